This design comes from an exercise in tuning for small area, a short achievable clock period and few clock cycles per item on the open sky130 flow, not from production work.
At most, simulation tests tie the RTL to the original design; equivalence was not proved.
Order is by start time. A run may have started before the one above it ended, and the first run may already hold edits.
Some runs may be left out. An edit can pass the tests and still lose a function that they never use.
No functional check of the RTL was part of runs 3 to 12, 14 to 16 and 23.
Power figures rest on the tool's default switching activity, not on a simulated workload.

**flow/config.mk**
```make
export PLATFORM = sky130hd
export DESIGN_NAME = streaming_top_k_selector_core
export DESIGN_NICKNAME = streaming_top_k_selector_core
export VERILOG_FILES = /design/flow/design.v
export SDC_FILE = /design/flow/constraint.sdc
export NUM_CORES = 4
export LEC_CHECK = 0
export CAP_MARGIN = 20
export CORE_MARGIN = 2
export CORE_UTILIZATION = 40
export PLACE_DENSITY = 0.6
export SLEW_MARGIN = 20
```
**flow/constraint.sdc**
```tcl
create_clock -name core_clock -period 6.0 [get_ports {clk}]
set_input_delay 1.2000 -clock core_clock [delete_from_list [all_inputs] [get_ports {clk}]]
set_output_delay 1.2000 -clock core_clock [all_outputs]
set_load 0.01 [all_outputs]
```
**flow/design.v**
```verilog
package stk_pkg;
    localparam int K_MAX     = 8;
    localparam int MAX_ITEMS = 262144;
    localparam int SCORE_W   = 32;
    localparam int IDX_W     = 18;
    localparam int KCFG_W    = 4;
    localparam int POS_W     = $clog2(MAX_ITEMS);
    localparam int K_W       = $clog2(K_MAX + 1);
    localparam int RANK_W    = (K_MAX > 1) ? $clog2(K_MAX) : 1;
    localparam int QDEPTH    = 4;
    localparam int QPTR_W    = $clog2(QDEPTH);
    localparam int QCNT_W    = $clog2(QDEPTH + 1);
    localparam int MTDATA_W  = ((IDX_W + SCORE_W + 7) / 8) * 8;
    localparam int ITEM_W    = SCORE_W + IDX_W + 1 + K_W;
    localparam logic [KCFG_W-1:0] K_RESET = KCFG_W'(4);
    localparam logic [POS_W-1:0]  POS_LIMIT = POS_W'(MAX_ITEMS - 1);
    localparam logic [SCORE_W-1:0] SCORE_MOST_NEG = {1'b1, {(SCORE_W-1){1'b0}}};
    typedef logic signed [SCORE_W-1:0] score_t;
    typedef logic [IDX_W-1:0]          index_t;
    typedef logic [K_W-1:0]            kcnt_t;
    typedef struct packed {
        logic [SCORE_W-1:0] score;   
        index_t index;
        logic   last;
        kcnt_t  k;
    } item_t;
endpackage
import stk_pkg::*;
module stk_front
(
    input  logic              clk,
    input  logic              rst_n,
    input  logic              cfg_we,
    input  logic [KCFG_W-1:0] cfg_wdata,
    input  logic              s_tvalid,
    output logic              s_tready,
    input  logic [SCORE_W-1:0]         in_score,
    input  logic              in_last,
    input  logic              q_full,
    output logic              q_push,
    output stk_pkg::item_t             q_item
);
    logic [KCFG_W-1:0] k_reg;
    logic [KCFG_W-1:0] k_next;
    logic [POS_W-1:0]  pos_reg;
    logic [POS_W-1:0]  pos_next;
    assign s_tready = !q_full;
    assign q_push   = s_tvalid && !q_full;
    always_comb
    begin
        q_item.score = in_score;
        q_item.index = IDX_W'(pos_reg);
        q_item.last  = in_last;
        if (k_reg > KCFG_W'(K_MAX))
        begin
            q_item.k = K_W'(K_MAX);
        end
        else if (k_reg == '0)
        begin
            q_item.k = K_W'(1);
        end
        else
        begin
            q_item.k = K_W'(k_reg);
        end
    end
    always_comb
    begin
        k_next   = cfg_we ? cfg_wdata : k_reg;
        pos_next = pos_reg;
        if (q_push)
        begin
            if (in_last)
            begin
                pos_next = '0;
            end
            else if (pos_reg < POS_LIMIT)
            begin
                pos_next = pos_reg + POS_W'(1);
            end
        end
    end
    always_ff @(posedge clk or negedge rst_n)
    begin
        if (!rst_n)
        begin
            k_reg   <= K_RESET;
            pos_reg <= '0;
        end
        else
        begin
            k_reg   <= k_next;
            pos_reg <= pos_next;
        end
    end
endmodule
import stk_pkg::*;
module stk_fifo
(
    input  logic  clk,
    input  logic  rst_n,
    input  logic  push,
    input  stk_pkg::item_t push_item,
    output logic  full,
    output stk_pkg::item_t head,
    output logic  head_valid,
    input  logic  pop
);
    logic [ITEM_W-1:0] mem_reg [QDEPTH];
    logic [QPTR_W-1:0] wr_ptr_reg;
    logic [QPTR_W-1:0] wr_ptr_next;
    logic [QPTR_W-1:0] rd_ptr_reg;
    logic [QPTR_W-1:0] rd_ptr_next;
    logic [QCNT_W-1:0] count_reg;
    logic [QCNT_W-1:0] count_next;
    logic              do_push;
    logic              do_pop;
    assign full       = (count_reg == QCNT_W'(QDEPTH));
    assign head_valid = (count_reg != '0);
    assign head       = mem_reg[rd_ptr_reg];
    assign do_push    = push && !full;
    assign do_pop     = pop && head_valid;
    always_comb
    begin
        wr_ptr_next = do_push ? wr_ptr_reg + QPTR_W'(1) : wr_ptr_reg;
        rd_ptr_next = do_pop ? rd_ptr_reg + QPTR_W'(1) : rd_ptr_reg;
        count_next  = count_reg;
        if (do_push && !do_pop)
        begin
            count_next = count_reg + QCNT_W'(1);
        end
        else if (do_pop && !do_push)
        begin
            count_next = count_reg - QCNT_W'(1);
        end
    end
    always_ff @(posedge clk or negedge rst_n)
    begin
        if (!rst_n)
        begin
            wr_ptr_reg <= '0;
            rd_ptr_reg <= '0;
            count_reg  <= '0;
        end
        else
        begin
            wr_ptr_reg <= wr_ptr_next;
            rd_ptr_reg <= rd_ptr_next;
            count_reg  <= count_next;
        end
    end
    always_ff @(posedge clk)
    begin
        if (do_push)
        begin
            mem_reg[wr_ptr_reg] <= push_item;
        end
    end
endmodule
import stk_pkg::*;
module stk_back
(
    input  logic                clk,
    input  logic                rst_n,
    input  stk_pkg::item_t               head,
    input  logic                head_valid,
    output logic                pop,
    output logic                m_tvalid,
    input  logic                m_tready,
    output logic [IDX_W-1:0]    out_index,
    output logic [SCORE_W-1:0]           out_score,
    output logic                out_filled,
    output logic                out_last
);
    logic [SCORE_W-1:0]                score_reg [K_MAX];
    logic [IDX_W-1:0]            index_reg [K_MAX];
    logic [K_MAX-1:0]  valid_reg;
    logic [SCORE_W-1:0]                score_next [K_MAX];
    logic [IDX_W-1:0]            index_next [K_MAX];
    logic [K_MAX-1:0]  valid_next;
    logic [SCORE_W-1:0]                eb_score_reg [K_MAX];
    logic [IDX_W-1:0]            eb_index_reg [K_MAX];
    logic [K_MAX-1:0]  eb_valid_reg;
    logic              busy_reg;
    logic              busy_next;
    logic [RANK_W-1:0] rank_reg;
    logic [RANK_W-1:0] rank_next;
    logic [K_W-1:0]        emit_k_reg;
    logic [K_W-1:0]        emit_k_next;
    logic [K_MAX-1:0]  better;
    logic [K_MAX-1:0]  shift_down;
    logic              emit_free;
    logic              load_emit;
    always_comb
    begin
        for (int j = 0; j < K_MAX; j++)
        begin
            better[j] = (j < int'(head.k)) && (!valid_reg[j] || ($signed(head.score) > $signed(score_reg[j])));
        end
        shift_down[0] = 1'b0;
        for (int m = 1; m < K_MAX; m++)
        begin
            shift_down[m] = shift_down[m-1] || better[m-1];
        end
    end
    always_comb
    begin
        for (int m = 0; m < K_MAX; m++)
        begin
            score_next[m] = score_reg[m];
            index_next[m] = index_reg[m];
            valid_next[m] = valid_reg[m];
            if (shift_down[m])
            begin
                score_next[m] = score_reg[(m > 0) ? m - 1 : 0];
                index_next[m] = index_reg[(m > 0) ? m - 1 : 0];
                valid_next[m] = valid_reg[(m > 0) ? m - 1 : 0];
            end
            else if (better[m])
            begin
                score_next[m] = head.score;
                index_next[m] = head.index;
                valid_next[m] = 1'b1;
            end
        end
    end
    assign m_tvalid   = busy_reg;
    assign out_last   = (rank_reg == RANK_W'(emit_k_reg - K_W'(1)));
    assign out_filled = eb_valid_reg[rank_reg];
    assign out_index  = eb_valid_reg[rank_reg] ? eb_index_reg[rank_reg] : '0;
    assign out_score  = eb_valid_reg[rank_reg] ? eb_score_reg[rank_reg] : SCORE_MOST_NEG;
    assign emit_free  = !busy_reg || (m_tready && out_last);
    assign pop        = head_valid && (!head.last || emit_free);
    assign load_emit  = pop && head.last;
    always_comb
    begin
        busy_next   = busy_reg;
        rank_next   = rank_reg;
        emit_k_next = emit_k_reg;
        if (load_emit)
        begin
            busy_next   = 1'b1;
            rank_next   = '0;
            emit_k_next = head.k;
        end
        else if (busy_reg && m_tready)
        begin
            if (out_last)
            begin
                busy_next = 1'b0;
            end
            else
            begin
                rank_next = rank_reg + RANK_W'(1);
            end
        end
    end
    always_ff @(posedge clk or negedge rst_n)
    begin
        if (!rst_n)
        begin
            valid_reg  <= '0;
            busy_reg   <= 1'b0;
            rank_reg   <= '0;
            emit_k_reg <= K_W'(1);
        end
        else
        begin
            if (pop)
            begin
                valid_reg <= head.last ? '0 : valid_next;
            end
            busy_reg   <= busy_next;
            rank_reg   <= rank_next;
            emit_k_reg <= emit_k_next;
        end
    end
    always_ff @(posedge clk)
    begin
        if (pop)
        begin
            for (int m = 0; m < K_MAX; m++)
            begin
                score_reg[m] <= score_next[m];
                index_reg[m] <= index_next[m];
            end
        end
        if (load_emit)
        begin
            eb_valid_reg <= valid_next;
            for (int m = 0; m < K_MAX; m++)
            begin
                eb_score_reg[m] <= score_next[m];
                eb_index_reg[m] <= index_next[m];
            end
        end
    end
endmodule
import stk_pkg::*;
module streaming_top_k_selector_core
(
    input  logic                clk,
    input  logic                rst_n,
    input  logic                cfg_we,
    input  logic [KCFG_W-1:0]   cfg_wdata,
    input  logic                s_tvalid,
    output logic                s_tready,
    input  logic [SCORE_W-1:0]  s_tdata,    
    input  logic                s_tlast,    
    output logic                m_tvalid,
    input  logic                m_tready,
    output logic [MTDATA_W-1:0] m_tdata,    
    output logic [0:0]          m_tuser,    
    output logic                m_tlast     
);
    logic               q_full;
    logic               q_push;
    stk_pkg::item_t        q_item;
    stk_pkg::item_t        q_head;
    logic               q_head_valid;
    logic               q_pop;
    logic [IDX_W-1:0]   out_index;
    logic [SCORE_W-1:0]       out_score;
    logic               out_filled;
    stk_front u_front
    (
        .clk       (clk),
        .rst_n     (rst_n),
        .cfg_we    (cfg_we),
        .cfg_wdata (cfg_wdata),
        .s_tvalid  (s_tvalid),
        .s_tready  (s_tready),
        .in_score  (s_tdata),
        .in_last   (s_tlast),
        .q_full    (q_full),
        .q_push    (q_push),
        .q_item    (q_item)
    );
    stk_fifo u_fifo
    (
        .clk        (clk),
        .rst_n      (rst_n),
        .push       (q_push),
        .push_item  (q_item),
        .full       (q_full),
        .head       (q_head),
        .head_valid (q_head_valid),
        .pop        (q_pop)
    );
    stk_back u_back
    (
        .clk        (clk),
        .rst_n      (rst_n),
        .head       (q_head),
        .head_valid (q_head_valid),
        .pop        (q_pop),
        .m_tvalid   (m_tvalid),
        .m_tready   (m_tready),
        .out_index  (out_index),
        .out_score  (out_score),
        .out_filled (out_filled),
        .out_last   (m_tlast)
    );
    assign m_tdata    = MTDATA_W'({out_score, out_index});
    assign m_tuser[0] = out_filled;
endmodule
```
**flow/run.sh**
```bash
#!/bin/bash
# synth_recipe.tcl (not shown) runs the flow's synth.tcl, then flattens the netlist and writes it again
# the make line also repeats each setting of config.mk as NAME=value (left out here)
make -C /OpenROAD-flow-scripts/flow DESIGN_CONFIG=/design/flow/config.mk WORK_HOME=/design/flow/orfs CLKGATE_MAP_FILE= SYNTH_SCRIPT=/design/flow/synth_recipe.tcl finish
```
==> results of run 1 <==
==> worst max-delay path, delay by kind of cell, from the launching register on <==
kind                     cells  cell delay [ns]
buffers and inverters        2             0.41
multiplexers                 2             1.10
AO/OA/AOI/OAI                3             0.78
AND/OR/NAND/NOR              5             2.03
adder cells (fa/ha/maj)      1             0.51
flip-flops                   1             0.65
==> what timing repair did <==
action	in CTS	in global routing
endpoints found under the setup margin	2	0
setup buffers	1	0
hold buffers	0	0
==> metrics by stage <==
step | setup slack, ns | utilization, % | hold slack [ns] | instance area (µm²)
floorplan | -4.195 | - | 0.4636 | 51700
global placement | 0.4212 | 42.97 | 0.4846 | 54940
detailed placement | 0.3367 | 42.97 | 0.4873 | 54940
CTS | 0.2660 | 46.07 | 0.4989 | 58900
global route | 0.1874 | 46.07 | 0.5206 | 58900
finish | 0.2829 | 46.07 | 0.4968 | 58900
==> worst min-delay path by stage <==
stage,from,endpoint,slack (ns),depth (start not counted)
6_report,u_fifo.count_reg[2],u_fifo.count_reg[2],0.50,1
5_1_grt,u_fifo.count_reg[2],u_fifo.count_reg[2],0.52,1
4_1_cts,u_fifo.count_reg[2],u_fifo.count_reg[2],0.50,1
3_5_place_dp,u_fifo.count_reg[2],u_fifo.count_reg[2],0.49,1
3_3_place_gp,u_back.emit_k_reg[2],u_back.emit_k_reg[2],0.48,2
2_1_floorplan,u_fifo.count_reg[2],u_fifo.count_reg[2],0.46,1
==> area by class of cell <==
class / instances / area [µm²]
clock buffer: 134 / 2945
clock inverter: 69 / 1012
fill: 11290 / 68950
inverter: 281 / 1085
multi-input combinational: 2427 / 17830
sequential: 1072 / 31980
tap: 1662 / 2079
timing repair buffer: 186 / 1967
==> Yosys cell counts (all sizes together), types with 8 or more instances <==
library cell  number  share of area [%]
mux4              57                2.5
nor3              16               0.16
inv              280                2.0
nand3             33               0.33
nand4             57               0.69
o211ai            12               0.17
clkbuf           190                1.4
a221oi            22               0.37
nor2             321                2.4
a222oi            50               0.97
buf               49               0.48
mux2i            272                5.3
ha               269                6.5
o21ai            214                2.1
a22o              19               0.32
mux2             128                2.8
a41oi             31               0.53
nor4              13               0.17
and2               8              0.097
nor2b             14               0.17
nand2b             8              0.097
a21o              24               0.35
or3                8              0.097
xor2              13               0.22
nand2            351                2.6
xnor2             11               0.19
dfrtp             42                2.0
edfxtp          1028                 60
a21oi            364                3.5
a31oi             21               0.25
==> logic make-up (layout without fill, tap and decap cells) <==
logic type | count (synthesis) | count (layout) | share of synthesized area (%)
AO/OA/AOI/OAI | 816 | 816 | 9.561
XOR/XNOR | 24 | 24 | 0.4070
buffers and inverters | 520 | 670 | 3.906
adder cells (fa/ha/maj) | 270 | 270 | 6.556
AND/OR/NAND/NOR | 854 | 854 | 7.101
flip-flops | 1072 | 1072 | 61.91
multiplexers | 457 | 457 | 10.55
other | 1 | 6 | 0.007262
==> metal layers <==
layer,GRT usage [%],routed length (µm)
met1,32.48,66660
met2,34.81,67970
met3,3.622,11870
met4,6.761,3797
met5,0,0
==> parameters.txt, run 1 <==
Parameter                              Value

Floorplan
  Die ar.    between 100,000 and 150,000 µm²
  Die extent in x    between 300 and 400 µm
  Core Footprint    around 130,000 µm²
  Number of primary I/O pins    slightly above 100
  Floorplan die height    ~360 µm
  Count of standard-cell rows    around 130
  Initial standard-cell utilization of the core    roughly two fifths

Drt
  DR DRC count    0
  Final routed wire length divided by cell count    approximately 26 µm
  Number of violations reported at the end of detailed-routing iteration 0    roughly 3,900
  Detailed-routing iteration count for the pre-antenna-repair pass    6
  Detailed-route via count    33,610
  Antenna violation net count after detailed routing    0
  Via density per instance    between 5 and 6
  Total Wirelength    150,300 µm

Global routing
  Global-route wire length before repair    about 220,000 µm
  Remaining global-route overflow    0
  Antenna violations before repair    1
  Global-route usage over all layers    between 20% and 30%
  Number of global-route vias before repair    around 33,000
  Maximum number of pins on one net before global-route repair    ~150

Yosys
  Synthesized instance count    4,014
  Portion of the post-synthesis area used by sequential elements    approximately three fifths
  Flip-flop and latch count after synthesis    1,072
  Mean instance size in the synthesized netlist    ~13 µm²
  Yosys warns    9
  Combined area of all synthesized cells    51,640 µm²
  Commonest register cell after synthesis    edfxtp_1
  Distinct cells, synth    77
  Share of synthesized flip-flops with an asynchronous set or reset    roughly 4%
  Post-synth EDFFs    1,028

Setup path
  Slowest cell on crit path    mux4_2
  Cell breakdown of the critical path    mux4_2 > ha_1 > nand3_1 > nor4_1 > a22oi_1 > and2_1 > o221ai_1 > o211ai_1 > or4_2 > nor2_8 > buf_12 > buf_12 > mux2i_1
  Reg2Reg Depth    13
  Destination of the worst register-to-register timing path    u_back.score_reg[7][18]
  Arrival time reported for the critical path endpoint    about 6.3 ns
  Required time at the worst-slack endpoint    between 6 and 7 ns
  Slack of the worst reg-to-reg path    approximately 0.28 ns
  Timing startpoint of the critical path    u_fifo.rd_ptr_reg[0]
  Most common cell on crit path    buf_12
  Worst setup path end    u_back.score_reg[7][18]
  Crit Path Max Fanout    17
  Crit Path Class    reg -> reg
  Type of destination of the critical path    flop
  Launching element type of the critical path    flop
  Crit path largest cell delay    approximately 0.80 ns
  Source of the worst register-to-register timing path    u_fifo.rd_ptr_reg[0]

Layout
  Most common cell after layout, fill and taps aside    edfxtp_1
  Number of non-filler instances in the completed layout    just under 6,000
  Net total in the final layout    4,390
  Fraction of layout instances using a drive strength above 1    a little under an eighth
  Commonest cells after routing, fill and taps aside    edfxtp_1 (1,028), a21oi_1 (364), nand2_1 (350), nor2_1 (318), inv_1 (279)
  P&R area growth vs syn    14.06%
  Number of antenna repair diodes    0

Clocking
  Clk pin slew, worst setup/hold paths    0.06 ns
  TritonCTS clock tree    done
  Clock tree buffer depth    3
  Clk latency of the worst-skew pair    around 0.75 ns
  Sinks on Clock Net    roughly 1,100
  Num CTS Buffers    110
  Master cell of the clock root buffer    clkbuf_16
  Post-cts resize count    0
  Deepest level of the CTS H-tree    3

Place
  GPL Wtd Cong    a little over 0.9
  Buffers added on ports    95
  Dpl cells    ~5,600
  DPL Wire Length    ~96,000 µm

STA
  Pins Over Slew Limit    0
  Final Skew    approximately 0.039 ns
  Setup repair after global routing missed its margin    no
  Worst rel slew slack    about a fifth
  Endpoints failing setup    0
  Sum Neg Setup Slack    0 ns
  Slew @ Worst Pin    ~1.2 ns
  Part of the cycle the worst path needs    95.28%
  Final min period    about 5.7 ns
  Fmax    about 170 MHz
  Final Hold Violating Endpoints    0

Job
  Maxcap violations    0

Outcome
  Result of the run    finished clean

Hold path
  Worst hold-check path type    reg -> reg
Testbench counts, summed over its fixed seeds: cycles 20,676, items 20,354.
Power of run 1 is not shown: default switching activity piles up to over one toggle a cycle in this logic, so the estimate is an artifact.
==> inputs of run 2 (changes only) <==
==> flow/design.v (replaced) <==
package stk_pkg;
    localparam int K_MAX     = 8;
    localparam int SCORE_W   = 32;
    localparam int IDX_W     = 18;
    localparam int KCFG_W    = 4;
    localparam int MTDATA_W  = 56;
endpackage
module streaming_top_k_selector_core
(
    input  logic         clk,
    input  logic         rst_n,
    input  logic         cfg_we,
    input  logic [3:0]   cfg_wdata,
    input  logic         s_tvalid,
    output logic         s_tready,
    input  logic [31:0]  s_tdata,
    input  logic         s_tlast,
    output logic         m_tvalid,
    input  logic         m_tready,
    output logic [55:0]  m_tdata,
    output logic [0:0]   m_tuser,
    output logic         m_tlast
);
    localparam logic [17:0] POS_LIMIT = 18'h3FFFF;
    logic [2:0]  kc_reg;         
    logic [17:0] pos_reg;        
    logic        first_reg;      
    logic        s1_v;
    logic        s1_last;
    logic [2:0]  s1_km1;
    logic [31:0] s1_score;
    logic        s2_v;
    logic        s2_last;
    logic [2:0]  s2_km1;
    logic [31:0] s2_score;
    logic [17:0] s2_idx;
    logic [7:0]  g_reg;          
    logic [31:0] sc_reg [8];
    logic [17:0] ix_reg [8];
    logic [3:0]  n_reg;          
    logic        act_reg;        
    logic [2:0]  ptr_reg;        
    logic [2:0]  tail_reg;       
    logic [3:0]  fr_reg;         
    logic [7:0]  vld;
    logic [7:0]  upto;
    logic [7:0]  better;
    logic [7:0]  chain;
    logic [7:0]  at;
    logic [7:0]  sd;
    logic        ins;
    logic        adj;
    logic        s2_end;
    always_comb
    begin
        for (int j = 0; j < 8; j++)
        begin
            vld[j]    = (4'(j) < n_reg);
            upto[j]   = (4'(j) <= n_reg);
            better[j] = s2_v && (3'(j) <= s2_km1) && (!vld[j] || g_reg[j]);
        end
        chain[0] = 1'b0;
        for (int m = 1; m < 8; m++)
        begin
            chain[m] = chain[m-1] || better[m-1];
        end
        ins = |better;
        adj = act_reg && (n_reg == {1'b0, ptr_reg});
        for (int m = 0; m < 8; m++)
        begin
            at[m] = better[m] && !chain[m];
            sd[m] = chain[m] && (upto[m] || adj);
        end
        s2_end = s2_v && s2_last;
    end
    logic [7:0] gl;
    logic       gi;
    always_comb
    begin
        for (int j = 0; j < 8; j++)
        begin
            gl[j] = $signed(s1_score) > $signed(sc_reg[j]);
        end
        gi = $signed(s1_score) > $signed(s2_score);
    end
    logic blocked_last;
    logic safe;
    logic move;
    logic accept;
    logic beat;
    always_comb
    begin
        blocked_last = s1_last && (act_reg || s2_end);
        if (s2_end)
        begin
            safe = (s2_km1 != 3'd7);
        end
        else if (!act_reg)
        begin
            safe = 1'b1;
        end
        else if (n_reg == {1'b0, ptr_reg})
        begin
            safe = s2_v ? (tail_reg <= 3'd5) : (tail_reg <= 3'd6);
        end
        else
        begin
            safe = ({1'b0, ptr_reg} > (n_reg + 4'(s2_v))) || (tail_reg <= 3'd6);
        end
        move = s1_v && !blocked_last && safe;
    end
    assign s_tready = !s1_v || move;
    assign accept   = s_tvalid && s_tready;
    assign beat     = act_reg && m_tready;
    logic filled;
    assign filled   = (fr_reg != 4'd0);
    assign m_tvalid = act_reg;
    assign m_tlast  = (ptr_reg == tail_reg);
    assign m_tuser  = filled;
    assign m_tdata  = {6'b0,
                       filled ? sc_reg[ptr_reg] : 32'h8000_0000,
                       filled ? ix_reg[ptr_reg] : 18'b0};
    always_ff @(posedge clk or negedge rst_n)
    begin
        if (!rst_n)
        begin
            kc_reg    <= 3'd3;
            first_reg <= 1'b1;
            s1_v      <= 1'b0;
            s2_v      <= 1'b0;
            n_reg     <= 4'd0;
            act_reg   <= 1'b0;
        end
        else
        begin
            if (cfg_we)
            begin
                if (cfg_wdata == 4'd0)
                    kc_reg <= 3'd0;
                else if (cfg_wdata > 4'd8)
                    kc_reg <= 3'd7;
                else
                    kc_reg <= 3'(cfg_wdata - 4'd1);
            end
            if (accept)
            begin
                first_reg <= s_tlast;
            end
            s1_v <= accept || (s1_v && !move);
            s2_v <= move;
            if (s2_end)
            begin
                n_reg   <= 4'd0;
                act_reg <= 1'b1;
            end
            else
            begin
                if (ins && n_reg != 4'd8)
                    n_reg <= n_reg + 4'd1;
                if (beat && ptr_reg == tail_reg)
                    act_reg <= 1'b0;
            end
        end
    end
    always_ff @(posedge clk)
    begin
        if (accept)
        begin
            if (first_reg)
                pos_reg <= '0;
            else if (pos_reg != POS_LIMIT)
                pos_reg <= pos_reg + 18'd1;
        end
        if (!s1_v || move)
        begin
            s1_last  <= s_tlast;
            s1_km1   <= kc_reg;
            s1_score <= s_tdata;
        end
        s2_last  <= s1_last;
        s2_km1   <= s1_km1;
        s2_score <= s1_score;
        s2_idx   <= pos_reg;
        for (int m = 0; m < 8; m++)
        begin
            if (sd[m])
            begin
                sc_reg[m] <= sc_reg[(m > 0) ? m - 1 : 0];
                ix_reg[m] <= ix_reg[(m > 0) ? m - 1 : 0];
                g_reg[m]  <= gl[(m > 0) ? m - 1 : 0];
            end
            else if (at[m])
            begin
                sc_reg[m] <= s2_score;
                ix_reg[m] <= s2_idx;
                g_reg[m]  <= gi;
            end
            else
            begin
                g_reg[m]  <= gl[m];
            end
        end
        if (s2_end)
        begin
            ptr_reg  <= 3'd0;
            tail_reg <= s2_km1;
            fr_reg   <= (ins && n_reg != 4'd8) ? n_reg + 4'd1 : n_reg;
        end
        else
        begin
            ptr_reg  <= ptr_reg + 3'(beat) + 3'(adj && ins);
            tail_reg <= tail_reg + 3'(adj && ins);
            if (beat && filled)
                fr_reg <= fr_reg - 4'd1;
        end
    end
endmodule
==> run 2 against run 1 <==
  * Global-route usage increased by 3.7 points
  * Wire length down 28%
  * Fmax up 3.2%
  * Final cell count fell by 30%
  * Via count shrank 28%
  * Critical path type is now reg -> out
  * Setup slack gained 0.18 ns
  * Non-clock buffer count decreased by 41
  * Synthesized cell count fell by 27%
  * Area after synthesis down 39%
  * Clock skew down 0.015 ns
  * Register-to-register slack improved by 1.6 ns
  * Final area is 40% lower
==> parameters.txt, run 2 <==
Parameter                              Value

Outcome
  Result of the run    finished clean

Hold path
  Worst hold-check path type    reg -> reg
  Worst hold path startpoint    s1_km1[0]
  Hold Path End    s2_km1[0]
  Hold Crit Depth    0 (-1)

Setup path
  Slack of the worst reg-to-reg path    1.87 ns (+1.59 ns)
  Launching element type of the critical path    flop
  Crit path largest cell delay    0.80 ns (about the same)
  Required time at the worst-slack endpoint    4.80 ns (-1.74 ns)
  Destination of the worst register-to-register timing path    g_reg[2]
  Arrival time reported for the critical path endpoint    4.34 ns (-1.92 ns)
  Crit Path Class    reg -> out
  Type of destination of the critical path    output port
  Crit Path Max Fanout    42 (+25)
  Buffers & Inverters on Critical Path    3 (+1)
  Slowest cell on crit path    nor2_1
  Largest delay contributor family on the critical path    simple AND/OR/NAND/NOR gates
  Cell breakdown of the critical path    buf_4 > nand2_1 > nor2_1 > buf_4 > a221oi_1 > nor2_1 > clkdlybuf4s50_1
  Reg2Reg Depth    9 (-4)
  Source of the worst register-to-register timing path    ptr_reg[2]

Clocking
  Number of buffers added for setup after CTS    0 (-1)
  Master cell of the clock root buffer    clkbuf_16
  Post-cts resize count    0 (unchanged)
  Clk latency of the worst-skew pair    0.66 ns (-0.09 ns)
  TritonCTS clock tree    done
  Sinks on Clock Net    537 (-50%)
  Clock tree buffer depth    3 (unchanged)
  Cts-stage hold buffer count    0 (unchanged)
  Clk pin slew, worst setup/hold paths    0.07 ns (about the same)
  Num CTS Buffers    60 (-45%)
  Deepest level of the CTS H-tree    2 (-1)

Job
  Maxcap violations    0 (unchanged)

Drt
  Number of violations reported at the end of detailed-routing iteration 0    2,723 (-30%)
  Final routed wire length divided by cell count    26.32 µm (+2.1%)
  Detailed-route via count    24,150 (-28%)
  Antenna violation net count after detailed routing    0 (unchanged)
  Total Wirelength    107,800 µm (-28%)
  Via density per instance    5.897 (+2.3%)
  DR DRC count    0 (unchanged)
  Detailed-routing iteration count for the pre-antenna-repair pass    6 (unchanged)

Floorplan
  Number of primary I/O pins    102 (unchanged)
  Die extent in x    284.1 µm (-22%)
  Core Footprint    77,590 µm² (-39%)
  Count of standard-cell rows    102 (-22%)
  Die ar.    80,690 µm² (-39%)
  Floorplan die height    284.1 µm (-22%)
  Initial standard-cell utilization of the core    40.43% (about the same)

STA
  Part of the cycle the worst path needs    92.31% (-3.0 points)
  Fmax    180.5 MHz (+3.2%)
  Final Skew    0.02369 ns (-0.01501 ns)
  Sum Neg Setup Slack    0 ns (unchanged)
  Setup repair after global routing missed its margin    no
  Worst rel slew slack    24.02% (+4.1 points)
  Final min period    5.539 ns (-0.1782 ns)
  Endpoints failing setup    0 (unchanged)
  Slew @ Worst Pin    1.111 ns (-0.06442 ns)
  Pins Over Slew Limit    0 (unchanged)
  Final Hold Violating Endpoints    0 (unchanged)

Global routing
  Global-route usage over all layers    26.13% (+3.7 points)
  Remaining global-route overflow    0 (unchanged)
  Global-route wire length before repair    157,400 µm (-28%)
  Number of global-route vias before repair    23,740 (-27%)
  Antenna violations before repair    1 (unchanged)
  Maximum number of pins on one net before global-route repair    96 (-36%)

Place
  DPL Wire Length    73,440 µm (-24%)
  Buffers added on ports    95 (unchanged)
  GPL Wtd Cong    0.9763 (+7.3%)

Yosys
  Most repeated cell in the gate-level netlist after synthesis    edfxtp_1
  Top-area cell type share of the netlist area    43.84% (-16 points)
  Portion of the post-synthesis area used by sequential elements    49.07% (-13 points)
  Combined area of all synthesized cells    31,370 µm² (-39%)
  Yosys warns    3 (-6)
  Post-synth EDFFs    458 (-55%)
  Distinct cells, synth    83 (+7.8%)
  Synthesized instance count    2,922 (-27%)
  Cells taking the most area after synthesis    edfxtp_1 (44%), ha_1 (12%), o21ai_0 (5.6%)
  Commonest register cell after synthesis    edfxtp_1
  Flip-flop and latch count after synthesis    537 (-50%)
  Mean instance size in the synthesized netlist    10.74 µm² (-17%)
  Share of synthesized flip-flops with an asynchronous set or reset    2.048% (-2.1 points)
  Cell types with the highest counts after synthesis    edfxtp_1 (458), o21ai_0 (348), nand2_1 (343), inv_1 (312), ha_1 (302)
  Most area-hungry cell type in the Yosys netlist    edfxtp_1

Layout
  P&R area growth vs syn    13.50%
  Commonest cells after routing, fill and taps aside    edfxtp_1 (458), o21ai_0 (347), nand2_1 (341), inv_1 (307), ha_1 (302)
  Net total in the final layout    3,349 (-24%)
  Max FFs per register    between 200 and 300
  Number of antenna repair diodes    0 (unchanged)
  Fraction of layout instances using a drive strength above 1    11.62% (+0.15 points)
  Most common cell after layout, fill and taps aside    edfxtp_1
run 2: cell types whose count changed after synthesis, sizes merged, moves of 18 or more:
cell / previous run / this run
edfxtp: 1028 / 458
mux2i: 272 / 48
nor2: 321 / 110
a21oi: 364 / 182
o21ai: 214 / 352
clkbuf: 190 / 66
dfxtp: 0 / 68
a222oi: 50 / 0
mux4: 57 / 22
dfrtp: 42 / 8
inv: 280 / 314
ha: 269 / 302
a41oi: 31 / 2
a221oi: 22 / 40
run 2: cells by family (layout without fill, tap and decap cells):
kind of cell,after synthesis,in the layout,share of synthesized area (%)
multiplexers,211,211,8.567
adder cells (fa/ha/maj),304,304,12.14
AND/OR/NAND/NOR,638,638,9.261
flip-flops,537,537,49.07
XOR/XNOR,31,31,0.8894
buffers and inverters,444,573,5.827
AO/OA/AOI/OAI,756,756,14.24
other,1,6,0.01195
run 2: worst max path at each step:
stage,from,end,slack [ns],depth (start not counted)
2_1_floorplan,n_reg[1],g_reg[5],0.24,11
6_report,ptr_reg[2],m_tdata[18],0.46,7
3_5_place_dp,ptr_reg[2],m_tdata[4],1.31,7
3_3_place_gp,ptr_reg[2],m_tdata[0],1.36,7
4_1_cts,ptr_reg[2],m_tdata[4],0.58,7
5_1_grt,ptr_reg[2],m_tdata[18],0.50,7
run 2: routing by layer:
layer | vias to the layer above | track usage [%] | routed length [µm]
met5 | - | 0 | 0
li1 | 10840 | - | -
met3 | 218 | 4.783 | 9223
met4 | 0 | 9.803 | 4080
met2 | 1184 | 42.22 | 49660
met1 | 11910 | 34.96 | 44840
run 2: final cells by class:
cell class,instances,area (µm²)
multi-input combinational,1946,14270
clock buffer,87,1725
timing repair buffer,145,1416
tap,1040,1301
fill,7197,41990
clock inverter,27,305.3
inverter,314,1179
sequential,537,15400
run 2: stage by stage:
stage / utilization, % / hold WS, ns / cells / worst slack, ns / instance area [µm²]
3_3_place_gp: 43.20 / 0.3306 / 3980 / 1.357 / 33520
2_1_floorplan: - / 0.3233 / 2927 / 0.2418 / 31390
6_report: 45.89 / 0.3451 / 4096 / 0.4611 / 35610
5_1_grt: 45.89 / 0.3537 / 4096 / 0.5043 / 35610
4_1_cts: 45.85 / 0.3478 / 4095 / 0.5762 / 35580
3_5_place_dp: 43.23 / 0.3300 / 3981 / 1.308 / 33550
Testbench counts for the RTL of run 2, summed over its fixed seeds: cycles 20,731, items 20,354.
Power of run 2 is left out for the same reason.
==> inputs of run 3 (changes only) <==
==> flow/design.v (replaced) <==
package stk_pkg;
    localparam int K_MAX     = 8;
    localparam int SCORE_W   = 32;
    localparam int IDX_W     = 18;
    localparam int KCFG_W    = 4;
    localparam int MTDATA_W  = 56;
endpackage
module stk_gt
(
    input  logic [31:0] a,
    input  logic [31:0] b,
    output logic        gt
);
    logic [31:0] g0, e0;
    logic [15:0] g1, e1;
    logic [7:0]  g2, e2;
    logic [3:0]  g3, e3;
    logic [1:0]  g4, e4;
    always_comb
    begin
        for (int i = 0; i < 31; i++)
        begin
            g0[i] = a[i] & ~b[i];
            e0[i] = ~(a[i] ^ b[i]);
        end
        g0[31] = ~a[31] & b[31];
        e0[31] = ~(a[31] ^ b[31]);
        for (int i = 0; i < 16; i++)
        begin
            g1[i] = g0[2*i+1] | (e0[2*i+1] & g0[2*i]);
            e1[i] = e0[2*i+1] & e0[2*i];
        end
        for (int i = 0; i < 8; i++)
        begin
            g2[i] = g1[2*i+1] | (e1[2*i+1] & g1[2*i]);
            e2[i] = e1[2*i+1] & e1[2*i];
        end
        for (int i = 0; i < 4; i++)
        begin
            g3[i] = g2[2*i+1] | (e2[2*i+1] & g2[2*i]);
            e3[i] = e2[2*i+1] & e2[2*i];
        end
        for (int i = 0; i < 2; i++)
        begin
            g4[i] = g3[2*i+1] | (e3[2*i+1] & g3[2*i]);
            e4[i] = e3[2*i+1] & e3[2*i];
        end
        gt = g4[1] | (e4[1] & g4[0]);
    end
endmodule
module streaming_top_k_selector_core
(
    input  logic         clk,
    input  logic         rst_n,
    input  logic         cfg_we,
    input  logic [3:0]   cfg_wdata,
    input  logic         s_tvalid,
    output logic         s_tready,
    input  logic [31:0]  s_tdata,
    input  logic         s_tlast,
    output logic         m_tvalid,
    input  logic         m_tready,
    output logic [55:0]  m_tdata,
    output logic [0:0]   m_tuser,
    output logic         m_tlast
);
    localparam logic [17:0] POS_LIMIT = 18'h3FFFF;
    logic [7:0]  km_cfg;         
    logic [2:0]  kc_cfg;         
    logic [17:0] pos_reg;        
    logic        first_reg;      
    logic        rdy_reg;        
    logic        ok_reg;         
    logic        s1_v;
    logic        s1_last;
    logic [7:0]  s1_km;
    logic [2:0]  s1_kc;
    logic [31:0] s1_score;
    logic        s2_v;
    logic        s2_last;
    logic [2:0]  s2_kc;
    logic [31:0] s2_score;
    logic [17:0] s2_idx;
    logic [7:0]  bt_reg;         
    logic [31:0] sc_reg [8];
    logic [17:0] ix_reg [8];
    logic [7:0]  vld_reg;        
    logic        act_reg;        
    logic [2:0]  ptr_reg;        
    logic [2:0]  tail_reg;       
    logic [3:0]  fr_reg;         
    logic        out_v;
    logic        out_last;
    logic        out_user;
    logic [49:0] out_data;
    logic [7:0]  chain;
    logic [7:0]  at;
    logic [7:0]  sd;
    logic        ins;
    logic        adj;
    logic        s2_end;
    logic [3:0]  n_cur;
    always_comb
    begin
        chain[0] = 1'b0;
        for (int m = 1; m < 8; m++)
        begin
            chain[m] = chain[m-1] || bt_reg[m-1];
        end
        ins = |bt_reg;
        n_cur = 4'($countones(vld_reg));
        adj = act_reg && (n_cur == {1'b0, ptr_reg});
        for (int m = 0; m < 8; m++)
        begin
            at[m] = bt_reg[m] && !chain[m];
            sd[m] = chain[m] && ((m == 0 ? 1'b1 : vld_reg[(m > 0) ? m - 1 : 0]) || adj);
        end
        s2_end = s2_v && s2_last;
    end
    logic [7:0] gl;
    logic       gi;
    for (genvar j = 0; j < 8; j++)
    begin : g_cmp
        stk_gt u_gt (.a(s1_score), .b(sc_reg[j]), .gt(gl[j]));
    end
    stk_gt u_gti (.a(s1_score), .b(s2_score), .gt(gi));
    logic beat;
    logic load;
    logic drain_end;
    logic filled;
    assign beat      = out_v && m_tready;
    assign load      = act_reg && (!out_v || m_tready);
    assign drain_end = (ptr_reg == tail_reg);
    assign filled    = (fr_reg != 4'd0);
    logic        move;
    logic        accept;
    logic        s1_load;
    logic        s1_v_n;
    logic        s1_last_n;
    logic        s2_v_n;
    logic        s2_last_n;
    logic [2:0]  s2_kc_n;
    logic [7:0]  vld_n;
    logic [7:0]  vld_ins;
    logic        act_n;
    logic [2:0]  ptr_n;
    logic [2:0]  tail_n;
    logic        out_v_n;
    logic [7:0]  g_n;
    logic        ok_n;
    assign move    = s1_v && ok_reg;
    assign accept  = s_tvalid && rdy_reg;
    assign s1_load = !s1_v || ok_reg;
    always_comb
    begin
        s1_v_n    = accept || (s1_v && !ok_reg);
        s1_last_n = s1_load ? s_tlast : s1_last;
        s2_v_n    = move;
        s2_last_n = s1_last;
        s2_kc_n   = s1_kc;
        out_v_n   = load || (out_v && !m_tready);
        vld_ins   = ins ? {vld_reg[6:0], 1'b1} : vld_reg;
        if (s2_end)
        begin
            vld_n  = 8'd0;
            act_n  = 1'b1;
            ptr_n  = 3'd0;
            tail_n = s2_kc;
        end
        else
        begin
            vld_n  = vld_ins;
            act_n  = act_reg && !(load && drain_end);
            ptr_n  = ptr_reg + 3'(load) + 3'(adj && ins);
            tail_n = tail_reg + 3'(adj && ins);
        end
        for (int m = 0; m < 8; m++)
        begin
            if (sd[m])
                g_n[m] = gl[(m > 0) ? m - 1 : 0];
            else if (at[m])
                g_n[m] = gi;
            else
                g_n[m] = gl[m];
        end
    end
    logic [3:0] n1;
    logic [3:0] p1;
    logic [3:0] t1;
    logic       adj1;
    logic       ld1;
    logic       act1;
    logic       safe1;
    logic       blocked1;
    logic [3:0] nn;
    always_comb
    begin
        nn       = 4'($countones(vld_n));
        blocked1 = s1_last_n && (act_n || (s2_v_n && s2_last_n));
        ld1      = act_n && !out_v_n;
        adj1     = (nn == {1'b0, ptr_n});
        n1       = nn + 4'(s2_v_n);
        p1       = {1'b0, ptr_n} + 4'(adj1 && s2_v_n) + 4'(ld1);
        t1       = {1'b0, tail_n} + 4'(adj1 && s2_v_n);
        act1     = !(ld1 && ptr_n == tail_n);
        if (s2_v_n && s2_last_n)
        begin
            safe1 = (s2_kc_n != 3'd7);
        end
        else if (!act_n)
        begin
            safe1 = 1'b1;
        end
        else
        begin
            safe1 = !act1 || (p1 > n1) || (t1 <= 4'd6);
        end
        ok_n = !blocked1 && safe1;
    end
    assign s_tready = rdy_reg;
    assign m_tvalid = out_v;
    assign m_tlast  = out_last;
    assign m_tuser  = out_user;
    assign m_tdata  = {6'b0, out_data};
    always_ff @(posedge clk or negedge rst_n)
    begin
        if (!rst_n)
        begin
            km_cfg    <= 8'h0F;
            kc_cfg    <= 3'd3;
            first_reg <= 1'b1;
            rdy_reg   <= 1'b1;
            ok_reg    <= 1'b1;
            s1_v      <= 1'b0;
            s2_v      <= 1'b0;
            vld_reg   <= 8'd0;
            act_reg   <= 1'b0;
            out_v     <= 1'b0;
        end
        else
        begin
            if (cfg_we)
            begin
                if (cfg_wdata == 4'd0)
                begin
                    kc_cfg <= 3'd0;
                    km_cfg <= 8'h01;
                end
                else if (cfg_wdata > 4'd8)
                begin
                    kc_cfg <= 3'd7;
                    km_cfg <= 8'hFF;
                end
                else
                begin
                    kc_cfg <= 3'(cfg_wdata - 4'd1);
                    km_cfg <= 8'((9'd1 << cfg_wdata) - 9'd1);
                end
            end
            if (accept)
            begin
                first_reg <= s_tlast;
            end
            rdy_reg <= !s1_v_n || ok_n;
            ok_reg  <= ok_n;
            s1_v    <= s1_v_n;
            s2_v    <= s2_v_n;
            vld_reg <= vld_n;
            act_reg <= act_n;
            out_v   <= out_v_n;
        end
    end
    always_ff @(posedge clk)
    begin
        if (accept)
        begin
            if (first_reg)
                pos_reg <= '0;
            else if (pos_reg != POS_LIMIT)
                pos_reg <= pos_reg + 18'd1;
        end
        if (s1_load)
        begin
            s1_km    <= km_cfg;
            s1_kc    <= kc_cfg;
            s1_score <= s_tdata;
        end
        s1_last  <= s1_last_n;
        s2_last  <= s2_last_n;
        s2_kc    <= s2_kc_n;
        s2_score <= s1_score;
        s2_idx   <= pos_reg;
        for (int m = 0; m < 8; m++)
        begin
            bt_reg[m] <= move && s1_km[m] && (!vld_n[m] || g_n[m]);
            if (sd[m])
            begin
                sc_reg[m] <= sc_reg[(m > 0) ? m - 1 : 0];
                ix_reg[m] <= ix_reg[(m > 0) ? m - 1 : 0];
            end
            else if (at[m])
            begin
                sc_reg[m] <= s2_score;
                ix_reg[m] <= s2_idx;
            end
        end
        ptr_reg  <= ptr_n;
        tail_reg <= tail_n;
        if (s2_end)
            fr_reg <= 4'($countones(vld_ins));
        else if (load && filled)
            fr_reg <= fr_reg - 4'd1;
        if (load)
        begin
            out_last <= drain_end;
            out_user <= filled;
            out_data <= filled ? {sc_reg[ptr_reg], ix_reg[ptr_reg]} : {32'h8000_0000, 18'b0};
        end
    end
endmodule
--- a/flow/config.mk
+++ b/flow/config.mk
@@ -11,2 +11,3 @@
 export PLACE_DENSITY = 0.6
+export SETUP_SLACK_MARGIN = 3.4
 export SLEW_MARGIN = 20
==> run 3 against run 2 <==
  * The layout now fails its checks (max-capacitance violations, max-slew violations, negative setup slack)
  * Wire length is 14% higher
  * Via count is 12% higher
  * Clock skew hardly changed
  * Non-clock buffer count is 166 higher
  * Critical endpoint is now rdy_reg
  * Largest cell class unchanged
==> parameters.txt, run 3 <==
Parameter                              Value

Yosys
  Commonest register cell after synthesis    edfxtp_1
  Post-synth EDFFs    517 (+13%)
  Yosys warns    6 (+3)
  Share of synthesized flip-flops with an asynchronous set or reset    4.248% (+2.2 points)
  Mean instance size in the synthesized netlist    10.93 µm² (+1.8%)
  Cell types with the highest counts after synthesis    edfxtp_1 (517), o21ai_0 (362), nand2_1 (337), inv_1 (334), ha_1 (309)
  Synthesized instance count    3,105 (+6.3%)
  Most area-hungry cell type in the Yosys netlist    edfxtp_1
  Cells taking the most area after synthesis    edfxtp_1 (46%), ha_1 (11%), o21ai_0 (5.3%)
  Top-area cell type share of the netlist area    45.73% (+1.9 points)
  Flip-flop and latch count after synthesis    612 (+14%)
  Distinct cells, synth    75 (-9.6%)
  Most repeated cell in the gate-level netlist after synthesis    edfxtp_1
  Portion of the post-synthesis area used by sequential elements    51.75% (+2.7 points)
  Combined area of all synthesized cells    33,950 µm² (+8.2%)

Floorplan
  Die ar.    87,220 µm² (+8.1%)
  Initial standard-cell utilization of the core    40.50% (+0.072 points)
  Floorplan die height    295.3 µm (+4.0%)
  Count of standard-cell rows    106 (+3.9%)
  Core Footprint    83,820 µm² (+8.0%)
  Die extent in x    295.3 µm (+4.0%)
  Number of primary I/O pins    102 (unchanged)

Layout
  Commonest cells after routing, fill and taps aside    edfxtp_1 (517), inv_1 (325), o21ai_0 (303), ha_1 (302), nand2_1 (279)
  Most common cell after layout, fill and taps aside    edfxtp_1
  Footprint of the flip-flops and latches    17,580 µm² (+14%)
  Area occupied by multi-input gates    15,870 µm² (+11%)
  Fraction of layout instances using a drive strength above 1    20.03% (+8.4 points)
  P&R area growth vs syn    25.02%
  Net total in the final layout    3,737 (+12%)
  Filler instances    7,393 (+2.7%)
  Max FFs per register    256 (unchanged)

Drt
  Total Wirelength    122,500 µm (+14%)
  Detailed-routing iteration count for the pre-antenna-repair pass    6 (unchanged)
  Number of violations reported at the end of detailed-routing iteration 0    3,012 (+11%)
  Detailed-route via count    27,000 (+12%)
  Via density per instance    5.914 (+0.29%)
  Antenna violation net count after detailed routing    0 (unchanged)
  DR DRC count    0 (unchanged)
  Final routed wire length divided by cell count    26.84 µm (+2.0%)

Clocking
  Cts-stage hold buffer count    0 (unchanged)
  Master cell of the clock root buffer    clkbuf_16
  Sinks on Clock Net    612 (+14%)
  Clk pin slew, worst setup/hold paths    0.06 ns (about the same)
  Deepest level of the CTS H-tree    3 (+1)
  Clock tree buffer depth    3 (unchanged)
  TritonCTS clock tree    done
  Clk latency of the worst-skew pair    0.63 ns (-0.03 ns)
  Num CTS Buffers    71 (+18%)

Outcome
  Result of the run    complete, but fails checks
  Reasons for failing layout checks    max-capacitance violations, max-slew violations, negative setup slack

Setup path
  Crit path largest cell delay    0.56 ns (-0.24 ns)
  Most common cell on crit path    fa_1
  Crit Path Max Fanout    5 (-88%)
  Arrival time reported for the critical path endpoint    7.06 ns (+2.72 ns)
  Launching element type of the critical path    flop
  Required time at the worst-slack endpoint    6.56 ns (+1.76 ns)
  Slack of the worst reg-to-reg path    -0.50 ns (-2.37 ns)
  Crit Path Class    reg -> reg
  Slowest cell on crit path    fa_2
  Type of destination of the critical path    flop

STA
  Final Skew    0.02326 ns (-0.0004286 ns)
  Final Worst Setup Slack    -0.5004 ns (-0.9616 ns)
  Worst rel slew slack    -0.4221% (-24 points)
  Final min period    6.500 ns (+0.9616 ns)
  Sum Neg Setup Slack    -0.9757 ns (-0.9757 ns)
  Setup repair after global routing missed its margin    yes
  Final Hold Violating Endpoints    0 (unchanged)
  Endpoints failing setup    2 (+2)
  Fmax    153.8 MHz (-15%)
  Pins Over Slew Limit    9 (+9)
  Final hold slack    0.3780 ns (+0.03291 ns)
  Part of the cycle the worst path needs    108.3% (+16 points)
  Slew @ Worst Pin    1.503 ns (+0.3918 ns)

Job
  Maxcap violations    1 (+1)

Global routing
  Maximum number of pins on one net before global-route repair    120 (+25%)
  Global-route usage over all layers    24.62% (-1.5 points)
  Remaining global-route overflow    0 (unchanged)
  Global-route wire length before repair    160,200 µm (+1.8%)
  Antenna violations before repair    3 (+2)
  Number of global-route vias before repair    24,790 (+4.4%)

Place
  DPL Wire Length    67,510 µm (-8.1%)
  Buffers added on ports    95 (unchanged)
  GPL Wtd Cong    0.8922 (-8.6%)

Hold path
  Worst hold-check path type    reg -> reg
run 3: kinds of logic (layout without fill, tap and decap cells):
family	count (synthesis)	in the layout	synth area share [%]
AOI/OAI and AO/OA	793	794	13.61
and+or+nand+nor	647	659	8.487
DFF	612	612	51.75
buffers and inverters	469	776	5.289
adders and majority gates	325	325	12.27
muxes	225	225	7.732
xor gates and xnor gates	33	33	0.8513
other	1	7	0.01105
run 3: area by class of cell:
| cell class | count | area share, % |
|---|---|---|
| flip-flops and latches | 612 | 41.43 |
| multi-input cells | 2042 | 37.39 |
| repair buffers | 311 | 9.530 |
| clock buffers | 95 | 4.540 |
| well taps | 1134 | 3.343 |
| inverters | 334 | 2.954 |
| clock inverters | 36 | 0.8107 |
| diodes | 1 | 0.005896 |
run 3: worst paths after layout:
check	depth (start not counted)	from	end
worst max-delay path	26	bt_reg[1]	rdy_reg
worst min-delay path	0	s1_last	s2_last
worst max register to register	26	bt_reg[1]	rdy_reg
worst min register to register	0	s1_last	s2_last
max in group asynchronous	2	rst_n	km_cfg[3]
min in group asynchronous	2	rst_n	act_reg
run 3: through the flow:
stage | cell area (µm²) | util (%) | cells | setup slack [ns]
2_1_floorplan | 34120 | - | 3110 | -0.8812
3_5_place_dp | 36780 | 43.88 | 4283 | -0.6323
3_3_place_gp | 36780 | 43.88 | 4283 | -0.6113
5_1_grt | 42440 | 50.63 | 4564 | -0.7157
4_1_cts | 39610 | 47.26 | 4434 | -0.5113
6_report | 42440 | 50.64 | 4565 | -0.5004
run 3: critical path, delay by kind of cell, from the launching register on:
family,cells,cell delay (ns)
DFF,1,0.32
buffers and inverters,4,0.39
muxes,1,0.27
adders and majority gates,8,3.08
and+or+nand+nor,7,1.47
xor gates and xnor gates,1,0.17
AOI/OAI and AO/OA,5,0.75
run 3: repair_timing:
action / 4_1_cts / 5_1_grt
endpoints found under the setup margin: 817 / 839
resized for setup: 83 / 342
gates cloned: 5 / 66
setup buffers: 15 / 64
pin swaps: 28 / 65
run 3: routing by layer:
metal	part of all wire [%]	vias up	wire length, µm	GRT usage (%)
met1	40	13120	48840	34.02
li1	-	11940	-	-
met5	0	-	0	0
met2	44	1595	53910	39.26
met3	11	336	13310	4.240
met4	5.3	0	6480	8.134
Power of run 3 is left out for the same reason.
==> inputs of run 4 (changes only) <==
--- a/flow/config.mk
+++ b/flow/config.mk
@@ -7,2 +7,3 @@
 export LEC_CHECK = 0
+export ABC_CLOCK_PERIOD_IN_PS = 2500
 export CAP_MARGIN = 20
==> run 4 against run 3 <==
  * The layout still fails its checks (max-capacitance violations, max-slew violations, negative setup slack)
  * Clock skew unchanged
  * Flip-flop and latch count unchanged
  * Global-route usage unchanged
  * Synthesized cell count unchanged
  * Die area unchanged
  * Non-clock buffer count unchanged
  * Setup slack unchanged
  * Register-to-register slack about the same
==> parameters.txt, run 4 <==
Parameter                              Value

Outcome
  Result of the run    complete, but fails checks
  Reasons for failing layout checks    max-capacitance violations, max-slew violations, negative setup slack

Job
  Maxcap violations    1 (unchanged)

STA
  Slew @ Worst Pin    1.503 ns (unchanged)
  Endpoints failing setup    2 (unchanged)
  Final Skew    0.02326 ns (unchanged)
  Pins Over Slew Limit    9 (unchanged)
  Setup repair after global routing missed its margin    yes
  Final Worst Setup Slack    -0.5004 ns (unchanged)
  Worst rel slew slack    -0.4221% (unchanged)
  Fmax    153.8 MHz (unchanged)
  Final min period    6.500 ns (unchanged)
  Part of the cycle the worst path needs    108.3% (unchanged)
  Final Hold Violating Endpoints    0 (unchanged)

Hold path
  Worst hold-check path type    reg -> reg
  Worst hold path startpoint    s1_last

Yosys
  Most repeated cell in the gate-level netlist after synthesis    edfxtp_1
  Mean instance size in the synthesized netlist    10.93 µm² (unchanged)
  Top-area cell type share of the netlist area    45.73% (unchanged)
  Flip-flop and latch count after synthesis    612 (unchanged)
  Synthesized instance count    3,105 (unchanged)
  Most area-hungry cell type in the Yosys netlist    edfxtp_1
  Yosys warns    6 (unchanged)
  Portion of the post-synthesis area used by sequential elements    51.75% (unchanged)
  Share of synthesized flip-flops with an asynchronous set or reset    4.248% (unchanged)
  Distinct cells, synth    75 (unchanged)
  Cell types with the highest counts after synthesis    edfxtp_1 (517), o21ai_0 (362), nand2_1 (337), inv_1 (334), ha_1 (309)
  Cells taking the most area after synthesis    edfxtp_1 (46%), ha_1 (11%), o21ai_0 (5.3%)
  Combined area of all synthesized cells    33,950 µm² (unchanged)
  Commonest register cell after synthesis    edfxtp_1
  Post-synth EDFFs    517 (unchanged)

Drt
  Total Wirelength    122,500 µm (unchanged)
  Detailed-routing iteration count for the pre-antenna-repair pass    6 (unchanged)
  Via density per instance    5.914 (unchanged)
  Number of violations reported at the end of detailed-routing iteration 0    3,012 (unchanged)
  Detailed-route via count    27,000 (unchanged)
  Antenna violation net count after detailed routing    0 (unchanged)
  DR DRC count    0 (unchanged)
  Final routed wire length divided by cell count    26.84 µm (unchanged)

Clocking
  Clock tree buffer depth    3 (unchanged)
  Deepest level of the CTS H-tree    3 (unchanged)
  Num CTS Buffers    71 (unchanged)
  Clk latency of the worst-skew pair    0.63 ns (about the same)
  Master cell of the clock root buffer    clkbuf_16
  TritonCTS clock tree    done
  Clk pin slew, worst setup/hold paths    0.06 ns (about the same)
  Sinks on Clock Net    612 (unchanged)

Floorplan
  Initial standard-cell utilization of the core    40.50% (unchanged)
  Number of primary I/O pins    102 (unchanged)
  Die extent in x    295.3 µm (unchanged)
  Die ar.    87,220 µm² (unchanged)
  Floorplan die height    295.3 µm (unchanged)
  Core Footprint    83,820 µm² (unchanged)
  Count of standard-cell rows    106 (unchanged)

Setup path
  Required time at the worst-slack endpoint    6.56 ns (about the same)
  Largest delay contributor family on the critical path    adder cells
  Buffers & Inverters on Critical Path    4 (unchanged)
  Crit Path Max Fanout    5 (unchanged)
  Launching element type of the critical path    flop
  Crit Path Class    reg -> reg
  Most common cell on crit path    fa_1
  Arrival time reported for the critical path endpoint    7.06 ns (about the same)
  Timing startpoint of the critical path    bt_reg[1]
  Source of the worst register-to-register timing path    bt_reg[1]
  Type of destination of the critical path    flop
  Slowest cell on crit path    fa_2
  Crit path largest cell delay    0.56 ns (about the same)

Place
  Buffers added on ports    95 (unchanged)
  GPL Wtd Cong    0.8922 (unchanged)
  Setup slack at placement    -0.6323 ns (unchanged)
  DPL Wire Length    67,510 µm (unchanged)

Layout
  Fraction of layout instances using a drive strength above 1    20.03% (unchanged)
  Most common cell after layout, fill and taps aside    edfxtp_1
  Commonest cells after routing, fill and taps aside    edfxtp_1 (517), inv_1 (325), o21ai_0 (303), ha_1 (302), nand2_1 (279)
  Footprint of the flip-flops and latches    17,580 µm² (unchanged)
  Max FFs per register    256 (unchanged)
  P&R area growth vs syn    25.02% (unchanged)
  Filler instances    7,393 (unchanged)
  Area occupied by multi-input gates    15,870 µm² (unchanged)
  Net total in the final layout    3,737 (unchanged)

Global routing
  Global-route usage over all layers    24.62% (unchanged)
  Global-route wire length before repair    160,200 µm (unchanged)
  Number of global-route vias before repair    24,790 (unchanged)
  Remaining global-route overflow    0 (unchanged)
  Maximum number of pins on one net before global-route repair    120 (unchanged)
  Antenna violations before repair    3 (unchanged)
## run 4: worst paths after layout
kind,to,cells past startpoint,slack (ns)
max in group asynchronous,km_cfg[3],2,4.73
min,s2_last,0,0.38
min in group asynchronous,act_reg,2,0.95
max reg2reg,rdy_reg,26,-0.50
max,rdy_reg,26,-0.50
min reg2reg,s2_last,0,0.38
## run 4: cell type report
class / count / share of cell area, %
sequential: 612 / 41.43
multi-input combinational: 2042 / 37.39
timing repair buffer: 311 / 9.530
clock buffer: 95 / 4.540
tap: 1134 / 3.343
inverter: 334 / 2.954
clock inverter: 36 / 0.8107
antenna: 1 / 0.005896
## run 4: metal layers
layer  track usage, %  part of all wire [%]  wire [µm]
met5                0                     0          0
met4            8.134                   5.3       6480
met3            4.240                    11      13310
met2            39.26                    44      53910
met1            34.02                    40      48840
## run 4: cells by family after synthesis
kind of cell,Yosys count,share of synthesized area [%]
buffers and inverters,469,5.289
adders and majority gates,325,12.27
and+or+nand+nor,647,8.487
muxes,225,7.732
xor gates and xnor gates,33,0.8513
other,1,0.01105
AOI/OAI and AO/OA,793,13.61
DFF,612,51.75
## run 4: through the flow
step                util (%)  setup TNS, ns  hold WS, ns  std cells  cell area [µm²]
floorplan                  -         -10.45       0.3462       3110            34120
global placement       43.88         -1.088       0.3609       4283            36780
detailed placement     43.88         -1.119       0.3643       4283            36780
CTS                    47.26        -0.8860       0.3777       4434            39610
global route           50.63         -1.406       0.3852       4564            42440
finish                 50.64        -0.9757       0.3780       4565            42440
## run 4: repair_timing
| action | in CTS | in global routing |
|---|---|---|
| setup endpoints to repair | 817 | 839 |
| cloned | 5 | 66 |
| setup buffers | 15 | 64 |
| pin swaps | 28 | 65 |
| hold buffers | 0 | 0 |
| hold endpoints to repair | 0 | 0 |
| gates resized for setup | 83 | 342 |
Power of run 4 is left out for the same reason.
==> inputs of run 5 (changes only) <==
--- a/flow/design.v
+++ b/flow/design.v
@@ -68,3 +68,2 @@
     logic [7:0]  km_cfg;         
-    logic [2:0]  kc_cfg;         
     logic [17:0] pos_reg;        
@@ -76,3 +75,2 @@
     logic [7:0]  s1_km;
-    logic [2:0]  s1_kc;
     logic [31:0] s1_score;
@@ -80,3 +78,3 @@
     logic        s2_last;
-    logic [2:0]  s2_kc;
+    logic [7:0]  s2_km;
     logic [31:0] s2_score;
@@ -88,5 +86,7 @@
     logic        act_reg;        
-    logic [2:0]  ptr_reg;        
-    logic [2:0]  tail_reg;       
-    logic [3:0]  fr_reg;         
+    logic [7:0]  ptr_reg;        
+    logic [7:0]  rem_reg;        
+    logic [7:0]  fil_reg;        
+    logic [7:0]  gap_reg;        
+    logic [6:0]  room_reg;       
     logic        out_v;
@@ -101,3 +101,2 @@
     logic        s2_end;
-    logic [3:0]  n_cur;
     always_comb
@@ -110,4 +109,3 @@
         ins = |bt_reg;
-        n_cur = 4'($countones(vld_reg));
-        adj = act_reg && (n_cur == {1'b0, ptr_reg});
+        adj = act_reg && !gap_reg[0];
         for (int m = 0; m < 8; m++)
@@ -126,10 +124,15 @@
     stk_gt u_gti (.a(s1_score), .b(s2_score), .gt(gi));
-    logic beat;
-    logic load;
-    logic drain_end;
-    logic filled;
-    assign beat      = out_v && m_tready;
+    logic        load;
+    logic        drain_end;
+    logic [49:0] pick;
     assign load      = act_reg && (!out_v || m_tready);
-    assign drain_end = (ptr_reg == tail_reg);
-    assign filled    = (fr_reg != 4'd0);
+    assign drain_end = !rem_reg[1];
+    always_comb
+    begin
+        pick = '0;
+        for (int j = 0; j < 8; j++)
+        begin
+            pick = pick | ({sc_reg[j], ix_reg[j]} & {50{ptr_reg[j]}});
+        end
+    end
     logic        move;
@@ -140,12 +143,14 @@
     logic        s2_v_n;
-    logic        s2_last_n;
-    logic [2:0]  s2_kc_n;
-    logic [7:0]  vld_n;
+    logic        s2_end_n;
     logic [7:0]  vld_ins;
+    logic [7:0]  vld_n;
     logic        act_n;
-    logic [2:0]  ptr_n;
-    logic [2:0]  tail_n;
+    logic [7:0]  ptr_n;
+    logic [7:0]  rem_n;
+    logic [7:0]  fil_n;
+    logic [7:0]  gap_n;
+    logic [6:0]  room_n;
     logic        out_v_n;
     logic [7:0]  g_n;
-    logic        ok_n;
+    logic        push;           
     assign move    = s1_v && ok_reg;
@@ -153,2 +158,3 @@
     assign s1_load = !s1_v || ok_reg;
+    assign push    = adj && ins;
     always_comb
@@ -158,4 +164,3 @@
         s2_v_n    = move;
-        s2_last_n = s1_last;
-        s2_kc_n   = s1_kc;
+        s2_end_n  = move && s1_last;
         out_v_n   = load || (out_v && !m_tready);
@@ -166,4 +171,10 @@
             act_n  = 1'b1;
-            ptr_n  = 3'd0;
-            tail_n = s2_kc;
+            ptr_n  = 8'd1;
+            rem_n  = s2_km;
+            fil_n  = vld_ins;
+            gap_n  = 8'd0;
+            for (int i = 0; i < 7; i++)
+            begin
+                room_n[i] = !s2_km[7-i];
+            end
         end
@@ -173,4 +184,15 @@
             act_n  = act_reg && !(load && drain_end);
-            ptr_n  = ptr_reg + 3'(load) + 3'(adj && ins);
-            tail_n = tail_reg + 3'(adj && ins);
+            ptr_n  = ptr_reg;
+            if (load)
+                ptr_n = {ptr_n[6:0], 1'b0};
+            if (push)
+                ptr_n = {ptr_n[6:0], 1'b0};
+            rem_n  = load ? {1'b0, rem_reg[7:1]} : rem_reg;
+            fil_n  = load ? {1'b0, fil_reg[7:1]} : fil_reg;
+            gap_n  = gap_reg;
+            if (load && !(ins && !adj))
+                gap_n = {gap_reg[6:0], 1'b1};
+            else if (!load && ins && !adj)
+                gap_n = {1'b0, gap_reg[7:1]};
+            room_n = push ? {1'b0, room_reg[6:1]} : room_reg;
         end
@@ -186,33 +208,20 @@
     end
-    logic [3:0] n1;
-    logic [3:0] p1;
-    logic [3:0] t1;
-    logic       adj1;
-    logic       ld1;
-    logic       act1;
-    logic       safe1;
-    logic       blocked1;
-    logic [3:0] nn;
+    logic ld1;
+    logic safe1;
+    logic blocked1;
+    logic ok_n;
     always_comb
     begin
-        nn       = 4'($countones(vld_n));
-        blocked1 = s1_last_n && (act_n || (s2_v_n && s2_last_n));
         ld1      = act_n && !out_v_n;
-        adj1     = (nn == {1'b0, ptr_n});
-        n1       = nn + 4'(s2_v_n);
-        p1       = {1'b0, ptr_n} + 4'(adj1 && s2_v_n) + 4'(ld1);
-        t1       = {1'b0, tail_n} + 4'(adj1 && s2_v_n);
-        act1     = !(ld1 && ptr_n == tail_n);
-        if (s2_v_n && s2_last_n)
-        begin
-            safe1 = (s2_kc_n != 3'd7);
-        end
+        blocked1 = s1_last_n && (act_n || s2_end_n);
+        if (s2_end_n)
+            safe1 = !s1_km[7];
         else if (!act_n)
-        begin
             safe1 = 1'b1;
-        end
+        else if (!s2_v_n)
+            safe1 = gap_n[0] || room_n[0] || ld1;
+        else if (gap_n[0])
+            safe1 = gap_n[1] || room_n[0] || ld1;
         else
-        begin
-            safe1 = !act1 || (p1 > n1) || (t1 <= 4'd6);
-        end
+            safe1 = room_n[1] || ld1;
         ok_n = !blocked1 && safe1;
@@ -229,3 +238,2 @@
             km_cfg    <= 8'h0F;
-            kc_cfg    <= 3'd3;
             first_reg <= 1'b1;
@@ -244,16 +252,7 @@
                 if (cfg_wdata == 4'd0)
-                begin
-                    kc_cfg <= 3'd0;
                     km_cfg <= 8'h01;
-                end
                 else if (cfg_wdata > 4'd8)
-                begin
-                    kc_cfg <= 3'd7;
                     km_cfg <= 8'hFF;
-                end
                 else
-                begin
-                    kc_cfg <= 3'(cfg_wdata - 4'd1);
                     km_cfg <= 8'((9'd1 << cfg_wdata) - 9'd1);
-                end
             end
@@ -284,3 +283,2 @@
             s1_km    <= km_cfg;
-            s1_kc    <= kc_cfg;
             s1_score <= s_tdata;
@@ -288,4 +286,4 @@
         s1_last  <= s1_last_n;
-        s2_last  <= s2_last_n;
-        s2_kc    <= s2_kc_n;
+        s2_last  <= s1_last;
+        s2_km    <= s1_km;
         s2_score <= s1_score;
@@ -307,7 +305,6 @@
         ptr_reg  <= ptr_n;
-        tail_reg <= tail_n;
-        if (s2_end)
-            fr_reg <= 4'($countones(vld_ins));
-        else if (load && filled)
-            fr_reg <= fr_reg - 4'd1;
+        rem_reg  <= rem_n;
+        fil_reg  <= fil_n;
+        gap_reg  <= gap_n;
+        room_reg <= room_n;
         if (load)
@@ -315,4 +312,4 @@
             out_last <= drain_end;
-            out_user <= filled;
-            out_data <= filled ? {sc_reg[ptr_reg], ix_reg[ptr_reg]} : {32'h8000_0000, 18'b0};
+            out_user <= fil_reg[0];
+            out_data <= fil_reg[0] ? pick : {32'h8000_0000, 18'b0};
         end
--- a/flow/config.mk
+++ b/flow/config.mk
@@ -7,3 +7,2 @@
 export LEC_CHECK = 0
-export ABC_CLOCK_PERIOD_IN_PS = 2500
 export CAP_MARGIN = 20
@@ -12,3 +11,3 @@
 export PLACE_DENSITY = 0.6
-export SETUP_SLACK_MARGIN = 3.4
+export SETUP_SLACK_MARGIN = 3.0
 export SLEW_MARGIN = 20
==> run 5 against run 4 <==
  * Setup slack improved by 3.5 ns
  * Core utilization is 4.3 points lower
  * Critical path depth shrank 21
  * Highest routed layer unchanged
  * The run now finishes clean
  * Die area shrank 2.8%
  * Area after synthesis decreased by 2.8%
  * Global-route usage rose by 0.16 points
  * Clock skew is 0.018 ns higher
==> parameters.txt, run 5 <==
Parameter                              Value

Outcome
  Result of the run    finished clean

Setup path
  Crit path largest cell delay    0.54 ns (-0.02 ns)
  Largest delay contributor family on the critical path    simple AND/OR/NAND/NOR gates
  Launching element type of the critical path    flop
  Type of destination of the critical path    flop
  Arrival time reported for the critical path endpoint    3.33 ns (-3.73 ns)
  Crit Path Class    reg -> reg
  Crit Path Max Fanout    41 (+36)
  Required time at the worst-slack endpoint    6.35 ns (-0.21 ns)
  Cell breakdown of the critical path    or3_4 > or4_4 > o22ai_4 > buf_12 > mux2_2
  Slowest cell on crit path    dfxtp_4
  Buffers & Inverters on Critical Path    1 (-3)

Floorplan
  Floorplan die height    291.2 µm (-1.4%)
  Die ar.    84,810 µm² (-2.8%)
  Initial standard-cell utilization of the core    40.31% (-0.19 points)
  Core Footprint    81,850 µm² (-2.4%)
  Number of primary I/O pins    102 (unchanged)
  Die extent in x    291.2 µm (-1.4%)
  Count of standard-cell rows    105 (-0.94%)

Layout
  Post-route design area    37,950 µm² (-11%)
  Net total in the final layout    3,383 (-9.5%)
  Area occupied by multi-input gates    13,310 µm² (-16%)
  Commonest cells after routing, fill and taps aside    edfxtp_1 (530), nand2_1 (439), inv_1 (289), ha_1 (281), o21ai_0 (270)
  P&R area growth vs syn    15.02%
  Most common cell after layout, fill and taps aside    edfxtp_1
  Number of antenna repair diodes    0 (-1)
  Footprint of the flip-flops and latches    18,220 µm² (+3.6%)
  Max FFs per register    256 (unchanged)
  Fraction of layout instances using a drive strength above 1    11.02% (-9.0 points)
  Number of non-filler instances in the completed layout    4,192 (-8.2%)
  Filler instances    7,327 (-0.89%)

STA
  Part of the cycle the worst path needs    49.60% (-59 points)
  Endpoints failing setup    0 (-2)
  Setup repair after global routing missed its margin    yes
  Pins Over Slew Limit    0 (-9)
  Slew @ Worst Pin    1.229 ns (-0.2740 ns)
  Final Skew    0.04124 ns (+0.01798 ns)
  Final hold slack    0.3830 ns (+0.005014 ns)
  Final min period    2.976 ns (-3.524 ns)
  Sum Neg Setup Slack    0 ns (+0.9757 ns)
  Final Hold Violating Endpoints    0 (unchanged)
  Worst rel slew slack    18.09% (+19 points)
  Fmax    336.0 MHz (+120%)

Clocking
  Clk latency of the worst-skew pair    0.64 ns (about the same)
  Sinks on Clock Net    638 (+4.2%)
  Clk pin slew, worst setup/hold paths    0.06 ns (about the same)
  Num CTS Buffers    74 (+4.2%)
  TritonCTS clock tree    done
  Master cell of the clock root buffer    clkbuf_16
  Cts-stage hold buffer count    0 (unchanged)
  Deepest level of the CTS H-tree    3 (unchanged)
  Clock tree buffer depth    3 (unchanged)

Global routing
  Maximum number of pins on one net before global-route repair    83 (-31%)
  Remaining global-route overflow    0 (unchanged)
  Global-route usage over all layers    24.78% (+0.16 points)
  Number of global-route vias before repair    24,870 (+0.33%)
  Global-route wire length before repair    158,500 µm (-1.0%)
  Antenna violations before repair    0 (-3)

Place
  DPL Wire Length    67,450 µm (about the same)
  Placed Instance Area    34,960 µm² (-4.9%)
  Buffers added on ports    95 (unchanged)
  GPL Wtd Cong    0.9723 (+9.0%)
  Dpl cells    4,010 (-6.4%)

Yosys
  Yosys warns    6 (unchanged)
  Flip-flop and latch count after synthesis    638 (+4.2%)
  Top-area cell type share of the netlist area    48.23% (+2.5 points)
  Commonest register cell after synthesis    edfxtp_1
  Synthesized instance count    2,983 (-3.9%)
  Share of synthesized flip-flops with an asynchronous set or reset    3.605% (-0.64 points)
  Combined area of all synthesized cells    33,000 µm² (-2.8%)
  Mean instance size in the synthesized netlist    11.06 µm² (+1.2%)
  Cell types with the highest counts after synthesis    edfxtp_1 (530), nand2_1 (447), inv_1 (293), ha_1 (281), o21ai_0 (272)
  Most area-hungry cell type in the Yosys netlist    edfxtp_1
  Cells taking the most area after synthesis    edfxtp_1 (48%), ha_1 (11%), dfxtp_1 (5.2%)
  Distinct cells, synth    74 (-1.3%)
  Portion of the post-synthesis area used by sequential elements    55.16% (+3.4 points)
  Most repeated cell in the gate-level netlist after synthesis    edfxtp_1
  Post-synth EDFFs    530 (+2.5%)

Drt
  Number of violations reported at the end of detailed-routing iteration 0    2,727 (-9.5%)
  Via density per instance    5.941 (+0.46%)
  DR DRC count    0 (unchanged)
  Detailed-routing iteration count for the pre-antenna-repair pass    8 (+2)
  Antenna violation net count after detailed routing    0 (unchanged)
  Total Wirelength    107,100 µm (-13%)
  Final routed wire length divided by cell count    25.55 µm (-4.8%)
  Detailed-route via count    24,910 (-7.7%)

Job
  Maxcap violations    0 (-1)

Hold path
  Worst hold-check path type    reg -> reg
-- run 5: worst paths after layout --
check                      slack [ns]  startpoint  cells after the start      endpoint
max                              3.02   bt_reg[0]                      5  ix_reg[7][3]
min                              0.38  pos_reg[6]                      0     s2_idx[6]
max reg2reg                      3.02   bt_reg[0]                      5  ix_reg[7][3]
min reg2reg                      0.38  pos_reg[6]                      0     s2_idx[6]
max in group asynchronous        4.74       rst_n                      2        ok_reg
min in group asynchronous        0.94       rst_n                      2    vld_reg[5]
-- run 5: cell families (layout without fill, tap and decap cells) --
family	count (synthesis)	after routing	synth area share, %
xor+xnor	15	15	0.3982
mux	115	115	3.887
flops	638	638	55.16
simple gates	684	684	8.983
other cells	1	6	0.01136
compound gates	786	786	15.41
buf+inv	463	597	5.498
fa+ha+maj	281	281	10.66
-- run 5: area by class of cell --
type / instances / area share (%)
timing repair inverter: 2 / 0.03956
tap: 1070 / 3.528
multi-input combinational: 1887 / 35.07
inverter: 293 / 2.928
clock inverter: 31 / 0.7615
clock buffer: 107 / 5.525
sequential: 638 / 47.99
timing repair buffer: 164 / 4.151
-- run 5: worst register-to-register path, stage by stage, from the launching register on --
cell,delay [ns]
dfxtp_4,0.54
or3_4,0.53
or4_4,0.50
o22ai_4,0.37
buf_12,0.35
mux2_2,0.41
-- run 5: repair_timing --
| action | 4_1_cts | 5_1_grt |
|---|---|---|
| setup buffers | 9 | 31 |
| gates cloned | 3 | 0 |
| pin swaps | 1 | 2 |
| setup endpoints to repair | 412 | 27 |
| resized for setup | 29 | 10 |
-- run 5: routing by layer --
| metal | track usage (%) | up-vias | routed length, µm |
|---|---|---|---|
| met4 | 10.07 | 0 | 4409 |
| met3 | 4.192 | 243 | 9614 |
| met1 | 33.25 | 12180 | 44220 |
| met5 | 0 | - | 0 |
| met2 | 39.89 | 1340 | 48870 |
| li1 | - | 11140 | - |
-- run 5: through the flow --
step / setup WS, ns / util, %
3_3_place_gp: 2.259 / 42.72
5_1_grt: 2.994 / 46.37
3_5_place_dp: 2.147 / 42.72
4_1_cts: 3.002 / 45.99
2_1_floorplan: 2.904 / -
6_report: 3.024 / 46.37
Power of run 5 is not shown: the default activity estimate is doubtful for this run.
==> inputs of run 6 (changes only) <==
--- a/flow/config.mk
+++ b/flow/config.mk
@@ -11,3 +11,3 @@
 export PLACE_DENSITY = 0.6
-export SETUP_SLACK_MARGIN = 3.0
+export SETUP_SLACK_MARGIN = 3.5
 export SLEW_MARGIN = 20
==> run 6 against run 5 <==
  * Core utilization grew 2.2 points
  * Clock-buffer cell count decreased by 7
  * Register-to-register slack improved by 0.26 ns
  * Global-route usage up 0.69 points
  * Via count grew 2.4%
  * Setup slack improved by 0.26 ns
  * Critical path depth up 7
  * Highest routed layer unchanged
==> parameters.txt, run 6 <==
Parameter                              Value

Layout
  Layout Utilization    48.61% (+2.2 points)
  Filler instances    7,195 (-1.8%)
  Most common cell after layout, fill and taps aside    edfxtp_1
  Number of antenna repair diodes    0 (unchanged)
  Max FFs per register    256 (unchanged)
  Commonest cells after routing, fill and taps aside    edfxtp_1 (530), nand2_1 (437), inv_1 (289), ha_1 (266), o21ai_0 (249)
  Net total in the final layout    3,477 (+2.8%)
  Fraction of layout instances using a drive strength above 1    17.01% (+6.0 points)
  P&R area growth vs syn    20.59%

Yosys
  Yosys warns    6 (unchanged)
  Synthesized instance count    2,983 (unchanged)
  Share of synthesized flip-flops with an asynchronous set or reset    3.605% (unchanged)
  Mean instance size in the synthesized netlist    11.06 µm² (unchanged)
  Distinct cells, synth    74 (unchanged)
  Flip-flop and latch count after synthesis    638 (unchanged)
  Most area-hungry cell type in the Yosys netlist    edfxtp_1
  Portion of the post-synthesis area used by sequential elements    55.16% (unchanged)
  Most repeated cell in the gate-level netlist after synthesis    edfxtp_1
  Top-area cell type share of the netlist area    48.23% (unchanged)
  Post-synth EDFFs    530 (unchanged)
  Cell types with the highest counts after synthesis    edfxtp_1 (530), nand2_1 (447), inv_1 (293), ha_1 (281), o21ai_0 (272)
  Commonest register cell after synthesis    edfxtp_1
  Combined area of all synthesized cells    33,000 µm² (unchanged)
  Cells taking the most area after synthesis    edfxtp_1 (48%), ha_1 (11%), dfxtp_1 (5.2%)

Drt
  Final routed wire length divided by cell count    26.07 µm (+2.0%)
  Antenna violation net count after detailed routing    0 (unchanged)
  Detailed-routing iteration count for the pre-antenna-repair pass    8 (unchanged)
  Number of violations reported at the end of detailed-routing iteration 0    2,806 (+2.9%)
  Total Wirelength    111,500 µm (+4.1%)
  DR DRC count    0 (unchanged)
  Routed length on met1    46,380 µm (+4.9%)
  Max Used Layer    met4
  Detailed route wirelength on metal2    50,480 µm (+3.3%)
  Via density per instance    5.961 (+0.34%)
  Detailed-route via count    25,510 (+2.4%)
  DR WL met3    9907 µm (+3.0%)

Clocking
  Sinks on Clock Net    638 (unchanged)
  Clk latency of the worst-skew pair    0.63 ns (about the same)
  Clk pin slew, worst setup/hold paths    0.06 ns (about the same)
  Clock tree buffer depth    3 (unchanged)
  TritonCTS clock tree    done
  Cts-stage hold buffer count    0 (unchanged)
  Master cell of the clock root buffer    clkbuf_16
  Num CTS Buffers    72 (-2.7%)
  Deepest level of the CTS H-tree    3 (unchanged)

STA
  Pins Over Slew Limit    0 (unchanged)
  Part of the cycle the worst path needs    45.24% (-4.4 points)
  Worst rel slew slack    28.15% (+10 points)
  Fmax    368.4 MHz (+9.7%)
  Endpoints failing setup    0 (unchanged)
  Sum Neg Setup Slack    0 ns (unchanged)
  Final Hold Violating Endpoints    0 (unchanged)
  Slew @ Worst Pin    1.078 ns (-0.1509 ns)
  Final min period    2.714 ns (-0.2620 ns)
  Final Skew    0.02885 ns (-0.01239 ns)
  Setup repair after global routing missed its margin    yes

Floorplan
  Floorplan die height    291.2 µm (unchanged)
  Die extent in x    291.2 µm (unchanged)
  Count of standard-cell rows    105 (unchanged)
  Die ar.    84,810 µm² (unchanged)
  Initial standard-cell utilization of the core    40.31% (unchanged)
  Core Footprint    81,850 µm² (unchanged)
  Number of primary I/O pins    102 (unchanged)

Global routing
  Remaining global-route overflow    0 (unchanged)
  Antenna violations before repair    1 (+1)
  Maximum number of pins on one net before global-route repair    82 (-1.2%)
  Global-route usage over all layers    25.47% (+0.69 points)
  Global-route wire length before repair    162,300 µm (+2.4%)
  Number of global-route vias before repair    25,390 (+2.1%)

Place
  Buffers added on ports    95 (unchanged)
  GPL Wtd Cong    0.9606 (-1.2%)
  DPL Wire Length    67,140 µm (-0.46%)

Setup path
  Launching element type of the critical path    flop
  Crit Path Class    reg -> reg
  Required time at the worst-slack endpoint    6.57 ns (+0.22 ns)
  Slowest cell on crit path    o211ai_1
  Crit path largest cell delay    0.55 ns (about the same)
  Type of destination of the critical path    flop
  Arrival time reported for the critical path endpoint    3.28 ns (-0.05 ns)
  Cell breakdown of the critical path    buf_4 > buf_4 > buf_6 > ha_4 > nand4_1 > nor2_1 > nand4_1 > o211ai_1 > a21oi_4 > buf_6 > o22ai_2 > o211a_1
  Crit Path Max Fanout    6 (-85%)

Job
  Maxcap violations    0 (unchanged)

Outcome
  Result of the run    finished clean

Hold path
  Worst hold-check path type    reg -> reg
## run 6: final timing paths
kind                            slack (ns)  cells after the start         end         start
max in group asynchronous             5.03                      1        s1_v         rst_n
worst min-delay path                  0.38                      0     s2_last       s1_last
min in group asynchronous             0.58                      1  vld_reg[3]         rst_n
worst max register to register        3.29                     12   bt_reg[2]  s1_score[11]
worst min register to register        0.38                      0     s2_last       s1_last
worst max-delay path                  3.29                     12   bt_reg[2]  s1_score[11]
## run 6: final cells by class
cell class	count	area, µm²	share of cell area [%]
flip-flops and latches	638	18230	45.82
multi-input cells	1890	14190	35.67
repair buffers	257	2520	6.333
clock buffers	100	2008	5.047
well taps	1070	1339	3.365
inverters	293	1111	2.792
clock inverters	29	372.9	0.9371
repair inverters	2	15.01	0.03773
## run 6: routing by layer
layer / vias up / track usage [%]
met5: - / 0
met1: 12580 / 34.98
met4: 0 / 10.79
li1: 11350 / -
met3: 255 / 3.833
met2: 1323 / 40.21
## run 6: cells by family after synthesis
kind of cell               count (synthesis)  synth area share [%]
AOI/OAI and AO/OA                        786                 15.41
and+or+nand+nor                          684                 8.983
DFF                                      638                 55.16
buffers and inverters                    463                 5.498
adders and majority gates                281                 10.66
muxes                                    115                 3.887
xor gates and xnor gates                  15                0.3982
other                                      1               0.01136
## run 6: stage by stage
stage	cell area, µm²	hold slack [ns]	setup slack, ns	std cells
detailed placement	35150	0.3763	2.212	4011
finish	39790	0.3802	3.286	4279
CTS	39180	0.3808	3.286	4254
global route	39790	0.3898	3.236	4279
global placement	35160	0.3583	2.289	4011
floorplan	33340	0.3462	2.904	2988
## run 6: what timing repair did
action,CTS,global route
gates resized for setup,262,81
gates cloned,9,4
setup endpoints to repair,842,238
setup buffers,105,20
pin swaps,64,41
## run 6: critical path, delay by kind of cell, from the launching register on
family,cells,cell delay (ns)
AO/OA/AOI/OAI,4,1.01
adder cells (fa/ha/maj),1,0.26
buffers and inverters,4,0.60
flip-flops,1,0.39
AND/OR/NAND/NOR,3,0.42
Power of run 6 is not shown: the default activity estimate is doubtful for this run.
==> inputs of run 7 (changes only) <==
--- a/flow/config.mk
+++ b/flow/config.mk
@@ -11,3 +11,3 @@
 export PLACE_DENSITY = 0.6
-export SETUP_SLACK_MARGIN = 3.5
+export SETUP_SLACK_MARGIN = 3.8
 export SLEW_MARGIN = 20
==> run 7 against run 6 <==
  * Core utilization increased by 3.3 points
  * Critical path type unchanged
  * Clock skew about the same
  * Setup slack improved by 0.00073 ns
  * Clock-buffer cell count up 2
==> parameters.txt, run 7 <==
Parameter                              Value

Place
  Placed Instance Area    35,310 µm² (+0.43%)
  DPL Wire Length    66,830 µm (-0.46%)
  GPL Wtd Cong    0.9504 (-1.1%)
  Buffers added on ports    95 (unchanged)
  Setup slack at placement    2.080 ns (-0.1326 ns)

Yosys
  Cells taking the most area after synthesis    edfxtp_1 (48%), ha_1 (11%), dfxtp_1 (5.2%)
  Commonest register cell after synthesis    edfxtp_1
  Yosys warns    6 (unchanged)
  Mean instance size in the synthesized netlist    11.06 µm² (unchanged)
  Top-area cell type share of the netlist area    48.23% (unchanged)
  Most repeated cell in the gate-level netlist after synthesis    edfxtp_1
  Distinct cells, synth    74 (unchanged)
  Synthesized instance count    2,983 (unchanged)
  Combined area of all synthesized cells    33,000 µm² (unchanged)
  Portion of the post-synthesis area used by sequential elements    55.16% (unchanged)
  Most area-hungry cell type in the Yosys netlist    edfxtp_1
  Cell types with the highest counts after synthesis    edfxtp_1 (530), nand2_1 (447), inv_1 (293), ha_1 (281), o21ai_0 (272)
  Flip-flop and latch count after synthesis    638 (unchanged)
  Post-synth EDFFs    530 (unchanged)
  Share of synthesized flip-flops with an asynchronous set or reset    3.605% (unchanged)

Layout
  Filler instances    6,878 (-4.4%)
  P&R area growth vs syn    28.79%
  Post-route design area    42,500 µm² (+6.8%)
  Net total in the final layout    3,621 (+4.1%)
  Commonest cells after routing, fill and taps aside    edfxtp_1 (530), nand2_1 (400), inv_1 (286), ha_1 (264), a22oi_1 (198)
  Most common cell after layout, fill and taps aside    edfxtp_1
  Area occupied by multi-input gates    14,990 µm² (+5.6%)
  Max FFs per register    256 (unchanged)
  Fraction of layout instances using a drive strength above 1    24.77% (+7.8 points)
  Layout Utilization    51.92% (+3.3 points)
  Footprint of the flip-flops and latches    18,240 µm² (about the same)

Global routing
  Antenna violations before repair    4 (+3)
  Remaining global-route overflow    0 (unchanged)
  Number of global-route vias before repair    26,550 (+4.6%)
  Global-route usage over all layers    27.99% (+2.5 points)
  Maximum number of pins on one net before global-route repair    85 (+3.7%)
  Global-route wire length before repair    176,700 µm (+8.8%)

Setup path
  Source of the worst register-to-register timing path    s1_score[17]
  Crit Path Max Fanout    7 (+1)
  Launching element type of the critical path    flop
  Crit path largest cell delay    0.57 ns (+0.02 ns)
  Arrival time reported for the critical path endpoint    3.25 ns (-0.03 ns)
  Destination of the worst register-to-register timing path    bt_reg[6]
  Cell breakdown of the critical path    buf_4 > ha_1 > a21oi_1 > o21ai_0 > a221oi_1 > o21ai_0 > a21oi_4 > o22ai_2 > o211a_1
  Type of destination of the critical path    flop
  Required time at the worst-slack endpoint    6.54 ns (-0.03 ns)
  Most common cell on crit path    o21ai_0
  Slowest cell on crit path    a221oi_1
  Reg2Reg Depth    9 (-3)
  Crit Path Class    reg -> reg
  Slack of the worst reg-to-reg path    3.29 ns (about the same)

Job
  Maxcap violations    0 (unchanged)

Drt
  Total Wirelength    125,800 µm (+13%)
  DR DRC count    0 (unchanged)
  Detailed-route via count    27,390 (+7.4%)
  Number of violations reported at the end of detailed-routing iteration 0    3,935 (+40%)
  Via density per instance    6.182 (+3.7%)
  Detailed-routing iteration count for the pre-antenna-repair pass    10 (+2)
  Final routed wire length divided by cell count    28.39 µm (+8.9%)
  Antenna violation net count after detailed routing    0 (unchanged)

Clocking
  Deepest level of the CTS H-tree    3 (unchanged)
  Sinks on Clock Net    638 (unchanged)
  Master cell of the clock root buffer    clkbuf_16
  TritonCTS clock tree    done
  Num CTS Buffers    73 (+1.4%)
  Clock tree buffer depth    3 (unchanged)
  Clk pin slew, worst setup/hold paths    0.06 ns (about the same)
  Clk latency of the worst-skew pair    0.65 ns (+0.02 ns)
  Cts-stage hold buffer count    0 (unchanged)

Floorplan
  Floorplan die height    291.2 µm (unchanged)
  Die ar.    84,810 µm² (unchanged)
  Core Footprint    81,850 µm² (unchanged)
  Initial standard-cell utilization of the core    40.31% (unchanged)
  Die extent in x    291.2 µm (unchanged)
  Count of standard-cell rows    105 (unchanged)
  Number of primary I/O pins    102 (unchanged)

STA
  Final min period    2.713 ns (-0.0007300 ns)
  Final Skew    0.02905 ns (+0.0001980 ns)
  Fmax    368.5 MHz (about the same)
  Pins Over Slew Limit    0 (unchanged)
  Final Hold Violating Endpoints    0 (unchanged)
  Sum Neg Setup Slack    0 ns (unchanged)
  Setup repair after global routing missed its margin    yes
  Part of the cycle the worst path needs    45.22% (about the same)
  Slew @ Worst Pin    1.042 ns (-0.03587 ns)
  Worst rel slew slack    30.54% (+2.4 points)
  Final Worst Setup Slack    3.287 ns (+0.0007300 ns)
  Endpoints failing setup    0 (unchanged)

Outcome
  Result of the run    finished clean

Hold path
  Hold Crit Depth    0 (unchanged)
  Worst hold path startpoint    s1_last
  Worst hold-check path type    reg -> reg
  Hold Path End    s2_last
## run 7: cells by family after synthesis
group	share of synthesized area, %
AOI/OAI and AO/OA	15.41
and+or+nand+nor	8.983
DFF	55.16
buffers and inverters	5.498
adders and majority gates	10.66
muxes	3.887
xor gates and xnor gates	0.3982
other	0.01136
## run 7: what timing repair did
| action | in CTS | in global routing |
|---|---|---|
| resized for setup | 523 | 136 |
| pin swaps | 104 | 53 |
| gates cloned | 46 | 14 |
| setup buffers | 179 | 45 |
| setup endpoints to repair | 903 | 484 |
## run 7: worst max-delay path: cells and delay by family, from the launching register on
family / cells / cell delay, ns
fa+ha+maj: 1 / 0.31
compound gates: 7 / 1.73
flops: 1 / 0.40
buf+inv: 1 / 0.19
## run 7: through the flow
| stage | cells | hold slack (ns) |
|---|---|---|
| finish | 4431 | 0.3715 |
| global route | 4429 | 0.3855 |
| CTS | 4370 | 0.3743 |
| detailed placement | 4009 | 0.3643 |
| global placement | 4009 | 0.3546 |
| floorplan | 2988 | 0.3462 |
## run 7: how the worst max path moves through the flow
stage | depth (start not counted) | endpoint | from | slack (ns)
CTS | 9 | bt_reg[4] | s1_score[1] | 3.37
global placement | 6 | ix_reg[7][4] | bt_reg[0] | 2.15
detailed placement | 6 | ix_reg[7][12] | bt_reg[0] | 2.08
finish | 9 | bt_reg[6] | s1_score[17] | 3.29
floorplan | 8 | rdy_reg | m_tready | 2.90
global route | 10 | bt_reg[1] | s1_score[19] | 3.23
## run 7: per-layer routing
metal,track usage [%],vias up,part of all wire [%]
li1,-,11670,-
met1,36.60,13240,38
met5,0,-,0.035
met4,15.57,6,6.4
met3,6.566,474,12
met2,42.82,1998,44
## run 7: area by class of cell
| type | instances | share of cell area, % |
|---|---|---|
| tap | 1070 | 3.150 |
| multi-input combinational | 1906 | 35.28 |
| timing repair inverter | 1 | 0.01767 |
| clock buffer | 102 | 4.814 |
| antenna | 2 | 0.01178 |
| sequential | 638 | 42.93 |
| clock inverter | 34 | 0.7773 |
| timing repair buffer | 385 | 10.38 |
| inverter | 293 | 2.644 |
Power of run 7 is not shown: the default activity estimate is doubtful for this run.
==> inputs of run 8 (changes only) <==
--- a/flow/design.v
+++ b/flow/design.v
@@ -98,2 +98,3 @@
     logic [7:0]  sd;
+    logic [7:0]  hold;
     logic        ins;
@@ -114,2 +115,3 @@
             sd[m] = chain[m] && ((m == 0 ? 1'b1 : vld_reg[(m > 0) ? m - 1 : 0]) || adj);
+            hold[m] = !(sd[m] || at[m]);
         end
@@ -293,12 +295,8 @@
             bt_reg[m] <= move && s1_km[m] && (!vld_n[m] || g_n[m]);
-            if (sd[m])
-            begin
-                sc_reg[m] <= sc_reg[(m > 0) ? m - 1 : 0];
-                ix_reg[m] <= ix_reg[(m > 0) ? m - 1 : 0];
-            end
-            else if (at[m])
-            begin
-                sc_reg[m] <= s2_score;
-                ix_reg[m] <= s2_idx;
-            end
+            sc_reg[m] <= (sc_reg[m] & {32{hold[m]}})
+                       | (sc_reg[(m > 0) ? m - 1 : 0] & {32{sd[m]}})
+                       | (s2_score & {32{at[m]}});
+            ix_reg[m] <= (ix_reg[m] & {18{hold[m]}})
+                       | (ix_reg[(m > 0) ? m - 1 : 0] & {18{sd[m]}})
+                       | (s2_idx & {18{at[m]}});
         end
--- a/flow/config.mk
+++ b/flow/config.mk
@@ -11,3 +11,3 @@
 export PLACE_DENSITY = 0.6
-export SETUP_SLACK_MARGIN = 3.8
+export SETUP_SLACK_MARGIN = 3.5
 export SLEW_MARGIN = 20
==> run 8 against run 7 <==
  * Die area shrank 5.2%
  * Critical path depth is the same
  * Flip-flop and latch count is the same
  * Wire length shrank 4.6%
  * First-iteration DRC count shrank 9.4%
  * Setup slack gained 0.026 ns
  * Synthesized cell count grew 10%
  * Final area shrank 10%
  * Fmax grew 0.95%
  * Core utilization shrank 2.7 points
  * Critical endpoint is now bt_reg[5]
  * Sequential share of layout area shrank 4.3 points
  * Area after synthesis shrank 5.3%
==> parameters.txt, run 8 <==
Parameter                              Value

Outcome
  Result of the run    finished clean

Drt
  DR DRC count    0 (unchanged)
  Number of violations reported at the end of detailed-routing iteration 0    3,566 (-9.4%)
  Detailed-route via count    28,150 (+2.8%)
  Total Wirelength    120,000 µm (-4.6%)
  Antenna violation net count after detailed routing    0 (unchanged)
  Detailed-routing iteration count for the pre-antenna-repair pass    9 (-1)
  Via density per instance    6.175 (-0.11%)
  Final routed wire length divided by cell count    26.32 µm (-7.3%)

Place
  Buffers added on ports    95 (unchanged)
  GPL Wtd Cong    0.9210 (-3.1%)
  DPL Wire Length    68,420 µm (+2.4%)

Layout
  Filler instances    7,184 (+4.4%)
  Max FFs per register    224 (-13%)
  P&R area growth vs syn    21.92%
  Commonest cells after routing, fill and taps aside    nand2_1 (574), dfxtp_1 (419), a22oi_1 (398), inv_1 (286), ha_1 (261)
  Fraction of layout instances using a drive strength above 1    13.81% (-11 points)
  Net total in the final layout    3,782 (+4.4%)
  Most common cell after layout, fill and taps aside    nand2_1

Yosys
  Combined area of all synthesized cells    31,260 µm² (-5.3%)
  Most repeated cell in the gate-level netlist after synthesis    nand2_1
  Mean instance size in the synthesized netlist    9.524 µm² (-14%)
  Yosys warns    6 (unchanged)
  Share of synthesized flip-flops with an asynchronous set or reset    3.605% (unchanged)
  Cells taking the most area after synthesis    dfxtp_1 (28%), edfxtp_1 (17%), ha_1 (11%)
  Top-area cell type share of the netlist area    27.86% (-20 points)
  Cell types with the highest counts after synthesis    nand2_1 (577), dfxtp_1 (435), a22oi_1 (399), inv_1 (290), ha_1 (281)
  Most area-hungry cell type in the Yosys netlist    dfxtp_1
  Distinct cells, synth    69 (-6.8%)
  Synthesized instance count    3,282 (+10%)
  Post-synth EDFFs    180 (-66%)
  Flip-flop and latch count after synthesis    638 (unchanged)
  Commonest register cell after synthesis    dfxtp_1
  Portion of the post-synthesis area used by sequential elements    47.02% (-8.1 points)

Global routing
  Global-route usage over all layers    28.82% (+0.82 points)
  Antenna violations before repair    3 (-1)
  Global-route wire length before repair    175,900 µm (-0.43%)
  Number of global-route vias before repair    26,950 (+1.5%)
  Remaining global-route overflow    0 (unchanged)
  Maximum number of pins on one net before global-route repair    60 (-29%)

Clocking
  Num CTS Buffers    72 (-1.4%)
  Master cell of the clock root buffer    clkbuf_16
  Clock tree buffer depth    3 (unchanged)
  Sinks on Clock Net    638 (unchanged)
  Clk latency of the worst-skew pair    0.64 ns (about the same)
  TritonCTS clock tree    done
  Clk pin slew, worst setup/hold paths    0.06 ns (about the same)
  Cts-stage hold buffer count    0 (unchanged)
  Deepest level of the CTS H-tree    3 (unchanged)

STA
  Endpoints failing setup    0 (unchanged)
  Pins Over Slew Limit    0 (unchanged)
  Worst rel slew slack    28.77% (-1.8 points)
  Fmax    372.1 MHz (+0.95%)
  Setup repair after global routing missed its margin    yes
  Sum Neg Setup Slack    0 ns (unchanged)
  Slew @ Worst Pin    1.068 ns (+0.02652 ns)
  Final Hold Violating Endpoints    0 (unchanged)
  Part of the cycle the worst path needs    44.80% (-0.43 points)
  Final Skew    0.02633 ns (-0.002721 ns)
  Final min period    2.688 ns (-0.02565 ns)

Setup path
  Crit Path Max Fanout    4 (-3)
  Crit Path Class    reg -> reg
  Arrival time reported for the critical path endpoint    3.22 ns (-0.03 ns)
  Type of destination of the critical path    flop
  Launching element type of the critical path    flop
  Required time at the worst-slack endpoint    6.53 ns (about the same)

Floorplan
  Initial standard-cell utilization of the core    40.35% (about the same)
  Die ar.    80,390 µm² (-5.2%)
  Core Footprint    77,470 µm² (-5.4%)
  Count of standard-cell rows    102 (-2.9%)
  Number of primary I/O pins    102 (unchanged)
  Floorplan die height    283.5 µm (-2.6%)
  Die extent in x    283.5 µm (-2.6%)

Hold path
  Worst hold-check path type    reg -> reg

Job
  Maxcap violations    0 (unchanged)
-- run 8: cell families (layout without fill, tap and decap cells) --
logic type / Yosys count / in the layout / synth area share (%)
DFF: 638 / 638 / 47.02
adders and majority gates: 281 / 281 / 11.25
muxes: 11 / 11 / 0.3643
other: 1 / 7 / 0.01200
AOI/OAI and AO/OA: 912 / 914 / 21.88
xor gates and xnor gates: 16 / 16 / 0.4483
buffers and inverters: 488 / 708 / 5.985
and+or+nand+nor: 935 / 944 / 13.03
-- run 8: what timing repair did --
action | CTS | global route
gates cloned | 13 | 4
setup endpoints to repair | 432 | 238
gates resized for setup | 266 | 70
pin swaps | 69 | 44
setup buffers | 120 | 21
-- run 8: final cells by class --
cell class                 count  area [µm²]  share of cell area (%)
sequential                   638       14720                   38.63
multi-input combinational   2172       15830                   41.54
tap                         1040        1301                   3.415
clock buffer                 106        2103                   5.519
timing repair buffer         283        2673                   7.013
inverter                     291        1126                   2.955
antenna                        1       2.502                0.006566
clock inverter                27       339.1                  0.8898
timing repair inverter         1       11.26                 0.02955
-- run 8: critical path, cell delays in order (launching register included) --
cell	delay [ns]
edfxtp_1	0.52
buf_6	0.20
ha_4	0.16
a211oi_2	0.22
a211o_1	0.18
o211ai_1	0.18
a211o_1	0.39
a31oi_4	0.31
nor3_2	0.06
o311a_1	0.35
-- run 8: path summary, 6_finish.rpt --
check                                 start    endpoint  slack (ns)  cells past startpoint
worst max register to register  s1_score[3]   bt_reg[5]        3.31                      9
worst max-delay path            s1_score[3]   bt_reg[5]        3.31                      9
worst min register to register     s1_km[3]    s2_km[3]        0.38                      0
min in group asynchronous             rst_n  vld_reg[2]        0.93                      2
worst min-delay path               s1_km[3]    s2_km[3]        0.38                      0
max in group asynchronous             rst_n   km_cfg[0]        4.76                      2
-- run 8: layer usage --
| layer | up-vias | track usage, % | part of all wire, % | wire, µm |
|---|---|---|---|---|
| li1 | 12510 | - | - | - |
| met1 | 13690 | 39.12 | 41 | 49270 |
| met2 | 1641 | 44.13 | 43 | 52160 |
| met3 | 309 | 5.916 | 11 | 13180 |
| met4 | 4 | 13.10 | 4.4 | 5336 |
| met5 | - | 0 | 0.027 | 32 |
-- run 8: per-stage QoR --
step	instance area [µm²]	setup slack, ns	hold WS [ns]	utilization [%]	std cells
detailed placement	33290	2.484	0.3870	42.97	4267
global placement	33250	2.289	0.3842	42.92	4266
global route	38110	3.283	0.4028	49.19	4558
CTS	37630	3.369	0.3961	48.58	4533
floorplan	31340	3.500	0.3462	-	3287
finish	38110	3.312	0.3839	49.19	4559
Power of run 8 is not shown: the default activity estimate is doubtful for this run.
==> inputs of run 9 (changes only) <==
--- a/flow/design.v
+++ b/flow/design.v
@@ -127,2 +127,3 @@
     logic        load;
+    logic        out_keep;
     logic        drain_end;
@@ -130,2 +131,3 @@
     assign load      = act_reg && (!out_v || m_tready);
+    assign out_keep  = !act_reg || (out_v && !m_tready);
     assign drain_end = !rem_reg[1];
@@ -142,2 +144,3 @@
     logic        s1_load;
+    logic        s1_keep;
     logic        s1_v_n;
@@ -155,3 +158,5 @@
     logic        out_v_n;
-    logic [7:0]  g_n;
+    logic [7:0]  bt_base;
+    logic [7:0]  bt_fix;
+    logic [7:0]  bt_n;
     logic        push;           
@@ -160,2 +165,3 @@
     assign s1_load = !s1_v || ok_reg;
+    assign s1_keep = s1_v && !ok_reg;
     assign push    = adj && ins;
@@ -202,8 +208,11 @@
         begin
-            if (sd[m])
-                g_n[m] = gl[(m > 0) ? m - 1 : 0];
-            else if (at[m])
-                g_n[m] = gi;
-            else
-                g_n[m] = gl[m];
+            bt_base[m]  = move && s1_km[m];
+            bt_fix[m]   = s2_end
+                       || (sd[m] && (m == 0 ? 1'b1 : !vld_reg[(m > 0) ? m - 1 : 0]))
+                       || (hold[m] && !vld_reg[m]);
+            bt_n[m]     = bt_base[m]
+                       && (bt_fix[m]
+                           || (sd[m] && gl[(m > 0) ? m - 1 : 0])
+                           || (at[m] && gi)
+                           || (hold[m] && gl[m]));
         end
@@ -282,7 +291,4 @@
         end
-        if (s1_load)
-        begin
-            s1_km    <= km_cfg;
-            s1_score <= s_tdata;
-        end
+        s1_km    <= (km_cfg & {8{s1_load}}) | (s1_km & {8{s1_keep}});
+        s1_score <= (s_tdata & {32{s1_load}}) | (s1_score & {32{s1_keep}});
         s1_last  <= s1_last_n;
@@ -294,3 +300,3 @@
         begin
-            bt_reg[m] <= move && s1_km[m] && (!vld_n[m] || g_n[m]);
+            bt_reg[m] <= bt_n[m];
             sc_reg[m] <= (sc_reg[m] & {32{hold[m]}})
@@ -307,8 +313,6 @@
         room_reg <= room_n;
-        if (load)
-        begin
-            out_last <= drain_end;
-            out_user <= fil_reg[0];
-            out_data <= fil_reg[0] ? pick : {32'h8000_0000, 18'b0};
-        end
+        out_last <= (drain_end & load) | (out_last & out_keep);
+        out_user <= (fil_reg[0] & load) | (out_user & out_keep);
+        out_data <= ((fil_reg[0] ? pick : {32'h8000_0000, 18'b0}) & {50{load}})
+                  | (out_data & {50{out_keep}});
     end
==> run 9 against run 8 <==
  * Fmax down 0.20%
  * Non-clock buffer count down 9
  * Synthesized cell count up 2.3%
  * Clock-buffer cell count up 8
  * Critical path type unchanged
==> parameters.txt, run 9 <==
Parameter                              Value

Yosys
  Flip-flop and latch count after synthesis    638 (unchanged)
  Cell types with the highest counts after synthesis    nand2_1 (578), a22oi_1 (463), dfxtp_1 (435), inv_1 (294), ha_1 (281)
  Cells taking the most area after synthesis    dfxtp_1 (28%), edfxtp_1 (17%), ha_1 (11%)
  Synthesized instance count    3,359 (+2.3%)
  Distinct cells, synth    69 (unchanged)
  Commonest register cell after synthesis    dfxtp_1
  Share of synthesized flip-flops with an asynchronous set or reset    3.605% (unchanged)
  Yosys warns    6 (unchanged)
  Most area-hungry cell type in the Yosys netlist    dfxtp_1
  Most repeated cell in the gate-level netlist after synthesis    nand2_1
  Combined area of all synthesized cells    31,420 µm² (+0.53%)
  Mean instance size in the synthesized netlist    9.354 µm² (-1.8%)
  Post-synth EDFFs    180 (unchanged)
  Top-area cell type share of the netlist area    27.71% (-0.15 points)
  Portion of the post-synthesis area used by sequential elements    46.78% (-0.25 points)

Clocking
  Deepest level of the CTS H-tree    3 (unchanged)
  Clk latency of the worst-skew pair    0.63 ns (about the same)
  Num CTS Buffers    75 (+4.2%)
  Clk pin slew, worst setup/hold paths    0.06 ns (about the same)
  Clock tree buffer depth    3 (unchanged)
  Master cell of the clock root buffer    clkbuf_16
  Cts-stage hold buffer count    0 (unchanged)
  TritonCTS clock tree    done
  Sinks on Clock Net    638 (unchanged)

Floorplan
  Count of standard-cell rows    102 (unchanged)
  Initial standard-cell utilization of the core    40.49% (+0.15 points)
  Core Footprint    77,590 µm² (+0.16%)
  Die extent in x    284.3 µm (+0.26%)
  Die ar.    80,810 µm² (+0.52%)
  Number of primary I/O pins    102 (unchanged)
  Floorplan die height    284.3 µm (+0.26%)

Setup path
  Crit Path Max Fanout    52 (+48)
  Crit Path Class    reg -> reg
  Launching element type of the critical path    flop
  Type of destination of the critical path    flop
  Arrival time reported for the critical path endpoint    3.22 ns (about the same)
  Required time at the worst-slack endpoint    6.52 ns (about the same)

Place
  DPL Wire Length    67,970 µm (-0.65%)
  GPL Wtd Cong    0.9187 (-0.25%)
  Buffers added on ports    95 (unchanged)
  Placed Instance Area    33,300 µm² (about the same)
  Setup slack at placement    2.047 ns (-0.4370 ns)

Layout
  Filler instances    7,265 (+1.1%)
  Net total in the final layout    3,817 (+0.93%)
  Fraction of layout instances using a drive strength above 1    13.86% (+0.045 points)
  Footprint of the flip-flops and latches    14,730 µm² (about the same)
  Area occupied by multi-input gates    15,800 µm² (-0.17%)
  Most common cell after layout, fill and taps aside    nand2_1
  Post-route design area    38,090 µm² (about the same)
  P&R area growth vs syn    21.24%
  Commonest cells after routing, fill and taps aside    nand2_1 (574), a22oi_1 (463), dfxtp_1 (414), inv_1 (290), ha_1 (262)

Drt
  Total Wirelength    116,900 µm (-2.5%)
  Detailed-routing iteration count for the pre-antenna-repair pass    9 (unchanged)
  Final routed wire length divided by cell count    25.43 µm (-3.4%)
  Detailed-route via count    28,180 (+0.075%)
  Via density per instance    6.126 (-0.80%)
  Antenna violation net count after detailed routing    0 (unchanged)
  DR DRC count    0 (unchanged)
  Number of violations reported at the end of detailed-routing iteration 0    3,633 (+1.9%)

STA
  Slew @ Worst Pin    1.193 ns (+0.1247 ns)
  Part of the cycle the worst path needs    44.89% (+0.091 points)
  Final Worst Setup Slack    3.307 ns (-0.005470 ns)
  Final Skew    0.02128 ns (-0.005047 ns)
  Fmax    371.3 MHz (-0.20%)
  Final Hold Violating Endpoints    0 (unchanged)
  Endpoints failing setup    0 (unchanged)
  Pins Over Slew Limit    0 (unchanged)
  Final min period    2.693 ns (+0.005470 ns)
  Worst rel slew slack    20.09% (-8.7 points)
  Setup repair after global routing missed its margin    yes
  Sum Neg Setup Slack    0 ns (unchanged)

Global routing
  Remaining global-route overflow    0 (unchanged)
  Maximum number of pins on one net before global-route repair    53 (-12%)
  Global-route usage over all layers    27.97% (-0.85 points)
  Antenna violations before repair    3 (unchanged)
  Number of global-route vias before repair    26,990 (+0.15%)
  Global-route wire length before repair    172,600 µm (-1.9%)

Hold path
  Worst hold-check path type    reg -> reg

Outcome
  Result of the run    finished clean

Job
  Maxcap violations    0 (unchanged)
## run 9: cell types whose count changed after synthesis, sizes merged, moves of 6 or more
cell	delta
o21ai	+27
o221ai	-63
nor2	+10
buf	-6
a22oi	+64
a21oi	+22
a21o	-14
nand4	+12
clkbuf	+41
## run 9: per-layer routing
metal / share of wire (%) / vias to the layer above / wire [µm] / global-route usage, %
met5: 0.013 / - / 15 / 0
met4: 4.0 / 4 / 4712 / 11.54
met3: 10 / 328 / 12230 / 5.474
met2: 44 / 1650 / 51170 / 42.99
met1: 42 / 13610 / 48820 / 38.43
li1: - / 12590 / - / -
## run 9: logic make-up (layout without fill, tap and decap cells)
kind of cell / after synthesis / count (layout) / synth area share [%]
AO/OA/AOI/OAI: 933 / 937 / 21.61
AND/OR/NAND/NOR: 950 / 956 / 13.09
buffers and inverters: 526 / 709 / 6.415
flip-flops: 638 / 638 / 46.78
adder cells (fa/ha/maj): 281 / 281 / 11.19
other: 1 / 8 / 0.01193
multiplexers: 13 / 13 / 0.4340
XOR/XNOR: 17 / 17 / 0.4738
## run 9: what timing repair did
| item | in CTS | in global routing |
|---|---|---|
| pin swaps | 68 | 35 |
| gates resized for setup | 272 | 71 |
| endpoints found under the setup margin | 468 | 202 |
| setup buffers | 107 | 24 |
| cloned | 12 | 3 |
## run 9: critical path, cell delays in order (launching register included)
cell	delay, ns
dfrtp_1	0.50
nor2b_1	0.17
buf_4	0.25
nor2_1	0.14
nor2_4	0.23
buf_4	0.76
nor3_1	0.15
o311a_1	0.38
## run 9: path summary, 6_finish.rpt
kind / depth (start not counted) / end / slack, ns / start
setup / recovery: 7 / bt_reg[4] / 3.31 / act_reg
hold / removal: 0 / s2_last / 0.38 / s1_last
setup reg to reg: 7 / bt_reg[4] / 3.31 / act_reg
hold reg to reg: 0 / s2_last / 0.38 / s1_last
max in group asynchronous: 2 / first_reg / 4.75 / rst_n
min in group asynchronous: 2 / km_cfg[7] / 0.94 / rst_n
## run 9: area by class of cell
| type | instances | area share [%] |
|---|---|---|
| Timing Repair Buffer | 274 | 7.016 |
| Clock inverter | 26 | 0.7292 |
| Inverter | 294 | 2.917 |
| Antenna cell | 2 | 0.01314 |
| Timing Repair inverter | 1 | 0.01314 |
| Multi-Input combinational cell | 2210 | 41.49 |
| Clock buffer | 114 | 5.745 |
| Tap cell | 1040 | 3.416 |
| Sequential cell | 638 | 38.67 |
## run 9: stage by stage
step           instances  hold slack, ns  util (%)
5_1_grt             4597          0.3861     49.09
6_report            4599          0.3795     49.09
2_1_floorplan       3364          0.3462         -
3_5_place_dp        4311          0.3700     42.91
4_1_cts             4570          0.3820     48.41
3_3_place_gp        4311          0.3666     42.90
Power of run 9 is not shown: the default activity estimate is doubtful for this run.
==> inputs of run 10 (changes only) <==
--- a/flow/config.mk
+++ b/flow/config.mk
@@ -11,3 +11,3 @@
 export PLACE_DENSITY = 0.6
-export SETUP_SLACK_MARGIN = 3.5
+export SETUP_SLACK_MARGIN = 3.65
 export SLEW_MARGIN = 20
==> run 10 against run 9 <==
  * Setup slack got worse by 0.17 ns
  * Die area unchanged
  * Final area increased by 3.8%
  * Clock skew increased by 0.011 ns
  * Clock-buffer cell count decreased by 12
  * Wire length increased by 3.1%
  * Final cell count increased by 1.3%
  * Flip-flop and latch count unchanged
  * Sequential share of layout area decreased by 1.4 points
  * Largest cell class unchanged
  * Highest routed layer unchanged
==> parameters.txt, run 10 <==
Parameter                              Value

Drt
  DR DRC count    0 (unchanged)
  Number of violations reported at the end of detailed-routing iteration 0    3,542 (-2.5%)
  Total Wirelength    120,600 µm (+3.1%)
  Detailed-routing iteration count for the pre-antenna-repair pass    6 (-3)
  Antenna violation net count after detailed routing    0 (unchanged)
  Detailed-route via count    28,530 (+1.2%)
  Final routed wire length divided by cell count    25.88 µm (+1.8%)
  Via density per instance    6.120 (-0.10%)

Clocking
  Sinks on Clock Net    638 (unchanged)
  TritonCTS clock tree    done
  Clock tree buffer depth    3 (unchanged)
  Clk latency of the worst-skew pair    0.65 ns (+0.02 ns)
  Clk pin slew, worst setup/hold paths    0.07 ns (about the same)
  Cts-stage hold buffer count    0 (unchanged)
  Master cell of the clock root buffer    clkbuf_16
  Num CTS Buffers    73 (-2.7%)
  Deepest level of the CTS H-tree    3 (unchanged)

STA
  Worst rel slew slack    28.22% (+8.1 points)
  Final min period    2.863 ns (+0.1698 ns)
  Endpoints failing setup    0 (unchanged)
  Final Hold Violating Endpoints    0 (unchanged)
  Part of the cycle the worst path needs    47.72% (+2.8 points)
  Final Worst Setup Slack    3.137 ns (-0.1698 ns)
  Slew @ Worst Pin    1.077 ns (-0.1166 ns)
  Final Skew    0.03180 ns (+0.01052 ns)
  Sum Neg Setup Slack    0 ns (unchanged)
  Pins Over Slew Limit    0 (unchanged)
  Fmax    349.3 MHz (-5.9%)
  Setup repair after global routing missed its margin    yes

Floorplan
  Core Footprint    77,590 µm² (unchanged)
  Number of primary I/O pins    102 (unchanged)
  Initial standard-cell utilization of the core    40.49% (unchanged)
  Floorplan die height    284.3 µm (unchanged)
  Count of standard-cell rows    102 (unchanged)
  Die ar.    80,810 µm² (unchanged)
  Die extent in x    284.3 µm (unchanged)

Layout
  Fraction of layout instances using a drive strength above 1    19.02% (+5.2 points)
  Area occupied by multi-input gates    16,580 µm² (+4.9%)
  Net total in the final layout    3,880 (+1.7%)
  Footprint of the flip-flops and latches    14,740 µm² (about the same)
  Commonest cells after routing, fill and taps aside    nand2_1 (570), a22oi_1 (449), dfxtp_1 (411), inv_1 (290), ha_1 (255)
  Number of non-filler instances in the completed layout    4,661 (+1.3%)
  Most common cell after layout, fill and taps aside    nand2_1
  Filler instances    7,035 (-3.2%)
  P&R area growth vs syn    25.86%

Global routing
  Remaining global-route overflow    0 (unchanged)
  Global-route wire length before repair    172,200 µm (-0.26%)
  Met1 track utilization from global routing    37.40% (-1.0 points)
  Antenna violations before repair    5 (+2)
  Global-route usage over all layers    27.99% (about the same)
  Number of global-route vias before repair    26,590 (-1.5%)
  Met2 usage    42.43% (-0.57 points)
  Maximum number of pins on one net before global-route repair    69 (+30%)
  Busiest metal layer after global routing    met2
  Met3 global-route usage    7.384% (+1.9 points)

Place
  Setup slack at placement    2.159 ns (+0.1118 ns)
  Dpl cells    4,305 (-0.14%)
  GPL Wtd Cong    0.9016 (-1.9%)
  DPL Wire Length    66,700 µm (-1.9%)
  Buffers added on ports    95 (unchanged)

Setup path
  Slack of the worst reg-to-reg path    3.14 ns (-0.17 ns)
  Required time at the worst-slack endpoint    6.52 ns (about the same)
  Arrival time reported for the critical path endpoint    3.39 ns (+0.17 ns)
  Buffers & Inverters on Critical Path    2 (unchanged)
  Destination of the worst register-to-register timing path    bt_reg[6]
  Launching element type of the critical path    flop
  Crit path largest cell delay    0.45 ns (-0.31 ns)
  Reg2Reg Depth    10 (+3)
  Largest delay contributor family on the critical path    compound AO/OA/AOI/OAI gates
  Type of destination of the critical path    flop
  Cell breakdown of the critical path    buf_6 > buf_6 > ha_4 > a211oi_2 > nor2_1 > o31ai_2 > a31oi_2 > nor4b_4 > o21ai_1 > o311a_1
  Crit Path Class    reg -> reg
  Slowest cell on crit path    edfxtp_1
  Crit Path Max Fanout    4 (-92%)
  Most common cell on crit path    buf_6

Outcome
  Result of the run    finished clean

Hold path
  Worst hold path startpoint    s1_last
  Hold Path End    s2_last
  Hold Crit Depth    0 (unchanged)
  Worst hold-check path type    reg -> reg

Job
  Maxcap violations    0 (unchanged)

Yosys
  Portion of the post-synthesis area used by sequential elements    46.78% (unchanged)
  Mean instance size in the synthesized netlist    9.354 µm² (unchanged)
  Combined area of all synthesized cells    31,420 µm² (unchanged)
  Post-synth EDFFs    180 (unchanged)
  Top-area cell type share of the netlist area    27.71% (unchanged)
  Cell types with the highest counts after synthesis    nand2_1 (578), a22oi_1 (463), dfxtp_1 (435), inv_1 (294), ha_1 (281)
  Flip-flop and latch count after synthesis    638 (unchanged)
  Share of synthesized flip-flops with an asynchronous set or reset    3.605% (unchanged)
  Cells taking the most area after synthesis    dfxtp_1 (28%), edfxtp_1 (17%), ha_1 (11%)
  Distinct cells, synth    69 (unchanged)
  Most repeated cell in the gate-level netlist after synthesis    nand2_1
  Synthesized instance count    3,359 (unchanged)
  Most area-hungry cell type in the Yosys netlist    dfxtp_1
  Yosys warns    6 (unchanged)
  Commonest register cell after synthesis    dfxtp_1
run 10: how the worst max path moves through the flow:
stage	depth (start not counted)	slack (ns)	from	endpoint
floorplan	9	2.85	m_tready	rdy_reg
global placement	7	2.14	m_tready	ptr_reg[5]
detailed placement	7	2.16	m_tready	ptr_reg[5]
CTS	8	3.32	flop	bt_reg[7]
global route	10	3.08	flop	bt_reg[6]
finish	10	3.14	flop	bt_reg[6]
run 10: final cells by class:
class                           count  area share [%]
Tap cell                         1040           3.290
Multi-Input combinational cell   2212           41.94
Clock inverter                     34           1.057
Antenna cell                        3         0.01898
Clock buffer                      102           5.284
Timing Repair inverter              1         0.01898
Timing Repair Buffer              337           8.318
Inverter                          294           2.810
Sequential cell                   638           37.27
run 10: cells by family after synthesis:
kind of cell    after synthesis  synth area share (%)
other cells                   1               0.01193
simple gates                950                 13.09
mux                          13                0.4340
buf+inv                     526                 6.415
compound gates              933                 21.61
xor+xnor                     17                0.4738
fa+ha+maj                   281                 11.19
flops                       638                 46.78
run 10: repair_timing:
item                                    CTS  global route
endpoints found under the setup margin  510           370
pin swaps                                82           127
gates resized for setup                 422           177
setup buffers                           141            44
cloned                                   16            16
run 10: layer usage:
metal / wire (µm) / vias up / part of all wire, %
li1: - / 12740 / -
met1: 48980 / 13730 / 41
met2: 51790 / 1668 / 43
met3: 13430 / 385 / 11
met4: 6395 / 4 / 5.3
met5: 27 / - / 0.022
run 10: metrics by stage:
stage | hold WS [ns] | utilization, % | area, µm²
4_1_cts | 0.3806 | 48.97 | 38000
3_5_place_dp | 0.3757 | 43.08 | 33430
3_3_place_gp | 0.3662 | 43.08 | 33420
5_1_grt | 0.3917 | 50.96 | 39540
6_report | 0.3769 | 50.97 | 39550
2_1_floorplan | 0.3462 | - | 31800
Power of run 10 is not shown: the default activity estimate is doubtful for this run.
==> inputs of run 11 (changes only) <==
--- a/flow/design.v
+++ b/flow/design.v
@@ -127,3 +127,2 @@
     logic        load;
-    logic        out_keep;
     logic        drain_end;
@@ -131,3 +130,2 @@
     assign load      = act_reg && (!out_v || m_tready);
-    assign out_keep  = !act_reg || (out_v && !m_tready);
     assign drain_end = !rem_reg[1];
@@ -144,3 +142,2 @@
     logic        s1_load;
-    logic        s1_keep;
     logic        s1_v_n;
@@ -158,5 +155,3 @@
     logic        out_v_n;
-    logic [7:0]  bt_base;
-    logic [7:0]  bt_fix;
-    logic [7:0]  bt_n;
+    logic [7:0]  g_n;
     logic        push;           
@@ -165,3 +160,2 @@
     assign s1_load = !s1_v || ok_reg;
-    assign s1_keep = s1_v && !ok_reg;
     assign push    = adj && ins;
@@ -208,11 +202,8 @@
         begin
-            bt_base[m]  = move && s1_km[m];
-            bt_fix[m]   = s2_end
-                       || (sd[m] && (m == 0 ? 1'b1 : !vld_reg[(m > 0) ? m - 1 : 0]))
-                       || (hold[m] && !vld_reg[m]);
-            bt_n[m]     = bt_base[m]
-                       && (bt_fix[m]
-                           || (sd[m] && gl[(m > 0) ? m - 1 : 0])
-                           || (at[m] && gi)
-                           || (hold[m] && gl[m]));
+            if (sd[m])
+                g_n[m] = gl[(m > 0) ? m - 1 : 0];
+            else if (at[m])
+                g_n[m] = gi;
+            else
+                g_n[m] = gl[m];
         end
@@ -291,4 +282,7 @@
         end
-        s1_km    <= (km_cfg & {8{s1_load}}) | (s1_km & {8{s1_keep}});
-        s1_score <= (s_tdata & {32{s1_load}}) | (s1_score & {32{s1_keep}});
+        if (s1_load)
+        begin
+            s1_km    <= km_cfg;
+            s1_score <= s_tdata;
+        end
         s1_last  <= s1_last_n;
@@ -300,3 +294,3 @@
         begin
-            bt_reg[m] <= bt_n[m];
+            bt_reg[m] <= move && s1_km[m] && (!vld_n[m] || g_n[m]);
             sc_reg[m] <= (sc_reg[m] & {32{hold[m]}})
@@ -313,6 +307,8 @@
         room_reg <= room_n;
-        out_last <= (drain_end & load) | (out_last & out_keep);
-        out_user <= (fil_reg[0] & load) | (out_user & out_keep);
-        out_data <= ((fil_reg[0] ? pick : {32'h8000_0000, 18'b0}) & {50{load}})
-                  | (out_data & {50{out_keep}});
+        if (load)
+        begin
+            out_last <= drain_end;
+            out_user <= fil_reg[0];
+            out_data <= fil_reg[0] ? pick : {32'h8000_0000, 18'b0};
+        end
     end
--- a/flow/config.mk
+++ b/flow/config.mk
@@ -10,4 +10,6 @@
 export CORE_UTILIZATION = 40
+export CTS_BUF_LIST = sky130_fd_sc_hd__clkbuf_8
+export CTS_CLUSTER_SIZE = 30
 export PLACE_DENSITY = 0.6
-export SETUP_SLACK_MARGIN = 3.65
+export SETUP_SLACK_MARGIN = 3.5
 export SLEW_MARGIN = 20
==> run 11 against run 10 <==
  * Critical path depth is 2 lower
  * Via count is 0.27% higher
  * First-iteration DRC count decreased by 1.2%
  * Highest routed layer unchanged
  * Final cell count decreased by 0.34%
  * Core utilization down 1.8 points
  * Still clean
  * Global-route usage is 0.87 points higher
  * Die area down 0.52%
==> parameters.txt, run 11 <==
Parameter                              Value

STA
  Sum Neg Setup Slack    0 ns (unchanged)
  Fmax    378.0 MHz (+8.2%)
  Slew @ Worst Pin    1.134 ns (+0.05748 ns)
  Endpoints failing setup    0 (unchanged)
  Pins Over Slew Limit    0 (unchanged)
  Final min period    2.646 ns (-0.2175 ns)
  Final Hold Violating Endpoints    0 (unchanged)
  Final Skew    0.05893 ns (+0.02713 ns)
  Worst rel slew slack    24.31% (-3.9 points)
  Part of the cycle the worst path needs    44.09% (-3.6 points)
  Setup repair after global routing missed its margin    yes

Clocking
  Sinks on Clock Net    638 (unchanged)
  Clk pin slew, worst setup/hold paths    0.07 ns (about the same)
  Num CTS Buffers    110 (+51%)
  Master cell of the clock root buffer    clkbuf_8
  Clock tree buffer depth    3 (unchanged)
  Deepest level of the CTS H-tree    3 (unchanged)
  Clk latency of the worst-skew pair    0.77 ns (+0.12 ns)
  TritonCTS clock tree    done

Setup path
  Type of destination of the critical path    flop
  Crit Path Max Fanout    5 (+1)
  Crit Path Class    reg -> reg
  Launching element type of the critical path    flop
  Slack of the worst reg-to-reg path    3.35 ns (+0.22 ns)
  Required time at the worst-slack endpoint    6.64 ns (+0.12 ns)
  Arrival time reported for the critical path endpoint    3.29 ns (-0.10 ns)
  Source of the worst register-to-register timing path    s1_score[3]
  Reg2Reg Depth    8 (-2)
  Timing startpoint of the critical path    s1_score[3]
  Destination of the worst register-to-register timing path    bt_reg[5]

Drt
  Final routed wire length divided by cell count    25.82 µm (-0.24%)
  DR DRC count    0 (unchanged)
  Via density per instance    6.158 (+0.62%)
  Detailed-route via count    28,600 (+0.27%)
  Antenna violation net count after detailed routing    0 (unchanged)
  Total Wirelength    119,900 µm (-0.59%)
  Detailed-routing iteration count for the pre-antenna-repair pass    7 (+1)
  Number of violations reported at the end of detailed-routing iteration 0    3,500 (-1.2%)

Hold path
  Hold Path End    s2_km[1]
  Hold Crit Depth    0 (unchanged)
  Worst hold path startpoint    s1_km[1]
  Worst hold-check path type    reg -> reg

Yosys
  Most area-hungry cell type in the Yosys netlist    dfxtp_1
  Cell types with the highest counts after synthesis    nand2_1 (577), dfxtp_1 (435), a22oi_1 (399), inv_1 (290), ha_1 (281)
  Post-synth EDFFs    180 (unchanged)
  Share of synthesized flip-flops with an asynchronous set or reset    3.605% (unchanged)
  Cells taking the most area after synthesis    dfxtp_1 (28%), edfxtp_1 (17%), ha_1 (11%)
  Commonest register cell after synthesis    dfxtp_1
  Portion of the post-synthesis area used by sequential elements    47.02% (+0.25 points)
  Most repeated cell in the gate-level netlist after synthesis    nand2_1
  Combined area of all synthesized cells    31,260 µm² (-0.53%)
  Top-area cell type share of the netlist area    27.86% (+0.15 points)
  Synthesized instance count    3,282 (-2.3%)
  Mean instance size in the synthesized netlist    9.524 µm² (+1.8%)
  Flip-flop and latch count after synthesis    638 (unchanged)
  Yosys warns    6 (unchanged)
  Distinct cells, synth    69 (unchanged)

Place
  GPL Wtd Cong    0.9210 (+2.2%)
  Placed Instance Area    33,290 µm² (-0.42%)
  DPL Wire Length    68,420 µm (+2.6%)
  Buffers added on ports    95 (unchanged)

Global routing
  Global-route wire length before repair    176,700 µm (+2.6%)
  Remaining global-route overflow    0 (unchanged)
  Maximum number of pins on one net before global-route repair    60 (-13%)
  Global-route usage over all layers    28.86% (+0.87 points)
  Antenna violations before repair    6 (+1)
  Number of global-route vias before repair    27,220 (+2.4%)

Floorplan
  Die ar.    80,390 µm² (-0.52%)
  Number of primary I/O pins    102 (unchanged)
  Count of standard-cell rows    102 (unchanged)
  Die extent in x    283.5 µm (-0.26%)
  Core Footprint    77,470 µm² (-0.16%)
  Initial standard-cell utilization of the core    40.35% (-0.15 points)
  Floorplan die height    283.5 µm (-0.26%)

Layout
  Footprint of the flip-flops and latches    14,730 µm² (about the same)
  Area occupied by multi-input gates    16,080 µm² (-3.0%)
  P&R area growth vs syn    21.84%
  Commonest cells after routing, fill and taps aside    nand2_1 (572), dfxtp_1 (416), a22oi_1 (398), inv_1 (322), ha_1 (243)
  Most common cell after layout, fill and taps aside    nand2_1
  Fraction of layout instances using a drive strength above 1    17.50% (-1.5 points)
  Net total in the final layout    3,829 (-1.3%)
  Filler instances    7,215 (+2.6%)
  Max FFs per register    about 220
  Post-route design area    38,080 µm² (-3.7%)

Outcome
  Result of the run    finished clean

Job
  Maxcap violations    0 (unchanged)
[run 11: changes by cell type after synthesis, sizes merged, moves of 6 or more]
cell    before  now
o21ai      109   82
a21o        11   25
nand4       50   38
nor2       105   95
a22oi      463  399
clkbuf     211  170
o221ai       2   65
a21oi      122  100
buf         21   27
[run 11: kinds of logic after synthesis]
logic type               count (synthesis)  share of synthesized area, %
multiplexers                            11                        0.3643
XOR/XNOR                                16                        0.4483
AND/OR/NAND/NOR                        935                         13.03
flip-flops                             638                         47.02
other                                    1                       0.01200
buffers and inverters                  488                         5.985
AO/OA/AOI/OAI                          912                         21.88
adder cells (fa/ha/maj)                281                         11.25
[run 11: stage by stage]
step / std cells / util, % / worst slack, ns / hold slack (ns)
after floorplan: 3287 / - / 3.500 / 0.3462
after global placement: 4266 / 42.92 / 2.289 / 0.3842
after detailed placement: 4267 / 42.97 / 2.484 / 0.3870
after CTS: 4612 / 48.14 / 3.358 / 0.3920
after global routing: 4642 / 49.15 / 3.250 / 0.4127
final: 4645 / 49.16 / 3.354 / 0.3956
[run 11: worst max path at each step]
stage	slack, ns	endpoint
3_3_place_gp	2.29	bt_reg[7]
4_1_cts	3.36	s_tready
6_report	3.35	bt_reg[5]
3_5_place_dp	2.48	bt_reg[5]
5_1_grt	3.25	bt_reg[2]
2_1_floorplan	3.50	bt_reg[7]
[run 11: worst max-delay path: stages, from the launching register on]
cell      delay [ns]
edfxtp_1        0.56
ha_2            0.29
a211oi_2        0.17
a211o_1         0.18
o211ai_1        0.19
a211o_1         0.39
a31oi_4         0.31
nor3_2          0.07
o311a_1         0.36
[run 11: what timing repair did]
action                                  4_1_cts  5_1_grt
endpoints found under the setup margin      430      141
setup buffers                               126       26
gates cloned                                 12        3
gates resized for setup                     404       98
pin swaps                                    81       71
hold buffers                                  0        0
[run 11: area by class of cell]
class	count	share of cell area, %
Antenna cell	4	0.02628
Clock buffer	135	4.879
Clock inverter	72	1.081
Inverter	291	2.957
Multi-Input combinational cell	2171	42.23
Sequential cell	638	38.69
Tap cell	1040	3.417
Timing Repair Buffer	294	6.722
[run 11: layer usage]
metal | routed length, µm | up-vias | GRT usage [%]
li1 | - | 12640 | -
met1 | 49080 | 13820 | 39.02
met2 | 52110 | 1780 | 44.62
met3 | 13360 | 366 | 6.198
met4 | 5332 | 4 | 12.17
met5 | 27 | - | 0
Power of run 11 is not shown: the default activity estimate is doubtful for this run.
==> inputs of run 12 (changes only) <==
--- a/flow/config.mk
+++ b/flow/config.mk
@@ -10,4 +10,3 @@
 export CORE_UTILIZATION = 40
-export CTS_BUF_LIST = sky130_fd_sc_hd__clkbuf_8
-export CTS_CLUSTER_SIZE = 30
+export CTS_BUF_LIST = sky130_fd_sc_hd__clkbuf_4 sky130_fd_sc_hd__clkbuf_8
 export PLACE_DENSITY = 0.6
==> run 12 against run 11 <==
  * Sequential share of layout area about the same
  * Core utilization decreased by 0.055 points
  * Global-route usage about the same
  * Critical endpoint unchanged
  * Largest cell class unchanged
  * Highest routed layer unchanged
==> parameters.txt, run 12 <==
Parameter                              Value

Global routing
  Maximum number of pins on one net before global-route repair    60 (unchanged)
  Global-route wire length before repair    176,800 µm (about the same)
  Global-route usage over all layers    28.90% (+0.040 points)
  Antenna violations before repair    7 (+1)
  Remaining global-route overflow    0 (unchanged)
  Number of global-route vias before repair    27,240 (+0.073%)

Setup path
  Launching element type of the critical path    flop
  Reg2Reg Depth    9 (+1)
  Timing startpoint of the critical path    s1_score[15]
  Crit Path Class    reg -> reg
  Crit Path Max Fanout    6 (+1)
  Crit path largest cell delay    0.48 ns (-0.08 ns)
  Worst setup path end    bt_reg[5]
  Cell breakdown of the critical path    buf_6 > buf_4 > ha_1 > nand4_1 > nor2_1 > a2111oi_4 > o22a_2 > nor3_1 > o311a_1
  Slowest cell on crit path    edfxtp_1
  Number of cells on the critical path    9 (+1)
  Arrival time reported for the critical path endpoint    3.26 ns (-0.03 ns)
  Source of the worst register-to-register timing path    s1_score[15]
  Largest delay contributor family on the critical path    compound AO/OA/AOI/OAI gates
  Destination of the worst register-to-register timing path    bt_reg[5]
  Type of destination of the critical path    flop
  Slack of the worst reg-to-reg path    3.38 ns (+0.02 ns)
  Required time at the worst-slack endpoint    6.64 ns (about the same)
  Buffers & Inverters on Critical Path    2 (+2)

Drt
  Antenna violation net count after detailed routing    0 (unchanged)
  DR DRC count    0 (unchanged)
  Total Wirelength    119,900 µm (about the same)
  Via density per instance    6.122 (-0.59%)
  Final routed wire length divided by cell count    25.82 µm (about the same)
  Detailed-routing iteration count for the pre-antenna-repair pass    8 (+1)
  Detailed-route via count    28,440 (-0.59%)
  Number of violations reported at the end of detailed-routing iteration 0    3,438 (-1.8%)

Yosys
  Commonest register cell after synthesis    dfxtp_1
  Combined area of all synthesized cells    31,260 µm² (unchanged)
  Most repeated cell in the gate-level netlist after synthesis    nand2_1
  Top-area cell type share of the netlist area    27.86% (unchanged)
  Synthesized instance count    3,282 (unchanged)
  Cells taking the most area after synthesis    dfxtp_1 (28%), edfxtp_1 (17%), ha_1 (11%)
  Mean instance size in the synthesized netlist    9.524 µm² (unchanged)
  Cell types with the highest counts after synthesis    nand2_1 (577), dfxtp_1 (435), a22oi_1 (399), inv_1 (290), ha_1 (281)
  Most area-hungry cell type in the Yosys netlist    dfxtp_1
  Flip-flop and latch count after synthesis    638 (unchanged)
  Post-synth EDFFs    180 (unchanged)
  Share of synthesized flip-flops with an asynchronous set or reset    3.605% (unchanged)
  Portion of the post-synthesis area used by sequential elements    47.02% (unchanged)
  Yosys warns    6 (unchanged)
  Distinct cells, synth    69 (unchanged)

STA
  Pins Over Slew Limit    0 (unchanged)
  Worst rel slew slack    26.15% (+1.8 points)
  Part of the cycle the worst path needs    43.73% (-0.36 points)
  Final min period    2.624 ns (-0.02147 ns)
  Setup repair after global routing missed its margin    yes
  Slew @ Worst Pin    1.107 ns (-0.02755 ns)
  Final Worst Setup Slack    3.376 ns (+0.02147 ns)
  Final Skew    0.05606 ns (-0.002872 ns)
  Endpoints failing setup    0 (unchanged)
  Fmax    381.1 MHz (+0.82%)
  Final Hold Violating Endpoints    0 (unchanged)
  Sum Neg Setup Slack    0 ns (unchanged)

Layout
  Filler instances    7,165 (-0.69%)
  Most common cell after layout, fill and taps aside    nand2_1
  P&R area growth vs syn    21.70%
  Max FFs per register    224 (unchanged)
  Number of non-filler instances in the completed layout    4,645 (unchanged)
  Net total in the final layout    3,828 (-0.026%)
  Commonest cells after routing, fill and taps aside    nand2_1 (572), dfxtp_1 (416), a22oi_1 (398), inv_1 (287), ha_1 (256)
  Fraction of layout instances using a drive strength above 1    17.81% (+0.31 points)

Job
  Maxcap violations    0 (unchanged)

Clocking
  Clk latency of the worst-skew pair    0.77 ns (about the same)
  Num CTS Buffers    110 (unchanged)
  Sinks on Clock Net    638 (unchanged)
  Clk pin slew, worst setup/hold paths    0.06 ns (about the same)
  TritonCTS clock tree    done
  Cts-stage hold buffer count    0 (unchanged)
  Deepest level of the CTS H-tree    3 (unchanged)
  Clock tree buffer depth    3 (unchanged)
  Master cell of the clock root buffer    clkbuf_8

Floorplan
  Die ar.    80,390 µm² (unchanged)
  Number of primary I/O pins    102 (unchanged)
  Die extent in x    283.5 µm (unchanged)
  Count of standard-cell rows    102 (unchanged)
  Floorplan die height    283.5 µm (unchanged)
  Initial standard-cell utilization of the core    40.35% (unchanged)
  Core Footprint    77,470 µm² (unchanged)

Hold path
  Worst hold-check path type    reg -> reg
  Worst hold path startpoint    s1_km[3]

Outcome
  Result of the run    finished clean

Place
  Dpl cells    4,267 (unchanged)
  DPL Wire Length    68,420 µm (unchanged)
  Buffers added on ports    95 (unchanged)
  Setup slack at placement    2.484 ns (unchanged)
  GPL Wtd Cong    0.9210 (unchanged)
==> run 12: cell type report <==
| type | count | area [µm²] | share of cell area (%) |
|---|---|---|---|
| multi-input cells | 2171 | 15890 | 41.76 |
| flip-flops and latches | 638 | 14730 | 38.73 |
| diodes | 5 | 12.51 | 0.03289 |
| clock buffers | 171 | 2128 | 5.595 |
| clock inverters | 36 | 276.5 | 0.7269 |
| repair buffers | 293 | 2575 | 6.769 |
| inverters | 291 | 1126 | 2.960 |
| well taps | 1040 | 1301 | 3.421 |
==> run 12: per-stage QoR <==
step                utilization (%)  area (µm²)  hold slack, ns
finish                        49.11       38040          0.3937
global route                  49.09       38030          0.4127
CTS                           48.30       37420          0.3920
detailed placement            42.97       33290          0.3870
global placement              42.92       33250          0.3842
floorplan                         -       31340          0.3462
==> run 12: worst register-to-register path: stages, from the launching register on <==
cell	delay [ns]
edfxtp_1	0.48
buf_6	0.18
buf_4	0.16
ha_1	0.33
nand4_1	0.21
nor2_1	0.12
a2111oi_4	0.39
o22a_2	0.26
nor3_1	0.06
o311a_1	0.35
==> run 12: kinds of logic after synthesis <==
logic type	Yosys count	share of synthesized area, %
compound gates	912	21.88
xor+xnor	16	0.4483
fa+ha+maj	281	11.25
buf+inv	488	5.985
flops	638	47.02
mux	11	0.3643
other cells	1	0.01200
simple gates	935	13.03
==> run 12: repair_timing <==
action	in CTS	in global routing
setup buffers	125	26
resized for setup	404	68
gates cloned	12	3
pin swaps	84	50
setup endpoints to repair	430	140
==> run 12: routing by layer <==
layer  up-vias  wire [µm]  global-route usage, %  share of wire (%)
met5         -         27                      0              0.023
met2      1761      51960                  44.36                 43
li1      12630          -                      -                  -
met3       342      13410                  6.117                 11
met4         4       5664                  12.94                4.7
met1     13700      48870                  39.12                 41
==> run 12: worst min-delay path by stage <==
stage	cells past startpoint	end	slack, ns
after floorplan	0	s2_score[0]	0.35
after global placement	0	s2_last	0.38
after detailed placement	0	s2_last	0.39
after CTS	0	s2_last	0.39
after global routing	0	s2_last	0.41
final	0	s2_km[3]	0.39
Power of run 12 is not shown: the default activity estimate is doubtful for this run.
==> inputs of run 13 (changes only) <==
--- a/flow/design.v
+++ b/flow/design.v
@@ -69,9 +69,4 @@
     logic [17:0] pos_reg;        
-    logic        first_reg;      
     logic        rdy_reg;        
-    logic        ok_reg;         
-    logic        s1_v;
-    logic        s1_last;
-    logic [7:0]  s1_km;
-    logic [31:0] s1_score;
+    logic        go_reg;         
     logic        s2_v;
@@ -81,2 +76,3 @@
     logic [17:0] s2_idx;
+    logic [7:0]  bt_raw;         
     logic [7:0]  bt_reg;         
@@ -117,3 +113,3 @@
         end
-        s2_end = s2_v && s2_last;
+        s2_end = go_reg && s2_last;
     end
@@ -123,5 +119,5 @@
     begin : g_cmp
-        stk_gt u_gt (.a(s1_score), .b(sc_reg[j]), .gt(gl[j]));
+        stk_gt u_gt (.a(s_tdata), .b(sc_reg[j]), .gt(gl[j]));
     end
-    stk_gt u_gti (.a(s1_score), .b(s2_score), .gt(gi));
+    stk_gt u_gti (.a(s_tdata), .b(s2_score), .gt(gi));
     logic        load;
@@ -139,9 +135,6 @@
     end
-    logic        move;
     logic        accept;
-    logic        s1_load;
-    logic        s1_v_n;
-    logic        s1_last_n;
+    logic        s2_keep;
     logic        s2_v_n;
-    logic        s2_end_n;
+    logic        s2_last_n;
     logic [7:0]  vld_ins;
@@ -155,7 +148,10 @@
     logic        out_v_n;
-    logic [7:0]  g_n;
+    logic [7:0]  bt_fix;
+    logic [7:0]  bt_new;
+    logic [7:0]  bt_n;
     logic        push;           
-    assign move    = s1_v && ok_reg;
+    logic        wait_n;
+    logic        go_n;
     assign accept  = s_tvalid && rdy_reg;
-    assign s1_load = !s1_v || ok_reg;
+    assign s2_keep = s2_v && !rdy_reg;
     assign push    = adj && ins;
@@ -163,6 +159,4 @@
     begin
-        s1_v_n    = accept || (s1_v && !ok_reg);
-        s1_last_n = s1_load ? s_tlast : s1_last;
-        s2_v_n    = move;
-        s2_end_n  = move && s1_last;
+        s2_v_n    = accept || s2_keep;
+        s2_last_n = accept ? s_tlast : s2_last;
         out_v_n   = load || (out_v && !m_tready);
@@ -202,29 +196,14 @@
         begin
-            if (sd[m])
-                g_n[m] = gl[(m > 0) ? m - 1 : 0];
-            else if (at[m])
-                g_n[m] = gi;
-            else
-                g_n[m] = gl[m];
-        end
-    end
-    logic ld1;
-    logic safe1;
-    logic blocked1;
-    logic ok_n;
-    always_comb
-    begin
-        ld1      = act_n && !out_v_n;
-        blocked1 = s1_last_n && (act_n || s2_end_n);
-        if (s2_end_n)
-            safe1 = !s1_km[7];
-        else if (!act_n)
-            safe1 = 1'b1;
-        else if (!s2_v_n)
-            safe1 = gap_n[0] || room_n[0] || ld1;
-        else if (gap_n[0])
-            safe1 = gap_n[1] || room_n[0] || ld1;
-        else
-            safe1 = room_n[1] || ld1;
-        ok_n = !blocked1 && safe1;
+            bt_fix[m] = s2_end
+                     || (sd[m] && (m == 0 ? 1'b1 : !vld_reg[(m > 0) ? m - 1 : 0]))
+                     || (hold[m] && !vld_reg[m]);
+            bt_new[m] = km_cfg[m]
+                     && (bt_fix[m]
+                         || (sd[m] && gl[(m > 0) ? m - 1 : 0])
+                         || (at[m] && gi)
+                         || (hold[m] && gl[m]));
+        end
+        bt_n = s2_keep ? bt_raw : (accept ? bt_new : 8'd0);
+        wait_n = s2_v_n && ((s2_last_n && act_n) || (act_n && !gap_n[0] && !room_n[0]));
+        go_n   = s2_v_n && !wait_n;
     end
@@ -240,6 +219,5 @@
             km_cfg    <= 8'h0F;
-            first_reg <= 1'b1;
+            pos_reg   <= '0;
             rdy_reg   <= 1'b1;
-            ok_reg    <= 1'b1;
-            s1_v      <= 1'b0;
+            go_reg    <= 1'b0;
             s2_v      <= 1'b0;
@@ -262,7 +240,9 @@
             begin
-                first_reg <= s_tlast;
+                if (s_tlast)
+                    pos_reg <= '0;
+                else if (pos_reg != POS_LIMIT)
+                    pos_reg <= pos_reg + 18'd1;
             end
-            rdy_reg <= !s1_v_n || ok_n;
-            ok_reg  <= ok_n;
-            s1_v    <= s1_v_n;
+            rdy_reg <= !wait_n;
+            go_reg  <= go_n;
             s2_v    <= s2_v_n;
@@ -277,20 +257,11 @@
         begin
-            if (first_reg)
-                pos_reg <= '0;
-            else if (pos_reg != POS_LIMIT)
-                pos_reg <= pos_reg + 18'd1;
-        end
-        if (s1_load)
-        begin
-            s1_km    <= km_cfg;
-            s1_score <= s_tdata;
-        end
-        s1_last  <= s1_last_n;
-        s2_last  <= s1_last;
-        s2_km    <= s1_km;
-        s2_score <= s1_score;
-        s2_idx   <= pos_reg;
+            s2_last  <= s_tlast;
+            s2_km    <= km_cfg;
+            s2_score <= s_tdata;
+            s2_idx   <= pos_reg;
+        end
+        bt_raw <= bt_n;
+        bt_reg <= bt_n & {8{go_n}};
         for (int m = 0; m < 8; m++)
         begin
-            bt_reg[m] <= move && s1_km[m] && (!vld_n[m] || g_n[m]);
             sc_reg[m] <= (sc_reg[m] & {32{hold[m]}})
==> run 13 against run 12 <==
  * Synthesized cell count increased by 0.15%
  * Die area decreased by 0.65%
  * Critical path depth decreased by 8
  * Final cell count decreased by 3.1%
  * Setup slack got worse by 0.053 ns
  * First-iteration DRC count decreased by 10%
  * Critical path type is now reg -> out
  * Critical endpoint is now s_tready
==> parameters.txt, run 13 <==
Parameter                              Value

Outcome
  Result of the run    finished clean

Floorplan
  Die ar.    79,870 µm² (-0.65%)
  Number of primary I/O pins    102 (unchanged)
  Floorplan die height    282.6 µm (-0.33%)
  Initial standard-cell utilization of the core    40.21% (-0.13 points)
  Core Footprint    77,210 µm² (-0.33%)
  Die extent in x    282.6 µm (-0.33%)
  Count of standard-cell rows    102 (unchanged)

Layout
  Most common cell after layout, fill and taps aside    nand2_1
  Number of non-filler instances in the completed layout    4,502 (-3.1%)
  Fraction of layout instances using a drive strength above 1    17.28% (-0.52 points)
  Net total in the final layout    3,692 (-3.6%)
  Commonest cells after routing, fill and taps aside    nand2_1 (472), a22oi_1 (381), dfxtp_1 (373), inv_1 (283), ha_1 (254)
  Filler instances    7,222 (+0.80%)
  P&R area growth vs syn    18.22%
  Max FFs per register    224 (unchanged)

Clocking
  Master cell of the clock root buffer    clkbuf_8
  Deepest level of the CTS H-tree    3 (unchanged)
  Sinks on Clock Net    603 (-5.5%)
  Clk latency of the worst-skew pair    0.75 ns (-0.02 ns)
  Clock tree buffer depth    3 (unchanged)
  TritonCTS clock tree    done
  Num CTS Buffers    105 (-4.5%)
  Cts-stage hold buffer count    0 (unchanged)
  Clk pin slew, worst setup/hold paths    0.06 ns (about the same)

Global routing
  Number of global-route vias before repair    26,400 (-3.1%)
  Maximum number of pins on one net before global-route repair    59 (-1.7%)
  Antenna violations before repair    2 (-5)
  Global-route usage over all layers    28.67% (-0.23 points)
  Global-route wire length before repair    171,500 µm (-3.0%)
  Remaining global-route overflow    0 (unchanged)

Yosys
  Synthesized instance count    3,287 (+0.15%)
  Portion of the post-synthesis area used by sequential elements    45.33% (-1.7 points)
  Mean instance size in the synthesized netlist    9.446 µm² (-0.81%)
  Top-area cell type share of the netlist area    24.76% (-3.1 points)
  Share of synthesized flip-flops with an asynchronous set or reset    6.468% (+2.9 points)
  Commonest register cell after synthesis    dfxtp_1
  Combined area of all synthesized cells    31,050 µm² (-0.66%)
  Post-synth EDFFs    180 (unchanged)
  Cells taking the most area after synthesis    dfxtp_1 (25%), edfxtp_1 (17%), ha_1 (11%)
  Distinct cells, synth    73 (+5.8%)
  Most repeated cell in the gate-level netlist after synthesis    nand2_1
  Flip-flop and latch count after synthesis    603 (-5.5%)
  Yosys warns    6 (unchanged)
  Cell types with the highest counts after synthesis    nand2_1 (479), a22oi_1 (384), dfxtp_1 (384), inv_1 (290), ha_1 (281)
  Most area-hungry cell type in the Yosys netlist    dfxtp_1

STA
  Slew @ Worst Pin    1.117 ns (+0.01042 ns)
  Part of the cycle the worst path needs    44.62% (+0.89 points)
  Setup repair after global routing missed its margin    yes
  Sum Neg Setup Slack    0 ns (unchanged)
  Worst rel slew slack    25.53% (-0.62 points)
  Fmax    373.5 MHz (-2.0%)
  Final min period    2.677 ns (+0.05329 ns)
  Endpoints failing setup    0 (unchanged)
  Final Hold Violating Endpoints    0 (unchanged)
  Final Skew    0.04326 ns (-0.01280 ns)
  Pins Over Slew Limit    0 (unchanged)

Drt
  Antenna violation net count after detailed routing    0 (unchanged)
  Via density per instance    6.177 (+0.90%)
  Detailed-route via count    27,810 (-2.2%)
  Number of violations reported at the end of detailed-routing iteration 0    3,081 (-10%)
  Final routed wire length divided by cell count    26.23 µm (+1.6%)
  Total Wirelength    118,100 µm (-1.5%)
  Detailed-routing iteration count for the pre-antenna-repair pass    6 (-2)
  DR DRC count    0 (unchanged)

Power
  Leakage dissipation    around 15 nW
  Worst-case vdd ir drop    roughly 0.00046 V
  Total power density per cell area    602.7 nW/µm²
  Total power of the final layout    between 20 and 25 mW

Setup path
  Largest delay contributor family on the critical path    flip-flops
  Crit path largest cell delay    0.62 ns (+0.14 ns)
  Crit Path Class    reg -> out
  Buffers & Inverters on Critical Path    1 (-1)
  Arrival time reported for the critical path endpoint    1.48 ns (-1.78 ns)
  Type of destination of the critical path    output port
  Launching element type of the critical path    flop
  Slowest cell on crit path    dfstp_2
  Required time at the worst-slack endpoint    4.80 ns (-1.84 ns)
  Cell breakdown of the critical path    buf_6
  Crit Path Max Fanout    2 (-4)

Hold path
  Worst hold-check path type    in -> async

Place
  GPL Wtd Cong    0.9232 (+0.24%)
  Dpl cells    4,231 (-0.84%)
  DPL Wire Length    69,710 µm (+1.9%)
  Buffers added on ports    95 (unchanged)

Job
  Maxcap violations    0 (unchanged)
==> run 13: cell types whose count changed after synthesis, sizes merged, moves of 8 or more <==
cell,delta
dfrtp,+18
a21oi,+24
nand2,-97
a21o,-8
nor3,+80
o221ai,-63
nor2,-10
o21ai,-8
dfxtp,-51
a22oi,-15
a221o,+91
clkbuf,+52
==> run 13: power breakdown <==
| part | switching [mW] | total, mW | leakage, nW | internal [mW] |
|---|---|---|---|---|
| Sequential | 1.54 | 7.59 | 5.43 | 6.05 |
| Clock | 1.83 | 4.09 | 1.22 | 2.26 |
| Combinational | 6.68 | 10.4 | 8.52 | 3.77 |
==> run 13: final cells by class <==
| cell class | count | area [µm²] | share of cell area (%) |
|---|---|---|---|
| timing repair buffer | 203 | 1628 | 4.435 |
| timing repair inverter | 1 | 8.758 | 0.02386 |
| clock buffer | 169 | 2057 | 5.604 |
| inverter | 290 | 1111 | 3.027 |
| antenna | 2 | 5.005 | 0.01363 |
| tap | 1040 | 1301 | 3.545 |
| clock inverter | 29 | 212.7 | 0.5795 |
| multi-input combinational | 2165 | 16280 | 44.35 |
| sequential | 603 | 14100 | 38.42 |
==> run 13: what timing repair did <==
item	4_1_cts	5_1_grt
cloned	8	4
pin swaps	46	74
setup buffers	28	30
resized for setup	504	138
setup endpoints to repair	474	167
==> run 13: cell families (layout without fill, tap and decap cells) <==
kind of cell / Yosys count / count (layout) / share of synthesized area [%]
adder cells (fa/ha/maj): 281 / 281 / 11.32
flip-flops: 603 / 603 / 45.33
AND/OR/NAND/NOR: 910 / 912 / 13.12
multiplexers: 9 / 9 / 0.2942
other: 1 / 8 / 0.01208
buffers and inverters: 533 / 692 / 6.548
AO/OA/AOI/OAI: 934 / 941 / 22.92
XOR/XNOR: 16 / 16 / 0.4513
==> run 13: final timing paths <==
kind                                from       endpoint  slack (ns)  depth (start not counted)
min                                rst_n    pos_reg[12]        0.38                          1
max                              rdy_reg       s_tready        3.32                          1
max in group asynchronous          rst_n      km_cfg[0]        5.06                          2
min in group core_clock    ix_reg[7][13]  ix_reg[7][13]        0.44                          2
min reg2reg                ix_reg[7][13]  ix_reg[7][13]        0.44                          2
max reg2reg                    bt_reg[0]      bt_reg[1]        3.38                          6
==> run 13: through the flow <==
stage / util, % / cell area [µm²] / setup slack, ns / hold WS (ns)
3_5_place_dp: 42.73 / 32990 / 1.679 / 0.4346
5_1_grt: 47.54 / 36710 / 3.273 / 0.3570
6_report: 47.54 / 36710 / 3.323 / 0.3798
4_1_cts: 46.28 / 35740 / 3.299 / 0.4448
2_1_floorplan: - / 31220 / 3.083 / 0.4225
3_3_place_gp: 42.73 / 32990 / 1.769 / 0.4316
==> run 13: routing by layer <==
| metal | track usage (%) | vias up | share of wire [%] |
|---|---|---|---|
| met5 | 0 | - | 0 |
| met4 | 12.16 | 0 | 4.2 |
| met3 | 5.245 | 342 | 10 |
| met2 | 44.04 | 1601 | 44 |
| met1 | 39.51 | 13390 | 42 |
| li1 | - | 12480 | - |
Testbench counts for the RTL of run 13, summed over its fixed seeds: cycles 20,684, items 20,354.
==> inputs of run 14 (changes only) <==
--- a/flow/design.v
+++ b/flow/design.v
@@ -67,4 +67,7 @@
     localparam logic [17:0] POS_LIMIT = 18'h3FFFF;
+    logic [2:0]  kc_cfg;         
     logic [7:0]  km_cfg;         
+    logic [7:0]  s2_km;
     logic [17:0] pos_reg;        
+    logic        first_reg;      
     logic        rdy_reg;        
@@ -73,5 +76,4 @@
     logic        s2_last;
-    logic [7:0]  s2_km;
+    logic [2:0]  s2_kc;
     logic [31:0] s2_score;
-    logic [17:0] s2_idx;
     logic [7:0]  bt_raw;         
@@ -89,4 +91,14 @@
     logic        out_last;
+    logic        rdy_out;
+    logic        out_v_out;
     logic        out_user;
     logic [49:0] out_data;
+    always_comb
+    begin
+        for (int j = 0; j < 8; j++)
+        begin
+            km_cfg[j] = (3'(j) <= kc_cfg);
+            s2_km[j]  = (3'(j) <= s2_kc);
+        end
+    end
     logic [7:0]  chain;
@@ -209,4 +221,4 @@
     end
-    assign s_tready = rdy_reg;
-    assign m_tvalid = out_v;
+    assign s_tready = rdy_out;
+    assign m_tvalid = out_v_out;
     assign m_tlast  = out_last;
@@ -218,4 +230,4 @@
         begin
-            km_cfg    <= 8'h0F;
-            pos_reg   <= '0;
+            kc_cfg    <= 3'd3;
+            first_reg <= 1'b1;
             rdy_reg   <= 1'b1;
@@ -232,7 +244,7 @@
                 if (cfg_wdata == 4'd0)
-                    km_cfg <= 8'h01;
+                    kc_cfg <= 3'd0;
                 else if (cfg_wdata > 4'd8)
-                    km_cfg <= 8'hFF;
+                    kc_cfg <= 3'd7;
                 else
-                    km_cfg <= 8'((9'd1 << cfg_wdata) - 9'd1);
+                    kc_cfg <= 3'(cfg_wdata - 4'd1);
             end
@@ -240,6 +252,3 @@
             begin
-                if (s_tlast)
-                    pos_reg <= '0;
-                else if (pos_reg != POS_LIMIT)
-                    pos_reg <= pos_reg + 18'd1;
+                first_reg <= s_tlast;
             end
@@ -257,7 +266,12 @@
         begin
+            if (first_reg)
+                pos_reg <= '0;
+            else if (pos_reg != POS_LIMIT)
+                pos_reg <= pos_reg + 18'd1;
             s2_last  <= s_tlast;
-            s2_km    <= km_cfg;
+            s2_kc    <= kc_cfg;
             s2_score <= s_tdata;
-            s2_idx   <= pos_reg;
-        end
+        end
+        rdy_out   <= !wait_n;
+        out_v_out <= out_v_n;
         bt_raw <= bt_n;
@@ -271,3 +285,3 @@
                        | (ix_reg[(m > 0) ? m - 1 : 0] & {18{sd[m]}})
-                       | (s2_idx & {18{at[m]}});
+                       | (pos_reg & {18{at[m]}});
         end
--- a/flow/config.mk
+++ b/flow/config.mk
@@ -10,3 +10,5 @@
 export CORE_UTILIZATION = 40
-export CTS_BUF_LIST = sky130_fd_sc_hd__clkbuf_4 sky130_fd_sc_hd__clkbuf_8
+export CTS_BUF_LIST = sky130_fd_sc_hd__clkbuf_4 sky130_fd_sc_hd__clkbuf_8 sky130_fd_sc_hd__clkbuf_16
+export CTS_CLUSTER_DIAMETER = 100
+export CTS_CLUSTER_SIZE = 20
 export PLACE_DENSITY = 0.6
==> run 14 against run 13 <==
  * Final area shrank 5.1%
  * Sequential power shrank 2%
  * Critical path type is now in -> reg
  * First-iteration DRC count grew 7.0%
  * Register-to-register slack lost 0.04 ns
  * Core utilization shrank 0.84 points
  * Clock skew shrank 0.021 ns
  * Final cell count shrank 4.4%
  * Highest routed layer unchanged
  * Die area shrank 2.6%
  * Setup slack lost 0.069 ns
  * Still clean on timing, DRC and antenna
  * Global-route usage shrank 0.55 points
  * Total power shrank 7.2%
  * Fmax shrank 2.5%
==> parameters.txt, run 14 <==
Parameter                              Value

Global routing
  Antenna violations before repair    0 (-2)
  Number of global-route vias before repair    25,590 (-3.0%)
  Global-route wire length before repair    166,300 µm (-3.1%)
  Remaining global-route overflow    0 (unchanged)
  Maximum number of pins on one net before global-route repair    75 (+27%)
  Global-route usage over all layers    28.12% (-0.55 points)

Setup path
  Required time at the worst-slack endpoint    6.55 ns (+1.75 ns)
  Destination of the worst register-to-register timing path    bt_reg[2]
  Reg2Reg Depth    11 (+5)
  Slowest cell on crit path    or4_4
  Type of destination of the critical path    flop
  Source of the worst register-to-register timing path    s2_score[5]
  Buffers & Inverters on Critical Path    1 (unchanged)
  Cell breakdown of the critical path    buf_6 > ha_1 > nand4_1 > or4_4 > o31a_1 > o211ai_1 > nand3_1 > a41oi_2 > nor2b_1
  Arrival time reported for the critical path endpoint    3.29 ns (+1.81 ns)
  Largest delay contributor family on the critical path    simple AND/OR/NAND/NOR gates
  Launching element type of the critical path    primary input
  Crit Path Class    in -> reg
  Crit Path Max Fanout    10 (+8)
  Crit path largest cell delay    0.54 ns (-0.08 ns)
  Slack of the worst reg-to-reg path    3.34 ns (-0.04 ns)

Layout
  Footprint of the flip-flops and latches    13,460 µm² (-4.6%)
  Max FFs per register    224 (unchanged)
  Filler instances    7,091 (-1.8%)
  Area occupied by multi-input gates    16,170 µm² (-0.68%)
  P&R area growth vs syn    15.24%
  Most common cell after layout, fill and taps aside    nand2_1
  Number of antenna repair diodes    0 (-2)
  Net total in the final layout    3,633 (-1.6%)
  Commonest cells after routing, fill and taps aside    nand2_1 (572), a22oi_1 (463), dfxtp_1 (376), inv_1 (281), ha_1 (233)
  Fraction of layout instances using a drive strength above 1    11.93% (-5.4 points)
  Number of non-filler instances in the completed layout    4,305 (-4.4%)

Outcome
  Result of the run    finished clean

Power
  Switch Pwr    9.856 mW (-1.9%)
  Sw Share    48.00% (+2.6 points)
  Worst-case vdd ir drop    0.0004989 V (+7.6%)
  Gate power share    50.6% (+3.4 points)
  Total power density per cell area    589.5 nW/µm² (-2.2%)
  Sequential share of power    36.4% (+2.1 points)
  Cell-internal power    10.68 mW (-12%)
  Total power of the final layout    20.53 mW (-7.2%)
  Clk network pwr share    13.1% (-5.4 points)
  Leakage dissipation    14.18 nW (-6.5%)

STA
  Setup repair after global routing missed its margin    yes
  Endpoints failing setup    0 (unchanged)
  Pins Over Slew Limit    0 (unchanged)
  Final hold slack    0.4475 ns (+0.06766 ns)
  Final Worst Setup Slack    3.254 ns (-0.06911 ns)
  Fmax    364.1 MHz (-2.5%)
  Worst rel slew slack    17.67% (-7.9 points)
  Slew @ Worst Pin    1.235 ns (+0.1179 ns)
  Final Hold Violating Endpoints    0 (unchanged)
  Final min period    2.746 ns (+0.06911 ns)
  Part of the cycle the worst path needs    45.77% (+1.2 points)
  Final Skew    0.02252 ns (-0.02074 ns)
  Sum Neg Setup Slack    0 ns (unchanged)

Floorplan
  Initial standard-cell utilization of the core    40.53% (+0.31 points)
  Count of standard-cell rows    100 (-2.0%)
  Die ar.    77,770 µm² (-2.6%)
  Die extent in x    278.9 µm (-1.3%)
  Floorplan die height    278.9 µm (-1.3%)
  Number of primary I/O pins    102 (unchanged)
  Core Footprint    74,570 µm² (-3.4%)

Drt
  Number of violations reported at the end of detailed-routing iteration 0    3,297 (+7.0%)
  Detailed-routing iteration count for the pre-antenna-repair pass    6 (unchanged)
  Final routed wire length divided by cell count    26.29 µm (+0.21%)
  Antenna violation net count after detailed routing    0 (unchanged)
  Total Wirelength    113,200 µm (-4.2%)
  Via density per instance    6.236 (+0.95%)
  DR DRC count    0 (unchanged)
  Detailed-route via count    26,840 (-3.5%)

Yosys
  Synthesized instance count    3,315 (+0.85%)
  Most area-hungry cell type in the Yosys netlist    dfxtp_1
  Most repeated cell in the gate-level netlist after synthesis    nand2_1
  Post-synth EDFFs    176 (-2.2%)
  Yosys warns    6 (unchanged)
  Combined area of all synthesized cells    30,220 µm² (-2.7%)
  Flip-flop and latch count after synthesis    579 (-4.0%)
  Cells taking the most area after synthesis    dfxtp_1 (26%), edfxtp_1 (17%), ha_1 (12%)
  Top-area cell type share of the netlist area    25.57% (+0.81 points)
  Distinct cells, synth    69 (-5.5%)
  Cell types with the highest counts after synthesis    nand2_1 (579), a22oi_1 (463), dfxtp_1 (386), inv_1 (285), ha_1 (281)
  Mean instance size in the synthesized netlist    9.117 µm² (-3.5%)
  Portion of the post-synthesis area used by sequential elements    44.48% (-0.85 points)
  Share of synthesized flip-flops with an asynchronous set or reset    2.936% (-3.5 points)
  Commonest register cell after synthesis    dfxtp_1

Hold path
  Worst hold path startpoint    ix_reg[7][10]
  Hold Crit Depth    2
  Hold Path End    ix_reg[7][10]
  Worst hold-check path type    reg -> reg

Clocking
  TritonCTS clock tree    done
  Cts-stage hold buffer count    0 (unchanged)
  Clk pin slew, worst setup/hold paths    0.09 ns (+0.03 ns)
  Clk latency of the worst-skew pair    0.61 ns (-0.14 ns)
  Clock tree buffer depth    3 (unchanged)
  Num CTS Buffers    35 (-67%)
  Sinks on Clock Net    579 (-4.0%)
  Deepest level of the CTS H-tree    2 (-1)
  Master cell of the clock root buffer    clkbuf_16

Place
  Setup slack at placement    1.305 ns (-0.3737 ns)
  GPL Wtd Cong    0.8957 (-3.0%)
  Buffers added on ports    95 (unchanged)
  DPL Wire Length    65,750 µm (-5.7%)
  Dpl cells    4,175 (-1.3%)

Job
  Maxcap violations    0 (unchanged)
## run 14: area by class of cell
| type | count | share of cell area (%) |
|---|---|---|
| Clock inverter | 7 | 0.2371 |
| Timing Repair Buffer | 191 | 5.109 |
| Sequential cell | 579 | 38.65 |
| Tap cell | 969 | 3.481 |
| Clock buffer | 56 | 2.967 |
| Timing Repair inverter | 1 | 0.02155 |
| Multi-Input combinational cell | 2217 | 46.43 |
| Inverter | 285 | 3.107 |
## run 14: worst max path at each step
stage / startpoint / slack [ns] / cells past startpoint / to
2_1_floorplan: m_tready / 2.69 / 9 / bt_reg[5]
3_3_place_gp: s_tdata[13] / 1.26 / 9 / bt_reg[1]
3_5_place_dp: s_tdata[2] / 1.31 / 10 / bt_raw[6]
4_1_cts: act_reg / 3.29 / 6 / sc_reg[1][2]
5_1_grt: s_tdata[31] / 3.19 / 12 / bt_reg[4]
6_report: s_tdata[12] / 3.25 / 9 / bt_reg[2]
## run 14: worst min-delay path: cells and delay by family (launching register included)
family	cells	cell delay [ns]
flops	1	0.32
simple gates	2	0.09
## run 14: timing repair
action	4_1_cts	5_1_grt
setup endpoints to repair	418	284
resized for setup	403	51
pin swaps	72	20
endpoints found under the hold margin	0	0
cloned	9	3
setup buffers	33	22
## run 14: power groups by stage
| stage | registers (mW) | clock network [mW] | logic [mW] |
|---|---|---|---|
| 2_1_floorplan | 6.85 | 0 | 6.10 |
| 3_3_place_gp | 7.49 | 0 | 9.10 |
| 3_5_place_dp | 7.49 | 0 | 9.23 |
| 4_1_cts | 7.42 | 2.70 | 9.85 |
| 5_1_grt | 7.64 | 2.85 | 11.2 |
| 6_report | 7.47 | 2.68 | 10.4 |
## run 14: logic make-up (layout without fill, tap and decap cells)
| logic type | Yosys count | in the layout | share of synthesized area [%] |
|---|---|---|---|
| buffers and inverters | 534 | 540 | 6.798 |
| AO/OA/AOI/OAI | 954 | 960 | 22.91 |
| other | 1 | 6 | 0.01241 |
| XOR/XNOR | 12 | 12 | 0.3478 |
| adder cells (fa/ha/maj) | 281 | 281 | 11.63 |
| flip-flops | 579 | 579 | 44.48 |
| multiplexers | 8 | 8 | 0.2650 |
| AND/OR/NAND/NOR | 946 | 950 | 13.55 |
## run 14: through the flow
step / area (µm²) / util [%]
after floorplan: 30660 / -
after global placement: 32280 / 43.29
after detailed placement: 32280 / 43.29
after CTS: 34480 / 46.23
after global routing: 34830 / 46.70
final: 34830 / 46.70
## run 14: metal layers
layer  routed length [µm]  part of all wire (%)  vias to the layer above  global-route usage, %
li1                     -                     -                    12110                      -
met1                48020                    42                    13040                  38.88
met2                49380                    44                     1407                  43.42
met3                10860                   9.6                      282                  5.037
met4                 4907                   4.3                        0                  11.28
met5                    0                     0                        -                      0
==> inputs of run 15 (changes only) <==
--- a/flow/config.mk
+++ b/flow/config.mk
@@ -10,5 +10,5 @@
 export CORE_UTILIZATION = 40
-export CTS_BUF_LIST = sky130_fd_sc_hd__clkbuf_4 sky130_fd_sc_hd__clkbuf_8 sky130_fd_sc_hd__clkbuf_16
-export CTS_CLUSTER_DIAMETER = 100
-export CTS_CLUSTER_SIZE = 20
+export CTS_BUF_LIST = sky130_fd_sc_hd__clkbuf_8 sky130_fd_sc_hd__clkbuf_16
+export CTS_CLUSTER_DIAMETER = 120
+export CTS_CLUSTER_SIZE = 25
 export PLACE_DENSITY = 0.6
==> run 15 against run 14 <==
  * Core utilization fell by 0.057 points
  * Combinational power about the same
  * Sequential power barely moved
==> parameters.txt, run 15 <==
Parameter                              Value

Outcome
  Result of the run    finished clean

Yosys
  Combined area of all synthesized cells    30,220 µm² (unchanged)
  Yosys warns    6 (unchanged)
  Cells taking the most area after synthesis    dfxtp_1 (26%), edfxtp_1 (17%), ha_1 (12%)
  Xor/xnor cell area share of the yosys netlist    0.3478% (unchanged)
  Multiplexer share of the synthesized area    0.2650% (unchanged)
  Share of the synthesized area in compound gates (AO/OA/AOI/OAI)    22.91% (unchanged)
  Post-synth EDFFs    176 (unchanged)
  Share of synthesized flip-flops with an asynchronous set or reset    2.936% (unchanged)
  Flip-flop and latch count after synthesis    579 (unchanged)
  Most repeated cell in the gate-level netlist after synthesis    nand2_1
  Distinct cells, synth    69 (unchanged)
  Synthesized instance count    3,315 (unchanged)
  Adder-cell share of the synthesized area    11.63% (unchanged)
  Mean instance size in the synthesized netlist    9.117 µm² (unchanged)
  Portion of the post-synthesis area used by sequential elements    44.48% (unchanged)
  Post-synthesis share of cell area spent on and, or, nand and nor gates    13.55% (unchanged)
  Commonest register cell after synthesis    dfxtp_1
  Top-area cell type share of the netlist area    25.57% (unchanged)
  Most area-hungry cell type in the Yosys netlist    dfxtp_1
  Cell types with the highest counts after synthesis    nand2_1 (579), a22oi_1 (463), dfxtp_1 (386), inv_1 (285), ha_1 (281)
  Dominant combinational cell family by area after synthesis    compound AO/OA/AOI/OAI gates

Layout
  Most common cell after layout, fill and taps aside    nand2_1
  Number of antenna repair diodes    0 (unchanged)
  Net total in the final layout    3,636 (+0.083%)
  Commonest cells after routing, fill and taps aside    nand2_1 (570), a22oi_1 (463), dfxtp_1 (376), inv_1 (299), ha_1 (226)
  Fraction of layout instances using a drive strength above 1    12.51% (+0.58 points)
  Post-route design area    34,790 µm² (-0.12%)
  P&R area growth vs syn    15.10%
  Max FFs per register    224 (unchanged)

Global routing
  Remaining global-route overflow    0 (unchanged)
  Maximum number of pins on one net before global-route repair    75 (unchanged)
  Antenna violations before repair    0 (unchanged)
  Number of global-route vias before repair    25,440 (-0.61%)
  Global-route wire length before repair    166,400 µm (about the same)
  Global-route usage over all layers    28.04% (-0.079 points)

Setup path
  Required time at the worst-slack endpoint    6.54 ns (about the same)
  Cell breakdown of the critical path    buf_8 > clkinvlp_4 > buf_4 > ha_4 > nand2_1 > nand3b_1 > a2111oi_4 > o211ai_1 > a21oi_2 > nor3_2 > a211oi_2 > nor3_1
  Timing startpoint of the critical path    s_tdata[31]
  Launching element type of the critical path    primary input
  Slowest cell on crit path    a2111oi_4
  Arrival time reported for the critical path endpoint    3.26 ns (-0.03 ns)
  Crit Path Max Fanout    4 (-6)
  Source of the worst register-to-register timing path    act_reg
  Crit path largest cell delay    0.34 ns (-0.20 ns)
  Type of destination of the critical path    flop
  Crit Path Class    in -> reg

Floorplan
  Die extent in x    278.9 µm (unchanged)
  Die ar.    77,770 µm² (unchanged)
  Floorplan die height    278.9 µm (unchanged)
  Initial standard-cell utilization of the core    40.53% (unchanged)
  Core Footprint    74,570 µm² (unchanged)
  Count of standard-cell rows    100 (unchanged)
  Number of primary I/O pins    102 (unchanged)

Clocking
  Clk latency of the worst-skew pair    0.64 ns (+0.03 ns)
  Sinks on Clock Net    579 (unchanged)
  TritonCTS clock tree    done
  Deepest level of the CTS H-tree    1 (-1)
  Clk pin slew, worst setup/hold paths    0.11 ns (+0.02 ns)
  Clock tree buffer depth    3 (unchanged)
  Master cell of the clock root buffer    clkbuf_16
  Num CTS Buffers    27 (-23%)

STA
  Worst rel slew slack    20.79% (+3.1 points)
  Slew @ Worst Pin    1.188 ns (-0.04671 ns)
  Pins Over Slew Limit    0 (unchanged)
  Final Skew    0.01859 ns (-0.003932 ns)
  Endpoints failing setup    0 (unchanged)
  Fmax    367.6 MHz (+0.97%)
  Final Hold Violating Endpoints    0 (unchanged)
  Final min period    2.720 ns (-0.02637 ns)
  Part of the cycle the worst path needs    45.34% (-0.44 points)
  Sum Neg Setup Slack    0 ns (unchanged)
  Setup repair after global routing missed its margin    yes

Drt
  Number of violations reported at the end of detailed-routing iteration 0    3,478 (+5.5%)
  Final routed wire length divided by cell count    26.65 µm (+1.4%)
  Total Wirelength    114,700 µm (+1.4%)
  Detailed-routing iteration count for the pre-antenna-repair pass    7 (+1)
  Detailed-route via count    26,960 (+0.43%)
  Via density per instance    6.265 (+0.48%)
  DR DRC count    0 (unchanged)
  Antenna violation net count after detailed routing    0 (unchanged)

Job
  Maxcap violations    0 (unchanged)

Place
  GPL Wtd Cong    0.8957 (unchanged)
  Placed Instance Area    32,280 µm² (unchanged)
  Buffers added on ports    95 (unchanged)
  DPL Wire Length    65,750 µm (unchanged)

Power
  Worst-case vdd ir drop    0.0005030 V (+0.83%)
  Leakage dissipation    14.14 nW (-0.29%)
  Total power density per cell area    584.0 nW/µm² (-0.94%)

Hold path
  Worst hold-check path type    reg -> reg
  Worst hold path startpoint    ix_reg[7][10]
## run 15: power by group
part | internal (mW) | switching [mW]
Combinational | 3.69 | 6.95
Clock | 0.854 | 1.36
Sequential | 5.88 | 1.58
## run 15: layout make-up
class,count,area [µm²]
repair inverters,1,7.507
well taps,969,1212
flip-flops and latches,579,13460
clock buffers,28,689.4
clock inverters,22,113.9
repair buffers,202,1862
multi-input cells,2217,16360
fillers,7098,39790
inverters,285,1080
## run 15: logic make-up after synthesis
family / after synthesis
xor gates and xnor gates: 12
adders and majority gates: 281
muxes: 8
AOI/OAI and AO/OA: 954
and+or+nand+nor: 946
DFF: 579
buffers and inverters: 534
other: 1
## run 15: per-layer routing
layer  wire length (µm)  up-vias  GRT usage (%)
met3              12330      254          5.355
met5                  0        -              0
met2              50050     1570          43.42
met1              47900    13010          39.00
met4               4408        0          9.843
li1                   -    12130              -
## run 15: path summary, 6_finish.rpt
check / end / slack [ns] / cells after the start
setup / recovery: bt_reg[5] / 3.28 / 12
hold / removal: ix_reg[7][10] / 0.45 / 2
setup reg to reg: bt_reg[4] / 3.31 / 8
hold reg to reg: ix_reg[7][10] / 0.45 / 2
max in group asynchronous: out_v / 4.37 / 1
min in group asynchronous: kc_cfg[2] / 1.07 / 1
## run 15: per-stage QoR
step	setup WS, ns	hold slack (ns)	power (mW)	util, %	cells
final	3.280	0.4493	20.31	46.65	4303
after detailed placement	1.305	0.4358	16.72	43.29	4175
after global placement	1.263	0.4311	16.59	43.29	4175
after floorplan	2.687	0.4225	12.95	-	3320
after CTS	3.269	0.4533	19.52	45.57	4262
after global routing	3.206	0.4685	21.42	46.65	4303
## run 15: worst max-delay path, delay by kind of cell
family	cells	cell delay [ns]
compound gates	4	1.07
fa+ha+maj	1	0.23
buf+inv	3	0.41
simple gates	4	0.35
## run 15: timing repair
action | 4_1_cts | 5_1_grt
pin swaps | 38 | 47
setup endpoints to repair | 414 | 231
gates cloned | 9 | 6
setup buffers | 28 | 35
gates resized for setup | 436 | 124
hold endpoints to repair | 0 | 0
hold buffers | 0 | 0
==> inputs of run 16 (changes only) <==
--- a/flow/design.v
+++ b/flow/design.v
@@ -10,5 +10,7 @@
     input  logic [31:0] a,
-    input  logic [31:0] b,
+    input  logic [31:0] bn,
     output logic        gt
 );
+    logic [31:0] b;
+    assign b = ~bn;
     logic [31:0] g0, e0;
@@ -77,6 +79,6 @@
     logic [2:0]  s2_kc;
-    logic [31:0] s2_score;
+    logic [31:0] s2_nscore;      
     logic [7:0]  bt_raw;         
     logic [7:0]  bt_reg;         
-    logic [31:0] sc_reg [8];
+    logic [31:0] nsc_reg [8];    
     logic [17:0] ix_reg [8];
@@ -112,2 +114,3 @@
     begin
+        bt_reg   = bt_raw & {8{go_reg}};
         chain[0] = 1'b0;
@@ -131,5 +134,5 @@
     begin : g_cmp
-        stk_gt u_gt (.a(s_tdata), .b(sc_reg[j]), .gt(gl[j]));
+        stk_gt u_gt (.a(s_tdata), .bn(nsc_reg[j]), .gt(gl[j]));
     end
-    stk_gt u_gti (.a(s_tdata), .b(s2_score), .gt(gi));
+    stk_gt u_gti (.a(s_tdata), .bn(s2_nscore), .gt(gi));
     logic        load;
@@ -144,3 +147,3 @@
         begin
-            pick = pick | ({sc_reg[j], ix_reg[j]} & {50{ptr_reg[j]}});
+            pick = pick | ({~nsc_reg[j], ix_reg[j]} & {50{ptr_reg[j]}});
         end
@@ -272,3 +275,3 @@
             s2_kc    <= kc_cfg;
-            s2_score <= s_tdata;
+            s2_nscore <= ~s_tdata;
         end
@@ -277,8 +280,7 @@
         bt_raw <= bt_n;
-        bt_reg <= bt_n & {8{go_n}};
         for (int m = 0; m < 8; m++)
         begin
-            sc_reg[m] <= (sc_reg[m] & {32{hold[m]}})
-                       | (sc_reg[(m > 0) ? m - 1 : 0] & {32{sd[m]}})
-                       | (s2_score & {32{at[m]}});
+            nsc_reg[m] <= (nsc_reg[m] & {32{hold[m]}})
+                        | (nsc_reg[(m > 0) ? m - 1 : 0] & {32{sd[m]}})
+                        | (s2_nscore & {32{at[m]}});
             ix_reg[m] <= (ix_reg[m] & {18{hold[m]}})
--- a/flow/config.mk
+++ b/flow/config.mk
@@ -10,5 +10,3 @@
 export CORE_UTILIZATION = 40
-export CTS_BUF_LIST = sky130_fd_sc_hd__clkbuf_8 sky130_fd_sc_hd__clkbuf_16
-export CTS_CLUSTER_DIAMETER = 120
-export CTS_CLUSTER_SIZE = 25
+export CTS_BUF_LIST = sky130_fd_sc_hd__clkbuf_4 sky130_fd_sc_hd__clkbuf_8
 export PLACE_DENSITY = 0.6
==> run 16 against run 15 <==
  * Final cell count shrank 0.63%
  * Clock skew increased by 0.033 ns
  * Non-clock buffer count is 20 lower
  * Die area down 4.2%
  * First-iteration DRC count rose by 8.2%
  * Setup slack improved by 0.026 ns
  * Fmax increased by 0.95%
  * Clock-buffer cell count increased by 123
  * Area after synthesis shrank 4.3%
  * Synthesized cell count down 5.2%
  * Worst hold slack got worse by 0.0047 ns
==> parameters.txt, run 16 <==
Parameter                              Value

Clocking
  Deepest level of the CTS H-tree    3 (+2)
  Clock tree buffer depth    3 (unchanged)
  Sinks on Clock Net    571 (-1.4%)
  Clk latency of the worst-skew pair    0.74 ns (+0.10 ns)
  Master cell of the clock root buffer    clkbuf_8
  Num CTS Buffers    99 (+270%)
  TritonCTS clock tree    done
  Clk pin slew, worst setup/hold paths    0.06 ns (-0.05 ns)
  Cts-stage hold buffer count    0 (unchanged)

Hold path
  Hold Crit Depth    2 (unchanged)
  Worst hold-check path type    reg -> reg

Floorplan
  Number of primary I/O pins    102 (unchanged)
  Floorplan die height    272.9 µm (-2.1%)
  Core Footprint    71,490 µm² (-4.1%)
  Count of standard-cell rows    98 (-2.0%)
  Die extent in x    272.9 µm (-2.1%)
  Initial standard-cell utilization of the core    40.47% (-0.059 points)
  Die ar.    74,490 µm² (-4.2%)

Yosys
  Distinct cells, synth    67 (-2.9%)
  Most repeated cell in the gate-level netlist after synthesis    nand2_1
  Yosys warns    6 (unchanged)
  Share of synthesized flip-flops with an asynchronous set or reset    2.977% (+0.041 points)
  Synthesized instance count    3,141 (-5.2%)
  Cell types with the highest counts after synthesis    nand2_1 (787), a22oi_1 (420), dfxtp_1 (370), ha_1 (281), edfxtp_1 (184)
  Mean instance size in the synthesized netlist    9.210 µm² (+1.0%)
  Portion of the post-synthesis area used by sequential elements    46.19% (+1.7 points)
  Most area-hungry cell type in the Yosys netlist    dfxtp_1
  Cells taking the most area after synthesis    dfxtp_1 (26%), edfxtp_1 (19%), ha_1 (12%)
  Flip-flop and latch count after synthesis    571 (-1.4%)
  Commonest register cell after synthesis    dfxtp_1
  Top-area cell type share of the netlist area    25.60% (+0.035 points)
  Combined area of all synthesized cells    28,930 µm² (-4.3%)
  Post-synth EDFFs    184 (+4.5%)

STA
  Final min period    2.694 ns (-0.02565 ns)
  Final Hold Violating Endpoints    0 (unchanged)
  Setup repair after global routing missed its margin    yes
  Slew @ Worst Pin    1.139 ns (-0.04930 ns)
  Part of the cycle the worst path needs    44.91% (-0.43 points)
  Endpoints failing setup    0 (unchanged)
  Worst rel slew slack    23.96% (+3.2 points)
  Pins Over Slew Limit    0 (unchanged)
  Sum Neg Setup Slack    0 ns (unchanged)
  Final Skew    0.05123 ns (+0.03264 ns)
  Fmax    371.1 MHz (+0.95%)

Drt
  Total Wirelength    118,800 µm (+3.5%)
  Antenna violation net count after detailed routing    0 (unchanged)
  Final routed wire length divided by cell count    27.77 µm (+4.2%)
  DR DRC count    0 (unchanged)
  Via density per instance    6.429 (+2.6%)
  Detailed-route via count    27,490 (+2.0%)
  Number of violations reported at the end of detailed-routing iteration 0    3,763 (+8.2%)
  Detailed-routing iteration count for the pre-antenna-repair pass    8 (+1)

Global routing
  Maximum number of pins on one net before global-route repair    56 (-25%)
  Number of global-route vias before repair    26,570 (+4.5%)
  Global-route wire length before repair    172,800 µm (+3.9%)
  Antenna violations before repair    3 (+3)
  Remaining global-route overflow    0 (unchanged)
  Global-route usage over all layers    30.84% (+2.8 points)

Layout
  Max FFs per register    224 (unchanged)
  Area occupied by multi-input gates    15,810 µm² (-3.4%)
  Fraction of layout instances using a drive strength above 1    16.06% (+3.6 points)
  Commonest cells after routing, fill and taps aside    nand2_1 (780), a22oi_1 (420), dfxtp_1 (370), ha_1 (254), edfxtp_1 (184)
  Filler instances    6,623 (-6.7%)
  Most common cell after layout, fill and taps aside    nand2_1
  Footprint of the flip-flops and latches    13,360 µm² (-0.73%)
  Net total in the final layout    3,561 (-2.1%)
  P&R area growth vs syn    19.15%

Setup path
  Destination of the worst register-to-register timing path    bt_raw[0]
  Worst setup path end    bt_raw[0]
  Required time at the worst-slack endpoint    6.48 ns (-0.06 ns)
  Crit Path Max Fanout    7 (+3)
  Arrival time reported for the critical path endpoint    3.17 ns (-0.09 ns)
  Crit path largest cell delay    0.44 ns (+0.10 ns)
  Cell breakdown of the critical path    buf_12 > ha_4 > a31o_1 > a211oi_2 > nor3_2 > o31ai_4 > a31oi_4 > or4_1 > o311a_1
  Timing startpoint of the critical path    s_tdata[1]
  Largest delay contributor family on the critical path    compound AO/OA/AOI/OAI gates
  Slack of the worst reg-to-reg path    3.37 ns (+0.06 ns)
  Source of the worst register-to-register timing path    s2_nscore[2]
  Slowest cell on crit path    or4_1
  Reg2Reg Depth    7 (-1)
  Crit Path Class    in -> reg
  Buffers & Inverters on Critical Path    1 (-2)
  Launching element type of the critical path    primary input
  Number of cells on the critical path    9 (-3)
  Type of destination of the critical path    flop

Job
  Maxcap violations    0 (unchanged)

Power
  Total power of the final layout    19.58 mW (-3.6%)
  Total power density per cell area    567.9 nW/µm² (-2.7%)
  Leakage dissipation    14.79 nW (+4.6%)
  Switch Pwr    8.881 mW (-10%)
  Worst-case vdd ir drop    0.0003383 V (-33%)
  Cell-internal power    10.69 mW (+2.6%)
  Sw Share    45.37% (-3.3 points)
  Sequential share of power    37.2% (+0.5 points)
  Clk network pwr share    20.3% (+9.4 points)
  Gate power share    42.5% (-9.9 points)

Outcome
  Result of the run    finished clean

Place
  Buffers added on ports    95 (unchanged)
  GPL Wtd Cong    0.9462 (+5.6%)
  DPL Wire Length    67,370 µm (+2.5%)
-- run 16: changes by cell type after synthesis, moves of 41 or more --
| cell | before | now |
|---|---|---|
| a22oi_1 | 463 | 420 |
| o21ai_0 | 97 | 56 |
| inv_1 | 285 | 70 |
| clkbuf_1 | 222 | 171 |
| nor3_1 | 111 | 34 |
| a21oi_1 | 143 | 93 |
| a221o_1 | 95 | 3 |
| nand2_1 | 579 | 787 |
| o22ai_1 | 1 | 131 |
-- run 16: worst min-delay path, cell delays in order (launching register included) --
cell     delay, ns
dfxtp_1       0.31
nand2_1       0.05
nand2_1       0.04
-- run 16: cells by family after synthesis --
group                      share of synthesized area, %
AOI/OAI and AO/OA                                 21.11
xor gates and xnor gates                         0.5147
adders and majority gates                         12.15
buffers and inverters                             3.611
DFF                                               46.19
muxes                                            0.2076
other                                           0.01296
and+or+nand+nor                                   16.20
-- run 16: cell type report --
cell class                      instances  share of cell area [%]
Clock buffer                          151                   5.467
Sequential cell                       571                   38.77
Antenna cell                            2                 0.01452
Timing Repair inverter                  1                 0.02178
Timing Repair Buffer                  182                   4.617
Tap cell                              950                   3.449
Clock inverter                         36                  0.9365
Multi-Input combinational cell       2313                   45.85
Inverter                               70                  0.8712
-- run 16: through the flow --
stage	utilization (%)	std cells	hold WS (ns)	worst slack, ns	instance area [µm²]
2_1_floorplan	-	3146	0.4206	2.825	29150
3_3_place_gp	43.29	4035	0.4295	1.533	30940
3_5_place_dp	43.29	4035	0.4343	1.461	30940
4_1_cts	47.13	4253	0.4447	3.278	33690
5_1_grt	48.21	4275	0.4631	3.292	34470
6_report	48.22	4276	0.4447	3.306	34470
-- run 16: what timing repair did --
action                                  CTS  global route
setup buffers                            21            19
pin swaps                                32            48
cloned                                   10             2
endpoints found under the setup margin  466           148
endpoints found under the hold margin     0             0
resized for setup                       515           120
-- run 16: worst min path at each step --
stage,from,endpoint,slack (ns)
final,nsc_reg[4][31],nsc_reg[4][31],0.44
after global routing,nsc_reg[4][31],nsc_reg[4][31],0.46
after CTS,nsc_reg[4][31],nsc_reg[4][31],0.44
after detailed placement,ix_reg[7][3],ix_reg[7][3],0.43
after global placement,ix_reg[7][12],ix_reg[7][12],0.43
after floorplan,s2_nscore[0],flop,0.42
-- run 16: power groups by stage --
stage | clock network (mW) | logic (mW) | registers [mW]
global placement | 0 | 7.28 | 7.19
global route | 4.18 | 8.83 | 7.40
CTS | 4.01 | 7.78 | 7.18
detailed placement | 0 | 7.46 | 7.24
finish | 3.98 | 8.32 | 7.28
floorplan | 0 | 4.56 | 6.70
-- run 16: per-layer routing --
metal	part of all wire [%]	GRT usage (%)	routed length [µm]	vias to the layer above
met2	43	46.83	51060	1984
met1	39	40.79	46630	13150
met3	12	7.574	14760	449
met5	0.019	0	23	-
li1	-	-	-	11900
met4	5.3	15.59	6277	4
==> inputs of run 17 (changes only) <==
--- a/flow/design.v
+++ b/flow/design.v
@@ -86,7 +86,6 @@
     logic        act_reg;        
-    logic [7:0]  ptr_reg;        
-    logic [7:0]  rem_reg;        
-    logic [7:0]  fil_reg;        
-    logic [7:0]  gap_reg;        
-    logic [6:0]  room_reg;       
+    logic [7:0]  owed_reg;       
+    logic [7:0]  ofil_reg;       
+    logic [7:0]  ptr;            
+    logic        adj_reg;
     logic        out_v;
@@ -121,3 +120,7 @@
         ins = |bt_reg;
-        adj = act_reg && !gap_reg[0];
+        for (int j = 0; j < 8; j++)
+        begin
+            ptr[j]   = owed_reg[j] && (j == 0 ? 1'b1 : !owed_reg[(j > 0) ? j - 1 : 0]);
+        end
+        adj = adj_reg;
         for (int m = 0; m < 8; m++)
@@ -141,3 +144,3 @@
     assign load      = act_reg && (!out_v || m_tready);
-    assign drain_end = !rem_reg[1];
+    assign drain_end = !(|(owed_reg & ~ptr));
     always_comb
@@ -147,3 +150,3 @@
         begin
-            pick = pick | ({~nsc_reg[j], ix_reg[j]} & {50{ptr_reg[j]}});
+            pick = pick | ({~nsc_reg[j], ix_reg[j]} & {50{ptr[j]}});
         end
@@ -157,7 +160,8 @@
     logic        act_n;
-    logic [7:0]  ptr_n;
-    logic [7:0]  rem_n;
-    logic [7:0]  fil_n;
-    logic [7:0]  gap_n;
-    logic [6:0]  room_n;
+    logic [7:0]  owed_n;
+    logic [7:0]  ofil_n;
+    logic [7:0]  owed_ld;
+    logic [7:0]  ofil_ld;
+    logic [7:0]  nedge_n;
+    logic        adj_n;
     logic        out_v_n;
@@ -178,2 +182,4 @@
         vld_ins   = ins ? {vld_reg[6:0], 1'b1} : vld_reg;
+        owed_ld = load ? (owed_reg & ~ptr) : owed_reg;
+        ofil_ld = load ? (ofil_reg & ~ptr) : ofil_reg;
         if (s2_end)
@@ -182,10 +188,4 @@
             act_n  = 1'b1;
-            ptr_n  = 8'd1;
-            rem_n  = s2_km;
-            fil_n  = vld_ins;
-            gap_n  = 8'd0;
-            for (int i = 0; i < 7; i++)
-            begin
-                room_n[i] = !s2_km[7-i];
-            end
+            owed_n = s2_km;
+            ofil_n = s2_km & vld_ins;
         end
@@ -195,16 +195,10 @@
             act_n  = act_reg && !(load && drain_end);
-            ptr_n  = ptr_reg;
-            if (load)
-                ptr_n = {ptr_n[6:0], 1'b0};
-            if (push)
-                ptr_n = {ptr_n[6:0], 1'b0};
-            rem_n  = load ? {1'b0, rem_reg[7:1]} : rem_reg;
-            fil_n  = load ? {1'b0, fil_reg[7:1]} : fil_reg;
-            gap_n  = gap_reg;
-            if (load && !(ins && !adj))
-                gap_n = {gap_reg[6:0], 1'b1};
-            else if (!load && ins && !adj)
-                gap_n = {1'b0, gap_reg[7:1]};
-            room_n = push ? {1'b0, room_reg[6:1]} : room_reg;
-        end
+            owed_n = push ? {owed_ld[6:0], 1'b0} : owed_ld;
+            ofil_n = push ? {ofil_ld[6:0], 1'b0} : ofil_ld;
+        end
+        for (int j = 0; j < 8; j++)
+        begin
+            nedge_n[j] = !vld_n[j] && (j == 0 ? 1'b1 : vld_n[(j > 0) ? j - 1 : 0]);
+        end
+        adj_n = act_n && |(owed_n & nedge_n);
         for (int m = 0; m < 8; m++)
@@ -221,3 +215,3 @@
         bt_n = s2_keep ? bt_raw : (accept ? bt_new : 8'd0);
-        wait_n = s2_v_n && ((s2_last_n && act_n) || (act_n && !gap_n[0] && !room_n[0]));
+        wait_n = s2_v_n && ((s2_last_n && act_n) || (adj_n && owed_n[7]));
         go_n   = s2_v_n && !wait_n;
@@ -240,2 +234,3 @@
             act_reg   <= 1'b0;
+            adj_reg   <= 1'b0;
             out_v     <= 1'b0;
@@ -262,2 +257,3 @@
             act_reg <= act_n;
+            adj_reg <= adj_n;
             out_v   <= out_v_n;
@@ -289,7 +285,4 @@
         end
-        ptr_reg  <= ptr_n;
-        rem_reg  <= rem_n;
-        fil_reg  <= fil_n;
-        gap_reg  <= gap_n;
-        room_reg <= room_n;
+        owed_reg <= owed_n;
+        ofil_reg <= ofil_n;
         if (load)
@@ -297,4 +290,4 @@
             out_last <= drain_end;
-            out_user <= fil_reg[0];
-            out_data <= fil_reg[0] ? pick : {32'h8000_0000, 18'b0};
+            out_user <= |ofil_reg;
+            out_data <= (|ofil_reg) ? pick : {32'h8000_0000, 18'b0};
         end
--- a/flow/config.mk
+++ b/flow/config.mk
@@ -10,3 +10,5 @@
 export CORE_UTILIZATION = 40
-export CTS_BUF_LIST = sky130_fd_sc_hd__clkbuf_4 sky130_fd_sc_hd__clkbuf_8
+export CTS_BUF_LIST = sky130_fd_sc_hd__clkbuf_8 sky130_fd_sc_hd__clkbuf_16
+export CTS_CLUSTER_DIAMETER = 120
+export CTS_CLUSTER_SIZE = 25
 export PLACE_DENSITY = 0.6
==> run 17 against run 16 <==
  * Sequential share of layout area shrank 0.31 points
  * Flip-flop and latch count shrank 21
  * Synthesized cell count grew 1.4%
  * Sequential power shrank 2%
  * Core utilization shrank 1.1 points
  * First-iteration DRC count grew 1.4%
  * Fmax shrank 1.3%
  * Wire length is essentially flat
  * Non-clock buffer count grew 44
  * Global-route usage grew 0.10 points
  * Critical endpoint is now bt_raw[2]
  * Highest routed layer unchanged
==> parameters.txt, run 17 <==
Parameter                              Value

STA
  Pins Over Slew Limit    0 (unchanged)
  Final Hold Violating Endpoints    0 (unchanged)
  Slew @ Worst Pin    1.193 ns (+0.05444 ns)
  Final min period    2.730 ns (+0.03508 ns)
  Setup repair after global routing missed its margin    yes
  Part of the cycle the worst path needs    45.49% (+0.58 points)
  Final Skew    0.03092 ns (-0.02031 ns)
  Sum Neg Setup Slack    0 ns (unchanged)
  Fmax    366.4 MHz (-1.3%)
  Endpoints failing setup    0 (unchanged)
  Worst rel slew slack    20.36% (-3.6 points)

Job
  Maxcap violations    0 (unchanged)

Global routing
  Number of global-route vias before repair    26,340 (-0.89%)
  Global-route usage over all layers    30.94% (+0.10 points)
  Remaining global-route overflow    0 (unchanged)
  Antenna violations before repair    4 (+1)
  Maximum number of pins on one net before global-route repair    54 (-3.6%)
  Global-route wire length before repair    173,600 µm (+0.45%)

Yosys
  Post-synth EDFFs    164 (-11%)
  Synthesized instance count    3,186 (+1.4%)
  Cells taking the most area after synthesis    dfxtp_1 (26%), edfxtp_1 (17%), ha_1 (12%)
  Distinct cells, synth    72 (+7.5%)
  Combined area of all synthesized cells    28,570 µm² (-1.2%)
  Portion of the post-synthesis area used by sequential elements    44.62% (-1.6 points)
  Flip-flop and latch count after synthesis    550 (-3.7%)
  Yosys warns    6 (unchanged)
  Cell types with the highest counts after synthesis    nand2_1 (800), a22oi_1 (385), dfxtp_1 (368), ha_1 (281), clkbuf_1 (180)
  Most area-hungry cell type in the Yosys netlist    dfxtp_1
  Top-area cell type share of the netlist area    25.79% (+0.18 points)
  Mean instance size in the synthesized netlist    8.967 µm² (-2.6%)
  Most repeated cell in the gate-level netlist after synthesis    nand2_1
  Commonest register cell after synthesis    dfxtp_1
  Share of synthesized flip-flops with an asynchronous set or reset    3.273% (+0.30 points)

Floorplan
  Core Footprint    70,390 µm² (-1.5%)
  Floorplan die height    271.3 µm (-0.62%)
  Die ar.    73,580 µm² (-1.2%)
  Number of primary I/O pins    102 (unchanged)
  Die extent in x    271.3 µm (-0.62%)
  Count of standard-cell rows    97 (-1.0%)
  Initial standard-cell utilization of the core    40.58% (+0.12 points)

Layout
  Commonest cells after routing, fill and taps aside    nand2_1 (790), a22oi_1 (384), dfxtp_1 (368), ha_1 (259), edfxtp_1 (164)
  Max FFs per register    224 (unchanged)
  Most common cell after layout, fill and taps aside    nand2_1
  Filler instances    6,638 (+0.23%)
  Net total in the final layout    3,568 (+0.20%)
  P&R area growth vs syn    16.07%
  Fraction of layout instances using a drive strength above 1    12.04% (-4.0 points)

Drt
  DR DRC count    0 (unchanged)
  Detailed-routing iteration count for the pre-antenna-repair pass    7 (-1)
  Detailed-route via count    27,230 (-0.93%)
  Number of violations reported at the end of detailed-routing iteration 0    3,816 (+1.4%)
  Final routed wire length divided by cell count    28.24 µm (+1.7%)
  Antenna violation net count after detailed routing    0 (unchanged)
  Via density per instance    6.475 (+0.72%)
  Total Wirelength    118,800 µm (about the same)

Power
  Total power of the final layout    18.20 mW (-7.0%)
  Leakage dissipation    14.17 nW (-4.2%)
  Worst-case vdd ir drop    0.0002893 V (-14%)
  Total power density per cell area    548.8 nW/µm² (-3.4%)

Setup path
  Arrival time reported for the critical path endpoint    3.11 ns (-0.06 ns)
  Crit Path Max Fanout    10 (+3)
  Crit Path Class    in -> reg
  Required time at the worst-slack endpoint    6.39 ns (-0.09 ns)
  Type of destination of the critical path    flop
  Launching element type of the critical path    primary input

Clocking
  Num CTS Buffers    26 (-74%)
  Clk latency of the worst-skew pair    0.63 ns (-0.11 ns)
  Sinks on Clock Net    550 (-3.7%)
  Master cell of the clock root buffer    clkbuf_16
  Clock tree buffer depth    3 (unchanged)
  Clk pin slew, worst setup/hold paths    0.11 ns (+0.05 ns)
  Cts-stage hold buffer count    0 (unchanged)
  Deepest level of the CTS H-tree    1 (-2)
  TritonCTS clock tree    done

Hold path
  Worst hold-check path type    reg -> reg

Place
  GPL Wtd Cong    0.9581 (+1.3%)
  DPL Wire Length    67,270 µm (-0.15%)
  Buffers added on ports    95 (unchanged)

Outcome
  Result of the run    finished clean
-- run 17: cell count changes in the layout (fill, tap and decap cells not counted), moves of 19 or more --
cell and delta:
a41oi_1 -21, clkbuf_8 -119, a21o_1 -19, clkbuf_4 -41
o21ai_0 +26, a31oi_1 +23, a22oi_1 -36, buf_4 +35
a21oi_1 +50, nor4_1 -30, buf_2 -46, edfxtp_1 -20
clkbuf_16 +30, clkdlybuf4s15_1 +37
-- run 17: cells by family after synthesis --
| family | synth area share [%] |
|---|---|
| compound gates | 22.12 |
| xor+xnor | 0.3985 |
| fa+ha+maj | 12.31 |
| buf+inv | 3.688 |
| flops | 44.62 |
| mux | 0.3548 |
| other cells | 0.01313 |
| simple gates | 16.50 |
-- run 17: cell type report --
type	instances	area [µm²]	area share, %
multi-input cells	2381	16000	48.24
clock buffers	29	714.4	2.155
repair buffers	226	2155	6.498
clock inverters	19	86.33	0.2604
inverters	58	254.0	0.7660
well taps	940	1176	3.547
repair inverters	2	23.77	0.07169
flip-flops and latches	550	12750	38.45
diodes	1	2.502	0.007547
-- run 17: power breakdown --
part	leakage [nW]	internal, mW	switching (mW)
clock	0.452	0.867	1.29
sequential	4.84	5.53	1.61
combinational	8.88	3.03	5.86
total	14.2	9.43	8.77
-- run 17: metal layers --
| metal | vias to the layer above | wire length [µm] | GRT usage [%] |
|---|---|---|---|
| met5 | - | 24 | 0 |
| met4 | 4 | 6392 | 13.85 |
| met3 | 415 | 13360 | 5.307 |
| met2 | 1854 | 51350 | 47.33 |
| met1 | 13100 | 47660 | 42.76 |
| li1 | 11860 | - | - |
-- run 17: worst paths after layout --
| kind | start | to | slack (ns) | cells past startpoint |
|---|---|---|---|---|
| min in group asynchronous | rst_n | s2_v | 1.12 | 1 |
| max reg2reg | go_reg | bt_raw[1] | 3.28 | 7 |
| min | ix_reg[7][1] | ix_reg[7][1] | 0.45 | 2 |
| min reg2reg | ix_reg[7][1] | ix_reg[7][1] | 0.45 | 2 |
| max | s_tdata[25] | bt_raw[2] | 3.27 | 9 |
| max in group asynchronous | rst_n | go_reg | 4.19 | 1 |
-- run 17: through the flow --
stage               worst slack (ns)  hold slack (ns)  area, µm²  utilization, %  cells
global placement               1.405           0.4303      30540           43.39   4061
detailed placement             1.423           0.4326      30540           43.39   4061
global route                   3.182           0.4620      33160           47.10   4205
floorplan                      3.058           0.4222      28800               -   3191
finish                         3.270           0.4474      33160           47.11   4206
CTS                            3.313           0.4489      32720           46.48   4183
-- run 17: timing repair --
item,CTS,global route
setup buffers,61,17
endpoints found under the hold margin,0,0
pin swaps,71,10
setup endpoints to repair,484,274
gates resized for setup,459,74
cloned,13,5
-- run 17: critical path, stage by stage --
cell	delay, ns
buf_8	0.13
ha_4	0.24
a21o_1	0.15
a221o_1	0.35
a221oi_4	0.32
o211ai_1	0.17
buf_4	0.19
a221oi_1	0.24
a31oi_1	0.12
Testbench counts for the RTL of run 17, summed over its fixed seeds: cycles 20,684, items 20,354.
==> inputs of run 18 (changes only) <==
--- a/flow/config.mk
+++ b/flow/config.mk
@@ -14,3 +14,3 @@
 export PLACE_DENSITY = 0.6
-export SETUP_SLACK_MARGIN = 3.5
+export SETUP_SLACK_MARGIN = 3.25
 export SLEW_MARGIN = 20
==> run 18 against run 17 <==
  * Still clean on timing, DRC and antenna
  * Worst hold slack gained 0.0021 ns
  * Largest cell class unchanged
  * Sequential share of layout area up 0.72 points
  * Clock-buffer cell count shrank 2
  * Largest power group unchanged
  * Die area did not move
==> parameters.txt, run 18 <==
Parameter                              Value

Power
  Total power density per cell area    555.4 nW/µm² (+1.2%)
  Leakage dissipation    14.01 nW (-1.2%)
  Worst-case vdd ir drop    0.0004373 V (+51%)
  Total power of the final layout    18.07 mW (-0.68%)

Yosys
  Post-synth EDFFs    164 (unchanged)
  Distinct cells, synth    72 (unchanged)
  Mean instance size in the synthesized netlist    8.967 µm² (unchanged)
  Cell types with the highest counts after synthesis    nand2_1 (800), a22oi_1 (385), dfxtp_1 (368), ha_1 (281), clkbuf_1 (180)
  Share of synthesized flip-flops with an asynchronous set or reset    3.273% (unchanged)
  Synthesized instance count    3,186 (unchanged)
  Top-area cell type share of the netlist area    25.79% (unchanged)
  Most area-hungry cell type in the Yosys netlist    dfxtp_1
  Cells taking the most area after synthesis    dfxtp_1 (26%), edfxtp_1 (17%), ha_1 (12%)
  Portion of the post-synthesis area used by sequential elements    44.62% (unchanged)
  Most repeated cell in the gate-level netlist after synthesis    nand2_1
  Commonest register cell after synthesis    dfxtp_1
  Combined area of all synthesized cells    28,570 µm² (unchanged)
  Flip-flop and latch count after synthesis    550 (unchanged)
  Yosys warns    6 (unchanged)

Outcome
  Result of the run    finished clean

Layout
  Layout Utilization    46.23% (-0.87 points)
  Post-route design area    32,540 µm² (-1.9%)
  Commonest cells after routing, fill and taps aside    nand2_1 (795), a22oi_1 (384), dfxtp_1 (368), ha_1 (269), edfxtp_1 (164)
  Max FFs per register    224 (unchanged)
  Number of antenna repair diodes    0 (-1)
  Number of non-filler instances in the completed layout    4,181 (-0.59%)
  P&R area growth vs syn    13.91%
  Fraction of layout instances using a drive strength above 1    10.03% (-2.0 points)
  Net total in the final layout    3,544 (-0.67%)
  Most common cell after layout, fill and taps aside    nand2_1

Clocking
  Master cell of the clock root buffer    clkbuf_16
  TritonCTS clock tree    done
  Deepest level of the CTS H-tree    1 (unchanged)
  Clk pin slew, worst setup/hold paths    0.12 ns (about the same)
  Clk latency of the worst-skew pair    0.65 ns (+0.02 ns)
  Sinks on Clock Net    550 (unchanged)
  Cts-stage hold buffer count    0 (unchanged)
  Clock tree buffer depth    3 (unchanged)
  Num CTS Buffers    26 (unchanged)

STA
  Final Skew    0.04127 ns (+0.01035 ns)
  Final Hold Violating Endpoints    0 (unchanged)
  Final hold slack    0.4495 ns (+0.002141 ns)
  Worst rel slew slack    19.98% (-0.38 points)
  Pins Over Slew Limit    0 (unchanged)
  Setup repair after global routing missed its margin    yes
  Part of the cycle the worst path needs    47.29% (+1.8 points)
  Slew @ Worst Pin    1.199 ns (+0.005707 ns)
  Final min period    2.838 ns (+0.1081 ns)
  Sum Neg Setup Slack    0 ns (unchanged)
  Fmax    352.4 MHz (-3.8%)
  Endpoints failing setup    0 (unchanged)
  Final Worst Setup Slack    3.162 ns (-0.1081 ns)

Setup path
  Crit Path Class    reg -> reg
  Crit path largest cell delay    0.69 ns (+0.34 ns)
  Timing startpoint of the critical path    go_reg
  Crit Path Max Fanout    31 (+21)
  Largest delay contributor family on the critical path    simple AND/OR/NAND/NOR gates
  Buffers & Inverters on Critical Path    1 (-1)
  Cell breakdown of the critical path    nor3b_1 > and2_2 > nor2_4 > buf_4 > nand2b_1 > a31oi_1
  Type of destination of the critical path    flop
  Launching element type of the critical path    flop
  Slowest cell on crit path    nor2_4
  Source of the worst register-to-register timing path    go_reg
  Arrival time reported for the critical path endpoint    3.34 ns (+0.23 ns)
  Required time at the worst-slack endpoint    6.50 ns (+0.11 ns)

Floorplan
  Die extent in x    271.3 µm (unchanged)
  Count of standard-cell rows    97 (unchanged)
  Initial standard-cell utilization of the core    40.58% (unchanged)
  Floorplan die height    271.3 µm (unchanged)
  Core Footprint    70,390 µm² (unchanged)
  Die ar.    73,580 µm² (unchanged)
  Number of primary I/O pins    102 (unchanged)

Place
  Buffers added on ports    95 (unchanged)
  GPL Wtd Cong    0.9348 (-2.4%)
  Setup slack at placement    1.556 ns (+0.1334 ns)
  DPL Wire Length    67,390 µm (+0.17%)
  Placed Instance Area    30,490 µm² (-0.16%)
  Dpl cells    4,061 (unchanged)

Global routing
  Maximum number of pins on one net before global-route repair    54 (unchanged)
  Remaining global-route overflow    0 (unchanged)
  Antenna violations before repair    0 (-4)
  Global-route wire length before repair    173,500 µm (about the same)
  Number of global-route vias before repair    26,080 (-0.98%)
  Global-route usage over all layers    31.21% (+0.27 points)

Job
  Maxcap violations    0 (unchanged)

Drt
  Final routed wire length divided by cell count    28.42 µm (+0.62%)
  DR DRC count    0 (unchanged)
  Total Wirelength    118,800 µm (about the same)
  Detailed-route via count    27,090 (-0.53%)
  Antenna violation net count after detailed routing    0 (unchanged)
  Number of violations reported at the end of detailed-routing iteration 0    3,533 (-7.4%)
  Via density per instance    6.479 (about the same)
  Detailed-routing iteration count for the pre-antenna-repair pass    6 (-1)

Hold path
  Worst hold path startpoint    ix_reg[7][14]
  Worst hold-check path type    reg -> reg
## run 18: cell counts after synthesis
No cell type changed its count.
## run 18: routing by layer
metal	track usage (%)	part of all wire, %	vias to the layer above
met5	0	0	-
met3	7.094	12	398
met4	15.08	5.3	0
met2	47.50	43	1875
met1	41.83	39	13040
li1	-	-	11780
## run 18: worst reg2reg max path: stages, from the launching register on
cell,delay (ns)
dfrtp_2,0.62
nor3b_1,0.27
and2_2,0.23
nor2_4,0.69
buf_4,0.62
nand2b_1,0.14
a31oi_1,0.14
## run 18: cell type report
cell class	instances	area [µm²]
Clock buffer	27	675.6
Clock inverter	21	96.34
Fill cell	6660	37850
Inverter	58	251.5
Multi-Input combinational cell	2380	15770
Sequential cell	550	12750
Tap cell	940	1176
Timing Repair Buffer	203	1804
Timing Repair inverter	2	23.77
## run 18: path summary, 6_finish.rpt
| check | endpoint | slack (ns) | cells past startpoint |
|---|---|---|---|
| min in group asynchronous | vld_reg[7] | 1.07 | 1 |
| min | ix_reg[7][14] | 0.45 | 2 |
| max reg2reg | bt_raw[2] | 3.16 | 6 |
| max | bt_raw[2] | 3.16 | 6 |
| max in group asynchronous | go_reg | 4.27 | 1 |
| min reg2reg | ix_reg[7][14] | 0.45 | 2 |
## run 18: report_power, final
group	internal, mW	leakage (nW)	total [mW]	switching [mW]
registers	5.53	4.84	7.14	1.62
logic	2.97	8.72	8.79	5.81
clock network	0.831	0.448	2.14	1.31
total	9.33	14.0	18.1	8.74
## run 18: cell families after synthesis
kind of cell,count (synthesis),synth area share (%)
AOI/OAI and AO/OA,929,22.12
xor gates and xnor gates,13,0.3985
adders and majority gates,281,12.31
buffers and inverters,268,3.688
DFF,550,44.62
muxes,10,0.3548
other,1,0.01313
and+or+nand+nor,1134,16.50
## run 18: what timing repair did
item,4_1_cts,5_1_grt
gates cloned,12,0
hold endpoints to repair,0,0
pin swaps,45,39
setup buffers,38,22
setup endpoints to repair,291,151
gates resized for setup,255,105
==> inputs of run 19 (changes only) <==
--- a/flow/config.mk
+++ b/flow/config.mk
@@ -9,3 +9,3 @@
 export CORE_MARGIN = 2
-export CORE_UTILIZATION = 40
+export CORE_UTILIZATION = 50
 export CTS_BUF_LIST = sky130_fd_sc_hd__clkbuf_8 sky130_fd_sc_hd__clkbuf_16
@@ -13,4 +13,4 @@
 export CTS_CLUSTER_SIZE = 25
-export PLACE_DENSITY = 0.6
-export SETUP_SLACK_MARGIN = 3.25
+export PLACE_DENSITY = 0.7
+export SETUP_SLACK_MARGIN = 3.5
 export SLEW_MARGIN = 20
==> run 19 against run 18 <==
  * Die area shrank 20%
  * Non-clock buffer count grew 20
  * Clock skew grew 0.0071 ns
  * Clock-buffer cell count shrank 2
  * Largest power group unchanged
  * Setup slack gained 0.017 ns
  * Core utilization grew 12 points
  * Global-route usage grew 5.9 points
  * Via count grew 2.2%
  * Sequential share of layout area shrank 0.57 points
==> parameters.txt, run 19 <==
Parameter                              Value

Outcome
  Result of the run    finished clean

Job
  Maxcap violations    0 (unchanged)

Global routing
  Maximum number of pins on one net before global-route repair    53 (-1.9%)
  Global-route wire length before repair    167,100 µm (-3.7%)
  Remaining global-route overflow    0 (unchanged)
  Number of global-route vias before repair    26,370 (+1.1%)
  Antenna violations before repair    2 (+2)
  Global-route usage over all layers    37.12% (+5.9 points)

Drt
  Antenna violation net count after detailed routing    0 (unchanged)
  Number of violations reported at the end of detailed-routing iteration 0    3,987 (+13%)
  Via density per instance    6.892 (+6.4%)
  DR DRC count    0 (unchanged)
  Detailed-route via count    27,690 (+2.2%)
  Detailed-routing iteration count for the pre-antenna-repair pass    8 (+2)
  Final routed wire length divided by cell count    28.75 µm (+1.2%)
  Total Wirelength    115,500 µm (-2.8%)

Yosys
  Dominant combinational cell family by area after synthesis    compound AO/OA/AOI/OAI gates
  Cells taking the most area after synthesis    dfxtp_1 (26%), edfxtp_1 (17%), ha_1 (12%)
  Post-synth EDFFs    164 (unchanged)
  Xor/xnor cell area share of the yosys netlist    0.3985% (unchanged)
  Combined area of all synthesized cells    28,570 µm² (unchanged)
  Post-synthesis share of cell area spent on and, or, nand and nor gates    16.50% (unchanged)
  Mean instance size in the synthesized netlist    8.967 µm² (unchanged)
  Yosys warns    6 (unchanged)
  Cell types with the highest counts after synthesis    nand2_1 (800), a22oi_1 (385), dfxtp_1 (368), ha_1 (281), clkbuf_1 (180)
  Multiplexer share of the synthesized area    0.3547% (unchanged)
  Commonest register cell after synthesis    dfxtp_1
  Portion of the post-synthesis area used by sequential elements    44.62% (unchanged)
  Synthesized instance count    3,186 (unchanged)
  Flip-flop and latch count after synthesis    550 (unchanged)
  Share of the synthesized area in compound gates (AO/OA/AOI/OAI)    22.12% (unchanged)
  Distinct cells, synth    72 (unchanged)
  Adder-cell share of the synthesized area    12.31% (unchanged)
  Most area-hungry cell type in the Yosys netlist    dfxtp_1
  Top-area cell type share of the netlist area    25.79% (unchanged)
  Share of synthesized flip-flops with an asynchronous set or reset    3.273% (unchanged)
  Most repeated cell in the gate-level netlist after synthesis    nand2_1

Setup path
  Buffers & Inverters on Critical Path    3 (+2)
  Required time at the worst-slack endpoint    6.47 ns (-0.03 ns)
  Crit path largest cell delay    0.58 ns (-0.11 ns)
  Type of destination of the critical path    flop
  Largest delay contributor family on the critical path    simple AND/OR/NAND/NOR gates
  Cell breakdown of the critical path    buf_6 > or4_4 > nor4_4 > buf_4 > nor2_4 > nor2_4 > buf_12 > nand2_4 > o21a_1 > a311oi_1
  Slowest cell on crit path    or4_4
  Most common cell on crit path    nor2_4
  Crit Path Class    reg -> reg
  Launching element type of the critical path    flop
  Arrival time reported for the critical path endpoint    3.29 ns (-0.05 ns)
  Crit Path Max Fanout    3 (-90%)

Layout
  Net total in the final layout    3,565 (+0.59%)
  Filler instances    4,842 (-27%)
  Commonest cells after routing, fill and taps aside    nand2_1 (761), a22oi_1 (383), dfxtp_1 (368), ha_1 (263), edfxtp_1 (164)
  Max FFs per register    224 (unchanged)
  Most common cell after layout, fill and taps aside    nand2_1
  P&R area growth vs syn    15.61%
  Fraction of layout instances using a drive strength above 1    12.39% (+2.4 points)
  Number of non-filler instances in the completed layout    4,018 (-3.9%)

Floorplan
  Core Footprint    56,390 µm² (-20%)
  Number of primary I/O pins    102 (unchanged)
  Die extent in x    243.0 µm (-10%)
  Initial standard-cell utilization of the core    50.67% (+10 points)
  Die ar.    59,070 µm² (-20%)
  Floorplan die height    243.0 µm (-10%)
  Count of standard-cell rows    87 (-10%)

STA
  Part of the cycle the worst path needs    47.00% (-0.29 points)
  Pins Over Slew Limit    0 (unchanged)
  Slew @ Worst Pin    1.121 ns (-0.07783 ns)
  Setup repair after global routing missed its margin    yes
  Final min period    2.820 ns (-0.01739 ns)
  Final Hold Violating Endpoints    0 (unchanged)
  Final Skew    0.04839 ns (+0.007122 ns)
  Endpoints failing setup    0 (unchanged)
  Worst rel slew slack    25.17% (+5.2 points)
  Fmax    354.6 MHz (+0.62%)
  Sum Neg Setup Slack    0 ns (unchanged)

Place
  Dpl cells    3,874 (-4.6%)
  GPL Wtd Cong    0.9683 (+3.6%)
  Buffers added on ports    95 (unchanged)
  DPL Wire Length    64,050 µm (-4.9%)

Clocking
  Clk pin slew, worst setup/hold paths    0.12 ns (about the same)
  TritonCTS clock tree    done
  Master cell of the clock root buffer    clkbuf_16
  Clk latency of the worst-skew pair    0.65 ns (about the same)
  Sinks on Clock Net    550 (unchanged)
  Cts-stage hold buffer count    0 (unchanged)
  Num CTS Buffers    25 (-3.8%)
  Deepest level of the CTS H-tree    1 (unchanged)
  Clock tree buffer depth    3 (unchanged)

Power
  Total power density per cell area    554.5 nW/µm² (-0.15%)
  Leakage dissipation    14.21 nW (+1.5%)
  Worst-case vdd ir drop    0.0003761 V (-14%)

Hold path
  Worst hold-check path type    reg -> reg
-- run 19: where the power goes --
part	switching (mW)	internal (mW)
Clock	1.25	0.774
Sequential	1.64	5.53
Combinational	5.91	3.21
Total	8.81	9.51
-- run 19: per-layer routing --
layer  GRT usage [%]  routed length [µm]
met5               0                  18
met1           48.12               42200
met2           56.79               50040
met3           7.884               15400
met4           22.70                7846
-- run 19: cell type report --
type,instances,area [µm²],share of cell area [%]
Multi-Input combinational cell,2382,16040,48.56
Sequential cell,550,12750,38.60
Timing Repair Buffer,223,2297,6.955
Tap cell,756,945.9,2.864
Clock buffer,25,625.6,1.894
Inverter,58,251.5,0.7615
Clock inverter,21,95.09,0.2879
Timing Repair inverter,2,23.77,0.07198
Antenna cell,1,2.502,0.007577
-- run 19: cell families after synthesis --
logic type                 after synthesis
and+or+nand+nor                       1134
AOI/OAI and AO/OA                      929
DFF                                    550
adders and majority gates              281
buffers and inverters                  268
xor gates and xnor gates                13
muxes                                   10
other                                    1
-- run 19: path summary, 6_finish.rpt --
kind                       slack, ns    startpoint            to  cells after the start
min reg2reg                     0.46  ix_reg[7][4]  ix_reg[7][4]                      2
max in group asynchronous       4.31         rst_n        go_reg                      1
max reg2reg                     3.18     bt_raw[2]     bt_raw[7]                     10
max                             3.18     bt_raw[2]     bt_raw[7]                     10
min                             0.46  ix_reg[7][4]  ix_reg[7][4]                      2
min in group asynchronous       1.07         rst_n       act_reg                      1
-- run 19: stage by stage --
step           instance area, µm²  power (mW)  setup slack [ns]  hold slack [ns]  utilization [%]
3_3_place_gp                30290       14.46             1.267           0.4302            53.71
6_report                    33030       18.31             3.180           0.4587            58.57
2_1_floorplan               28800       11.37             3.058           0.4222                -
5_1_grt                     33030       19.04             3.167           0.4828            58.57
3_5_place_dp                30290       14.73             1.232           0.4327            53.72
4_1_cts                     32120       17.35             3.276           0.4483            56.96
-- run 19: repair_timing --
action	in CTS	in global routing
gates cloned	14	7
resized for setup	409	159
setup buffers	50	26
endpoints found under the setup margin	463	257
pin swaps	59	62
-- run 19: worst reg2reg max path, cell delays in order, from the launching register on --
cell	delay (ns)
edfxtp_1	0.45
buf_6	0.15
or4_4	0.59
nor4_4	0.26
buf_4	0.18
nor2_4	0.05
nor2_4	0.28
buf_12	0.16
nand2_4	0.08
o21a_1	0.18
a311oi_1	0.27
==> inputs of run 20 (changes only) <==
--- a/flow/config.mk
+++ b/flow/config.mk
@@ -9,7 +9,5 @@
 export CORE_MARGIN = 2
-export CORE_UTILIZATION = 50
-export CTS_BUF_LIST = sky130_fd_sc_hd__clkbuf_8 sky130_fd_sc_hd__clkbuf_16
-export CTS_CLUSTER_DIAMETER = 120
-export CTS_CLUSTER_SIZE = 25
-export PLACE_DENSITY = 0.7
+export CORE_UTILIZATION = 40
+export CTS_BUF_LIST = sky130_fd_sc_hd__clkbuf_4 sky130_fd_sc_hd__clkbuf_8
+export PLACE_DENSITY = 0.6
 export SETUP_SLACK_MARGIN = 3.5
==> run 20 against run 19 <==
  * Non-clock buffer count increased by 21
  * Critical path depth unchanged
  * Area after synthesis unchanged
  * Highest routed layer is now met4
  * Total power increased by 10%
  * Still clean on timing, DRC and antenna
  * Via count increased by 1.1%
  * Final area increased by 5.2%
  * Global-route usage decreased by 5.4 points
  * Largest cell class unchanged
  * Sequential power about the same
  * Clock skew increased by 0.022 ns
==> parameters.txt, run 20 <==
Parameter                              Value

Outcome
  Result of the run    finished clean

Drt
  Final routed wire length divided by cell count    28.05 µm (-2.4%)
  Detailed-routing iteration count for the pre-antenna-repair pass    7 (-1)
  Via density per instance    6.424 (-6.8%)
  DR DRC count    0 (unchanged)
  Number of violations reported at the end of detailed-routing iteration 0    4,096 (+2.7%)
  Total Wirelength    122,300 µm (+5.9%)
  Antenna violation net count after detailed routing    0 (unchanged)
  Detailed-route via count    28,000 (+1.1%)

Clocking
  Master cell of the clock root buffer    clkbuf_8
  Clk pin slew, worst setup/hold paths    0.07 ns (-0.05 ns)
  TritonCTS clock tree    done
  Deepest level of the CTS H-tree    3 (+2)
  Clock tree buffer depth    3 (unchanged)
  Sinks on Clock Net    550 (unchanged)
  Clk latency of the worst-skew pair    0.76 ns (+0.11 ns)
  Num CTS Buffers    97 (+290%)

Place
  GPL Wtd Cong    0.9581 (-1.1%)
  Dpl cells    4,061 (+4.8%)
  DPL Wire Length    67,270 µm (+5.0%)
  Buffers added on ports    95 (unchanged)

Layout
  Max FFs per register    224 (unchanged)
  P&R area growth vs syn    21.58%
  Area occupied by multi-input gates    16,160 µm² (+0.73%)
  Fraction of layout instances using a drive strength above 1    17.88% (+5.5 points)
  Filler instances    6,528 (+35%)
  Commonest cells after routing, fill and taps aside    nand2_1 (791), a22oi_1 (385), dfxtp_1 (368), ha_1 (256), edfxtp_1 (164)
  Number of non-filler instances in the completed layout    4,359 (+8.5%)
  Net total in the final layout    3,658 (+2.6%)
  Footprint of the flip-flops and latches    12,750 µm² (about the same)
  Most common cell after layout, fill and taps aside    nand2_1

Yosys
  Post-synth EDFFs    164 (unchanged)
  Most repeated cell in the gate-level netlist after synthesis    nand2_1
  Yosys warns    6 (unchanged)
  Share of synthesized flip-flops with an asynchronous set or reset    3.273% (unchanged)
  Most area-hungry cell type in the Yosys netlist    dfxtp_1
  Flip-flop and latch count after synthesis    550 (unchanged)
  Distinct cells, synth    72 (unchanged)
  Mean instance size in the synthesized netlist    8.967 µm² (unchanged)
  Combined area of all synthesized cells    28,570 µm² (unchanged)
  Top-area cell type share of the netlist area    25.79% (unchanged)
  Cells taking the most area after synthesis    dfxtp_1 (26%), edfxtp_1 (17%), ha_1 (12%)
  Cell types with the highest counts after synthesis    nand2_1 (800), a22oi_1 (385), dfxtp_1 (368), ha_1 (281), clkbuf_1 (180)
  Portion of the post-synthesis area used by sequential elements    44.62% (unchanged)
  Synthesized instance count    3,186 (unchanged)
  Commonest register cell after synthesis    dfxtp_1

Setup path
  Most common cell on crit path    buf_4
  Launching element type of the critical path    primary input
  Cell breakdown of the critical path    buf_8 > ha_4 > a21o_1 > a221o_1 > a221oi_2 > o211ai_1 > buf_4 > buf_4 > o21ai_2 > a21oi_1
  Arrival time reported for the critical path endpoint    3.15 ns (-0.14 ns)
  Required time at the worst-slack endpoint    6.49 ns (+0.02 ns)
  Largest delay contributor family on the critical path    compound AO/OA/AOI/OAI gates
  Crit path largest cell delay    0.36 ns (-0.22 ns)
  Slowest cell on crit path    a221o_1
  Crit Path Max Fanout    10 (+7)
  Crit Path Class    in -> reg
  Type of destination of the critical path    flop
  Buffers & Inverters on Critical Path    3 (unchanged)

Floorplan
  Core Footprint    70,390 µm² (+25%)
  Die extent in x    271.3 µm (+12%)
  Count of standard-cell rows    97 (+11%)
  Initial standard-cell utilization of the core    40.58% (-10 points)
  Die ar.    73,580 µm² (+25%)
  Number of primary I/O pins    102 (unchanged)
  Floorplan die height    271.3 µm (+12%)

Power
  Worst-case vdd ir drop    0.0003853 V (+2.5%)
  Leakage dissipation    15.01 nW (+5.6%)
  Total power density per cell area    581.0 nW/µm² (+4.8%)

STA
  Slew @ Worst Pin    1.088 ns (-0.03275 ns)
  Final Skew    0.07054 ns (+0.02216 ns)
  Final min period    2.661 ns (-0.1593 ns)
  Part of the cycle the worst path needs    44.35% (-2.7 points)
  Worst rel slew slack    27.36% (+2.2 points)
  Setup repair after global routing missed its margin    yes
  Sum Neg Setup Slack    0 ns (unchanged)
  Fmax    375.8 MHz (+6.0%)
  Final Hold Violating Endpoints    0 (unchanged)
  Endpoints failing setup    0 (unchanged)
  Pins Over Slew Limit    0 (unchanged)

Global routing
  Number of global-route vias before repair    27,120 (+2.8%)
  Remaining global-route overflow    0 (unchanged)
  Global-route usage over all layers    31.74% (-5.4 points)
  Maximum number of pins on one net before global-route repair    53 (unchanged)
  Global-route wire length before repair    177,100 µm (+6.0%)
  Antenna violations before repair    3 (+1)

Hold path
  Worst hold-check path type    reg -> reg

Job
  Maxcap violations    0 (unchanged)
==> run 20: worst paths after layout <==
| check | startpoint | end | slack (ns) | cells past startpoint |
|---|---|---|---|---|
| setup / recovery | s_tdata[25] | bt_raw[0] | 3.34 | 10 |
| hold / removal | ix_reg[7][0] | ix_reg[7][0] | 0.44 | 2 |
| setup reg to reg | s2_nscore[24] | bt_raw[0] | 3.34 | 9 |
| hold reg to reg | ix_reg[7][0] | ix_reg[7][0] | 0.44 | 2 |
| max in group asynchronous | rst_n | go_reg | 4.25 | 1 |
| min in group asynchronous | rst_n | kc_cfg[2] | 1.00 | 1 |
==> run 20: final cells by class <==
cell class,count,area share (%)
tap,940,3.386
multi-input combinational,2382,46.51
timing repair inverter,2,0.06844
inverter,58,0.7313
clock inverter,30,0.9978
sequential,550,36.71
timing repair buffer,244,6.297
antenna,2,0.01441
clock buffer,151,5.281
==> run 20: repair_timing <==
action / 4_1_cts / 5_1_grt
pin swaps: 77 / 45
hold buffers: 0 / 0
endpoints found under the setup margin: 475 / 183
setup buffers: 61 / 31
cloned: 15 / 8
resized for setup: 564 / 100
==> run 20: logic make-up after synthesis <==
family	synth area share, %
xor gates and xnor gates	0.3985
other	0.01313
DFF	44.62
and+or+nand+nor	16.50
muxes	0.3548
buffers and inverters	3.688
adders and majority gates	12.31
AOI/OAI and AO/OA	22.12
==> run 20: through the flow <==
step	area [µm²]	power [mW]	utilization, %	worst slack [ns]	hold slack (ns)
floorplan	28800	11.37	-	3.058	0.4222
global placement	30540	14.69	43.39	1.405	0.4303
detailed placement	30540	14.89	43.39	1.423	0.4326
CTS	33840	19.39	48.08	3.361	0.4418
global route	34730	21.11	49.34	3.296	0.4547
finish	34730	20.18	49.34	3.339	0.4411
==> run 20: report_power, final <==
part / internal (mW) / switching, mW / total (mW)
logic: 3.09 / 5.99 / 9.08
registers: 5.54 / 1.61 / 7.15
clock network: 2.22 / 1.72 / 3.95
==> run 20: layer usage <==
layer	vias to the layer above	part of all wire, %	GRT usage (%)	wire length, µm
li1	12080	-	-	-
met3	513	12	7.413	14490
met2	1972	42	47.06	51940
met1	13430	40	42.72	48390
met4	0	6.1	17.16	7452
met5	-	0	0	0
==> run 20: worst min-delay path, delay by kind of cell (launching register included) <==
kind | cells | cell delay [ns]
DFF | 1 | 0.31
and+or+nand+nor | 2 | 0.09
==> inputs of run 21 (changes only) <==
--- a/flow/config.mk
+++ b/flow/config.mk
@@ -10,3 +10,5 @@
 export CORE_UTILIZATION = 40
-export CTS_BUF_LIST = sky130_fd_sc_hd__clkbuf_4 sky130_fd_sc_hd__clkbuf_8
+export CTS_BUF_LIST = sky130_fd_sc_hd__clkbuf_8 sky130_fd_sc_hd__clkbuf_16
+export CTS_CLUSTER_DIAMETER = 100
+export CTS_CLUSTER_SIZE = 20
 export PLACE_DENSITY = 0.6
==> run 21 against run 20 <==
  * Total power decreased by 7.4%
  * Wire length is 2.2% lower
  * Clock-buffer cell count down 115
  * Core utilization shrank 1.2 points
  * Largest cell class unchanged
  * Largest power group unchanged
  * Highest routed layer is now met5
==> parameters.txt, run 21 <==
Parameter                              Value

Drt
  Final routed wire length divided by cell count    28.22 µm (+0.60%)
  Detailed-route via count    27,470 (-1.9%)
  Number of violations reported at the end of detailed-routing iteration 0    3,773 (-7.9%)
  Total Wirelength    119,500 µm (-2.2%)
  Routed length on met1    48,210 µm (-0.37%)
  DR WL met3    12,830 µm (-11%)
  Via density per instance    6.484 (+0.93%)
  Antenna violation net count after detailed routing    0 (unchanged)
  Max Used Layer    met5
  DR DRC count    0 (unchanged)
  Detailed route wirelength on metal2    51,990 µm (+0.11%)
  Detailed-routing iteration count for the pre-antenna-repair pass    8 (+1)

Power
  Worst-case vdd ir drop    0.0002772 V (-28%)
  Total power density per cell area    551.3 nW/µm² (-5.1%)
  Leakage dissipation    14.46 nW (-3.7%)

STA
  Final Skew    0.02601 ns (-0.04453 ns)
  Part of the cycle the worst path needs    46.48% (+2.1 points)
  Setup repair after global routing missed its margin    yes
  Worst rel slew slack    23.10% (-4.3 points)
  Fmax    358.6 MHz (-4.6%)
  Final hold slack    0.4455 ns (+0.004395 ns)
  Pins Over Slew Limit    0 (unchanged)
  Slew @ Worst Pin    1.152 ns (+0.06385 ns)
  Final Worst Setup Slack    3.211 ns (-0.1278 ns)
  Endpoints failing setup    0 (unchanged)
  Final Hold Violating Endpoints    0 (unchanged)
  Final min period    2.789 ns (+0.1278 ns)
  Sum Neg Setup Slack    0 ns (unchanged)

Clocking
  Num CTS Buffers    34 (-65%)
  Master cell of the clock root buffer    clkbuf_16
  Clock tree buffer depth    3 (unchanged)
  TritonCTS clock tree    done
  Clk latency of the worst-skew pair    0.61 ns (-0.15 ns)
  Sinks on Clock Net    550 (unchanged)
  Cts-stage hold buffer count    0 (unchanged)
  Deepest level of the CTS H-tree    2 (-1)
  Clk pin slew, worst setup/hold paths    0.09 ns (+0.02 ns)

Layout
  Filler instances    6,538 (+0.15%)
  Commonest cells after routing, fill and taps aside    nand2_1 (790), a22oi_1 (384), dfxtp_1 (367), ha_1 (254), edfxtp_1 (164)
  Number of non-filler instances in the completed layout    4,236 (-2.8%)
  Post-route design area    33,880 µm² (-2.4%)
  Net total in the final layout    3,593 (-1.8%)
  P&R area growth vs syn    18.60%
  Fraction of layout instances using a drive strength above 1    13.14% (-4.7 points)
  Max FFs per register    224 (unchanged)
  Most common cell after layout, fill and taps aside    nand2_1

Yosys
  Most repeated cell in the gate-level netlist after synthesis    nand2_1
  Post-synth EDFFs    164 (unchanged)
  Cell types with the highest counts after synthesis    nand2_1 (800), a22oi_1 (385), dfxtp_1 (368), ha_1 (281), clkbuf_1 (180)
  Commonest register cell after synthesis    dfxtp_1
  Distinct cells, synth    72 (unchanged)
  Top-area cell type share of the netlist area    25.79% (unchanged)
  Combined area of all synthesized cells    28,570 µm² (unchanged)
  Most area-hungry cell type in the Yosys netlist    dfxtp_1
  Mean instance size in the synthesized netlist    8.967 µm² (unchanged)
  Portion of the post-synthesis area used by sequential elements    44.62% (unchanged)
  Cells taking the most area after synthesis    dfxtp_1 (26%), edfxtp_1 (17%), ha_1 (12%)
  Share of synthesized flip-flops with an asynchronous set or reset    3.273% (unchanged)
  Flip-flop and latch count after synthesis    550 (unchanged)
  Synthesized instance count    3,186 (unchanged)
  Yosys warns    6 (unchanged)

Setup path
  Launching element type of the critical path    primary input
  Type of destination of the critical path    flop
  Crit Path Class    in -> reg
  Crit Path Max Fanout    8 (-2)
  Arrival time reported for the critical path endpoint    3.24 ns (+0.09 ns)
  Required time at the worst-slack endpoint    6.45 ns (-0.04 ns)

Place
  Dpl cells    4,061 (unchanged)
  DPL Wire Length    67,270 µm (unchanged)
  Placed Instance Area    30,540 µm² (unchanged)
  GPL Wtd Cong    0.9581 (unchanged)
  Setup slack at placement    1.423 ns (unchanged)
  Buffers added on ports    95 (unchanged)

Floorplan
  Die ar.    73,580 µm² (unchanged)
  Core Footprint    70,390 µm² (unchanged)
  Die extent in x    271.3 µm (unchanged)
  Number of primary I/O pins    102 (unchanged)
  Count of standard-cell rows    97 (unchanged)
  Initial standard-cell utilization of the core    40.58% (unchanged)
  Floorplan die height    271.3 µm (unchanged)

Global routing
  Number of global-route vias before repair    26,320 (-2.9%)
  Remaining global-route overflow    0 (unchanged)
  Global-route wire length before repair    173,800 µm (-1.9%)
  Antenna violations before repair    3 (unchanged)
  Global-route usage over all layers    31.06% (-0.68 points)
  Maximum number of pins on one net before global-route repair    54 (+1.9%)

Hold path
  Worst hold-check path type    reg -> reg

Outcome
  Result of the run    finished clean

Job
  Maxcap violations    0 (unchanged)
[run 21: cell counts after synthesis]
No cell type changed its count.
[run 21: what timing repair did]
item	in CTS	in global routing
pin swaps	74	53
setup endpoints to repair	485	248
gates cloned	11	10
setup buffers	59	33
resized for setup	434	119
[run 21: critical path: stages]
cell and delay (ns):
buf_8 0.09, clkinvlp_4 0.08, buf_12 0.15, ha_4 0.26, and4_4 0.25, nand4_1 0.21
buf_4 0.21, o211ai_1 0.23, buf_4 0.21, buf_6 0.12, a21oi_2 0.04, a31oi_1 0.17
[run 21: final cells by class]
class	instances	area [µm²]	area share, %
Antenna cell	1	2.502	0.007386
Clock buffer	36	889.6	2.626
Clock inverter	25	132.6	0.3914
Inverter	58	254.0	0.7496
Multi-Input combinational cell	2382	16190	47.79
Sequential cell	550	12750	37.64
Tap cell	940	1176	3.471
Timing Repair Buffer	242	2459	7.256
Timing Repair inverter	2	23.77	0.07016
[run 21: path summary, 6_finish.rpt]
check | slack (ns) | endpoint | cells past startpoint | from
setup / recovery | 3.21 | bt_raw[3] | 12 | s_tdata[31]
hold / removal | 0.45 | ix_reg[7][0] | 2 | ix_reg[7][0]
setup reg to reg | 3.26 | bt_raw[1] | 7 | go_reg
hold reg to reg | 0.45 | ix_reg[7][0] | 2 | ix_reg[7][0]
max in group asynchronous | 4.16 | go_reg | 1 | rst_n
min in group asynchronous | 1.14 | vld_reg[7] | 1 | rst_n
[run 21: power by group]
part | switching, mW | total, mW | internal [mW]
Clock | 1.40 | 2.50 | 1.10
Combinational | 5.91 | 9.02 | 3.11
Sequential | 1.63 | 7.16 | 5.53
Total | 8.94 | 18.7 | 9.74
[run 21: stage by stage]
| step | total power [mW] | utilization, % |
|---|---|---|
| 6_report | 18.68 | 48.13 |
| 5_1_grt | 19.57 | 48.13 |
| 4_1_cts | 17.94 | 46.77 |
| 3_5_place_dp | 14.89 | 43.39 |
| 3_3_place_gp | 14.69 | 43.39 |
| 2_1_floorplan | 11.37 | - |
[run 21: kinds of logic after synthesis]
group	count (synthesis)	synth area share (%)
fa+ha+maj	281	12.31
xor+xnor	13	0.3985
simple gates	1134	16.50
mux	10	0.3548
buf+inv	268	3.688
compound gates	929	22.12
other cells	1	0.01313
flops	550	44.62
[run 21: layer usage]
layer	GRT usage (%)	vias up
met2	46.78	1916
met1	42.76	13200
met4	15.08	2
met3	5.723	442
li1	-	11900
met5	0.5777	-
==> inputs of run 22 (changes only) <==
--- a/flow/config.mk
+++ b/flow/config.mk
@@ -11,6 +11,6 @@
 export CTS_BUF_LIST = sky130_fd_sc_hd__clkbuf_8 sky130_fd_sc_hd__clkbuf_16
-export CTS_CLUSTER_DIAMETER = 100
-export CTS_CLUSTER_SIZE = 20
+export CTS_CLUSTER_DIAMETER = 120
+export CTS_CLUSTER_SIZE = 25
 export PLACE_DENSITY = 0.6
-export SETUP_SLACK_MARGIN = 3.5
+export SETUP_SLACK_MARGIN = 3.6
 export SLEW_MARGIN = 20
==> run 22 against run 21 <==
  * Still clean
  * Clock skew about the same
  * Final cell count increased by 0.92%
  * Combinational power increased by 12%
  * Sequential share of layout area decreased by 0.94 points
  * Worst hold slack improved by 0.012 ns
  * Critical path type unchanged
  * Largest power group unchanged
==> parameters.txt, run 22 <==
Parameter                              Value

Outcome
  Result of the run    finished clean

Setup path
  Arrival time reported for the critical path endpoint    3.29 ns (+0.05 ns)
  Slack of the worst reg-to-reg path    3.26 ns (about the same)
  Crit Path Max Fanout    6 (-2)
  Worst setup path end    bt_raw[5]
  Required time at the worst-slack endpoint    6.46 ns (about the same)
  Destination of the worst register-to-register timing path    rdy_out
  Launching element type of the critical path    primary input
  Crit Path Class    in -> reg
  Source of the worst register-to-register timing path    bt_raw[1]
  Type of destination of the critical path    flop
  Reg2Reg Depth    11 (+4)
  Timing startpoint of the critical path    s_tdata[1]

Global routing
  Met3 global-route usage    6.705% (+0.98 points)
  Met2 usage    48.38% (+1.6 points)
  Global-route wire length before repair    175,900 µm (+1.2%)
  Met1 track utilization from global routing    42.32% (-0.44 points)
  Busiest metal layer after global routing    met2
  Global-route usage over all layers    31.78% (+0.73 points)
  Remaining global-route overflow    0 (unchanged)
  Antenna violations before repair    3 (unchanged)
  Maximum number of pins on one net before global-route repair    54 (unchanged)
  Number of global-route vias before repair    26,210 (-0.40%)

STA
  Sum Neg Setup Slack    0 ns (unchanged)
  Fmax    352.9 MHz (-1.6%)
  Setup repair after global routing missed its margin    yes
  Final hold slack    0.4571 ns (+0.01159 ns)
  Final Skew    0.02578 ns (-0.0002260 ns)
  Part of the cycle the worst path needs    47.23% (+0.75 points)
  Endpoints failing setup    0 (unchanged)
  Final min period    2.834 ns (+0.04515 ns)
  Final Hold Violating Endpoints    0 (unchanged)
  Slew @ Worst Pin    1.058 ns (-0.09400 ns)
  Worst rel slew slack    29.37% (+6.3 points)
  Pins Over Slew Limit    0 (unchanged)

Floorplan
  Die ar.    73,580 µm² (unchanged)
  Die extent in x    271.3 µm (unchanged)
  Core Footprint    70,390 µm² (unchanged)
  Initial standard-cell utilization of the core    40.58% (unchanged)
  Floorplan die height    271.3 µm (unchanged)
  Count of standard-cell rows    97 (unchanged)
  Number of primary I/O pins    102 (unchanged)

Yosys
  Yosys warns    6 (unchanged)
  Cells taking the most area after synthesis    dfxtp_1 (26%), edfxtp_1 (17%), ha_1 (12%)
  Mean instance size in the synthesized netlist    8.967 µm² (unchanged)
  Top-area cell type share of the netlist area    25.79% (unchanged)
  Cell types with the highest counts after synthesis    nand2_1 (800), a22oi_1 (385), dfxtp_1 (368), ha_1 (281), clkbuf_1 (180)
  Most repeated cell in the gate-level netlist after synthesis    nand2_1
  Portion of the post-synthesis area used by sequential elements    44.62% (unchanged)
  Combined area of all synthesized cells    28,570 µm² (unchanged)
  Commonest register cell after synthesis    dfxtp_1
  Most area-hungry cell type in the Yosys netlist    dfxtp_1
  Share of synthesized flip-flops with an asynchronous set or reset    3.273% (unchanged)
  Flip-flop and latch count after synthesis    550 (unchanged)
  Synthesized instance count    3,186 (unchanged)
  Distinct cells, synth    72 (unchanged)
  Post-synth EDFFs    164 (unchanged)

Clocking
  TritonCTS clock tree    done
  Sinks on Clock Net    550 (unchanged)
  Num CTS Buffers    25 (-26%)
  Master cell of the clock root buffer    clkbuf_16
  Clock tree buffer depth    3 (unchanged)
  Clk latency of the worst-skew pair    0.63 ns (+0.02 ns)
  Clk pin slew, worst setup/hold paths    0.12 ns (+0.03 ns)
  Cts-stage hold buffer count    0 (unchanged)
  Deepest level of the CTS H-tree    1 (-1)

Layout
  Filler instances    6,440 (-1.5%)
  Fraction of layout instances using a drive strength above 1    18.57% (+5.4 points)
  P&R area growth vs syn    21.65%
  Net total in the final layout    3,637 (+1.2%)
  Footprint of the flip-flops and latches    12,750 µm² (about the same)
  Most common cell after layout, fill and taps aside    nand2_1
  Layout Utilization    49.37% (+1.2 points)
  Max FFs per register    224 (unchanged)
  Area occupied by multi-input gates    16,650 µm² (+2.8%)
  Commonest cells after routing, fill and taps aside    nand2_1 (709), a22oi_1 (371), dfxtp_1 (367), ha_1 (253), edfxtp_1 (164)

Drt
  Total Wirelength    128,000 µm (+7.1%)
  DR DRC count    0 (unchanged)
  Via density per instance    6.563 (+1.2%)
  Detailed-routing iteration count for the pre-antenna-repair pass    9 (+1)
  Number of violations reported at the end of detailed-routing iteration 0    4,228 (+12%)
  Antenna violation net count after detailed routing    0 (unchanged)
  Final routed wire length divided by cell count    29.94 µm (+6.1%)
  Detailed-route via count    28,060 (+2.2%)

Power
  Gate power share    52.2% (+3.9 points)
  Clk network pwr share    10.6% (-2.8 points)
  Total power density per cell area    557.4 nW/µm² (+1.1%)
  Switch Pwr    9.430 mW (+5.5%)
  Sequential share of power    37.2% (-1.1 points)
  Cell-internal power    9.942 mW (+2.1%)
  Worst-case vdd ir drop    0.0003700 V (+34%)
  Sw Share    48.68% (+0.83 points)
  Leakage dissipation    14.76 nW (+2.1%)

Hold path
  Worst hold-check path type    reg -> reg

Place
  GPL Wtd Cong    0.9344 (-2.5%)
  DPL Wire Length    68,140 µm (+1.3%)
  Buffers added on ports    95 (unchanged)

Job
  Maxcap violations    0 (unchanged)
-- run 22: layer usage --
layer / wire (µm) / part of all wire, % / vias up
met4: 8785 / 6.9 / 2
li1: - / - / 11990
met1: 49130 / 38 / 13450
met2: 53600 / 42 / 2096
met5: 11 / 0.0086 / -
met3: 16450 / 13 / 516
-- run 22: kinds of logic after synthesis --
family                     synth area share, %
other                                  0.01313
xor gates and xnor gates                0.3985
AOI/OAI and AO/OA                        22.12
buffers and inverters                    3.688
adders and majority gates                12.31
muxes                                   0.3548
and+or+nand+nor                          16.50
DFF                                      44.62
-- run 22: layout make-up --
class                           count  share of cell area [%]
Inverter                           58                  0.7236
Multi-Input combinational cell   2385                   47.91
Clock inverter                     21                  0.2412
Timing Repair Buffer              292                   9.163
Timing Repair inverter              2                 0.06840
Tap cell                          940                   3.384
Sequential cell                   550                   36.70
Antenna cell                        2                 0.01440
Clock buffer                       25                   1.800
-- run 22: stage by stage --
step	total power, mW	cells	worst slack [ns]	instance area [µm²]
after global placement	14.74	4062	1.376	30560
final	19.37	4275	3.166	34750
after detailed placement	14.93	4062	1.384	30560
after global routing	20.13	4273	3.154	34750
after floorplan	11.37	3191	3.058	28810
after CTS	17.60	4185	3.268	32450
-- run 22: worst max-delay path, stage by stage --
cell       delay, ns
buf_12          0.11
buf_8           0.13
ha_1            0.27
nand3_1         0.07
o2bb2ai_1       0.18
o21ai_2         0.27
a21oi_2         0.13
o21ai_2         0.22
a21oi_2         0.11
o31a_1          0.32
a211oi_2        0.28
-- run 22: power by group through the flow --
stage,clock (mW),combinational [mW],sequential [mW]
finish,2.05,10.1,7.22
global route,2.19,10.6,7.33
CTS,2.07,8.47,7.06
detailed placement,0,7.80,7.13
global placement,0,7.65,7.09
floorplan,0,4.82,6.55
-- run 22: worst min path at each step --
stage / start / endpoint / slack, ns / cells after the start
2_1_floorplan: ix_reg[7][11] / ix_reg[7][11] / 0.42 / 2
3_3_place_gp: ix_reg[7][16] / ix_reg[7][16] / 0.43 / 2
3_5_place_dp: ix_reg[7][6] / ix_reg[7][6] / 0.43 / 2
4_1_cts: ix_reg[7][4] / ix_reg[7][4] / 0.45 / 2
5_1_grt: ix_reg[7][16] / ix_reg[7][16] / 0.48 / 2
6_report: ix_reg[7][5] / ix_reg[7][5] / 0.46 / 2
-- run 22: repair_timing --
item | 4_1_cts | 5_1_grt
pin swaps | 76 | 140
setup buffers | 58 | 65
setup endpoints to repair | 552 | 390
gates cloned | 19 | 22
gates resized for setup | 574 | 312
==> inputs of run 23 (changes only) <==
--- a/flow/design.v
+++ b/flow/design.v
@@ -214,3 +214,3 @@
         end
-        bt_n = s2_keep ? bt_raw : (accept ? bt_new : 8'd0);
+        bt_n = (bt_raw & {8{s2_keep}}) | (bt_new & {8{accept}});
         wait_n = s2_v_n && ((s2_last_n && act_n) || (adj_n && owed_n[7]));
--- a/flow/config.mk
+++ b/flow/config.mk
@@ -14,3 +14,3 @@
 export PLACE_DENSITY = 0.6
-export SETUP_SLACK_MARGIN = 3.6
+export SETUP_SLACK_MARGIN = 3.5
 export SLEW_MARGIN = 20
==> run 23 against run 22 <==
  * Wire length is 7.0% lower
  * Critical path type unchanged
  * Final area is 3.3% lower
  * Via count is 3.5% lower
  * Total power is 7.1% lower
  * Critical path depth stayed put
  * Die area is 0.20% higher
  * Clock-buffer cell count stayed put
  * Sequential power hardly changed
  * Highest routed layer unchanged
  * Setup slack worse by 0.22 ns
  * Register-to-register slack worse by 0.03 ns
  * Largest cell class unchanged
  * Fmax is 7.3% lower
  * First-iteration DRC count is 19% lower
==> parameters.txt, run 23 <==
Parameter                              Value

STA
  Slew @ Worst Pin    1.159 ns (+0.1008 ns)
  Sum Neg Setup Slack    0 ns (unchanged)
  Fmax    327.0 MHz (-7.3%)
  Setup repair after global routing missed its margin    yes
  Final Worst Setup Slack    2.942 ns (-0.2240 ns)
  Final Hold Violating Endpoints    0 (unchanged)
  Final hold slack    0.4492 ns (-0.007897 ns)
  Worst rel slew slack    22.64% (-6.7 points)
  Part of the cycle the worst path needs    50.96% (+3.7 points)
  Endpoints failing setup    0 (unchanged)
  Final min period    3.058 ns (+0.2240 ns)
  Final Skew    0.03137 ns (+0.005583 ns)
  Pins Over Slew Limit    0 (unchanged)

Setup path
  Slack of the worst reg-to-reg path    3.23 ns (-0.03 ns)
  Arrival time reported for the critical path endpoint    3.57 ns (+0.28 ns)
  Destination of the worst register-to-register timing path    bt_raw[5]
  Timing startpoint of the critical path    s_tdata[31]
  Reg2Reg Depth    10 (-1)
  Type of destination of the critical path    flop
  Source of the worst register-to-register timing path    nsc_reg[5][31]
  Worst setup path end    bt_raw[5]
  Launching element type of the critical path    primary input
  Crit Path Max Fanout    3 (-3)
  Crit Path Class    in -> reg
  Required time at the worst-slack endpoint    6.51 ns (+0.05 ns)

Yosys
  Post-synth EDFFs    156 (-4.9%)
  Synthesized instance count    3,181 (-0.16%)
  Share of the synthesized area in compound gates (AO/OA/AOI/OAI)    22.67% (+0.55 points)
  Post-synthesis share of cell area spent on and, or, nand and nor gates    16.37% (-0.13 points)
  Top-area cell type share of the netlist area    26.29% (+0.51 points)
  Distinct cells, synth    71 (-1.4%)
  Mean instance size in the synthesized netlist    9.000 µm² (+0.36%)
  Adder-cell share of the synthesized area    12.28% (-0.025 points)
  Dominant combinational cell family by area after synthesis    compound AO/OA/AOI/OAI gates
  Portion of the post-synthesis area used by sequential elements    44.25% (-0.37 points)
  Flip-flop and latch count after synthesis    550 (unchanged)
  Most repeated cell in the gate-level netlist after synthesis    nand2_1
  Xor/xnor cell area share of the yosys netlist    0.3977% (-0.00082 points)
  Multiplexer share of the synthesized area    0.4589% (+0.10 points)
  Share of synthesized flip-flops with an asynchronous set or reset    3.273% (unchanged)
  Combined area of all synthesized cells    28,630 µm² (+0.21%)
  Most area-hungry cell type in the Yosys netlist    dfxtp_1
  Yosys warns    6 (unchanged)
  Commonest register cell after synthesis    dfxtp_1
  Cells taking the most area after synthesis    dfxtp_1 (26%), edfxtp_1 (16%), ha_1 (12%)
  Cell types with the highest counts after synthesis    nand2_1 (780), a22oi_1 (388), dfxtp_1 (376), ha_1 (281), clkbuf_1 (181)

Floorplan
  Floorplan die height    271.5 µm (+0.10%)
  Count of standard-cell rows    98 (+1.0%)
  Die ar.    73,730 µm² (+0.20%)
  Die extent in x    271.5 µm (+0.10%)
  Core Footprint    71,120 µm² (+1.0%)
  Initial standard-cell utilization of the core    40.25% (-0.33 points)
  Number of primary I/O pins    102 (unchanged)

Job
  Maxcap violations    0 (unchanged)

Clocking
  Sinks on Clock Net    550 (unchanged)
  TritonCTS clock tree    done
  Clk pin slew, worst setup/hold paths    0.11 ns (about the same)
  Clock tree buffer depth    3 (unchanged)
  Deepest level of the CTS H-tree    1 (unchanged)
  Num CTS Buffers    25 (unchanged)
  Master cell of the clock root buffer    clkbuf_16
  Clk latency of the worst-skew pair    0.63 ns (about the same)
  Cts-stage hold buffer count    0 (unchanged)

Power
  Leakage dissipation    14.22 nW (-3.7%)
  Total power density per cell area    535.9 nW/µm² (-3.9%)
  Worst-case vdd ir drop    0.0002795 V (-24%)
  Total power of the final layout    18.00 mW (-7.1%)

Layout
  Filler instances    6,685 (+3.8%)
  Area occupied by multi-input gates    16,610 µm² (-0.23%)
  Fraction of layout instances using a drive strength above 1    13.17% (-5.4 points)
  Most common cell after layout, fill and taps aside    nand2_1
  P&R area growth vs syn    17.35%
  Number of antenna repair diodes    0 (-2)
  Layout Utilization    47.24% (-2.1 points)
  Footprint of the flip-flops and latches    12,680 µm² (-0.57%)
  Max FFs per register    224 (unchanged)
  Commonest cells after routing, fill and taps aside    nand2_1 (773), a22oi_1 (387), dfxtp_1 (372), ha_1 (226), edfxtp_1 (156)
  Net total in the final layout    3,569 (-1.9%)

Global routing
  Global-route usage over all layers    31.08% (-0.70 points)
  Antenna violations before repair    1 (-2)
  Global-route wire length before repair    173,400 µm (-1.5%)
  Number of global-route vias before repair    26,020 (-0.75%)
  Maximum number of pins on one net before global-route repair    53 (-1.9%)
  Remaining global-route overflow    0 (unchanged)

Place
  Buffers added on ports    95 (unchanged)
  Setup slack at placement    1.166 ns (-0.2174 ns)
  GPL Wtd Cong    0.9556 (+2.3%)
  DPL Wire Length    69,350 µm (+1.8%)

Drt
  Total Wirelength    119,000 µm (-7.0%)
  Detailed-routing iteration count for the pre-antenna-repair pass    6 (-3)
  DR DRC count    0 (unchanged)
  Via density per instance    6.425 (-2.1%)
  Number of violations reported at the end of detailed-routing iteration 0    3,445 (-19%)
  Final routed wire length divided by cell count    28.24 µm (-5.7%)
  Antenna violation net count after detailed routing    0 (unchanged)
  Detailed-route via count    27,080 (-3.5%)

Outcome
  Result of the run    finished clean

Hold path
  Worst hold path startpoint    ix_reg[7][3]
  Worst hold-check path type    reg -> reg
run 23: layout make-up:
cell class	count	area share (%)
timing repair buffer	223	6.410
tap	950	3.538
inverter	59	0.7076
clock inverter	21	0.2495
clock buffer	25	1.862
timing repair inverter	2	0.03724
multi-input combinational	2385	49.45
sequential	550	37.75
run 23: worst min path at each step:
stage / end / slack, ns / cells after the start
after CTS: ix_reg[7][3] / 0.45 / 2
after detailed placement: ix_reg[7][3] / 0.43 / 2
final: ix_reg[7][3] / 0.45 / 2
after global placement: ix_reg[7][2] / 0.43 / 2
after global routing: ix_reg[7][4] / 0.48 / 2
after floorplan: ix_reg[7][0] / 0.42 / 2
run 23: power breakdown:
group          switching [mW]  leakage, nW  internal, mW
sequential               1.71         4.82          5.52
combinational            5.65         8.99          3.09
clock                    1.28        0.419         0.770
total                    8.63         14.2          9.37
run 23: layer usage:
| metal | up-vias | GRT usage (%) | part of all wire, % |
|---|---|---|---|
| met5 | - | 0 | 0.010 |
| met4 | 2 | 14.21 | 5.0 |
| met3 | 374 | 6.634 | 11 |
| met2 | 1780 | 47.87 | 44 |
| met1 | 13040 | 41.75 | 40 |
| li1 | 11890 | - | - |
run 23: worst max-delay path, cell delays in order:
cell	delay, ns
buf_8	0.09
clkinvlp_4	0.13
ha_4	0.24
nand4_1	0.20
and4b_2	0.33
nor3b_4	0.18
a221o_1	0.31
a311o_1	0.29
nor3b_2	0.17
a2111oi_2	0.31
o21ai_1	0.09
run 23: what timing repair did:
action,4_1_cts,5_1_grt
gates resized for setup,470,107
setup buffers,49,35
setup endpoints to repair,470,263
pin swaps,91,54
gates cloned,11,0
run 23: cells by family (layout without fill, tap and decap cells):
family	count (synthesis)	count (layout)
buffers and inverters	260	330
xor gates and xnor gates	13	13
AOI/OAI and AO/OA	942	944
muxes	13	13
other	1	6
DFF	550	550
adders and majority gates	281	281
and+or+nand+nor	1121	1128
run 23: stage by stage:
step                area, µm²  cells
CTS                     32920   4180
global placement        30760   4074
floorplan               28940   3186
finish                  33590   4215
detailed placement      30760   4074
global route            33590   4215

[what the ideal ports hide]
The results above use ideal ports. As a check the final layouts listed here were re-extracted and re-timed, cells and wires unchanged. Step 1, drivers: a clkbuf_16 drives clk and a buf_2 each remaining input, both assumed. Step 2 also shifts input and output timing later by t, the mid clock arrival at the registers, as if the neighbouring blocks saw the same clock. Slacks: ideal ports / drivers / drivers and shift; pairs: ideal ports / drivers.
run | t (ns) | slack for setup (ns) | worst slew at a driven data input, ns | pins driven straight from the clock port
run 1 | 0.803 | 0.283 / 0.237 / 0.283 | 0.05 | 1
run 2 | 0.709 | 0.461 / 0.401 / 1.110 | 0.04 | 1
run 3 | 0.682 | -0.500 / -0.500 / -0.500 | 0.06 | 1
run 4 | 0.682 | -0.500 / -0.500 / -0.500 | 0.06 | 1
run 5 | 0.685 | 3.024 / 3.024 / 2.656 | 0.05 | 1
run 6 | 0.676 | 3.286 / 3.286 / 3.043 | 0.04 | 1
run 7 | 0.700 | 3.287 / 3.287 / 3.163 | 0.06 | 1
run 8 | 0.696 | 3.312 / 3.312 / 2.993 | 0.04 | 1
run 9 | 0.689 | 3.307 / 3.307 / 3.053 | 0.05 | 1
run 10 | 0.702 | 3.137 / 3.137 / 3.113 | 0.04 | 1
run 11 | 0.801 | 3.354 / 3.348 / 2.885 | 0.04 | 1
run 12 | 0.800 | 3.376 / 3.340 / 2.883 | 0.04 | 1
run 13 | 0.789 | 3.323 / 3.260 / 2.483 | 0.18 | 1
run 14 | 0.664 | 3.254 / 3.278 / 2.614 | 0.09 | 1
run 15 | 0.706 | 3.280 / 3.298 / 2.592 | 0.13 | 1
run 16 | 0.782 | 3.306 / 3.298 / 2.517 | 0.10 | 1
run 17 | 0.687 | 3.270 / 3.281 / 2.597 | 0.10 | 1
run 18 | 0.696 | 3.162 / 3.162 / 2.511 | 0.10 | 1
run 19 | 0.685 | 3.180 / 3.180 / 2.509 | 0.14 | 1
run 20 | 0.788 | 3.339 / 3.344 / 2.567 | 0.10 | 1
run 21 | 0.659 | 3.211 / 3.205 / 2.546 | 0.15 | 1
run 22 | 0.689 | 3.166 / 3.186 / 2.497 | 0.07 | 1
run 23 | 0.677 | 2.942 / 2.941 / 2.264 | 0.07 | 1
The setup slack of run 13, which loses most, moves by -0.063 ns with the drivers and by -0.840 ns with both steps.
